What follows belongs to an exercise in optimizing a design on an open flow for small area; a production flow would make more cautious choices.
Function was checked by simulation only, so behaviour that the tests miss may differ from the original.
The runs stand in the order in which they began. Some may have run side by side, so a run need not build on the results above it, and the first need not be the original design.
Not every run is shown, and edits may drop behaviour that the tests do not exercise.
Power figures rest on the tool's default switching activity, not on a simulated workload.

**flow/constraint.sdc**
```tcl
create_clock -name core_clock -period 10.0 [get_ports {clk}]
set_input_delay 2.0000 -clock core_clock [delete_from_list [all_inputs] [get_ports {clk}]]
set_output_delay 2.0000 -clock core_clock [all_outputs]
set_load 0.01 [all_outputs]
```
**flow/config.mk**
```make
export PLATFORM = sky130hd
export DESIGN_NAME = xdom_top
export DESIGN_NICKNAME = xdom_top
export VERILOG_FILES = /design/flow/design.v
export SDC_FILE = /design/flow/constraint.sdc
export NUM_CORES = 4
export LEC_CHECK = 0
export CAP_MARGIN = 20
export CORE_AREA = 10 10 430 430
export DIE_AREA = 0 0 440 440
export SLEW_MARGIN = 20
```
**flow/design.v**
```verilog
`default_nettype none
package xdom_pkg;
  typedef struct packed {
    logic [8:0] unused;
    logic       ext_en;
    logic       thr_en;
    logic       disc_en;
    logic       disc_pol;
    logic       lt;
    logic       gt;
    logic       et;
  } trig_conf_t;
  typedef struct packed {
    logic [6:0] rsvd_hi;
    logic       disc_bitslip;
    logic       rsvd_7;
    logic       l1_bitslip;
    logic       l1_ce;
    logic       l1_inc;
    logic       rsvd_3;
    logic       l0_bitslip;
    logic       l0_ce;
    logic       l0_inc;
  } io_cmd_t;
  typedef union packed {
    logic [15:0] raw;
    trig_conf_t  trig_conf;
    io_cmd_t     io_cmd;
  } reg_word_u;
endpackage
`default_nettype wire
`timescale 1ns/1ps
`default_nettype none
module xdom_regs (
  input  logic                         clk,
  input  logic                         rst,
  input  logic [12-1:0]       i_adr,
  input  logic                         i_wr,
  input  logic [16-1:0]      i_wr_data,
  output xdom_pkg::trig_conf_t         o_trig_conf,
  output logic [11:0]                  o_trig_thr,
  output logic [24-1:0]  o_trig_run,
  output logic [24-1:0]  o_wvb_arm,
  output logic [24-1:0]  o_sw_mask,
  output logic [24-1:0]  o_arm_mask,
  output logic [24-1:0]  o_pulse_mask,
  output logic [5-1:0]       o_io_sel,
  output xdom_pkg::io_cmd_t            o_io_cmd,
  output logic [6-1:0]   o_pulse_single,
  output logic [6-1:0]   o_pulse_en,
  output logic [31:0]                  o_pulse_period,
  output logic                         o_pg_start,
  output logic [28-1:0]    o_pg_addr,
  output logic                         o_pg_optype,
  output logic                         o_ddr3_sys_rst,
  output logic [5-1:0]       o_scaler_sel
);
  xdom_pkg::reg_word_u  wr_word;
  xdom_pkg::trig_conf_t conf_word;
  xdom_pkg::io_cmd_t    cmd_word;
  always_comb begin
    wr_word.raw = i_wr_data;
    conf_word = wr_word.trig_conf;
    conf_word.unused = '0;
    cmd_word = wr_word.io_cmd;
    cmd_word.rsvd_hi = '0;
    cmd_word.rsvd_7 = 1'b0;
    cmd_word.rsvd_3 = 1'b0;
  end
  always_ff @(posedge clk) begin
    if (rst) begin
      o_trig_conf    <= '0;
      o_trig_thr     <= '0;
      o_trig_run     <= '0;
      o_wvb_arm      <= '0;
      o_sw_mask      <= '0;
      o_arm_mask     <= '0;
      o_pulse_mask   <= '0;
      o_io_sel       <= '0;
      o_io_cmd       <= '0;
      o_pulse_single <= '0;
      o_pulse_en     <= '0;
      o_pulse_period <= '0;
      o_pg_start     <= 1'b0;
      o_pg_addr      <= '0;
      o_pg_optype    <= 1'b0;
      o_ddr3_sys_rst <= 1'b0;
      o_scaler_sel   <= '0;
    end else begin
      o_trig_run     <= '0;
      o_wvb_arm      <= '0;
      o_io_cmd       <= '0;
      o_pulse_single <= '0;
      o_pg_start     <= 1'b0;
      if (i_wr) begin
        case (i_adr)
          12'hbfe: o_trig_conf <= conf_word;
          12'hbfd: o_trig_thr <= i_wr_data[11:0];
          12'hbfc:
            o_sw_mask[24-1:16] <= i_wr_data[24-17:0];
          12'hbfb: o_sw_mask[15:0] <= i_wr_data;
          12'hbfa:
            o_arm_mask[24-1:16] <= i_wr_data[24-17:0];
          12'hbf9: o_arm_mask[15:0] <= i_wr_data;
          12'hbf8: begin
            if (i_wr_data[0]) o_trig_run <= o_sw_mask;
            if (i_wr_data[1]) o_wvb_arm <= o_arm_mask;
          end
          12'hbe6: o_io_sel <= i_wr_data[5-1:0];
          12'hbe5: o_io_cmd <= cmd_word;
          12'hbd0:
            o_pulse_mask[24-1:16] <= i_wr_data[24-17:0];
          12'hbcf: o_pulse_mask[15:0] <= i_wr_data;
          12'hbce: begin
            o_pulse_single <= i_wr_data[6-1:0];
            o_trig_run     <= o_pulse_mask;
          end
          12'hbcd:
            o_pg_addr[28-1:16] <= i_wr_data[28-17:0];
          12'hbcc: o_pg_addr[15:0] <= i_wr_data;
          12'hbcb: o_pg_optype <= i_wr_data[0];
          12'hbca: o_pg_start <= i_wr_data[0];
          12'hbc9: o_ddr3_sys_rst <= i_wr_data[0];
          12'hbb8: o_scaler_sel <= i_wr_data[5-1:0];
          12'hbb3: o_pulse_period[31:16] <= i_wr_data;
          12'hbb2: o_pulse_period[15:0] <= i_wr_data;
          12'hbb1: o_pulse_en <= i_wr_data[6-1:0];
          default: ;
        endcase
      end
    end
  end
endmodule
`default_nettype wire
`timescale 1ns/1ps
`default_nettype none
module xdom_rd_mux (
  input  logic                                          clk,
  input  logic                                          rst,
  input  logic [12-1:0]                        i_adr,
  output logic [16-1:0]                       o_rd_data,
  input  xdom_pkg::trig_conf_t                          i_trig_conf,
  input  logic [11:0]                                   i_trig_thr,
  input  logic [24-1:0]                   i_sw_mask,
  input  logic [24-1:0]                   i_arm_mask,
  input  logic [24-1:0]                   i_pulse_mask,
  input  logic [5-1:0]                        i_io_sel,
  input  xdom_pkg::io_cmd_t                             i_io_cmd,
  input  logic [6-1:0]                    i_pulse_single,
  input  logic [6-1:0]                    i_pulse_en,
  input  logic [31:0]                                   i_pulse_period,
  input  logic [28-1:0]                     i_pg_addr,
  input  logic                                          i_pg_optype,
  input  logic                                          i_ddr3_sys_rst,
  input  logic [5-1:0]                        i_scaler_sel,
  input  logic [16-1:0]                       i_vnum,
  input  logic [24-1:0]                   i_wvb_armed,
  input  logic [24-1:0][32-1:0] i_disc_scaler,
  input  logic                                          i_pg_status
);
  logic [32-1:0] scaler_q;
  xdom_pkg::reg_word_u       rd_word;
  always_ff @(posedge clk) begin
    if (rst) begin
      scaler_q <= '0;
    end else if (i_scaler_sel < 24) begin
      scaler_q <= i_disc_scaler[i_scaler_sel];
    end else begin
      scaler_q <= '0;
    end
  end
  always_comb begin
    rd_word.raw = '0;
    case (i_adr)
      12'hfff: rd_word.raw = i_vnum;
      12'hbfe: rd_word.trig_conf = i_trig_conf;
      12'hbfd: rd_word.raw = 16'(i_trig_thr);
      12'hbfc: rd_word.raw = 16'(i_sw_mask[24-1:16]);
      12'hbfb: rd_word.raw = i_sw_mask[15:0];
      12'hbfa: rd_word.raw = 16'(i_arm_mask[24-1:16]);
      12'hbf9: rd_word.raw = i_arm_mask[15:0];
      12'hbf6: rd_word.raw = 16'(i_wvb_armed[24-1:16]);
      12'hbf5: rd_word.raw = i_wvb_armed[15:0];
      12'hbe6: rd_word.raw = 16'(i_io_sel);
      12'hbe5: rd_word.io_cmd = i_io_cmd;
      12'hbd0: rd_word.raw = 16'(i_pulse_mask[24-1:16]);
      12'hbcf: rd_word.raw = i_pulse_mask[15:0];
      12'hbce: rd_word.raw = 16'(i_pulse_single);
      12'hbcd: rd_word.raw = 16'(i_pg_addr[28-1:16]);
      12'hbcc: rd_word.raw = i_pg_addr[15:0];
      12'hbcb: rd_word.raw = 16'(i_pg_optype);
      12'hbca: rd_word.raw = 16'(i_pg_status);
      12'hbc9: rd_word.raw = 16'(i_ddr3_sys_rst);
      12'hbb8: rd_word.raw = 16'(i_scaler_sel);
      12'hbb7: rd_word.raw = scaler_q[31:16];
      12'hbb6: rd_word.raw = scaler_q[15:0];
      12'hbb3: rd_word.raw = i_pulse_period[31:16];
      12'hbb2: rd_word.raw = i_pulse_period[15:0];
      12'hbb1: rd_word.raw = 16'(i_pulse_en);
      default: ;
    endcase
  end
  assign o_rd_data = rd_word.raw;
endmodule
`default_nettype wire
`timescale 1ns/1ps
`default_nettype none
module io_ctrl_demux (
  input  logic                          clk,
  input  logic                          rst,
  input  logic [5-1:0]        i_io_sel,
  input  xdom_pkg::io_cmd_t             i_io_cmd,
  output logic [2*24-1:0] o_adc_delay_ce,
  output logic [2*24-1:0] o_adc_delay_inc,
  output logic [2*24-1:0] o_adc_bitslip,
  output logic [24-1:0]   o_discr_bitslip
);
  always_ff @(posedge clk) begin
    if (rst) begin
      o_adc_delay_ce  <= '0;
      o_adc_delay_inc <= '0;
      o_adc_bitslip   <= '0;
      o_discr_bitslip <= '0;
    end else begin
      for (int ch = 0; ch < 24; ch++) begin
        if (i_io_sel == ch) begin
          o_adc_delay_ce[2*ch +: 2]  <= {i_io_cmd.l1_ce, i_io_cmd.l0_ce};
          o_adc_delay_inc[2*ch +: 2] <= {i_io_cmd.l1_inc, i_io_cmd.l0_inc};
          o_adc_bitslip[2*ch +: 2]   <= {i_io_cmd.l1_bitslip, i_io_cmd.l0_bitslip};
          o_discr_bitslip[ch]        <= i_io_cmd.disc_bitslip;
        end else begin
          o_adc_delay_ce[2*ch +: 2]  <= 2'b00;
          o_adc_delay_inc[2*ch +: 2] <= 2'b00;
          o_adc_bitslip[2*ch +: 2]   <= 2'b00;
          o_discr_bitslip[ch]        <= 1'b0;
        end
      end
    end
  end
endmodule
`default_nettype wire
`timescale 1ns/1ps
`default_nettype none
module pulser_timer (
  input  logic                        clk,
  input  logic                        rst,
  input  logic [31:0]                 i_period,
  input  logic [6-1:0]  i_enable,
  input  logic [6-1:0]  i_single,
  output logic [6-1:0]  o_pulser_trig
);
  logic [31:0] count;
  logic [31:0] period_q;
  logic        tick;
  always_ff @(posedge clk) begin
    if (rst) begin
      count    <= '0;
      period_q <= '0;
      tick     <= 1'b0;
    end else begin
      period_q <= i_period;
      if (i_period == '0 || i_period != period_q) begin
        count <= '0;
        tick  <= 1'b0;
      end else if (count == i_period - 32'd1) begin
        count <= '0;
        tick  <= 1'b1;
      end else begin
        count <= count + 32'd1;
        tick  <= 1'b0;
      end
    end
  end
  assign o_pulser_trig = i_single | ({6{tick}} & i_enable);
endmodule
`default_nettype wire
`timescale 1ns/1ps
`default_nettype none
module page_req_fsm (
  input  logic clk,
  input  logic rst,
  input  logic i_start,
  input  logic i_mem_enable,
  input  logic i_ack,
  output logic o_req,
  output logic o_status
);
  typedef enum logic {
    IDLE,
    REQUEST
  } state_t;
  state_t state;
  logic   ack_meta;
  logic   ack_sync;
  always_ff @(posedge clk) begin
    if (rst) begin
      ack_meta <= 1'b0;
      ack_sync <= 1'b0;
    end else begin
      ack_meta <= i_ack;
      ack_sync <= ack_meta;
    end
  end
  always_ff @(posedge clk) begin
    if (rst) begin
      state <= IDLE;
    end else begin
      case (state)
        IDLE: if (i_start && i_mem_enable && !ack_sync) state <= REQUEST;
        REQUEST: if (ack_sync || !i_mem_enable) state <= IDLE;
        default: state <= IDLE;
      endcase
    end
  end
  assign o_req    = (state == REQUEST);
  assign o_status = o_req | ack_sync;
endmodule
`default_nettype wire
`timescale 1ns/1ps
`default_nettype none
module xdom_top (
  input  logic                                          clk,
  input  logic                                          rst,
  input  logic [12-1:0]                        i_adr,
  input  logic                                          i_wr,
  input  logic [16-1:0]                       i_wr_data,
  input  logic [16-1:0]                       i_vnum,
  input  logic [24-1:0]                   i_wvb_armed,
  input  logic [24-1:0][32-1:0] i_disc_scaler,
  input  logic                                          i_pg_ack,
  output logic [16-1:0]                       o_rd_data,
  output logic [16+11:0]                      o_trig_bundle,
  output logic [24-1:0]                   o_trig_run,
  output logic [24-1:0]                   o_wvb_arm,
  output logic [2*24-1:0]                 o_adc_delay_ce,
  output logic [2*24-1:0]                 o_adc_delay_inc,
  output logic [2*24-1:0]                 o_adc_bitslip,
  output logic [24-1:0]                   o_discr_bitslip,
  output logic [6-1:0]                    o_pulser_trig,
  output logic [28-1:0]                     o_pg_req_addr,
  output logic                                          o_pg_optype,
  output logic                                          o_pg_req,
  output logic                                          o_ddr3_sys_rst
);
  xdom_pkg::trig_conf_t              trig_conf;
  xdom_pkg::io_cmd_t                 io_cmd;
  logic [11:0]                       trig_thr;
  logic [24-1:0]       sw_mask;
  logic [24-1:0]       arm_mask;
  logic [24-1:0]       pulse_mask;
  logic [5-1:0]            io_sel;
  logic [5-1:0]            scaler_sel;
  logic [6-1:0]        pulse_single;
  logic [6-1:0]        pulse_en;
  logic [31:0]                       pulse_period;
  logic                              pg_start;
  logic                              pg_status;
  assign o_trig_bundle = {trig_thr, trig_conf};
  xdom_regs xdom_regs_i (
    .clk(clk), .rst(rst), .i_adr(i_adr), .i_wr(i_wr), .i_wr_data(i_wr_data),
    .o_trig_conf(trig_conf), .o_trig_thr(trig_thr),
    .o_trig_run(o_trig_run), .o_wvb_arm(o_wvb_arm),
    .o_sw_mask(sw_mask), .o_arm_mask(arm_mask), .o_pulse_mask(pulse_mask),
    .o_io_sel(io_sel), .o_io_cmd(io_cmd),
    .o_pulse_single(pulse_single), .o_pulse_en(pulse_en), .o_pulse_period(pulse_period),
    .o_pg_start(pg_start), .o_pg_addr(o_pg_req_addr), .o_pg_optype(o_pg_optype),
    .o_ddr3_sys_rst(o_ddr3_sys_rst), .o_scaler_sel(scaler_sel)
  );
  xdom_rd_mux xdom_rd_mux_i (
    .clk(clk), .rst(rst), .i_adr(i_adr), .o_rd_data(o_rd_data),
    .i_trig_conf(trig_conf), .i_trig_thr(trig_thr),
    .i_sw_mask(sw_mask), .i_arm_mask(arm_mask), .i_pulse_mask(pulse_mask),
    .i_io_sel(io_sel), .i_io_cmd(io_cmd),
    .i_pulse_single(pulse_single), .i_pulse_en(pulse_en), .i_pulse_period(pulse_period),
    .i_pg_addr(o_pg_req_addr), .i_pg_optype(o_pg_optype),
    .i_ddr3_sys_rst(o_ddr3_sys_rst), .i_scaler_sel(scaler_sel),
    .i_vnum(i_vnum), .i_wvb_armed(i_wvb_armed), .i_disc_scaler(i_disc_scaler),
    .i_pg_status(pg_status)
  );
  io_ctrl_demux io_ctrl_demux_i (
    .clk(clk), .rst(rst), .i_io_sel(io_sel), .i_io_cmd(io_cmd),
    .o_adc_delay_ce(o_adc_delay_ce), .o_adc_delay_inc(o_adc_delay_inc),
    .o_adc_bitslip(o_adc_bitslip), .o_discr_bitslip(o_discr_bitslip)
  );
  pulser_timer pulser_timer_i (
    .clk(clk), .rst(rst), .i_period(pulse_period), .i_enable(pulse_en),
    .i_single(pulse_single), .o_pulser_trig(o_pulser_trig)
  );
  page_req_fsm page_req_fsm_i (
    .clk(clk), .rst(rst), .i_start(pg_start), .i_mem_enable(o_ddr3_sys_rst),
    .i_ack(i_pg_ack), .o_req(o_pg_req), .o_status(pg_status)
  );
endmodule
`default_nettype wire
```
**flow/run.sh**
```bash
#!/bin/bash
# synth_recipe.tcl (not shown) runs the flow's synth.tcl, then flattens the netlist and writes it again
# the make line also repeats each setting of config.mk as NAME=value (left out here)
make -C /OpenROAD-flow-scripts/flow DESIGN_CONFIG=/design/flow/config.mk WORK_HOME=/design/flow/orfs CLKGATE_MAP_FILE= SYNTH_SCRIPT=/design/flow/synth_recipe.tcl finish
```
==> results of run 1 <==
## power breakdown
part           total (µW)  internal [µW]  switching (µW)
clock network        2180           1250             924
logic                 545            360             185
registers            2010           1990            13.9
## cells in the mapped netlist, types with 6 or more instances
| cell type | count |
|---|---|
| a21o_1 | 6 |
| nor4_1 | 21 |
| clkbuf_1 | 167 |
| a222oi_1 | 30 |
| o22a_1 | 16 |
| and2_1 | 195 |
| xor2_1 | 47 |
| mux2_2 | 33 |
| nand2b_1 | 15 |
| xnor2_1 | 56 |
| nor3_1 | 39 |
| inv_1 | 30 |
| mux4_2 | 224 |
| nand2_1 | 272 |
| buf_4 | 9 |
| nand4_1 | 26 |
| a221oi_1 | 11 |
| and3_1 | 27 |
| a211oi_1 | 47 |
| a21oi_1 | 145 |
| nor2_1 | 136 |
| nor2b_1 | 17 |
| buf_2 | 19 |
| a22oi_1 | 92 |
| dfxtp_1 | 499 |
| buf_1 | 31 |
| nand3_1 | 75 |
| mux2i_1 | 6 |
| o21ai_0 | 8 |
| a22o_1 | 36 |
| or3_1 | 6 |
## through the flow
step | setup WS (ns) | util [%]
6_report | 1.808 | 22.97
5_1_grt | 1.699 | 22.96
4_1_cts | 1.821 | 22.94
3_5_place_dp | 1.843 | 21.85
3_3_place_gp | 1.733 | 21.85
2_1_floorplan | 3.986 | -
## layer usage
layer / vias to the layer above / track usage [%] / share of wire (%)
met4: 16 / 9.283 / 6.4
met5: - / 0 / 0.069
li1: 10842 / - / -
met1: 12443 / 17.91 / 34
met2: 1302 / 32.86 / 54
met3: 341 / 2.483 / 5.1
## critical path, stage by stage
cell             delay, ns
clkdlybuf4s50_1       0.42
nand4b_1              0.68
or2_2                 0.64
nor2_1                0.88
a222oi_1              0.30
nand4_1               0.14
or3_1                 0.26
clkdlybuf4s50_1       0.83
## cells in the final DEF, fill, tap and decap left out, types with 8 or more instances in the layout
cell | Yosys | routed
clkbuf_16 | 0 | 52
a222oi_1 | 30 | 30
clkdlybuf4s50_1 | 0 | 1125
a211oi_1 | 47 | 47
o22a_1 | 16 | 16
nand2b_1 | 15 | 15
xor2_1 | 47 | 47
mux4_2 | 224 | 224
diode_2 | 0 | 17
xnor2_1 | 56 | 56
o21ai_0 | 8 | 8
nor2_1 | 136 | 132
a21oi_1 | 145 | 145
nand4_1 | 26 | 26
nand2_1 | 272 | 271
a22oi_1 | 92 | 92
and2_1 | 195 | 197
buf_4 | 9 | 51
nor2b_1 | 17 | 17
and3_1 | 27 | 27
nor4_1 | 21 | 18
dfxtp_1 | 499 | 495
a22o_1 | 36 | 36
bufinv_16 | 0 | 9
inv_1 | 30 | 29
nand3_1 | 75 | 75
nor3_1 | 39 | 34
conb_1 | 1 | 9
clkbuf_1 | 167 | 8
mux2_2 | 33 | 33
a221oi_1 | 11 | 11
## cell type report
class                           instances  area share [%]
Timing Repair Buffer                 1178           28.90
Clock buffer                           66           3.503
Tap cell                             2340           7.254
Clock inverter                         31           1.240
Antenna cell                           17          0.1054
Inverter                               30          0.2790
Sequential cell                       499           24.78
Multi-Input combinational cell       1651           33.94
## logic make-up after synthesis
kind of cell	after synthesis	synth area share, %
compound gates	404	11.44
xor+xnor	103	3.661
fa+ha+maj	2	0.1015
buf+inv	259	4.245
flops	499	40.54
mux	263	22.23
other cells	1	0.01522
simple gates	870	17.77
## registers in the layout, indices dropped and copies added, names as in the netlist, 5 cells and up
name	count
xdom_regs_i.o_pulse_mask	24
pulser_timer_i.period_q	32
io_ctrl_demux_i.o_adc_bitslip	48
xdom_regs_i.o_scaler_sel	5
xdom_rd_mux_i.scaler_q	32
xdom_regs_i.o_trig_run	24
pulser_timer_i.count	32
xdom_regs_i.o_trig_thr	12
xdom_regs_i.o_pulse_single	6
io_ctrl_demux_i.o_adc_delay_inc	48
xdom_regs_i.o_trig_conf	7
xdom_regs_i.o_pulse_period	32
xdom_regs_i.o_arm_mask	24
xdom_regs_i.o_sw_mask	24
xdom_regs_i.o_io_sel	5
xdom_regs_i.o_pulse_en	6
io_ctrl_demux_i.o_discr_bitslip	24
xdom_regs_i.o_wvb_arm	24
xdom_regs_i.o_pg_addr	28
io_ctrl_demux_i.o_adc_delay_ce	48
xdom_regs_i.o_io_cmd	7
## how the worst min path moves through the flow
stage | startpoint | endpoint | depth (start not counted)
floorplan | page_req_fsm_i.ack_sync | page_req_fsm_i.state | 1
global placement | xdom_regs_i.o_arm_mask[5] | xdom_regs_i.o_arm_mask[5] | 2
detailed placement | page_req_fsm_i.ack_sync | page_req_fsm_i.state | 1
CTS | page_req_fsm_i.ack_sync | page_req_fsm_i.state | 1
global route | page_req_fsm_i.ack_sync | page_req_fsm_i.state | 1
finish | page_req_fsm_i.ack_sync | page_req_fsm_i.state | 1
==> metrics.log, run 1 <==
INFO  metric cts.reportedPaths.clkPinSlew = 0.07 ns
INFO  metric remaining_drc_errors = 0
INFO  metric placement.cell_area = 38400 µm²
INFO  metric crit-reg2reg-capture = xdom_rd_mux_i.scaler_q[17]
INFO  metric finClkSkew = 0.08072 ns
INFO  metric routed_wire_length = 177.0 mm
INFO  metric area.sequential = 10000 µm²
INFO  metric boundaryPins = 1137
INFO  metric timing.final.crit_period = 8.192 ns
INFO  metric final_cell_count_no_fill = 5812
INFO  metric synthDistinctLibCells = 60
INFO  metric number_of_enable_type_register_cells_in_the_synthesized_netlist = 0
INFO  metric syn2layout_area_growth = 63.79%
INFO  metric cts_tree = done
INFO  metric worst-r2r-setup-slack = 5.73 ns
INFO  metric critPathArrivalTime = 6.19 ns
INFO  metric antenna_found_initial = 81
INFO  metric numPortBuffers = 1127
INFO  metric synth_seq_cells = 499
INFO  metric share_of_layout_cells_above_drive_strength_1 = 12.62%
INFO  metric cts_root_buffer = clkbuf_16
INFO  metric antenna_violating_nets_post_route = 0
INFO  metric die_width = 440 µm
INFO  metric detailedPlacementHpwl = 150.5 mm
INFO  metric total_leakage_power = 0.01329 µW
INFO  metric final-hold-violation-count = 0
INFO  metric design_area = 40360 µm²
INFO  metric numPlacedInstances = 5698
INFO  metric ys_async_sr_fraction = 0%
INFO  metric design.core.area = 175700 µm²
INFO  metric post-cts-setup-buffers = 0
INFO  metric rr_worst_depth = 6
INFO  metric fp-row-count = 154
INFO  metric power.total = 4731 µW
INFO  metric worstSkewPairLatency = 0.68 ns
INFO  metric setup.worst_path.end_class = output port
INFO  metric fillCellCount = 18995
INFO  metric max_slew.worst_pin.slew = 1.154 ns
INFO  metric min_path_type = reg2reg
INFO  metric maxClockFrequency = 122.1 MHz
INFO  metric worst_setup_path_start_kind = input pin
INFO  metric post_synth.cell_area_avg = 10.26 µm²
INFO  metric most_used_dff_post_synth = dfxtp_1
INFO  metric report.final.setup_viol = 0
INFO  metric cts_made_buffers = 52
INFO  metric timing.critical_path.to = o_rd_data[0]
INFO  metric cts_buffer_depth = 3
INFO  metric synth.top_cells.by_area = dfxtp_1, mux4_2, and2_1
INFO  metric drt_first_pass_iters = 8
INFO  metric synth.yosys.seq_area_share = 40.54%
INFO  metric avgViaCountPerCell = 4.292
INFO  metric pwr_density_cell = 117.2 nW/µm²
INFO  metric crit_path_max_fanout = 13
INFO  metric detail_route.wl_per_cell = 30.46 µm
INFO  metric clock-sinks = 499
INFO  metric drt_iter0_markers = 2389
INFO  metric cts.hold.buffers_added = 0
INFO  metric gr-total-overflow = 0
INFO  metric worstReg2RegStart = xdom_regs_i.o_scaler_sel[0]
INFO  metric crit_start = i_adr[10]
INFO  metric drv_slew = 0
INFO  metric synth_area_leader_cell = dfxtp_1
INFO  metric max_cap_viols = 0
INFO  metric wire_length_of_the_first_global_routing_pass = 229.8 mm
INFO  metric unrepaired_setup_endpoints_after_global_routing = no
INFO  metric finalWeightedCongestion = 0.9412
INFO  metric layout.nets = 4254
INFO  metric critPathRequiredTime = 8.00 ns
INFO  metric synth.cell_area = 24640 µm²
INFO  metric first_global_vias = 25280
INFO  metric die_outline_area = 193600 µm²
INFO  metric worst_hold_slack = 0.4036 ns
INFO  metric post-route-period-util = 81.92%
INFO  metric slew_headroom = 23.01%
INFO  metric netlist_instances = 2401
INFO  metric critical_path_class = in2out
INFO  metric post_cts.resized_instances = 0
INFO  metric vdd_ir_drop_max = 0.1136 mV
INFO  metric globalRouteTotalUtil = 17.19%
INFO  metric multi_input_comb_area = 13700 µm²
INFO  metric htree_num_levels = 2
INFO  metric initial_utilization = 14.02%
INFO  metric route.vias.total = 24944
INFO  metric die_h = 440 µm
INFO  metric synthDominantCellAreaShare = 40.54%
INFO  metric fin_setup_tns = 0 ns
INFO  metric status = complete, no violations
INFO  metric synth-warning-count = 5
INFO  metric grt_start_max_net_pins = 88
==> inputs of run 2 (changes only) <==
--- a/flow/design.v
+++ b/flow/design.v
@@ -40,6 +40,7 @@
   output xdom_pkg::trig_conf_t         o_trig_conf,
   output logic [11:0]                  o_trig_thr,
-  output logic [24-1:0]  o_trig_run,
-  output logic [24-1:0]  o_wvb_arm,
+  output logic                         o_trig_sw,
+  output logic                         o_trig_pulse,
+  output logic                         o_arm,
   output logic [24-1:0]  o_sw_mask,
   output logic [24-1:0]  o_arm_mask,
@@ -50,4 +51,5 @@
   output logic [6-1:0]   o_pulse_en,
   output logic [31:0]                  o_pulse_period,
+  output logic                         o_period_chg,
   output logic                         o_pg_start,
   output logic [28-1:0]    o_pg_addr,
@@ -72,6 +74,7 @@
       o_trig_conf    <= '0;
       o_trig_thr     <= '0;
-      o_trig_run     <= '0;
-      o_wvb_arm      <= '0;
+      o_trig_sw      <= 1'b0;
+      o_trig_pulse   <= 1'b0;
+      o_arm          <= 1'b0;
       o_sw_mask      <= '0;
       o_arm_mask     <= '0;
@@ -82,4 +85,5 @@
       o_pulse_en     <= '0;
       o_pulse_period <= '0;
+      o_period_chg   <= 1'b0;
       o_pg_start     <= 1'b0;
       o_pg_addr      <= '0;
@@ -88,8 +92,10 @@
       o_scaler_sel   <= '0;
     end else begin
-      o_trig_run     <= '0;
-      o_wvb_arm      <= '0;
+      o_trig_sw      <= 1'b0;
+      o_trig_pulse   <= 1'b0;
+      o_arm          <= 1'b0;
       o_io_cmd       <= '0;
       o_pulse_single <= '0;
+      o_period_chg   <= 1'b0;
       o_pg_start     <= 1'b0;
       if (i_wr) begin
@@ -104,6 +110,6 @@
           12'hbf9: o_arm_mask[15:0] <= i_wr_data;
           12'hbf8: begin
-            if (i_wr_data[0]) o_trig_run <= o_sw_mask;
-            if (i_wr_data[1]) o_wvb_arm <= o_arm_mask;
+            o_trig_sw <= i_wr_data[0];
+            o_arm     <= i_wr_data[1];
           end
           12'hbe6: o_io_sel <= i_wr_data[5-1:0];
@@ -114,5 +120,5 @@
           12'hbce: begin
             o_pulse_single <= i_wr_data[6-1:0];
-            o_trig_run     <= o_pulse_mask;
+            o_trig_pulse   <= 1'b1;
           end
           12'hbcd:
@@ -123,6 +129,12 @@
           12'hbc9: o_ddr3_sys_rst <= i_wr_data[0];
           12'hbb8: o_scaler_sel <= i_wr_data[5-1:0];
-          12'hbb3: o_pulse_period[31:16] <= i_wr_data;
-          12'hbb2: o_pulse_period[15:0] <= i_wr_data;
+          12'hbb3: begin
+            o_pulse_period[31:16] <= i_wr_data;
+            o_period_chg <= (i_wr_data != o_pulse_period[31:16]);
+          end
+          12'hbb2: begin
+            o_pulse_period[15:0] <= i_wr_data;
+            o_period_chg <= (i_wr_data != o_pulse_period[15:0]);
+          end
           12'hbb1: o_pulse_en <= i_wr_data[6-1:0];
           default: ;
@@ -161,12 +173,13 @@
   logic [32-1:0] scaler_q;
   xdom_pkg::reg_word_u       rd_word;
+  logic [32-1:0] scaler_d;
+  always_comb begin
+    scaler_d = '0;
+    for (int ch = 0; ch < 24; ch++)
+      scaler_d = scaler_d | ({32{i_scaler_sel == 5'(ch)}} & i_disc_scaler[ch]);
+  end
   always_ff @(posedge clk) begin
-    if (rst) begin
-      scaler_q <= '0;
-    end else if (i_scaler_sel < 24) begin
-      scaler_q <= i_disc_scaler[i_scaler_sel];
-    end else begin
-      scaler_q <= '0;
-    end
+    if (rst) scaler_q <= '0;
+    else     scaler_q <= scaler_d;
   end
   always_comb begin
@@ -216,24 +229,26 @@
   output logic [24-1:0]   o_discr_bitslip
 );
+  logic [6:0]             cmd_q;    
+  logic [5-1:0] sel_q;
   always_ff @(posedge clk) begin
-    if (rst) begin
-      o_adc_delay_ce  <= '0;
-      o_adc_delay_inc <= '0;
-      o_adc_bitslip   <= '0;
-      o_discr_bitslip <= '0;
+    if (rst || i_io_sel >= 5'(24)) begin
+      cmd_q <= '0;
     end else begin
-      for (int ch = 0; ch < 24; ch++) begin
-        if (i_io_sel == ch) begin
-          o_adc_delay_ce[2*ch +: 2]  <= {i_io_cmd.l1_ce, i_io_cmd.l0_ce};
-          o_adc_delay_inc[2*ch +: 2] <= {i_io_cmd.l1_inc, i_io_cmd.l0_inc};
-          o_adc_bitslip[2*ch +: 2]   <= {i_io_cmd.l1_bitslip, i_io_cmd.l0_bitslip};
-          o_discr_bitslip[ch]        <= i_io_cmd.disc_bitslip;
-        end else begin
-          o_adc_delay_ce[2*ch +: 2]  <= 2'b00;
-          o_adc_delay_inc[2*ch +: 2] <= 2'b00;
-          o_adc_bitslip[2*ch +: 2]   <= 2'b00;
-          o_discr_bitslip[ch]        <= 1'b0;
-        end
-      end
+      cmd_q <= {i_io_cmd.disc_bitslip,
+                i_io_cmd.l1_bitslip, i_io_cmd.l1_ce, i_io_cmd.l1_inc,
+                i_io_cmd.l0_bitslip, i_io_cmd.l0_ce, i_io_cmd.l0_inc};
+    end
+  end
+  always_ff @(posedge clk) begin
+    sel_q <= i_io_sel;
+  end
+  always_comb begin
+    for (int ch = 0; ch < 24; ch++) begin
+      logic hit;
+      hit = (sel_q == 5'(ch));
+      o_adc_delay_inc[2*ch +: 2] = {2{hit}} & {cmd_q[3], cmd_q[0]};
+      o_adc_delay_ce[2*ch +: 2]  = {2{hit}} & {cmd_q[4], cmd_q[1]};
+      o_adc_bitslip[2*ch +: 2]   = {2{hit}} & {cmd_q[5], cmd_q[2]};
+      o_discr_bitslip[ch]        = hit & cmd_q[6];
     end
   end
@@ -246,29 +261,22 @@
   input  logic                        rst,
   input  logic [31:0]                 i_period,
+  input  logic                        i_period_chg,
   input  logic [6-1:0]  i_enable,
   input  logic [6-1:0]  i_single,
   output logic [6-1:0]  o_pulser_trig
 );
-  logic [31:0] count;
-  logic [31:0] period_q;
+  logic [31:0] rem;
   logic        tick;
+  logic        restart;
+  logic        wrap;
+  assign restart = (i_period == '0) || i_period_chg;
+  assign wrap    = (rem == 32'd1);
   always_ff @(posedge clk) begin
-    if (rst) begin
-      count    <= '0;
-      period_q <= '0;
-      tick     <= 1'b0;
-    end else begin
-      period_q <= i_period;
-      if (i_period == '0 || i_period != period_q) begin
-        count <= '0;
-        tick  <= 1'b0;
-      end else if (count == i_period - 32'd1) begin
-        count <= '0;
-        tick  <= 1'b1;
-      end else begin
-        count <= count + 32'd1;
-        tick  <= 1'b0;
-      end
-    end
+    if (restart || wrap) rem <= i_period;
+    else                 rem <= rem - 32'd1;
+  end
+  always_ff @(posedge clk) begin
+    if (rst) tick <= 1'b0;
+    else     tick <= !restart && wrap;
   end
   assign o_pulser_trig = i_single | ({6{tick}} & i_enable);
@@ -355,14 +363,18 @@
   logic [31:0]                       pulse_period;
   logic                              pg_start;
+  logic                              trig_sw, trig_pulse, arm, period_chg;
   logic                              pg_status;
   assign o_trig_bundle = {trig_thr, trig_conf};
+  assign o_trig_run = ({24{trig_sw}} & sw_mask) |
+                      ({24{trig_pulse}} & pulse_mask);
+  assign o_wvb_arm  = {24{arm}} & arm_mask;
   xdom_regs xdom_regs_i (
     .clk(clk), .rst(rst), .i_adr(i_adr), .i_wr(i_wr), .i_wr_data(i_wr_data),
     .o_trig_conf(trig_conf), .o_trig_thr(trig_thr),
-    .o_trig_run(o_trig_run), .o_wvb_arm(o_wvb_arm),
+    .o_trig_sw(trig_sw), .o_trig_pulse(trig_pulse), .o_arm(arm),
     .o_sw_mask(sw_mask), .o_arm_mask(arm_mask), .o_pulse_mask(pulse_mask),
     .o_io_sel(io_sel), .o_io_cmd(io_cmd),
     .o_pulse_single(pulse_single), .o_pulse_en(pulse_en), .o_pulse_period(pulse_period),
-    .o_pg_start(pg_start), .o_pg_addr(o_pg_req_addr), .o_pg_optype(o_pg_optype),
+    .o_period_chg(period_chg), .o_pg_start(pg_start), .o_pg_addr(o_pg_req_addr), .o_pg_optype(o_pg_optype),
     .o_ddr3_sys_rst(o_ddr3_sys_rst), .o_scaler_sel(scaler_sel)
   );
@@ -384,5 +396,5 @@
   );
   pulser_timer pulser_timer_i (
-    .clk(clk), .rst(rst), .i_period(pulse_period), .i_enable(pulse_en),
+    .clk(clk), .rst(rst), .i_period(pulse_period), .i_period_chg(period_chg), .i_enable(pulse_en),
     .i_single(pulse_single), .o_pulser_trig(o_pulser_trig)
   );
==> flow/flow/run.sh (new file) <==
#!/bin/bash
set -euo pipefail
export BUFFER_PORTS_ARGS="-buffer_cell sky130_fd_sc_hd__buf_1"
bash standard.sh > standard_flow.log 2>&1
==> flow/standard.sh (new file) <==
#!/bin/bash
# synth_recipe.tcl (not shown) runs the flow's synth.tcl, then flattens the netlist and writes it again
# the make line also repeats each setting of config.mk as NAME=value (left out here)
make -C /OpenROAD-flow-scripts/flow DESIGN_CONFIG=/design/flow/config.mk WORK_HOME=/design/flow/orfs CLKGATE_MAP_FILE= SYNTH_SCRIPT=/design/flow/synth_recipe.tcl "${@:-finish}"
--- a/flow/config.mk
+++ b/flow/config.mk
@@ -7,5 +7,5 @@
 export LEC_CHECK = 0
 export CAP_MARGIN = 20
-export CORE_AREA = 10 10 430 430
-export DIE_AREA = 0 0 440 440
+export CORE_AREA = 5 5 205 205
+export DIE_AREA = 0 0 210 210
 export SLEW_MARGIN = 20
removed: flow/run.sh
==> metrics.log, run 2 <==
INFO  metric most_used_dff_post_synth = dfxtp_1
INFO  metric ys_async_sr_fraction = 0% (unchanged)
INFO  metric synth.yosys.seq_area_share = 29.77% (-11 points)
INFO  metric synth.cell_area = 17950 µm² (-27%)
INFO  metric stop_stage = I/O pin placement (3_2_place_iop)
INFO  metric synth_seq_cells = 267 (-46%)
INFO  metric status = aborted with a tool error
INFO  metric synthDistinctLibCells = 63 (+5.0%)
INFO  metric synth.top_cells.by_area = dfxtp_1, a22oi_1, nand2_1
INFO  metric die_h = 210 µm (-52%)
INFO  metric netlist_instances = 2462 (+2.5%)
INFO  metric synth_area_leader_cell = dfxtp_1
INFO  metric die_width = 210 µm (-52%)
INFO  metric fp-row-count = 73 (-53%)
INFO  metric synthTopCellsByCount = a22oi_1, nand2_1, dfxtp_1
INFO  metric synth-warning-count = 5 (unchanged)
INFO  metric initial_utilization = 45.29% (+31 points)
INFO  metric flow.first_error = [ERROR PPL-0024] Number of IO pins (1137) exceeds maximum number of available positions (754). Increase the die perimeter from 840.00um to 1546.32um.
INFO  metric number_of_enable_type_register_cells_in_the_synthesized_netlist = 0 (unchanged)
INFO  metric post_synth.cell_area_avg = 7.292 µm² (-29%)
INFO  metric synth_most_common_cell = a22oi_1
INFO  metric synthDominantCellAreaShare = 29.77% (-11 points)
-- run 2: logic make-up after synthesis --
group | count (synthesis) | share of synthesized area (%)
other | 1 | 0.02089
XOR/XNOR | 45 | 2.195
AND/OR/NAND/NOR | 1091 | 29.76
flip-flops | 267 | 29.77
multiplexers | 62 | 3.526
AO/OA/AOI/OAI | 751 | 29.31
adder cells (fa/ha/maj) | 2 | 0.1394
buffers and inverters | 243 | 5.276
==> inputs of run 3 (changes only) <==
==> flow/flow/run.sh (replaced) <==
#!/bin/bash
set -euo pipefail
export BUFFER_PORTS_ARGS="-buffer_cell sky130_fd_sc_hd__buf_1"
export PLACE_PINS_ARGS="-min_distance 1 -min_distance_in_tracks"
bash standard.sh > standard_flow.log 2>&1
--- a/flow/config.mk
+++ b/flow/config.mk
@@ -7,5 +7,5 @@
 export LEC_CHECK = 0
 export CAP_MARGIN = 20
-export CORE_AREA = 5 5 205 205
-export DIE_AREA = 0 0 210 210
+export CORE_AREA = 4 4 201 201
+export DIE_AREA = 0 0 205 205
 export SLEW_MARGIN = 20
==> metrics.log, run 3 <==
INFO  metric status = aborted with a tool error
INFO  metric stop_stage = global routing (5_1_grt)
INFO  metric flow.first_error = [ERROR GRT-0116] Global routing finished with congestion. Check the congestion regions in the DRC Viewer.
INFO  metric synth_seq_cells = 267 (unchanged)
INFO  metric grt_start_max_net_pins = 92
INFO  metric synth-warning-count = 5 (unchanged)
INFO  metric synthDistinctLibCells = 63 (unchanged)
INFO  metric wire_length_of_the_first_global_routing_pass = 194.6 mm
INFO  metric gr-total-overflow = 30
INFO  metric synth.yosys.seq_area_share = 29.77% (unchanged)
INFO  metric most_used_dff_post_synth = dfxtp_1
INFO  metric preCtsSetupSlack = 3.099 ns
INFO  metric clock-sinks = 267
INFO  metric post-cts-setup-buffers = 0
INFO  metric synth.top_cells.by_area = dfxtp_1, a22oi_1, nand2_1
INFO  metric synth.cell_area = 17950 µm² (unchanged)
INFO  metric cts_root_buffer = clkbuf_16
INFO  metric cts_buffer_depth = 3
INFO  metric globalRouteTotalUtil = 64.27%
INFO  metric detailedPlacementHpwl = 109.4 mm
INFO  metric ys_async_sr_fraction = 0% (unchanged)
INFO  metric number_of_enable_type_register_cells_in_the_synthesized_netlist = 0 (unchanged)
INFO  metric post_synth.cell_area_avg = 7.292 µm² (unchanged)
INFO  metric boundaryPins = 1137
INFO  metric finalWeightedCongestion = 1.420
INFO  metric synth_area_leader_cell = dfxtp_1
INFO  metric post_cts.resized_instances = 0
INFO  metric numPortBuffers = 1127
INFO  metric synthDominantCellAreaShare = 29.77% (unchanged)
INFO  metric cts_made_buffers = 26
INFO  metric initial_utilization = 47.33% (+2.0 points)
INFO  metric synth_most_common_cell = a22oi_1
INFO  metric die_width = 205 µm (-2.4%)
INFO  metric htree_num_levels = 1
INFO  metric netlist_instances = 2462 (unchanged)
INFO  metric die_h = 205 µm (-2.4%)
INFO  metric synthTopCellsByCount = a22oi_1, nand2_1, dfxtp_1
INFO  metric fp-row-count = 71 (-2.7%)
INFO  metric first_global_vias = 27941
INFO  metric cts.hold.buffers_added = 0
run 3: metal layers:
metal / track usage (%) / overflow
met5: 16.67 / 0
met3: 43.87 / 0
met4: 57.94 / 16
met1: 68.18 / 0
met2: 82.65 / 14
run 3: power groups by stage:
stage | registers, µW | logic (µW) | clock network (µW)
after floorplan | 1100 | 84.3 | 0
after global placement | 1100 | 276 | 0
after CTS | 1080 | 281 | 1010
after detailed placement | 1100 | 279 | 0
run 3: per-stage QoR:
stage,total power [µW],std cells,cell area [µm²],hold slack [ns],utilization (%)
3_5_place_dp,1379,3931,22480,0.4124,59.26
4_1_cts,2364,3979,23340,0.4241,61.54
3_3_place_gp,1377,3931,22480,0.4048,59.25
2_1_floorplan,1181,2470,17980,0.3507,-
run 3: cells by family after synthesis:
| kind of cell | after synthesis | share of synthesized area, % |
|---|---|---|
| buffers and inverters | 243 | 5.276 |
| AND/OR/NAND/NOR | 1091 | 29.76 |
| adder cells (fa/ha/maj) | 2 | 0.1394 |
| flip-flops | 267 | 29.77 |
| XOR/XNOR | 45 | 2.195 |
| other | 1 | 0.02089 |
| multiplexers | 62 | 3.526 |
| AO/OA/AOI/OAI | 751 | 29.31 |
run 3: worst max-delay path by stage:
| stage | startpoint | end | slack [ns] | cells after the start |
|---|---|---|---|---|
| 4_1_cts | i_adr[10] | o_rd_data[4] | 3.10 | 8 |
| 3_5_place_dp | i_adr[4] | o_rd_data[4] | 3.10 | 7 |
| 3_3_place_gp | i_adr[5] | o_rd_data[4] | 3.05 | 7 |
| 2_1_floorplan | i_adr[0] | o_rd_data[8] | 4.03 | 8 |
==> inputs of run 4 (changes only) <==
--- a/flow/design.v
+++ b/flow/design.v
@@ -229,13 +229,14 @@
   output logic [24-1:0]   o_discr_bitslip
 );
-  logic [6:0]             cmd_q;    
+  logic [6:0]             cmd_qn;   
   logic [5-1:0] sel_q;
+  logic [24-1:0] hit_n;
   always_ff @(posedge clk) begin
     if (rst || i_io_sel >= 5'(24)) begin
-      cmd_q <= '0;
+      cmd_qn <= '1;
     end else begin
-      cmd_q <= {i_io_cmd.disc_bitslip,
-                i_io_cmd.l1_bitslip, i_io_cmd.l1_ce, i_io_cmd.l1_inc,
-                i_io_cmd.l0_bitslip, i_io_cmd.l0_ce, i_io_cmd.l0_inc};
+      cmd_qn <= ~{i_io_cmd.disc_bitslip,
+                  i_io_cmd.l1_bitslip, i_io_cmd.l1_ce, i_io_cmd.l1_inc,
+                  i_io_cmd.l0_bitslip, i_io_cmd.l0_ce, i_io_cmd.l0_inc};
     end
   end
@@ -245,10 +246,14 @@
   always_comb begin
     for (int ch = 0; ch < 24; ch++) begin
-      logic hit;
-      hit = (sel_q == 5'(ch));
-      o_adc_delay_inc[2*ch +: 2] = {2{hit}} & {cmd_q[3], cmd_q[0]};
-      o_adc_delay_ce[2*ch +: 2]  = {2{hit}} & {cmd_q[4], cmd_q[1]};
-      o_adc_bitslip[2*ch +: 2]   = {2{hit}} & {cmd_q[5], cmd_q[2]};
-      o_discr_bitslip[ch]        = hit & cmd_q[6];
+      if (ch < 16) hit_n[ch] = !(sel_q == 5'(ch));
+      else         hit_n[ch] = !(sel_q[4] && sel_q[2:0] == 3'(ch));
+    end
+  end
+  always_comb begin
+    for (int ch = 0; ch < 24; ch++) begin
+      o_adc_delay_inc[2*ch +: 2] = ~({2{hit_n[ch]}} | {cmd_qn[3], cmd_qn[0]});
+      o_adc_delay_ce[2*ch +: 2]  = ~({2{hit_n[ch]}} | {cmd_qn[4], cmd_qn[1]});
+      o_adc_bitslip[2*ch +: 2]   = ~({2{hit_n[ch]}} | {cmd_qn[5], cmd_qn[2]});
+      o_discr_bitslip[ch]        = ~(hit_n[ch] | cmd_qn[6]);
     end
   end
--- a/flow/config.mk
+++ b/flow/config.mk
@@ -7,5 +7,5 @@
 export LEC_CHECK = 0
 export CAP_MARGIN = 20
-export CORE_AREA = 4 4 201 201
-export DIE_AREA = 0 0 205 205
+export CORE_AREA = 4 4 231 231
+export DIE_AREA = 0 0 235 235
 export SLEW_MARGIN = 20
==> metrics.log, run 4 <==
INFO  metric mostFrequentLayoutCell = buf_1
INFO  metric unrepaired_setup_endpoints_after_global_routing = no
INFO  metric critPathTopFamily = buffers and inverters
INFO  metric drv_slew = 0
INFO  metric numPlacedInstances = 4045 (+2.9%)
INFO  metric multi_input_comb_area = 11500 µm²
INFO  metric cts_made_buffers = 26 (unchanged)
INFO  metric antenna_violating_nets_post_route = 0
INFO  metric number_of_enable_type_register_cells_in_the_synthesized_netlist = 0 (unchanged)
INFO  metric min_path_type = reg2reg
INFO  metric post-cts-setup-buffers = 0 (unchanged)
INFO  metric final_cell_count_no_fill = 4236
INFO  metric layout.nets = 4245
INFO  metric synth_area_leader_cell = dfxtp_1
INFO  metric final-hold-violation-count = 0
INFO  metric cts.reportedPaths.clkPinSlew = 0.06 ns
INFO  metric first_global_vias = 25539
INFO  metric synth_most_common_cell = a22oi_1
INFO  metric fillCellCount = 5455
INFO  metric synth_seq_cells = 267 (unchanged)
INFO  metric post_synth.cell_area_avg = 7.366 µm² (+1.0%)
INFO  metric post_cts.resized_instances = 0 (unchanged)
INFO  metric slew_headroom = 17.52%
INFO  metric final_cell_mix = buf_1, a22oi_1, nand2_1
INFO  metric max_cap_viols = 0
INFO  metric die_outline_area = 55230 µm²
INFO  metric post_synth_mux_area_share = 5.712% (+2.2 points)
INFO  metric synthDominantCellAreaShare = 30.24% (+0.46 points)
INFO  metric clock-sinks = 267 (unchanged)
INFO  metric synthDistinctLibCells = 76 (+21%)
INFO  metric share_of_layout_cells_above_drive_strength_1 = 5.085%
INFO  metric critPathRequiredTime = 8.00 ns
INFO  metric ys_async_sr_fraction = 0% (unchanged)
INFO  metric synthTopCellsByCount = a22oi_1, nand2_1, nor2_1
INFO  metric buffer_and_inverter_count_on_the_worst_path = 3
INFO  metric power.total = 2391 µW
INFO  metric boundaryPins = 1137 (unchanged)
INFO  metric critical_path_class = in2out
INFO  metric cts_root_buffer = clkbuf_16
INFO  metric detailedPlacementHpwl = 127.4 mm (+16%)
INFO  metric die_h = 235 µm (+15%)
INFO  metric vdd_ir_drop_max = 0.1016 mV
INFO  metric gr-total-overflow = 0
INFO  metric report.final.setup_viol = 0
INFO  metric antenna_found_initial = 156
INFO  metric die_width = 235 µm (+15%)
INFO  metric fp-row-count = 82 (+15%)
INFO  metric drt_first_pass_iters = 10
INFO  metric post-route-period-util = 74.26%
INFO  metric detail_route.wl_per_cell = 37.71 µm
INFO  metric max_stage_delay = 0.80 ns
INFO  metric initial_utilization = 34.95% (-12 points)
INFO  metric timing.final.crit_period = 7.426 ns
INFO  metric most_used_dff_post_synth = dfxtp_1
INFO  metric netlist_instances = 2400 (-2.5%)
INFO  metric cts_tree = done
INFO  metric avgViaCountPerCell = 6.591
INFO  metric critical_path_cell_count = 9
INFO  metric adder_cell_area_share_of_the_yosys_netlist = 0.1416% (+0.0022 points)
INFO  metric design.core.area = 50580 µm²
INFO  metric critPathArrivalTime = 5.43 ns
INFO  metric globalRouteTotalUtil = 53.59%
INFO  metric fin_setup_tns = 0 ns
INFO  metric cts_buffer_depth = 3 (unchanged)
INFO  metric cts.hold.buffers_added = 0 (unchanged)
INFO  metric pwr_density_cell = 101.1 nW/µm²
INFO  metric route.vias.total = 27921
INFO  metric worstSkewPairLatency = 0.55 ns
INFO  metric remaining_drc_errors = 0
INFO  metric finClkSkew = 0.01794 ns
INFO  metric leading_registers_by_flop_count = pulser_timer_i.rem: 32 flops, xdom_rd_mux_i.scaler_q: 32 flops, xdom_regs_i.o_pulse_period: 32 flops
INFO  metric maxClockFrequency = 134.7 MHz
INFO  metric synth.cell_area = 17680 µm² (-1.5%)
INFO  metric setup.worst_path.end_class = output port
INFO  metric htree_num_levels = 1 (unchanged)
INFO  metric cp_cell_sequence = clkbuf_2 > nand2b_1 > nor2_1 > buf_4 > a22oi_1 > o21ai_0 > a2111oi_0 > nand3_1 > buf_1
INFO  metric whs_path_depth = 1
INFO  metric dominant_combinational_cell_family_by_area_after_synthesis = compound AO/OA/AOI/OAI gates
INFO  metric numPortBuffers = 1127 (unchanged)
INFO  metric synth-warning-count = 5 (unchanged)
INFO  metric total_leakage_power = 0.007897 µW
INFO  metric wire_length_of_the_first_global_routing_pass = 211.5 mm
INFO  metric synth-xor-area-share = 2.229% (+0.034 points)
INFO  metric syn2layout_area_growth = 33.78%
INFO  metric basic_gate_share_of_the_synthesized_area_counting_and_or_nand_and_nor_cells = 26.58% (-3.2 points)
INFO  metric max_slew.worst_pin.slew = 1.226 ns
INFO  metric area.sequential = 5345 µm²
INFO  metric finalWeightedCongestion = 1.206 (-15%)
INFO  metric synth.top_cells.by_area = dfxtp_1, a22oi_1, nand2_1
INFO  metric slowest_stage = clkbuf_2
INFO  metric synth.yosys.seq_area_share = 30.24% (+0.46 points)
INFO  metric drt_iter0_markers = 4823
INFO  metric grt_start_max_net_pins = 70
INFO  metric crit_path_max_fanout = 37
INFO  metric routed_wire_length = 159.8 mm
INFO  metric synth_compound_area_share = 29.26% (-0.053 points)
INFO  metric worst_setup_path_start_kind = input pin
INFO  metric rr_worst_depth = 7
INFO  metric status = complete, no violations
## run 4: cell types whose count changed after synthesis, moves of 11 or more
cell,before,now
nor3_1,67,44
clkbuf_1,210,131
nor4_1,25,36
and2_1,207,34
xor2_1,25,7
mux2i_1,52,84
a21oi_1,204,143
o21ai_0,11,28
xnor2_1,20,38
buf_2,1,64
nand2_1,351,374
nor2_1,186,318
nand3_1,121,77
## run 4: cell type report
type	count	area share [%]
multi-input cells	1907	48.64
flip-flops and latches	267	22.60
repair buffers	1184	19.72
well taps	672	3.555
clock buffers	35	3.111
diodes	142	1.502
clock inverters	12	0.5978
inverters	17	0.2698
## run 4: power by group
part / internal, µW / switching, µW
Sequential: 1070 / 6.99
Combinational: 111 / 187
Clock: 592 / 422
## run 4: routing by layer
metal	share of wire (%)	global-route usage (%)	routed length (µm)
met1	32	58.23	51810
met2	40	77.07	64100
met3	16	26.11	25380
met4	11	46.13	18050
met5	0.26	6.234	421
## run 4: kinds of logic after synthesis
| logic type | Yosys count |
|---|---|
| DFF | 267 |
| other | 1 |
| buffers and inverters | 234 |
| and+or+nand+nor | 1025 |
| xor gates and xnor gates | 45 |
| AOI/OAI and AO/OA | 727 |
| muxes | 99 |
| adders and majority gates | 2 |
## run 4: worst paths after layout
| kind | start | to | slack (ns) |
|---|---|---|---|
| hold reg to reg | xdom_regs_i.o_io_cmd[2] | io_ctrl_demux_i.cmd_qn[2] | 0.41 |
| setup / recovery | i_adr[0] | o_rd_data[5] | 2.57 |
| setup reg to reg | xdom_regs_i.o_scaler_sel[0] | xdom_rd_mux_i.scaler_q[2] | 6.41 |
| hold / removal | xdom_regs_i.o_io_cmd[2] | io_ctrl_demux_i.cmd_qn[2] | 0.41 |
## run 4: metrics by stage
stage | setup slack, ns | util (%) | instance area [µm²] | hold slack [ns]
final | 2.574 | 46.76 | 23650 | 0.4056
after global routing | 2.462 | 46.57 | 23560 | 0.4206
after CTS | 2.713 | 46.01 | 23270 | 0.4009
after detailed placement | 2.749 | 44.28 | 22400 | 0.3819
after global placement | 2.789 | 44.28 | 22400 | 0.3836
after floorplan | 4.474 | - | 17710 | 0.3512
==> inputs of run 5 (changes only) <==
--- a/flow/design.v
+++ b/flow/design.v
@@ -58,88 +58,58 @@
   output logic [5-1:0]       o_scaler_sel
 );
-  xdom_pkg::reg_word_u  wr_word;
-  xdom_pkg::trig_conf_t conf_word;
-  xdom_pkg::io_cmd_t    cmd_word;
-  always_comb begin
-    wr_word.raw = i_wr_data;
-    conf_word = wr_word.trig_conf;
-    conf_word.unused = '0;
-    cmd_word = wr_word.io_cmd;
-    cmd_word.rsvd_hi = '0;
-    cmd_word.rsvd_7 = 1'b0;
-    cmd_word.rsvd_3 = 1'b0;
-  end
-  always_ff @(posedge clk) begin
-    if (rst) begin
-      o_trig_conf    <= '0;
-      o_trig_thr     <= '0;
-      o_trig_sw      <= 1'b0;
-      o_trig_pulse   <= 1'b0;
-      o_arm          <= 1'b0;
-      o_sw_mask      <= '0;
-      o_arm_mask     <= '0;
-      o_pulse_mask   <= '0;
-      o_io_sel       <= '0;
-      o_io_cmd       <= '0;
-      o_pulse_single <= '0;
-      o_pulse_en     <= '0;
-      o_pulse_period <= '0;
-      o_period_chg   <= 1'b0;
-      o_pg_start     <= 1'b0;
-      o_pg_addr      <= '0;
-      o_pg_optype    <= 1'b0;
-      o_ddr3_sys_rst <= 1'b0;
-      o_scaler_sel   <= '0;
-    end else begin
-      o_trig_sw      <= 1'b0;
-      o_trig_pulse   <= 1'b0;
-      o_arm          <= 1'b0;
-      o_io_cmd       <= '0;
-      o_pulse_single <= '0;
-      o_period_chg   <= 1'b0;
-      o_pg_start     <= 1'b0;
-      if (i_wr) begin
-        case (i_adr)
-          12'hbfe: o_trig_conf <= conf_word;
-          12'hbfd: o_trig_thr <= i_wr_data[11:0];
-          12'hbfc:
-            o_sw_mask[24-1:16] <= i_wr_data[24-17:0];
-          12'hbfb: o_sw_mask[15:0] <= i_wr_data;
-          12'hbfa:
-            o_arm_mask[24-1:16] <= i_wr_data[24-17:0];
-          12'hbf9: o_arm_mask[15:0] <= i_wr_data;
-          12'hbf8: begin
-            o_trig_sw <= i_wr_data[0];
-            o_arm     <= i_wr_data[1];
-          end
-          12'hbe6: o_io_sel <= i_wr_data[5-1:0];
-          12'hbe5: o_io_cmd <= cmd_word;
-          12'hbd0:
-            o_pulse_mask[24-1:16] <= i_wr_data[24-17:0];
-          12'hbcf: o_pulse_mask[15:0] <= i_wr_data;
-          12'hbce: begin
-            o_pulse_single <= i_wr_data[6-1:0];
-            o_trig_pulse   <= 1'b1;
-          end
-          12'hbcd:
-            o_pg_addr[28-1:16] <= i_wr_data[28-17:0];
-          12'hbcc: o_pg_addr[15:0] <= i_wr_data;
-          12'hbcb: o_pg_optype <= i_wr_data[0];
-          12'hbca: o_pg_start <= i_wr_data[0];
-          12'hbc9: o_ddr3_sys_rst <= i_wr_data[0];
-          12'hbb8: o_scaler_sel <= i_wr_data[5-1:0];
-          12'hbb3: begin
-            o_pulse_period[31:16] <= i_wr_data;
-            o_period_chg <= (i_wr_data != o_pulse_period[31:16]);
-          end
-          12'hbb2: begin
-            o_pulse_period[15:0] <= i_wr_data;
-            o_period_chg <= (i_wr_data != o_pulse_period[15:0]);
-          end
-          12'hbb1: o_pulse_en <= i_wr_data[6-1:0];
-          default: ;
-        endcase
-      end
-    end
+  logic [16-1:0] wd;
+  assign wd = rst ? '0 : i_wr_data;
+  logic we_conf, we_thr, we_sw_hi, we_sw_lo, we_arm_hi, we_arm_lo, we_trig_cmd;
+  logic we_io_sel, we_io_cmd, we_pm_hi, we_pm_lo, we_single, we_pg_hi, we_pg_lo;
+  logic we_optype, we_pg_cmd, we_ddr3, we_sc_sel, we_per_hi, we_per_lo, we_pen;
+  assign we_conf     = i_wr && i_adr == 12'hbfe;
+  assign we_thr      = i_wr && i_adr == 12'hbfd;
+  assign we_sw_hi    = i_wr && i_adr == 12'hbfc;
+  assign we_sw_lo    = i_wr && i_adr == 12'hbfb;
+  assign we_arm_hi   = i_wr && i_adr == 12'hbfa;
+  assign we_arm_lo   = i_wr && i_adr == 12'hbf9;
+  assign we_trig_cmd = i_wr && i_adr == 12'hbf8;
+  assign we_io_sel   = i_wr && i_adr == 12'hbe6;
+  assign we_io_cmd   = i_wr && i_adr == 12'hbe5;
+  assign we_pm_hi    = i_wr && i_adr == 12'hbd0;
+  assign we_pm_lo    = i_wr && i_adr == 12'hbcf;
+  assign we_single   = i_wr && i_adr == 12'hbce;
+  assign we_pg_hi    = i_wr && i_adr == 12'hbcd;
+  assign we_pg_lo    = i_wr && i_adr == 12'hbcc;
+  assign we_optype   = i_wr && i_adr == 12'hbcb;
+  assign we_pg_cmd   = i_wr && i_adr == 12'hbca;
+  assign we_ddr3     = i_wr && i_adr == 12'hbc9;
+  assign we_sc_sel   = i_wr && i_adr == 12'hbb8;
+  assign we_per_hi   = i_wr && i_adr == 12'hbb3;
+  assign we_per_lo   = i_wr && i_adr == 12'hbb2;
+  assign we_pen      = i_wr && i_adr == 12'hbb1;
+  always_ff @(posedge clk) begin
+    if (rst || we_conf)   o_trig_conf <= wd[6:0];
+    if (rst || we_thr)    o_trig_thr <= wd[11:0];
+    if (rst || we_sw_hi)  o_sw_mask[24-1:16] <= wd[24-17:0];
+    if (rst || we_sw_lo)  o_sw_mask[15:0] <= wd;
+    if (rst || we_arm_hi) o_arm_mask[24-1:16] <= wd[24-17:0];
+    if (rst || we_arm_lo) o_arm_mask[15:0] <= wd;
+    if (rst || we_io_sel) o_io_sel <= wd[5-1:0];
+    if (rst || we_pm_hi)  o_pulse_mask[24-1:16] <= wd[24-17:0];
+    if (rst || we_pm_lo)  o_pulse_mask[15:0] <= wd;
+    if (rst || we_pg_hi)  o_pg_addr[28-1:16] <= wd[28-17:0];
+    if (rst || we_pg_lo)  o_pg_addr[15:0] <= wd;
+    if (rst || we_optype) o_pg_optype <= wd[0];
+    if (rst || we_ddr3)   o_ddr3_sys_rst <= wd[0];
+    if (rst || we_sc_sel) o_scaler_sel <= wd[5-1:0];
+    if (rst || we_per_hi) o_pulse_period[31:16] <= wd;
+    if (rst || we_per_lo) o_pulse_period[15:0] <= wd;
+    if (rst || we_pen)    o_pulse_en <= wd[6-1:0];
+  end
+  always_ff @(posedge clk) begin
+    o_trig_sw      <= we_trig_cmd && wd[0];
+    o_arm          <= we_trig_cmd && wd[1];
+    o_trig_pulse   <= we_single && !rst;
+    o_pulse_single <= we_single ? wd[6-1:0] : '0;
+    o_io_cmd       <= we_io_cmd ? {7'b0, wd[8], 1'b0, wd[6:4], 1'b0, wd[2:0]} : '0;
+    o_pg_start     <= we_pg_cmd && wd[0];
+    o_period_chg   <= !rst && ((we_per_hi && i_wr_data != o_pulse_period[31:16]) ||
+                               (we_per_lo && i_wr_data != o_pulse_period[15:0]));
   end
 endmodule
@@ -177,9 +147,9 @@
     scaler_d = '0;
     for (int ch = 0; ch < 24; ch++)
-      scaler_d = scaler_d | ({32{i_scaler_sel == 5'(ch)}} & i_disc_scaler[ch]);
+      scaler_d = scaler_d |
+        ({32{!rst && i_scaler_sel == 5'(ch)}} & i_disc_scaler[ch]);
   end
   always_ff @(posedge clk) begin
-    if (rst) scaler_q <= '0;
-    else     scaler_q <= scaler_d;
+    scaler_q <= scaler_d;
   end
   always_comb begin
@@ -271,13 +241,15 @@
   output logic [6-1:0]  o_pulser_trig
 );
-  logic [31:0] rem;
+  logic [31:0] count;
+  logic [31:0] count_inc;
   logic        tick;
   logic        restart;
   logic        wrap;
-  assign restart = (i_period == '0) || i_period_chg;
-  assign wrap    = (rem == 32'd1);
+  assign restart   = (i_period == '0) || i_period_chg;
+  assign count_inc = count + 32'd1;
+  assign wrap      = (count_inc == i_period);
   always_ff @(posedge clk) begin
-    if (restart || wrap) rem <= i_period;
-    else                 rem <= rem - 32'd1;
+    if (restart || wrap) count <= '0;
+    else                 count <= count_inc;
   end
   always_ff @(posedge clk) begin
==> flow/flow/run.sh (replaced) <==
#!/bin/bash
set -euo pipefail
export BUFFER_PORTS_ARGS="-buffer_cell sky130_fd_sc_hd__buf_1"
bash standard.sh > standard_flow.log 2>&1
--- a/flow/config.mk
+++ b/flow/config.mk
@@ -6,6 +6,7 @@
 export NUM_CORES = 4
 export LEC_CHECK = 0
-export CAP_MARGIN = 20
-export CORE_AREA = 4 4 231 231
-export DIE_AREA = 0 0 235 235
-export SLEW_MARGIN = 20
+export CAP_MARGIN = 0
+export CORE_AREA = 5 5 325 325
+export CTS_BUF_LIST = sky130_fd_sc_hd__clkbuf_4 sky130_fd_sc_hd__clkbuf_8
+export DIE_AREA = 0 0 330 330
+export SLEW_MARGIN = 0
==> metrics.log, run 5 <==
INFO  metric max_slew.worst_pin.slew = 1.389 ns (+0.1629 ns)
INFO  metric antenna_violating_nets_post_route = 0 (unchanged)
INFO  metric rr_worst_depth = 8 (+1)
INFO  metric die_h = 330 µm (+40%)
INFO  metric placement.cell_area = 22870 µm² (+2.1%)
INFO  metric detail_route.wl_per_cell = 48.22 µm (+28%)
INFO  metric post_synth_mux_area_share = 0.3992% (-5.3 points)
INFO  metric maxClockFrequency = 134.4 MHz (-0.22%)
INFO  metric detailedPlacementHpwl = 180.4 mm (+42%)
INFO  metric highest_metal_layer_with_signal_wires = met5
INFO  metric antenna_found_initial = 234 (+50%)
INFO  metric finalWeightedCongestion = 1.043 (-14%)
INFO  metric synth-warning-count = 5 (unchanged)
INFO  metric detail_route.wirelength.met1 = 76.80 mm (+48%)
INFO  metric synth.top_cells.by_area = edfxtp_1, a22oi_1, dfxtp_1
INFO  metric netlist_instances = 1821 (-24%)
INFO  metric share_of_layout_cells_above_drive_strength_1 = 6.941% (+1.9 points)
INFO  metric ys_async_sr_fraction = 0% (unchanged)
INFO  metric synth_most_common_cell = a22oi_1
INFO  metric drv_slew = 0 (unchanged)
INFO  metric cts_tree = done
INFO  metric cts_buffer_depth = 3 (unchanged)
INFO  metric design_area = 24260 µm² (+2.6%)
INFO  metric final-hold-violation-count = 0 (unchanged)
INFO  metric min_path_type = reg2reg
INFO  metric initial_utilization = 16.64% (-18 points)
INFO  metric cts.hold.buffers_added = 0 (unchanged)
INFO  metric whs_path_depth = 0 (-1)
INFO  metric route.vias.total = 24875 (-11%)
INFO  metric synthDistinctLibCells = 76 (unchanged)
INFO  metric cts_made_buffers = 46 (+77%)
INFO  metric gr-total-overflow = 0 (unchanged)
INFO  metric fp-row-count = 117 (+43%)
INFO  metric most_used_dff_post_synth = edfxtp_1
INFO  metric worst_hold_slack = 0.3822 ns (-0.02339 ns)
INFO  metric route.met2.wl = 88.79 mm (+39%)
INFO  metric crit_path_max_fanout = 16 (-57%)
INFO  metric report.final.setup_viol = 0 (unchanged)
INFO  metric slew_headroom = 7.409% (-10 points)
INFO  metric adder_cell_area_share_of_the_yosys_netlist = 0.07393% (-0.068 points)
INFO  metric synth-xor-area-share = 4.827% (+2.6 points)
INFO  metric drt_iter0_markers = 3909 (-19%)
INFO  metric critPathArrivalTime = 5.44 ns (about the same)
INFO  metric synth_area_leader_cell = edfxtp_1
INFO  metric synth_compound_area_share = 27.90% (-1.4 points)
INFO  metric synth_seq_cells = 267 (unchanged)
INFO  metric final_cell_mix = buf_1, a22oi_1, nor2_1
INFO  metric worstSkewPairLatency = 0.66 ns (+0.11 ns)
INFO  metric unrepaired_setup_endpoints_after_global_routing = no
INFO  metric layout.nets = 3742 (-12%)
INFO  metric post-route-util = 23.84% (-23 points)
INFO  metric fin_setup_tns = 0 ns (unchanged)
INFO  metric total_leakage_power = 0.007409 µW (-6.2%)
INFO  metric basic_gate_share_of_the_synthesized_area_counting_and_or_nand_and_nor_cells = 21.17% (-5.4 points)
INFO  metric first_global_vias = 22257 (-13%)
INFO  metric dominant_combinational_cell_family_by_area_after_synthesis = compound AO/OA/AOI/OAI gates
INFO  metric synth.cell_area = 16920 µm² (-4.3%)
INFO  metric avgViaCountPerCell = 5.639 (-14%)
INFO  metric timing.final.crit_period = 7.442 ns (+0.01623 ns)
INFO  metric critPathRequiredTime = 8.00 ns (about the same)
INFO  metric status = complete, no violations
INFO  metric synthDominantCellAreaShare = 29.98% (-0.25 points)
INFO  metric grt_start_max_net_pins = 33 (-53%)
INFO  metric critical_path_class = in2out
INFO  metric synth.yosys.seq_area_share = 41.58% (+11 points)
INFO  metric post-route-period-util = 74.42% (+0.16 points)
INFO  metric syn2layout_area_growth = 43.33%
INFO  metric pwr_density_cell = 138.3 nW/µm² (+37%)
INFO  metric setup.worst_path.end_class = output port
INFO  metric die_outline_area = 108900 µm² (+97%)
INFO  metric clock-sinks = 267 (unchanged)
INFO  metric finClkSkew = 0.04606 ns (+0.02812 ns)
INFO  metric post_cts.resized_instances = 0 (unchanged)
INFO  metric routed_wire_length = 212.7 mm (+33%)
INFO  metric globalRouteTotalUtil = 36.63% (-17 points)
INFO  metric power.total = 3354 µW (+40%)
INFO  metric cts_root_buffer = clkbuf_8
INFO  metric design.core.area = 101700 µm² (+100%)
INFO  metric worst_setup_path_start_kind = input pin
INFO  metric remaining_drc_errors = 0 (unchanged)
INFO  metric die_width = 330 µm (+40%)
INFO  metric mostFrequentLayoutCell = buf_1
INFO  metric drt_first_pass_iters = 9 (-1)
INFO  metric max_cap_viols = 0 (unchanged)
INFO  metric htree_num_levels = 2 (+1)
INFO  metric synthTopCellsByCount = a22oi_1, nor2_1, edfxtp_1
INFO  metric numPortBuffers = 1127 (unchanged)
INFO  metric number_of_enable_type_register_cells_in_the_synthesized_netlist = 169 (+169)
INFO  metric post_synth.cell_area_avg = 9.294 µm² (+26%)
INFO  metric leading_registers_by_flop_count = pulser_timer_i.count: 32 flops, xdom_rd_mux_i.scaler_q: 32 flops, xdom_regs_i.o_pulse_period: 32 flops
INFO  metric vdd_ir_drop_max = 0.07674 mV (-24%)
INFO  metric post-cts-setup-buffers = 0 (unchanged)
INFO  metric cts.reportedPaths.clkPinSlew = 0.07 ns (about the same)
INFO  metric boundaryPins = 1137 (unchanged)
INFO  metric met3RoutedLength = 29.53 mm (+16%)
INFO  metric wire_length_of_the_first_global_routing_pass = 255.2 mm (+21%)
[run 5: cell types whose count changed after synthesis, sizes merged, moves of 22 or more]
cell    change
nand2     -312
dfxtp     -169
edfxtp    +169
a21oi     -135
a22oi      -97
mux2i      -84
a221oi     +64
nand4      +63
buf        -59
a22o       +56
xor2       +48
nor2       -43
nor3       -27
o21ai      -22
[run 5: worst paths after layout]
check,from,endpoint,slack (ns)
max,i_adr[10],o_rd_data[1],2.56
min,xdom_regs_i.o_io_sel[1],io_ctrl_demux_i.sel_q[1],0.38
max reg2reg,pulser_timer_i.count[2],pulser_timer_i.count[15],5.66
min reg2reg,xdom_regs_i.o_io_sel[1],io_ctrl_demux_i.sel_q[1],0.38
[run 5: per-layer routing]
| metal | vias up | global-route usage (%) |
|---|---|---|
| li1 | 9571 | - |
| met1 | 12255 | 43.16 |
| met2 | 2382 | 53.51 |
| met3 | 565 | 17.16 |
| met4 | 102 | 23.45 |
| met5 | - | 0 |
[run 5: through the flow]
stage	cells	setup slack [ns]
6_report	4411	2.558
3_3_place_gp	4221	2.748
4_1_cts	4307	2.699
5_1_grt	4351	2.634
3_5_place_dp	4221	2.701
2_1_floorplan	1829	3.961
[run 5: final cells by class]
type | instances | area [µm²]
Tap cell | 1368 | 1712
Sequential cell | 267 | 7037
Inverter | 9 | 33.78
Fill cell | 11542 | 77480
Clock inverter | 31 | 431.7
Multi-Input combinational cell | 1399 | 9469
Timing Repair Buffer | 1178 | 4614
Clock buffer | 55 | 700.7
Antenna cell | 104 | 260.3
[run 5: cell families (layout without fill, tap and decap cells)]
kind of cell | after synthesis | count (layout)
fa+ha+maj | 1 | 1
other cells | 1 | 113
xor+xnor | 90 | 90
simple gates | 703 | 703
flops | 267 | 267
buf+inv | 163 | 1273
mux | 6 | 6
compound gates | 590 | 590
[run 5: where the power goes]
group	switching [µW]	internal, µW	leakage, µW
Combinational	396	207	0.00440
Sequential	177	1280	0.00243
Clock	556	734	0.000574
[run 5: critical path, stage by stage]
cell,delay (ns)
buf_1,0.11
and4b_1,0.37
nand3_1,0.18
or4_1,0.72
nor2_2,1.08
a222oi_1,0.30
and3_1,0.26
nand4_1,0.21
buf_1,0.18
==> inputs of run 6 (changes only) <==
==> flow/flow/run.sh (replaced) <==
#!/bin/bash
# The standard layout (standard.sh), with two changes:
#  - synthesis is the standard one except that ABC maps the logic with an
#    area-oriented script (flow/abc_area.script) instead of the speed script;
#    the flip-flops are mapped before ABC runs, so they are untouched;
#  - each port is buffered by the smallest buffer cell instead of the default
#    delay buffer.
set -euo pipefail
here=$(pwd)

# Standard synthesis script with only the abc script swapped
sed 's#log_cmd abc {\*}\$abc_args#log_cmd abc {*}[lreplace $abc_args 1 1 '"$here"'/flow/abc_area.script]#' \
  "$FLOW_HOME/scripts/synth.tcl" > my_synth_core.tcl
grep -q 'flow/abc_area.script' my_synth_core.tcl
sed 's#source \$::env(SCRIPTS_DIR)/synth.tcl#source '"$here"'/my_synth_core.tcl#' synth_recipe.tcl > my_synth.tcl
grep -q 'my_synth_core.tcl' my_synth.tcl
sed 's#/synth_recipe\.tcl#/my_synth.tcl#' standard.sh > my_standard.sh
grep -q 'SYNTH_SCRIPT=[^ ]*/my_synth.tcl' my_standard.sh

export BUFFER_PORTS_ARGS="-buffer_cell sky130_fd_sc_hd__buf_1"
bash my_standard.sh "$@" > standard_flow.log 2>&1
==> flow/flow/abc_area.script (new file) <==
&get -n
&st
&dch
&nf -R 1000 -p -C 32 -F 8 -A 4
&put
mfs2
&get -n
&st
&dch
&nf -R 1000 -p -C 32 -F 8 -A 4
&put
mfs2
&get -n
&st
&dch
&nf -R 1000 -p -C 32 -F 8 -A 4
&put
==> metrics.log, run 6 <==
INFO  metric worstSkewPairLatency = 0.70 ns (+0.04 ns)
INFO  metric cp_cell_sequence = buf_1 > nand3_1 > or2_0 > or4_1 > nor2_2 > a221oi_1 > nand4_1 > buf_1
INFO  metric netlist_instances = 1477 (-19%)
INFO  metric vdd_ir_drop_max = 0.08579 mV (+12%)
INFO  metric synth.cell_area = 15040 µm² (-11%)
INFO  metric die_width = 330 µm (unchanged)
INFO  metric post-cts-setup-buffers = 0 (unchanged)
INFO  metric status = complete, no violations
INFO  metric preCtsSetupSlack = 3.294 ns (+0.5928 ns)
INFO  metric synthDistinctLibCells = 43 (-43%)
INFO  metric fp-row-count = 117 (unchanged)
INFO  metric slew_headroom = 12.02% (+4.6 points)
INFO  metric layout.nets = 3545 (-5.3%)
INFO  metric max_cap_viols = 0 (unchanged)
INFO  metric antenna_violating_nets_post_route = 0 (unchanged)
INFO  metric max_slew.worst_pin.slew = 1.317 ns (-0.07184 ns)
INFO  metric boundaryPins = 1137 (unchanged)
INFO  metric fin_setup_tns = 0 ns (unchanged)
INFO  metric fin_ws = 3.145 ns (+0.5872 ns)
INFO  metric unrepaired_setup_endpoints_after_global_routing = no
INFO  metric drv_slew = 0 (unchanged)
INFO  metric detailedPlacementHpwl = 138.7 mm (-23%)
INFO  metric cts_root_buffer = clkbuf_8
INFO  metric numPortBuffers = 1127 (unchanged)
INFO  metric critPathArrivalTime = 4.85 ns (-0.59 ns)
INFO  metric syn2layout_area_growth = 51.76%
INFO  metric placement.cell_area = 21530 µm² (-5.8%)
INFO  metric finClkSkew = 0.07295 ns (+0.02689 ns)
INFO  metric globalRouteTotalUtil = 28.28% (-8.3 points)
INFO  metric worst_setup_path_start_kind = input pin
INFO  metric synth-warning-count = 5 (unchanged)
INFO  metric clock-sinks = 267 (unchanged)
INFO  metric route.vias.total = 22125 (-11%)
INFO  metric synth.top_cells.by_area = edfxtp_1, a222oi_1, dfxtp_1
INFO  metric pwr_density_cell = 141.0 nW/µm² (+2.0%)
INFO  metric first_global_vias = 20395 (-8.4%)
INFO  metric critical_path_class = in2out
INFO  metric cts_made_buffers = 50 (+8.7%)
INFO  metric crit_path_max_fanout = 18 (+2)
INFO  metric maxClockFrequency = 145.9 MHz (+8.6%)
INFO  metric report.final.setup_viol = 0 (unchanged)
INFO  metric drt_iter0_markers = 4089 (+4.6%)
INFO  metric remaining_drc_errors = 0 (unchanged)
INFO  metric final-hold-violation-count = 0 (unchanged)
INFO  metric share_of_layout_cells_above_drive_strength_1 = 6.446% (-0.50 points)
INFO  metric die_outline_area = 108900 µm² (unchanged)
INFO  metric cts.hold.buffers_added = 0 (unchanged)
INFO  metric most_used_dff_post_synth = edfxtp_1
INFO  metric synth_most_common_cell = nor2_1
INFO  metric initial_utilization = 14.78% (-1.9 points)
INFO  metric grt_start_max_net_pins = 44 (+33%)
INFO  metric power.total = 3219 µW (-4.0%)
INFO  metric max_stage_delay = 0.88 ns (-0.20 ns)
INFO  metric routed_wire_length = 165.8 mm (-22%)
INFO  metric total_leakage_power = 0.006988 µW (-5.7%)
INFO  metric cts.reportedPaths.clkPinSlew = 0.07 ns (about the same)
INFO  metric path_common_cell = buf_1
INFO  metric wire_length_of_the_first_global_routing_pass = 203.1 mm (-20%)
INFO  metric design_area = 22830 µm² (-5.9%)
INFO  metric worst_hold_slack = 0.3936 ns (+0.01142 ns)
INFO  metric ys_async_sr_fraction = 0% (unchanged)
INFO  metric cts_buffer_depth = 3 (unchanged)
INFO  metric drt_first_pass_iters = 9 (unchanged)
INFO  metric gr-total-overflow = 0 (unchanged)
INFO  metric slowest_stage = nor2_2
INFO  metric detail_route.wl_per_cell = 40.01 µm (-17%)
INFO  metric critPathRequiredTime = 8.00 ns (about the same)
INFO  metric number_of_enable_type_register_cells_in_the_synthesized_netlist = 169 (unchanged)
INFO  metric design.core.area = 101700 µm² (unchanged)
INFO  metric avgViaCountPerCell = 5.338 (-5.3%)
INFO  metric cts_tree = done
INFO  metric antenna_found_initial = 84 (-64%)
INFO  metric synthDominantCellAreaShare = 33.74% (+3.8 points)
INFO  metric post_synth.cell_area_avg = 10.18 µm² (+9.6%)
INFO  metric timing.final.crit_period = 6.855 ns (-0.5872 ns)
INFO  metric post_cts.resized_instances = 0 (unchanged)
INFO  metric die_h = 330 µm (unchanged)
INFO  metric synth_area_leader_cell = edfxtp_1
INFO  metric leading_registers_by_flop_count = pulser_timer_i.count: 32 flops, xdom_rd_mux_i.scaler_q: 32 flops, xdom_regs_i.o_pulse_period: 32 flops
INFO  metric post-route-period-util = 68.55% (-5.9 points)
INFO  metric synth.yosys.seq_area_share = 46.78% (+5.2 points)
INFO  metric htree_num_levels = 2 (unchanged)
INFO  metric synth_seq_cells = 267 (unchanged)
INFO  metric min_path_type = reg2reg
INFO  metric synthTopCellsByCount = nor2_1, a222oi_1, edfxtp_1
INFO  metric setup.worst_path.end_class = output port
INFO  metric finalWeightedCongestion = 1.033 (-1.0%)
INFO  metric mostFrequentLayoutCell = buf_1
INFO  metric final_cell_mix = buf_1, nor2_1, a222oi_1
run 6: changes by cell type in the layout (fill, tap and decap cells not counted), moves of 23 or more:
cell and delta:
a222oi_1 +192, a22oi_1 -175, diode_2 -73, a22o_1 -60, a221oi_1 -54, nand4_1 -33, and2_1 -27, and2_0 +24
nand3_1 +23
run 6: cell families after synthesis:
| family | after synthesis | synth area share, % |
|---|---|---|
| flops | 267 | 46.78 |
| other cells | 1 | 0.02493 |
| fa+ha+maj | 1 | 0.08317 |
| xor+xnor | 81 | 4.716 |
| buf+inv | 10 | 0.4741 |
| compound gates | 469 | 27.45 |
| simple gates | 648 | 20.47 |
run 6: final cells by class:
cell class	instances	area, µm²
fillers	11474	78910
clock inverters	36	447.9
repair buffers	1176	4601
multi-input cells	1208	8182
well taps	1368	1712
clock buffers	58	767.0
flip-flops and latches	267	7037
inverters	1	3.754
diodes	31	77.57
run 6: worst paths after layout:
kind / startpoint / to / slack (ns) / depth (start not counted)
hold reg to reg: xdom_regs_i.o_io_sel[0] / io_ctrl_demux_i.sel_q[0] / 0.39 / 0
setup / recovery: i_adr[11] / o_rd_data[7] / 3.15 / 8
hold / removal: xdom_regs_i.o_io_sel[0] / io_ctrl_demux_i.sel_q[0] / 0.39 / 0
setup reg to reg: pulser_timer_i.count[0] / pulser_timer_i.count[3] / 5.53 / 18
run 6: report_power, final:
part | internal [µW] | leakage [µW] | switching [µW]
clock | 760 | 0.000618 | 576
sequential | 1270 | 0.00243 | 163
combinational | 153 | 0.00394 | 292
run 6: routing by layer:
layer,wire length (µm),vias to the layer above,part of all wire (%),GRT usage [%]
li1,-,8853,-,-
met1,63240,11120,38,34.41
met2,74960,1780,45,45.39
met3,19580,332,12,10.63
met4,7824,40,4.7,11.12
met5,247,-,0.15,0
run 6: critical path: cells and delay by family:
kind,cells,cell delay (ns)
AO/OA/AOI/OAI,1,0.26
AND/OR/NAND/NOR,5,2.27
buffers and inverters,2,0.30
run 6: stage by stage:
stage	std cells	util, %
finish	4145	22.44
floorplan	1485	-
detailed placement	4020	21.17
CTS	4114	22.36
global route	4125	22.39
global placement	4020	21.17
==> inputs of run 7 (changes only) <==
--- a/flow/design.v
+++ b/flow/design.v
@@ -241,15 +241,13 @@
   output logic [6-1:0]  o_pulser_trig
 );
-  logic [31:0] count;
-  logic [31:0] count_inc;
+  logic [31:0] rem;
   logic        tick;
   logic        restart;
   logic        wrap;
-  assign restart   = (i_period == '0) || i_period_chg;
-  assign count_inc = count + 32'd1;
-  assign wrap      = (count_inc == i_period);
+  assign restart = (i_period == '0) || i_period_chg;
+  assign wrap    = (rem == 32'd1);
   always_ff @(posedge clk) begin
-    if (restart || wrap) count <= '0;
-    else                 count <= count_inc;
+    if (restart || wrap) rem <= i_period;
+    else                 rem <= rem - 32'd1;
   end
   always_ff @(posedge clk) begin
--- a/flow/config.mk
+++ b/flow/config.mk
@@ -8,5 +8,7 @@
 export CAP_MARGIN = 0
 export CORE_AREA = 5 5 325 325
-export CTS_BUF_LIST = sky130_fd_sc_hd__clkbuf_4 sky130_fd_sc_hd__clkbuf_8
+export CTS_BUF_LIST = sky130_fd_sc_hd__clkbuf_8
+export CTS_CLUSTER_DIAMETER = 50
+export CTS_CLUSTER_SIZE = 14
 export DIE_AREA = 0 0 330 330
 export SLEW_MARGIN = 0
==> metrics.log, run 7 <==
INFO  metric report.final.setup_viol = 0 (unchanged)
INFO  metric first_global_vias = 20490 (+0.47%)
INFO  metric detail_route.wl_per_cell = 37.29 µm (-6.8%)
INFO  metric grt_start_max_net_pins = 62 (+41%)
INFO  metric wire_length_of_the_first_global_routing_pass = 192.0 mm (-5.5%)
INFO  metric critPathRequiredTime = 8.00 ns (about the same)
INFO  metric internal_power = 1857 µW (-15%)
INFO  metric max_cap_viols = 0 (unchanged)
INFO  metric initial_utilization = 14.63% (-0.16 points)
INFO  metric fp-row-count = 117 (unchanged)
INFO  metric post-cts-setup-buffers = 0 (unchanged)
INFO  metric synth.yosys.seq_area_share = 47.29% (+0.51 points)
INFO  metric drt_first_pass_iters = 10 (+1)
INFO  metric antenna_found_initial = 83 (-1.2%)
INFO  metric syn2layout_area_growth = 50.29%
INFO  metric ys_async_sr_fraction = 0% (unchanged)
INFO  metric most_used_dff_post_synth = edfxtp_1
INFO  metric synthTopCellsByCount = nor2_1, a222oi_1, edfxtp_1
INFO  metric synthDistinctLibCells = 41 (-4.7%)
INFO  metric path_common_cell = buf_1
INFO  metric layout.nets = 3523 (-0.62%)
INFO  metric share_clk_of_total_power = 35.5% (-6.0 points)
INFO  metric finClkSkew = 0.02131 ns (-0.05164 ns)
INFO  metric synth_seq_cells = 267 (unchanged)
INFO  metric cts_buffer_depth = 3 (unchanged)
INFO  metric cts_root_buffer = clkbuf_8
INFO  metric synth.top_cells.by_area = edfxtp_1, a222oi_1, dfxtp_1
INFO  metric gr-total-overflow = 0 (unchanged)
INFO  metric die_outline_area = 108900 µm² (unchanged)
INFO  metric route.vias.total = 21705 (-1.9%)
INFO  metric vdd_ir_drop_max = 0.09121 mV (+6.3%)
INFO  metric final_cell_count_no_fill = 4116 (-0.70%)
INFO  metric setup.worst_path.end_class = output port
INFO  metric share_of_power_burned_in_combinational_logic = 15.2% (+1.4 points)
INFO  metric pwr_density_cell = 126.4 nW/µm² (-10%)
INFO  metric final_cell_mix = buf_1, nor2_1, a222oi_1
INFO  metric net-switching-power = 970.9 µW (-5.9%)
INFO  metric fin_setup_tns = 0 ns (unchanged)
INFO  metric remaining_drc_errors = 0 (unchanged)
INFO  metric max_slew.worst_pin.slew = 1.382 ns (+0.06481 ns)
INFO  metric drt_iter0_markers = 3768 (-7.9%)
INFO  metric clock-sinks = 267 (unchanged)
INFO  metric antenna_violating_nets_post_route = 0 (unchanged)
INFO  metric finalWeightedCongestion = 1.072 (+3.8%)
INFO  metric seqPwrFrac = 49.3% (+4.7 points)
INFO  metric slowest_stage = nor2_2
INFO  metric globalRouteTotalUtil = 26.05% (-2.2 points)
INFO  metric worst-r2r-setup-slack = 6.18 ns (+0.65 ns)
INFO  metric post_cts.resized_instances = 0 (unchanged)
INFO  metric routed_wire_length = 153.5 mm (-7.5%)
INFO  metric numPlacedInstances = 4007 (-0.32%)
INFO  metric synth_most_common_cell = nor2_1
INFO  metric min_path_type = reg2reg
INFO  metric buffer_and_inverter_count_on_the_worst_path = 2 (unchanged)
INFO  metric htree_num_levels = 2 (unchanged)
INFO  metric avgViaCountPerCell = 5.273 (-1.2%)
INFO  metric leading_registers_by_flop_count = pulser_timer_i.rem: 32 flops, xdom_rd_mux_i.scaler_q: 32 flops, xdom_regs_i.o_pulse_period: 32 flops
INFO  metric mostFrequentLayoutCell = buf_1
INFO  metric die_width = 330 µm (unchanged)
INFO  metric boundaryPins = 1137 (unchanged)
INFO  metric numPortBuffers = 1127 (unchanged)
INFO  metric cts.reportedPaths.clkPinSlew = 0.08 ns (about the same)
INFO  metric cts_tree = done
INFO  metric worstSkewPairLatency = 0.63 ns (-0.07 ns)
INFO  metric number_of_enable_type_register_cells_in_the_synthesized_netlist = 169 (unchanged)
INFO  metric final-hold-violation-count = 0 (unchanged)
INFO  metric drv_slew = 0 (unchanged)
INFO  metric post_synth.cell_area_avg = 10.20 µm² (+0.15%)
INFO  metric synthDominantCellAreaShare = 34.10% (+0.37 points)
INFO  metric cts_made_buffers = 40 (-20%)
INFO  metric synth.cell_area = 14880 µm² (-1.1%)
INFO  metric netlist_instances = 1459 (-1.2%)
INFO  metric detailedPlacementHpwl = 126.0 mm (-9.1%)
INFO  metric maxClockFrequency = 137.1 MHz (-6.0%)
INFO  metric critical_path_class = in2out
INFO  metric crit_path_max_fanout = 17 (-1)
INFO  metric unrepaired_setup_endpoints_after_global_routing = no
INFO  metric timing.final.crit_period = 7.292 ns (+0.4368 ns)
INFO  metric post-route-period-util = 72.92% (+4.4 points)
INFO  metric design.core.area = 101700 µm² (unchanged)
INFO  metric critPathArrivalTime = 5.29 ns (+0.44 ns)
INFO  metric status = complete, no violations
INFO  metric cts.hold.buffers_added = 0 (unchanged)
INFO  metric power.switching_fraction = 34.34% (+2.3 points)
INFO  metric synth-warning-count = 5 (unchanged)
INFO  metric worst_setup_path_start_kind = input pin
INFO  metric synth_area_leader_cell = edfxtp_1
INFO  metric die_h = 330 µm (unchanged)
INFO  metric critPathTopFamily = simple AND/OR/NAND/NOR gates
INFO  metric total_leakage_power = 0.006768 µW (-3.1%)
INFO  metric cp_cell_sequence = buf_1 > nand3_1 > or2_0 > nand3b_1 > or4_1 > nor2_2 > a22oi_1 > and4_1 > nand4_1 > buf_1
INFO  metric slew_headroom = 7.538% (-4.5 points)
INFO  metric max_stage_delay = 0.89 ns (about the same)
INFO  metric share_of_layout_cells_above_drive_strength_1 = 5.789% (-0.66 points)
-- run 7: cell types whose count changed in the layout (fill, tap and decap cells not counted), sizes merged, moves of 8 or more --
| cell | delta |
|---|---|
| a221oi | +22 |
| xnor2 | -8 |
| nand2 | +10 |
| bufinv | -9 |
| a222oi | -8 |
| inv | +18 |
| nand3 | -19 |
| clkbuf | -17 |
| a21oi | +27 |
| xor2 | -13 |
| a22oi | -20 |
| clkinv | -9 |
-- run 7: per-stage QoR --
stage / setup slack, ns / util (%) / power (µW) / hold slack [ns] / area, µm²
global placement: 2.821 / 21.03 / 1843 / 0.3980 / 21400
detailed placement: 2.838 / 21.04 / 1841 / 0.3977 / 21400
global route: 2.593 / 21.94 / 2937 / 0.4150 / 22330
CTS: 2.826 / 21.89 / 2862 / 0.3714 / 22270
floorplan: 3.410 / - / 1472 / 0.3484 / 14910
finish: 2.708 / 21.98 / 2828 / 0.4104 / 22360
-- run 7: per-layer routing --
layer | vias up | track usage [%] | wire (µm)
met5 | - | 0 | 197
met4 | 30 | 13.31 | 9510
met3 | 350 | 8.828 | 18150
met2 | 1850 | 40.92 | 68090
met1 | 10698 | 31.79 | 57520
li1 | 8777 | - | -
-- run 7: kinds of logic (layout without fill, tap and decap cells) --
group,after synthesis,count (layout),synth area share (%)
other,1,45,0.02520
DFF,267,267,47.29
AOI/OAI and AO/OA,480,480,28.01
xor gates and xnor gates,60,60,3.531
buffers and inverters,12,1257,0.5297
muxes,3,3,0.2270
and+or+nand+nor,634,634,20.22
adders and majority gates,2,2,0.1681
-- run 7: layout make-up --
cell class / count / area, µm²
diodes: 36 / 90.09
clock inverters: 31 / 292.8
well taps: 1368 / 1712
flip-flops and latches: 267 / 7037
repair buffers: 1181 / 4637
inverters: 3 / 11.26
fillers: 11431 / 79380
clock buffers: 42 / 578.1
multi-input cells: 1188 / 8006
-- run 7: power by group through the flow --
stage               clock, µW  combinational (µW)  sequential [µW]
floorplan                   0                 123             1350
global placement            0                 416             1430
detailed placement          0                 419             1420
CTS                      1040                 422             1400
global route             1090                 450             1400
finish                   1010                 428             1390
-- run 7: path summary, 6_finish.rpt --
kind | start | to | cells past startpoint
worst max-delay path | i_adr[8] | o_rd_data[4] | 10
worst min-delay path | xdom_regs_i.o_io_cmd[2] | io_ctrl_demux_i.cmd_qn[2] | 1
worst max register to register | xdom_regs_i.o_scaler_sel[3] | xdom_rd_mux_i.scaler_q[9] | 9
worst min register to register | xdom_regs_i.o_io_cmd[2] | io_ctrl_demux_i.cmd_qn[2] | 1
==> inputs of run 8 (changes only) <==
--- a/flow/flow/run.sh
+++ b/flow/flow/run.sh
@@ -1,9 +1,9 @@
 #!/bin/bash
-# The standard layout (standard.sh), with two changes:
+# The standard layout (standard.sh), with these changes:
 #  - synthesis is the standard one except that ABC maps the logic with an
 #    area-oriented script (flow/abc_area.script) instead of the speed script;
 #    the flip-flops are mapped before ABC runs, so they are untouched;
 #  - each port is buffered by the smallest buffer cell instead of the default
-#    delay buffer.
+#    delay buffer;
 set -euo pipefail
 here=$(pwd)
@@ -19,3 +19,5 @@
 
 export BUFFER_PORTS_ARGS="-buffer_cell sky130_fd_sc_hd__buf_1"
+export CTS_ARGS="-sink_clustering_enable -repair_clock_nets -dont_use_dummy_load \
+  -buf_list sky130_fd_sc_hd__clkbuf_8 -sink_clustering_size 14 -sink_clustering_max_diameter 50"
 bash my_standard.sh "$@" > standard_flow.log 2>&1
--- a/flow/config.mk
+++ b/flow/config.mk
@@ -6,5 +6,5 @@
 export NUM_CORES = 4
 export LEC_CHECK = 0
-export CAP_MARGIN = 0
+export CAP_MARGIN = 10
 export CORE_AREA = 5 5 325 325
 export CTS_BUF_LIST = sky130_fd_sc_hd__clkbuf_8
@@ -12,3 +12,3 @@
 export CTS_CLUSTER_SIZE = 14
 export DIE_AREA = 0 0 330 330
-export SLEW_MARGIN = 0
+export SLEW_MARGIN = 10
==> metrics.log, run 8 <==
INFO  metric status = complete, no violations
INFO  metric basic_gate_share_of_the_synthesized_area_counting_and_or_nand_and_nor_cells = 20.22% (unchanged)
INFO  metric report.final.setup_viol = 0 (unchanged)
INFO  metric number_of_enable_type_register_cells_in_the_synthesized_netlist = 169 (unchanged)
INFO  metric wire_length_of_the_first_global_routing_pass = 191.4 mm (-0.29%)
INFO  metric synth_area_leader_cell = edfxtp_1
INFO  metric whs_path_depth = 1 (unchanged)
INFO  metric crit_path_max_fanout = 17 (unchanged)
INFO  metric synth-warning-count = 5 (unchanged)
INFO  metric drt_first_pass_iters = 13 (+3)
INFO  metric post_cts.resized_instances = 0 (unchanged)
INFO  metric synth_most_common_cell = nor2_1
INFO  metric ys_async_sr_fraction = 0% (unchanged)
INFO  metric synthDistinctLibCells = 41 (unchanged)
INFO  metric numPortBuffers = 1127 (unchanged)
INFO  metric mostFrequentLayoutCell = buf_1
INFO  metric dominant_combinational_cell_family_by_area_after_synthesis = compound AO/OA/AOI/OAI gates
INFO  metric critPathArrivalTime = 5.30 ns (about the same)
INFO  metric area.sequential = 7037 µm² (unchanged)
INFO  metric route.vias.total = 21787 (+0.38%)
INFO  metric finalWeightedCongestion = 1.072 (unchanged)
INFO  metric worst-r2r-setup-slack = 6.13 ns (-0.05 ns)
INFO  metric clock-sinks = 267 (unchanged)
INFO  metric cp_cell_sequence = buf_1 > nand3_1 > or2_0 > nand3b_1 > or4_1 > nor2_2 > a22oi_1 > and4_1 > nand4_1 > buf_1
INFO  metric grt.met2_usage = 41.67% (+0.75 points)
INFO  metric post_synth.cell_area_avg = 10.20 µm² (unchanged)
INFO  metric setup.worst_path.end_class = output port
INFO  metric die_outline_area = 108900 µm² (unchanged)
INFO  metric cts_root_buffer = clkbuf_8
INFO  metric unrepaired_setup_endpoints_after_global_routing = no
INFO  metric vdd_ir_drop_max = 0.08298 mV (-9.0%)
INFO  metric rr_worst_depth = 9 (unchanged)
INFO  metric post-route-period-util = 73.01% (+0.092 points)
INFO  metric max_cap_viols = 0 (unchanged)
INFO  metric min_delay_worst_endpoint = io_ctrl_demux_i.cmd_qn[0]
INFO  metric post_synth_mux_area_share = 0.2270% (unchanged)
INFO  metric die_width = 330 µm (unchanged)
INFO  metric min_path_type = reg2reg
INFO  metric cts.hold.buffers_added = 0 (unchanged)
INFO  metric share_of_layout_cells_above_drive_strength_1 = 4.927% (-0.86 points)
INFO  metric max_slew.worst_pin.slew = 1.269 ns (-0.1125 ns)
INFO  metric final_cell_count_no_fill = 4082 (-0.83%)
INFO  metric slew_headroom = 15.21% (+7.7 points)
INFO  metric detailedPlacementHpwl = 126.0 mm (about the same)
INFO  metric finClkSkew = 0.06512 ns (+0.04381 ns)
INFO  metric fp-row-count = 117 (unchanged)
INFO  metric leading_registers_by_flop_count = pulser_timer_i.rem: 32 flops, xdom_rd_mux_i.scaler_q: 32 flops, xdom_regs_i.o_pulse_period: 32 flops
INFO  metric slowest_stage = nor2_2
INFO  metric avgViaCountPerCell = 5.337 (+1.2%)
INFO  metric fillCellCount = 11426 (-0.044%)
INFO  metric detail_route.wl_per_cell = 37.50 µm (+0.57%)
INFO  metric crit-reg2reg-capture = xdom_rd_mux_i.scaler_q[24]
INFO  metric top_usage_layer = met2
INFO  metric layout.nets = 3523 (unchanged)
INFO  metric final_cell_mix = buf_1, nor2_1, a222oi_1
INFO  metric post-cts-setup-buffers = 0 (unchanged)
INFO  metric worstReg2RegStart = xdom_regs_i.o_scaler_sel[3]
INFO  metric synthTopCellsByCount = nor2_1, a222oi_1, edfxtp_1
INFO  metric multi_input_comb_area = 8015 µm² (+0.11%)
INFO  metric synth_seq_cells = 267 (unchanged)
INFO  metric maxClockFrequency = 137.0 MHz (-0.13%)
INFO  metric synth-xor-area-share = 3.531% (unchanged)
INFO  metric numPlacedInstances = 4007 (unchanged)
INFO  metric cts_buffer_depth = 3 (unchanged)
INFO  metric boundaryPins = 1137 (unchanged)
INFO  metric path_common_cell = buf_1
INFO  metric die_h = 330 µm (unchanged)
INFO  metric timing.final.crit_period = 7.301 ns (+0.009170 ns)
INFO  metric critical_path_class = in2out
INFO  metric worstSkewPairLatency = 0.61 ns (-0.02 ns)
INFO  metric fin_setup_tns = 0 ns (unchanged)
INFO  metric drt_iter0_markers = 4107 (+9.0%)
INFO  metric synth_compound_area_share = 28.01% (unchanged)
INFO  metric pwr_density_cell = 117.8 nW/µm² (-6.8%)
INFO  metric total_leakage_power = 0.006595 µW (-2.5%)
INFO  metric htree_num_levels = 2 (unchanged)
INFO  metric worst_setup_path_start_kind = input pin
INFO  metric globalRouteTotalUtil = 25.94% (-0.11 points)
INFO  metric design.core.area = 101700 µm² (unchanged)
INFO  metric cts_tree = done
INFO  metric drv_slew = 0 (unchanged)
INFO  metric remaining_drc_errors = 0 (unchanged)
INFO  metric grt_use_met1 = 31.53% (-0.27 points)
INFO  metric synth.cell_area = 14880 µm² (unchanged)
INFO  metric min-delay-start = xdom_regs_i.o_io_cmd[0]
INFO  metric syn2layout_area_growth = 48.18%
INFO  metric most_used_dff_post_synth = edfxtp_1
INFO  metric max_stage_delay = 0.90 ns (about the same)
INFO  metric netlist_instances = 1459 (unchanged)
INFO  metric routed_wire_length = 153.1 mm (-0.26%)
INFO  metric gr-total-overflow = 0 (unchanged)
INFO  metric grt_use_met3 = 8.816% (-0.012 points)
INFO  metric initial_utilization = 14.63% (unchanged)
INFO  metric first_global_vias = 20325 (-0.81%)
INFO  metric final-hold-violation-count = 0 (unchanged)
INFO  metric synth.top_cells.by_area = edfxtp_1, a222oi_1, dfxtp_1
INFO  metric adder_cell_area_share_of_the_yosys_netlist = 0.1682% (unchanged)
INFO  metric grt_start_max_net_pins = 62 (unchanged)
INFO  metric cts_made_buffers = 40 (unchanged)
INFO  metric synth.yosys.seq_area_share = 47.29% (unchanged)
INFO  metric synthDominantCellAreaShare = 34.10% (unchanged)
INFO  metric antenna_found_initial = 82 (-1.2%)
INFO  metric cts.reportedPaths.clkPinSlew = 0.08 ns (about the same)
INFO  metric critPathRequiredTime = 8.00 ns (about the same)
INFO  metric antenna_violating_nets_post_route = 0 (unchanged)
-- run 8: area by class of cell --
cell class,instances,share of cell area [%]
diodes,35,0.3972
clock buffers,40,2.497
well taps,1368,7.763
inverters,3,0.05107
repair buffers,1181,21.03
flip-flops and latches,267,31.91
multi-input cells,1188,36.35
-- run 8: where the power goes --
group	total (µW)	leakage (µW)	switching (µW)	internal (µW)
logic	428	0.00388	283	145
clock network	774	0.000288	423	351
registers	1400	0.00243	120	1270
-- run 8: cell families after synthesis --
kind of cell / after synthesis
adder cells (fa/ha/maj): 2
other: 1
buffers and inverters: 12
AO/OA/AOI/OAI: 480
flip-flops: 267
XOR/XNOR: 60
AND/OR/NAND/NOR: 634
multiplexers: 3
-- run 8: critical path: cells and delay by family --
kind	cells	cell delay, ns
and+or+nand+nor	7	2.69
AOI/OAI and AO/OA	1	0.21
buffers and inverters	2	0.39
-- run 8: per-layer routing --
| layer | wire, µm | part of all wire, % | vias up |
|---|---|---|---|
| li1 | - | - | 8728 |
| met1 | 56140 | 37 | 10778 |
| met2 | 69330 | 45 | 1914 |
| met3 | 19290 | 13 | 333 |
| met4 | 8075 | 5.3 | 34 |
| met5 | 224 | 0.15 | - |
-- run 8: how the worst max path moves through the flow --
| stage | startpoint | to |
|---|---|---|
| final | i_adr[8] | o_rd_data[4] |
| after detailed placement | i_adr[8] | o_rd_data[4] |
| after global placement | i_adr[8] | o_rd_data[4] |
| after floorplan | i_adr[9] | o_rd_data[0] |
| after CTS | i_adr[8] | o_rd_data[4] |
| after global routing | i_adr[8] | o_rd_data[4] |
-- run 8: metrics by stage --
stage	worst slack (ns)	power [µW]	area, µm²	hold slack (ns)	util, %
after floorplan	3.410	1472	14910	0.3484	-
after global placement	2.821	1843	21400	0.3980	21.03
after detailed placement	2.841	1840	21400	0.3977	21.04
after CTS	2.839	2625	21950	0.4051	21.58
after global routing	2.610	2700	22020	0.3929	21.64
final	2.699	2597	22050	0.3735	21.67
==> inputs of run 9 (changes only) <==
--- a/flow/config.mk
+++ b/flow/config.mk
@@ -12,3 +12,4 @@
 export CTS_CLUSTER_SIZE = 14
 export DIE_AREA = 0 0 330 330
+export GPL_TIMING_DRIVEN = 0
 export SLEW_MARGIN = 10
==> metrics.log, run 9 <==
INFO  metric status = complete, no violations
INFO  metric most_used_dff_post_synth = edfxtp_1
INFO  metric dominant_combinational_cell_family_by_area_after_synthesis = compound AO/OA/AOI/OAI gates
INFO  metric min_delay_worst_endpoint = io_ctrl_demux_i.cmd_qn[2]
INFO  metric antenna_found_initial = 77 (-6.1%)
INFO  metric synth-warning-count = 5 (unchanged)
INFO  metric synth_seq_cells = 267 (unchanged)
INFO  metric cts_made_buffers = 23 (-43%)
INFO  metric worst_hold_slack = 0.3856 ns (+0.01210 ns)
INFO  metric cts.reportedPaths.clkPinSlew = 0.10 ns (+0.02 ns)
INFO  metric remaining_drc_errors = 0 (unchanged)
INFO  metric critical_path_class = in2out
INFO  metric fillCellCount = 11472 (+0.40%)
INFO  metric netlist_instances = 1459 (unchanged)
INFO  metric final_cell_count_no_fill = 4085 (+0.073%)
INFO  metric rr_worst_depth = 10 (+1)
INFO  metric numPlacedInstances = 4026 (+0.47%)
INFO  metric htree_num_levels = 1 (-1)
INFO  metric maxClockFrequency = 137.9 MHz (+0.69%)
INFO  metric post_cts.resized_instances = 0 (unchanged)
INFO  metric die_outline_area = 108900 µm² (unchanged)
INFO  metric final-hold-violation-count = 0 (unchanged)
INFO  metric total_leakage_power = 0.006674 µW (+1.2%)
INFO  metric post-route-util = 21.97% (+0.30 points)
INFO  metric basic_gate_share_of_the_synthesized_area_counting_and_or_nand_and_nor_cells = 20.22% (unchanged)
INFO  metric wire_length_of_the_first_global_routing_pass = 187.2 mm (-2.2%)
INFO  metric share_of_layout_cells_above_drive_strength_1 = 5.222% (+0.29 points)
INFO  metric layout.nets = 3525 (+0.057%)
INFO  metric drt_iter0_markers = 4210 (+2.5%)
INFO  metric post-cts-setup-buffers = 0 (unchanged)
INFO  metric synthDistinctLibCells = 41 (unchanged)
INFO  metric avgViaCountPerCell = 5.285 (-0.99%)
INFO  metric leading_registers_by_flop_count = pulser_timer_i.rem: 32 flops, xdom_rd_mux_i.scaler_q: 32 flops, xdom_regs_i.o_pulse_period: 32 flops
INFO  metric setup.worst_path.end_class = output port
INFO  metric slew_headroom = 8.947% (-6.3 points)
INFO  metric critPathRequiredTime = 8.00 ns (about the same)
INFO  metric die_width = 330 µm (unchanged)
INFO  metric seqPwrFrac = 57.3% (+3.6 points)
INFO  metric min_path_type = reg2reg
INFO  metric final_cell_mix = buf_1, nor2_1, a222oi_1
INFO  metric fp-row-count = 117 (unchanged)
INFO  metric share_clk_of_total_power = 23.9% (-5.9 points)
INFO  metric post-route-period-util = 72.51% (-0.50 points)
INFO  metric synth_most_common_cell = nor2_1
INFO  metric cts_root_buffer = clkbuf_8
INFO  metric drt_first_pass_iters = 13 (unchanged)
INFO  metric clock-sinks = 267 (unchanged)
INFO  metric synth_area_leader_cell = edfxtp_1
INFO  metric crit-reg2reg-capture = xdom_rd_mux_i.scaler_q[23]
INFO  metric synth.top_cells.by_area = edfxtp_1, a222oi_1, dfxtp_1
INFO  metric pwr_density_cell = 106.2 nW/µm² (-9.9%)
INFO  metric initial_utilization = 14.63% (unchanged)
INFO  metric post_synth.cell_area_avg = 10.20 µm² (unchanged)
INFO  metric synthDominantCellAreaShare = 34.10% (unchanged)
INFO  metric synth-xor-area-share = 3.531% (unchanged)
INFO  metric unrepaired_setup_endpoints_after_global_routing = no
INFO  metric detailedPlacementHpwl = 128.2 mm (+1.7%)
INFO  metric report.final.setup_viol = 0 (unchanged)
INFO  metric max_cap_viols = 0 (unchanged)
INFO  metric synth.cell_area = 14880 µm² (unchanged)
INFO  metric cts.hold.buffers_added = 0 (unchanged)
INFO  metric cts_tree = done
INFO  metric synth.yosys.seq_area_share = 47.29% (unchanged)
INFO  metric antenna_violating_nets_post_route = 0 (unchanged)
INFO  metric whs_path_depth = 1 (unchanged)
INFO  metric worst-r2r-setup-slack = 5.81 ns (-0.32 ns)
INFO  metric worstReg2RegStart = xdom_regs_i.o_scaler_sel[0]
INFO  metric net-switching-power = 742.3 µW (-10%)
INFO  metric vdd_ir_drop_max = 0.08233 mV (-0.78%)
INFO  metric gr-total-overflow = 0 (unchanged)
INFO  metric timing.final.crit_period = 7.251 ns (-0.04996 ns)
INFO  metric routed_wire_length = 149.8 mm (-2.1%)
INFO  metric crit_path_max_fanout = 13 (-4)
INFO  metric syn2layout_area_growth = 50.21%
INFO  metric synth_compound_area_share = 28.01% (unchanged)
INFO  metric post_synth_mux_area_share = 0.2270% (unchanged)
INFO  metric adder_cell_area_share_of_the_yosys_netlist = 0.1682% (unchanged)
INFO  metric internal_power = 1631 µW (-7.9%)
INFO  metric share_of_power_burned_in_combinational_logic = 18.8% (+2.3 points)
INFO  metric finClkSkew = 0.03852 ns (-0.02660 ns)
INFO  metric detail_route.wl_per_cell = 36.68 µm (-2.2%)
INFO  metric design.core.area = 101700 µm² (unchanged)
INFO  metric mostFrequentLayoutCell = buf_1
INFO  metric number_of_enable_type_register_cells_in_the_synthesized_netlist = 169 (unchanged)
INFO  metric worst_setup_path_start_kind = input pin
INFO  metric max_slew.worst_pin.slew = 1.364 ns (+0.09465 ns)
INFO  metric die_h = 330 µm (unchanged)
INFO  metric drv_slew = 0 (unchanged)
INFO  metric power.switching_fraction = 31.28% (-0.53 points)
INFO  metric worstSkewPairLatency = 0.58 ns (-0.03 ns)
INFO  metric min-delay-start = xdom_regs_i.o_io_cmd[2]
INFO  metric critPathArrivalTime = 5.25 ns (-0.05 ns)
INFO  metric area.sequential = 7039 µm² (about the same)
INFO  metric globalRouteTotalUtil = 25.26% (-0.68 points)
INFO  metric multi_input_comb_area = 8023 µm² (about the same)
INFO  metric ys_async_sr_fraction = 0% (unchanged)
INFO  metric cts_buffer_depth = 3 (unchanged)
INFO  metric boundaryPins = 1137 (unchanged)
INFO  metric first_global_vias = 20227 (-0.48%)
INFO  metric route.vias.total = 21588 (-0.91%)
INFO  metric finalWeightedCongestion = 1.009 (-5.9%)
INFO  metric grt_start_max_net_pins = 41 (-34%)
INFO  metric synthTopCellsByCount = nor2_1, a222oi_1, edfxtp_1
INFO  metric numPortBuffers = 1127 (unchanged)
[run 9: kinds of logic (layout without fill, tap and decap cells)]
group | after synthesis | in the layout
flops | 267 | 267
other cells | 1 | 45
simple gates | 634 | 634
mux | 3 | 3
buf+inv | 12 | 1226
fa+ha+maj | 2 | 2
xor+xnor | 60 | 60
compound gates | 480 | 480
[run 9: per-layer routing]
metal	vias to the layer above	global-route usage, %	wire [µm]
li1	8733	-	-
met1	10650	32.21	58300
met2	1897	40.39	67460
met3	288	6.661	16280
met4	20	10.89	7667
met5	-	0	118
[run 9: how the worst max path moves through the flow]
stage                        start                         end  slack [ns]  depth (start not counted)
after floorplan           i_adr[9]                o_rd_data[0]        3.41                          9
after global placement         rst  xdom_rd_mux_i.scaler_q[12]       -2.25                          8
after detailed placement  i_adr[8]                o_rd_data[2]        2.87                         11
after CTS                 i_adr[8]                o_rd_data[2]        2.85                         11
after global routing      i_adr[8]                o_rd_data[2]        2.64                         11
final                     i_adr[8]                o_rd_data[2]        2.75                         11
[run 9: layout make-up]
type	count	area share, %
antenna	36	0.4030
tap	1368	7.657
sequential	267	31.49
multi-input combinational	1188	35.89
clock buffer	23	1.416
buffer	9	0.3023
inverter	3	0.05038
timing repair buffer	1191	22.79
[run 9: power groups by stage]
stage | sequential (µW) | clock [µW] | combinational (µW)
after floorplan | 1350 | 0 | 123
after global placement | 1380 | 0 | 429
after detailed placement | 1380 | 0 | 445
after CTS | 1360 | 572 | 448
after global routing | 1370 | 615 | 469
final | 1360 | 566 | 447
[run 9: stage by stage]
step	setup TNS [ns]	total power, µW	setup WS (ns)	area, µm²
finish	0	2373	2.749	22350
floorplan	0	1472	3.410	14910
CTS	0	2376	2.847	22260
global placement	-41.07	1807	-2.252	20850
detailed placement	0	1826	2.866	21940
global route	0	2451	2.639	22340
[run 9: critical path, stage by stage]
cell     delay [ns]
buf_1          0.13
nand3_1        0.23
or2_0          0.35
nor2_1         0.12
nand2_1        0.15
or4b_1         0.61
nor2_1         0.87
a22oi_1        0.20
and4_1         0.22
nand4_1        0.15
buf_1          0.21
==> inputs of run 10 (changes only) <==
--- a/flow/config.mk
+++ b/flow/config.mk
@@ -12,4 +12,4 @@
 export CTS_CLUSTER_SIZE = 14
 export DIE_AREA = 0 0 330 330
-export GPL_TIMING_DRIVEN = 0
+export PLACE_DENSITY = 0.75
 export SLEW_MARGIN = 10
==> metrics.log, run 10 <==
INFO  metric status = complete, no violations
INFO  metric netlist_instances = 1459 (unchanged)
INFO  metric boundaryPins = 1137 (unchanged)
INFO  metric slew_headroom = 15.21% (+6.3 points)
INFO  metric post-cts-setup-buffers = 0 (unchanged)
INFO  metric share_of_layout_cells_above_drive_strength_1 = 5.169% (-0.053 points)
INFO  metric critPathRequiredTime = 8.00 ns (about the same)
INFO  metric worst_setup_path_start_kind = input pin
INFO  metric synth_seq_cells = 267 (unchanged)
INFO  metric synth-warning-count = 5 (unchanged)
INFO  metric total_leakage_power = 0.006641 µW (-0.48%)
INFO  metric finClkSkew = 0.07975 ns (+0.04123 ns)
INFO  metric unrepaired_setup_endpoints_after_global_routing = no
INFO  metric rr_worst_depth = 8 (-2)
INFO  metric design_area = 22130 µm² (-0.99%)
INFO  metric cts_buffer_depth = 3 (unchanged)
INFO  metric number_of_enable_type_register_cells_in_the_synthesized_netlist = 169 (unchanged)
INFO  metric synthTopCellsByCount = nor2_1, a222oi_1, edfxtp_1
INFO  metric remaining_drc_errors = 0 (unchanged)
INFO  metric maxClockFrequency = 138.7 MHz (+0.60%)
INFO  metric min_path_type = reg2reg
INFO  metric area.sequential = 7037 µm² (about the same)
INFO  metric post_synth.cell_area_avg = 10.20 µm² (unchanged)
INFO  metric placement.cell_area = 21470 µm² (-2.2%)
INFO  metric crit-reg2reg-capture = xdom_rd_mux_i.scaler_q[19]
INFO  metric mostFrequentLayoutCell = buf_1
INFO  metric worstReg2RegStart = xdom_regs_i.o_scaler_sel[0]
INFO  metric critical_path_class = in2out
INFO  metric post-route-period-util = 72.08% (-0.43 points)
INFO  metric die_outline_area = 108900 µm² (unchanged)
INFO  metric critPathArrivalTime = 5.21 ns (-0.04 ns)
INFO  metric finalWeightedCongestion = 1.006 (-0.32%)
INFO  metric final-hold-violation-count = 0 (unchanged)
INFO  metric antenna_found_initial = 92 (+19%)
INFO  metric wire_length_of_the_first_global_routing_pass = 201.5 mm (+7.6%)
INFO  metric power.total = 2625 µW (+11%)
INFO  metric worstSkewPairLatency = 0.63 ns (+0.05 ns)
INFO  metric design.core.area = 101700 µm² (unchanged)
INFO  metric drt_first_pass_iters = 11 (-2)
INFO  metric synth.yosys.seq_area_share = 47.29% (unchanged)
INFO  metric avgViaCountPerCell = 5.394 (+2.1%)
INFO  metric pwr_density_cell = 118.6 nW/µm² (+12%)
INFO  metric vdd_ir_drop_max = 0.08909 mV (+8.2%)
INFO  metric antenna_violating_nets_post_route = 0 (unchanged)
INFO  metric globalRouteTotalUtil = 27.75% (+2.5 points)
INFO  metric post_cts.resized_instances = 0 (unchanged)
INFO  metric most_used_dff_post_synth = edfxtp_1
INFO  metric numPortBuffers = 1127 (unchanged)
INFO  metric routed_wire_length = 163.1 mm (+8.8%)
INFO  metric synthDominantCellAreaShare = 34.10% (unchanged)
INFO  metric drv_slew = 0 (unchanged)
INFO  metric worst-r2r-setup-slack = 6.05 ns (+0.24 ns)
INFO  metric route.vias.total = 22098 (+2.4%)
INFO  metric crit_start = i_adr[9]
INFO  metric drt_iter0_markers = 4002 (-4.9%)
INFO  metric synth_most_common_cell = nor2_1
INFO  metric synthDistinctLibCells = 41 (unchanged)
INFO  metric clock-sinks = 267 (unchanged)
INFO  metric final_cell_mix = buf_1, nor2_1, a222oi_1
INFO  metric fillCellCount = 11522 (+0.44%)
INFO  metric die_width = 330 µm (unchanged)
INFO  metric leading_registers_by_flop_count = pulser_timer_i.rem: 32 flops, xdom_rd_mux_i.scaler_q: 32 flops, xdom_regs_i.o_pulse_period: 32 flops
INFO  metric gr-total-overflow = 0 (unchanged)
INFO  metric cts_made_buffers = 41 (+78%)
INFO  metric cts.reportedPaths.clkPinSlew = 0.07 ns (-0.03 ns)
INFO  metric fp-row-count = 117 (unchanged)
INFO  metric detail_route.wl_per_cell = 39.80 µm (+8.5%)
INFO  metric report.final.setup_viol = 0 (unchanged)
INFO  metric initial_utilization = 14.63% (unchanged)
INFO  metric crit_path_max_fanout = 17 (+4)
INFO  metric synth.top_cells.by_area = edfxtp_1, a222oi_1, dfxtp_1
INFO  metric syn2layout_area_growth = 48.73%
INFO  metric fin_setup_tns = 0 ns (unchanged)
INFO  metric cts_tree = done
INFO  metric grt_start_max_net_pins = 48 (+17%)
INFO  metric max_cap_viols = 0 (unchanged)
INFO  metric layout.nets = 3533 (+0.23%)
INFO  metric timing.critical_path.to = o_rd_data[4]
INFO  metric die_h = 330 µm (unchanged)
INFO  metric setup.worst_path.end_class = output port
INFO  metric max_slew.worst_pin.slew = 1.272 ns (-0.09202 ns)
INFO  metric synth_area_leader_cell = edfxtp_1
INFO  metric synth.cell_area = 14880 µm² (unchanged)
INFO  metric timing.final.crit_period = 7.208 ns (-0.04331 ns)
INFO  metric post-route-util = 21.75% (-0.22 points)
INFO  metric cts.hold.buffers_added = 0 (unchanged)
INFO  metric first_global_vias = 20749 (+2.6%)
INFO  metric detailedPlacementHpwl = 136.1 mm (+6.2%)
INFO  metric multi_input_comb_area = 8004 µm² (-0.23%)
INFO  metric htree_num_levels = 2 (+1)
INFO  metric ys_async_sr_fraction = 0% (unchanged)
INFO  metric cts_root_buffer = clkbuf_8
==> run 10: cell types whose count changed in the layout (fill, tap and decap cells not counted), moves of 3 or more <==
cell      before  now
buf_4         32   63
diode_2       36   40
clkbuf_8      23   41
buf_6         12    0
buf_8          5    0
nor2_2         6    3
nor2_1       248  251
buf_16         3    0
buf_2          3    0
buf_12        19    0
==> run 10: metal layers <==
layer  part of all wire (%)  vias to the layer above  global-route usage, %
li1                       -                     8756                      -
met1                     37                    10900                  33.60
met5                  0.061                        -                      0
met3                    9.4                      389                  5.539
met4                    6.7                       14                  16.21
met2                     47                     2039                  45.86
==> run 10: how the worst min path moves through the flow <==
| stage | start | endpoint | slack (ns) | cells after the start |
|---|---|---|---|---|
| global route | xdom_regs_i.o_io_cmd[1] | io_ctrl_demux_i.cmd_qn[1] | 0.41 | 1 |
| global placement | xdom_regs_i.o_io_cmd[1] | io_ctrl_demux_i.cmd_qn[1] | 0.38 | 1 |
| finish | xdom_regs_i.o_io_cmd[1] | io_ctrl_demux_i.cmd_qn[1] | 0.40 | 1 |
| CTS | xdom_regs_i.o_io_cmd[2] | io_ctrl_demux_i.cmd_qn[2] | 0.41 | 1 |
| detailed placement | xdom_regs_i.o_io_cmd[1] | io_ctrl_demux_i.cmd_qn[1] | 0.39 | 1 |
| floorplan | xdom_regs_i.o_io_sel[2] | io_ctrl_demux_i.sel_q[2] | 0.35 | 0 |
==> run 10: stage by stage <==
step                std cells  hold slack, ns  setup WS [ns]
floorplan                1467          0.3484          3.410
global placement         4016          0.3811          2.955
detailed placement       4016          0.3923          2.878
CTS                      4057          0.4057          2.867
global route             4083          0.4094          2.777
finish                   4097          0.4002          2.792
==> run 10: area by class of cell <==
| type | count | share of cell area, % |
|---|---|---|
| diodes | 40 | 0.4523 |
| clock buffers | 41 | 2.550 |
| inverters | 3 | 0.05088 |
| multi-input cells | 1188 | 36.16 |
| flip-flops and latches | 267 | 31.79 |
| well taps | 1368 | 7.734 |
| repair buffers | 1190 | 21.26 |
==> run 10: critical path, stage by stage <==
cell,delay [ns]
buf_1,0.11
nand3_1,0.20
or2_0,0.34
nand3b_1,0.29
or4_1,0.60
nor2_2,0.87
a22oi_1,0.20
and4_1,0.23
nand4_1,0.17
buf_1,0.18
==> run 10: cells by family after synthesis <==
logic type	count (synthesis)	synth area share, %
simple gates	634	20.22
compound gates	480	28.01
flops	267	47.29
xor+xnor	60	3.531
buf+inv	12	0.5297
mux	3	0.2270
fa+ha+maj	2	0.1681
other cells	1	0.02520
==> run 10: power by group <==
part           total, µW  internal, µW  switching [µW]
Sequential          1400          1270             122
Clock                791           359             432
Combinational        437           146             291
Total               2630          1780             846
==> inputs of run 11 (changes only) <==
--- a/flow/flow/run.sh
+++ b/flow/flow/run.sh
@@ -20,4 +20,4 @@
 export BUFFER_PORTS_ARGS="-buffer_cell sky130_fd_sc_hd__buf_1"
 export CTS_ARGS="-sink_clustering_enable -repair_clock_nets -dont_use_dummy_load \
-  -buf_list sky130_fd_sc_hd__clkbuf_8 -sink_clustering_size 14 -sink_clustering_max_diameter 50"
+  -buf_list sky130_fd_sc_hd__clkbuf_16 -sink_clustering_size 20 -sink_clustering_max_diameter 60"
 bash my_standard.sh "$@" > standard_flow.log 2>&1
--- a/flow/config.mk
+++ b/flow/config.mk
@@ -8,8 +8,7 @@
 export CAP_MARGIN = 10
 export CORE_AREA = 5 5 325 325
-export CTS_BUF_LIST = sky130_fd_sc_hd__clkbuf_8
-export CTS_CLUSTER_DIAMETER = 50
-export CTS_CLUSTER_SIZE = 14
+export CTS_BUF_LIST = sky130_fd_sc_hd__clkbuf_16
+export CTS_CLUSTER_DIAMETER = 60
+export CTS_CLUSTER_SIZE = 20
 export DIE_AREA = 0 0 330 330
-export PLACE_DENSITY = 0.75
 export SLEW_MARGIN = 10
==> metrics.log, run 11 <==
INFO  metric status = complete, no violations
INFO  metric critPathRequiredTime = 8.00 ns (about the same)
INFO  metric final_cell_mix = buf_1, nor2_1, a222oi_1
INFO  metric netlist_instances = 1459 (unchanged)
INFO  metric rr_worst_depth = 9 (+1)
INFO  metric cts_tree = done
INFO  metric synthTopCellsByCount = nor2_1, a222oi_1, edfxtp_1
INFO  metric gr-total-overflow = 0 (unchanged)
INFO  metric post_synth.cell_area_avg = 10.20 µm² (unchanged)
INFO  metric timing.final.crit_period = 7.312 ns (+0.1042 ns)
INFO  metric die_width = 330 µm (unchanged)
INFO  metric max_cap_viols = 0 (unchanged)
INFO  metric synthDominantCellAreaShare = 34.10% (unchanged)
INFO  metric ys_async_sr_fraction = 0% (unchanged)
INFO  metric worst_setup_path_start_kind = input pin
INFO  metric setup.worst_path.end_class = output port
INFO  metric final_cell_count_no_fill = 4076 (-0.51%)
INFO  metric number_of_enable_type_register_cells_in_the_synthesized_netlist = 169 (unchanged)
INFO  metric post-route-period-util = 73.12% (+1.0 points)
INFO  metric grt_start_max_net_pins = 62 (+29%)
INFO  metric first_global_vias = 20259 (-2.4%)
INFO  metric drt_iter0_markers = 4152 (+3.7%)
INFO  metric detailedPlacementHpwl = 126.0 mm (-7.4%)
INFO  metric layout.nets = 3517 (-0.45%)
INFO  metric remaining_drc_errors = 0 (unchanged)
INFO  metric synth-warning-count = 5 (unchanged)
INFO  metric initial_utilization = 14.63% (unchanged)
INFO  metric worstReg2RegStart = xdom_regs_i.o_scaler_sel[3]
INFO  metric min_delay_worst_endpoint = io_ctrl_demux_i.cmd_qn[0]
INFO  metric post_cts.resized_instances = 0 (unchanged)
INFO  metric die_outline_area = 108900 µm² (unchanged)
INFO  metric cts_buffer_depth = 3 (unchanged)
INFO  metric preCtsSetupSlack = 2.841 ns (-0.03743 ns)
INFO  metric maxClockFrequency = 136.8 MHz (-1.4%)
INFO  metric numPlacedInstances = 4007 (-0.22%)
INFO  metric min-delay-start = xdom_regs_i.o_io_cmd[0]
INFO  metric globalRouteTotalUtil = 25.92% (-1.8 points)
INFO  metric cts.reportedPaths.clkPinSlew = 0.07 ns (about the same)
INFO  metric finalWeightedCongestion = 1.072 (+6.6%)
INFO  metric slew_headroom = 14.89% (-0.32 points)
INFO  metric synth.yosys.seq_area_share = 47.29% (unchanged)
INFO  metric syn2layout_area_growth = 50.20%
INFO  metric worst-r2r-setup-slack = 6.12 ns (+0.07 ns)
INFO  metric crit-reg2reg-capture = xdom_rd_mux_i.scaler_q[24]
INFO  metric most_used_dff_post_synth = edfxtp_1
INFO  metric share_of_layout_cells_above_drive_strength_1 = 4.714% (-0.46 points)
INFO  metric unrepaired_setup_endpoints_after_global_routing = no
INFO  metric route.vias.total = 21760 (-1.5%)
INFO  metric whs_path_depth = 1 (unchanged)
INFO  metric design.core.area = 101700 µm² (unchanged)
INFO  metric worst_hold_slack = 0.3841 ns (-0.01616 ns)
INFO  metric worstSkewPairLatency = 0.56 ns (-0.07 ns)
INFO  metric synth_area_leader_cell = edfxtp_1
INFO  metric fin_ws = 2.688 ns (-0.1042 ns)
INFO  metric antenna_violating_nets_post_route = 0 (unchanged)
INFO  metric critPathArrivalTime = 5.31 ns (+0.10 ns)
INFO  metric synth_seq_cells = 267 (unchanged)
INFO  metric mostFrequentLayoutCell = buf_1
INFO  metric report.final.setup_viol = 0 (unchanged)
INFO  metric synthDistinctLibCells = 41 (unchanged)
INFO  metric die_h = 330 µm (unchanged)
INFO  metric boundaryPins = 1137 (unchanged)
INFO  metric clock-sinks = 267 (unchanged)
INFO  metric fp-row-count = 117 (unchanged)
INFO  metric synth_most_common_cell = nor2_1
INFO  metric cts.hold.buffers_added = 0 (unchanged)
INFO  metric total_leakage_power = 0.006727 µW (+1.3%)
INFO  metric antenna_found_initial = 83 (-9.8%)
INFO  metric crit_path_max_fanout = 17 (unchanged)
INFO  metric fin_setup_tns = 0 ns (unchanged)
INFO  metric leading_registers_by_flop_count = pulser_timer_i.rem: 32 flops, xdom_rd_mux_i.scaler_q: 32 flops, xdom_regs_i.o_pulse_period: 32 flops
INFO  metric routed_wire_length = 152.9 mm (-6.2%)
INFO  metric min_path_type = reg2reg
INFO  metric post-cts-setup-buffers = 0 (unchanged)
INFO  metric avgViaCountPerCell = 5.339 (-1.0%)
INFO  metric pwr_density_cell = 128.0 nW/µm² (+7.9%)
INFO  metric numPortBuffers = 1127 (unchanged)
INFO  metric cts_root_buffer = clkbuf_16
INFO  metric synth.top_cells.by_area = edfxtp_1, a222oi_1, dfxtp_1
INFO  metric detail_route.wl_per_cell = 37.51 µm (-5.8%)
INFO  metric max_slew.worst_pin.slew = 1.274 ns (+0.002159 ns)
INFO  metric final-hold-violation-count = 0 (unchanged)
INFO  metric drt_first_pass_iters = 12 (+1)
INFO  metric drv_slew = 0 (unchanged)
INFO  metric critical_path_class = in2out
INFO  metric cts_made_buffers = 34 (-17%)
INFO  metric htree_num_levels = 2 (unchanged)
INFO  metric synth.cell_area = 14880 µm² (unchanged)
INFO  metric finClkSkew = 0.06562 ns (-0.01413 ns)
INFO  metric wire_length_of_the_first_global_routing_pass = 191.4 mm (-5.0%)
INFO  metric vdd_ir_drop_max = 0.1069 mV (+20%)
[run 11: changes by cell type in the layout (fill, tap and decap cells not counted), sizes merged]
cell	delta
buf	-9
clkbuf	-7
diode	-5
[run 11: cell type report]
type	instances	area, µm²
Multi-Input combinational cell	1188	8015
Inverter	3	11.26
Antenna cell	35	87.58
Timing Repair Buffer	1181	4637
Sequential cell	267	7037
Fill cell	11395	79390
Tap cell	1368	1712
Clock buffer	34	850.8
[run 11: per-stage QoR]
step                      utilization, %  area (µm²)  total power, µW
after floorplan                        -       14910             1472
after global placement             21.03       21400             1843
after detailed placement           21.04       21400             1840
after CTS                          21.87       22250             2894
after global routing               21.93       22320             2967
final                              21.97       22350             2860
[run 11: kinds of logic (layout without fill, tap and decap cells)]
family	count (synthesis)	count (layout)	synth area share [%]
buffers and inverters	12	1218	0.5297
adders and majority gates	2	2	0.1681
xor gates and xnor gates	60	60	3.531
and+or+nand+nor	634	634	20.22
DFF	267	267	47.29
muxes	3	3	0.2270
other	1	44	0.02520
AOI/OAI and AO/OA	480	480	28.01
[run 11: how the worst max path moves through the flow]
stage | depth (start not counted) | start | end | slack [ns]
final | 10 | i_adr[8] | o_rd_data[1] | 2.69
after global routing | 10 | i_adr[8] | o_rd_data[4] | 2.62
after CTS | 10 | i_adr[8] | o_rd_data[4] | 2.84
after detailed placement | 10 | i_adr[8] | o_rd_data[4] | 2.84
after global placement | 10 | i_adr[8] | o_rd_data[4] | 2.82
after floorplan | 9 | i_adr[9] | o_rd_data[0] | 3.41
[run 11: routing by layer]
metal	routed length (µm)	track usage, %
met3	18680	8.876
met5	239	0
met4	8074	11.82
met1	56520	31.51
met2	69370	41.51
[run 11: critical path: stages]
cell      delay (ns)
buf_1           0.11
nand3_1         0.20
or2_0           0.34
nand3b_1        0.28
or4_1           0.58
nor2_2          0.90
a221oi_1        0.24
and3_1          0.22
nand4_1         0.10
buf_1           0.32
[run 11: power by group]
group          total (µW)  switching, µW  leakage [µW]  internal (µW)
registers            1400            120       0.00243           1280
logic                 428            283       0.00388            145
clock network        1040            445      0.000419            592
==> inputs of run 12 (changes only) <==
--- a/flow/flow/run.sh
+++ b/flow/flow/run.sh
@@ -6,4 +6,6 @@
 #  - each port is buffered by the smallest buffer cell instead of the default
 #    delay buffer;
+#  - after global routing, gates on paths with spare slack are downsized
+#    (RECOVER_POWER), which shrinks cells the earlier repairs had upsized;
 set -euo pipefail
 here=$(pwd)
@@ -18,6 +20,7 @@
 grep -q 'SYNTH_SCRIPT=[^ ]*/my_synth.tcl' my_standard.sh
 
+export RECOVER_POWER=100
 export BUFFER_PORTS_ARGS="-buffer_cell sky130_fd_sc_hd__buf_1"
 export CTS_ARGS="-sink_clustering_enable -repair_clock_nets -dont_use_dummy_load \
-  -buf_list sky130_fd_sc_hd__clkbuf_16 -sink_clustering_size 20 -sink_clustering_max_diameter 60"
+  -buf_list sky130_fd_sc_hd__clkbuf_8 -sink_clustering_size 14 -sink_clustering_max_diameter 50"
 bash my_standard.sh "$@" > standard_flow.log 2>&1
--- a/flow/config.mk
+++ b/flow/config.mk
@@ -8,7 +8,7 @@
 export CAP_MARGIN = 10
 export CORE_AREA = 5 5 325 325
-export CTS_BUF_LIST = sky130_fd_sc_hd__clkbuf_16
-export CTS_CLUSTER_DIAMETER = 60
-export CTS_CLUSTER_SIZE = 20
+export CTS_BUF_LIST = sky130_fd_sc_hd__clkbuf_8
+export CTS_CLUSTER_DIAMETER = 50
+export CTS_CLUSTER_SIZE = 14
 export DIE_AREA = 0 0 330 330
 export SLEW_MARGIN = 10
==> metrics.log, run 12 <==
INFO  metric status = complete, but fails checks
INFO  metric failed_layout_checks = capacitance limit, slew limit
INFO  metric design.core.area = 101700 µm² (unchanged)
INFO  metric unrepaired_setup_endpoints_after_global_routing = no
INFO  metric critical_path_class = in2reg
INFO  metric fp-row-count = 117 (unchanged)
INFO  metric finalWeightedCongestion = 1.072 (unchanged)
INFO  metric globalRouteTotalUtil = 25.94% (about the same)
INFO  metric pwr_density_cell = 118.1 nW/µm² (-7.7%)
INFO  metric routed_wire_length = 153.0 mm (about the same)
INFO  metric die_width = 330 µm (unchanged)
INFO  metric die_h = 330 µm (unchanged)
INFO  metric min_path_type = reg2reg
INFO  metric share_of_layout_cells_above_drive_strength_1 = 4.181% (-0.53 points)
INFO  metric htree_num_levels = 2 (unchanged)
INFO  metric slew_headroom = -75.56% (-90 points)
INFO  metric placement.cell_area = 21400 µm² (unchanged)
INFO  metric crit_path_max_fanout = 43 (+26)
INFO  metric grt_start_max_net_pins = 62 (unchanged)
INFO  metric cts.hold.buffers_added = 0 (unchanged)
INFO  metric worst-r2r-setup-slack = 4.47 ns (-1.65 ns)
INFO  metric maxClockFrequency = 127.5 MHz (-6.8%)
INFO  metric synth.top_cells.by_area = edfxtp_1, a222oi_1, dfxtp_1
INFO  metric post-route-period-util = 78.42% (+5.3 points)
INFO  metric fillCellCount = 11446 (+0.45%)
INFO  metric layout.nets = 3523 (+0.17%)
INFO  metric total_leakage_power = 0.006546 µW (-2.7%)
INFO  metric numPlacedInstances = 4007 (unchanged)
INFO  metric setup.worst_path.end_class = flip-flop
INFO  metric rr_worst_depth = 9 (unchanged)
INFO  metric finClkSkew = 0.06560 ns (-0.00002380 ns)
INFO  metric synth.yosys.seq_area_share = 47.29% (unchanged)
INFO  metric post_synth.cell_area_avg = 10.20 µm² (unchanged)
INFO  metric worstSkewPairLatency = 0.61 ns (+0.05 ns)
INFO  metric timing.final.crit_period = 7.842 ns (+0.5303 ns)
INFO  metric area.sequential = 7037 µm² (unchanged)
INFO  metric drt_first_pass_iters = 13 (+1)
INFO  metric wire_length_of_the_first_global_routing_pass = 191.4 mm (about the same)
INFO  metric detail_route.wl_per_cell = 37.47 µm (-0.11%)
INFO  metric drv_slew = 274 (+274)
INFO  metric post_cts.resized_instances = 0 (unchanged)
INFO  metric power.total = 2596 µW (-9.2%)
INFO  metric syn2layout_area_growth = 47.64%
INFO  metric critPathArrivalTime = 8.30 ns (+2.99 ns)
INFO  metric synth-warning-count = 5 (unchanged)
INFO  metric boundaryPins = 1137 (unchanged)
INFO  metric post-cts-setup-buffers = 0 (unchanged)
INFO  metric gr-total-overflow = 0 (unchanged)
INFO  metric design_area = 21970 µm² (-1.7%)
INFO  metric cts_tree = done
INFO  metric numPortBuffers = 1127 (unchanged)
INFO  metric worst_setup_path_start_kind = input pin
INFO  metric first_global_vias = 20325 (+0.33%)
INFO  metric route.vias.total = 21813 (+0.24%)
INFO  metric critPathRequiredTime = 10.46 ns (+2.46 ns)
INFO  metric most_used_dff_post_synth = edfxtp_1
INFO  metric initial_utilization = 14.63% (unchanged)
INFO  metric mostFrequentLayoutCell = buf_1
INFO  metric report.final.setup_viol = 0 (unchanged)
INFO  metric synth_area_leader_cell = edfxtp_1
INFO  metric multi_input_comb_area = 7978 µm² (-0.47%)
INFO  metric max_slew.worst_pin.slew = 2.633 ns (+1.359 ns)
INFO  metric detailedPlacementHpwl = 126.0 mm (unchanged)
INFO  metric avgViaCountPerCell = 5.342 (about the same)
INFO  metric cts.reportedPaths.clkPinSlew = 0.08 ns (about the same)
INFO  metric synth_most_common_cell = nor2_1
INFO  metric number_of_enable_type_register_cells_in_the_synthesized_netlist = 169 (unchanged)
INFO  metric final-hold-violation-count = 0 (unchanged)
INFO  metric synthDominantCellAreaShare = 34.10% (unchanged)
INFO  metric synth.cell_area = 14880 µm² (unchanged)
INFO  metric leading_registers_by_flop_count = pulser_timer_i.rem: 32 flops, xdom_rd_mux_i.scaler_q: 32 flops, xdom_regs_i.o_pulse_period: 32 flops
INFO  metric synthTopCellsByCount = nor2_1, a222oi_1, edfxtp_1
INFO  metric ys_async_sr_fraction = 0% (unchanged)
INFO  metric remaining_drc_errors = 0 (unchanged)
INFO  metric max_cap_viols = 12 (+12)
INFO  metric antenna_violating_nets_post_route = 0 (unchanged)
INFO  metric synth_seq_cells = 267 (unchanged)
INFO  metric die_outline_area = 108900 µm² (unchanged)
INFO  metric vdd_ir_drop_max = 0.08309 mV (-22%)
INFO  metric fin_setup_tns = 0 ns (unchanged)
INFO  metric cts_made_buffers = 40 (+18%)
INFO  metric timing.critical_path.to = xdom_rd_mux_i.scaler_q[18]
INFO  metric synthDistinctLibCells = 41 (unchanged)
INFO  metric worstReg2RegStart = xdom_regs_i.o_scaler_sel[4]
INFO  metric min-delay-start = xdom_regs_i.o_io_cmd[0]
INFO  metric antenna_found_initial = 82 (-1.2%)
INFO  metric final_cell_count_no_fill = 4083 (+0.17%)
INFO  metric post-route-util = 21.59% (-0.37 points)
INFO  metric drt_iter0_markers = 3947 (-4.9%)
INFO  metric clock-sinks = 267 (unchanged)
INFO  metric final_cell_mix = buf_1, nor2_1, a222oi_1
INFO  metric cts_root_buffer = clkbuf_8
INFO  metric cts_buffer_depth = 3 (unchanged)
INFO  metric netlist_instances = 1459 (unchanged)
INFO  metric crit_start = rst
INFO  metric crit-reg2reg-capture = xdom_rd_mux_i.scaler_q[18]
run 12: logic make-up after synthesis:
logic type	share of synthesized area [%]
AOI/OAI and AO/OA	28.01
xor gates and xnor gates	3.531
adders and majority gates	0.1681
buffers and inverters	0.5297
DFF	47.29
muxes	0.2270
other	0.02520
and+or+nand+nor	20.22
run 12: worst min path at each step:
stage / slack (ns) / endpoint / cells past startpoint
finish: 0.37 / io_ctrl_demux_i.cmd_qn[0] / 1
global route: 0.39 / io_ctrl_demux_i.cmd_qn[0] / 1
CTS: 0.41 / io_ctrl_demux_i.cmd_qn[0] / 1
detailed placement: 0.40 / io_ctrl_demux_i.cmd_qn[2] / 1
global placement: 0.40 / io_ctrl_demux_i.cmd_qn[2] / 1
floorplan: 0.35 / io_ctrl_demux_i.sel_q[2] / 0
run 12: final cells by class:
cell class / instances / share of cell area (%)
Sequential cell: 267 / 32.03
Tap cell: 1368 / 7.791
Inverter: 3 / 0.05126
Antenna cell: 36 / 0.4100
Clock buffer: 40 / 2.506
Multi-Input combinational cell: 1188 / 36.31
Timing Repair Buffer: 1181 / 20.90
run 12: power by group:
part / switching, µW / leakage, µW / total, µW / internal, µW
combinational: 282 / 0.00383 / 426 / 145
sequential: 121 / 0.00243 / 1400 / 1280
clock: 422 / 0.000288 / 773 / 351
total: 825 / 0.00655 / 2600 / 1770
run 12: per-layer routing:
metal	vias to the layer above	part of all wire (%)	GRT usage [%]
li1	8735	-	-
met1	10762	37	31.53
met2	1946	45	41.67
met3	336	13	8.816
met4	34	5.5	11.67
met5	-	0.14	0
run 12: stage by stage:
step	hold WS [ns]	setup slack, ns
finish	0.3701	2.158
global route	0.3929	1.943
CTS	0.4051	2.839
detailed placement	0.3977	2.841
global placement	0.3980	2.821
floorplan	0.3484	3.410
run 12: critical path, cell delays in order:
cell and delay (ns):
clkbuf_2 0.08, clkbuf_1 0.95, nor2_1 0.61, nand2_1 0.26
nor2_1 1.17, clkbuf_1 0.57, clkbuf_1 1.47, a22oi_1 0.55
nand3_1 0.24, a221oi_1 0.07, nand4_1 0.24
==> inputs of run 13 (changes only) <==
--- a/flow/flow/run.sh
+++ b/flow/flow/run.sh
@@ -6,6 +6,4 @@
 #  - each port is buffered by the smallest buffer cell instead of the default
 #    delay buffer;
-#  - after global routing, gates on paths with spare slack are downsized
-#    (RECOVER_POWER), which shrinks cells the earlier repairs had upsized;
 set -euo pipefail
 here=$(pwd)
@@ -20,7 +18,6 @@
 grep -q 'SYNTH_SCRIPT=[^ ]*/my_synth.tcl' my_standard.sh
 
-export RECOVER_POWER=100
 export BUFFER_PORTS_ARGS="-buffer_cell sky130_fd_sc_hd__buf_1"
 export CTS_ARGS="-sink_clustering_enable -repair_clock_nets -dont_use_dummy_load \
-  -buf_list sky130_fd_sc_hd__clkbuf_8 -sink_clustering_size 14 -sink_clustering_max_diameter 50"
+  -buf_list sky130_fd_sc_hd__clkbuf_8 -sink_clustering_size 18 -sink_clustering_max_diameter 50"
 bash my_standard.sh "$@" > standard_flow.log 2>&1
--- a/flow/config.mk
+++ b/flow/config.mk
@@ -10,5 +10,5 @@
 export CTS_BUF_LIST = sky130_fd_sc_hd__clkbuf_8
 export CTS_CLUSTER_DIAMETER = 50
-export CTS_CLUSTER_SIZE = 14
+export CTS_CLUSTER_SIZE = 18
 export DIE_AREA = 0 0 330 330
 export SLEW_MARGIN = 10
==> metrics.log, run 13 <==
INFO  metric avgViaCountPerCell = 5.321 (-0.40%)
INFO  metric die_outline_area = 108900 µm² (unchanged)
INFO  metric detailedPlacementHpwl = 126.0 mm (unchanged)
INFO  metric post-route-period-util = 73.30% (-5.1 points)
INFO  metric boundaryPins = 1137 (unchanged)
INFO  metric die_h = 330 µm (unchanged)
INFO  metric post_synth.cell_area_avg = 10.20 µm² (unchanged)
INFO  metric design_area = 22040 µm² (+0.31%)
INFO  metric design.core.area = 101700 µm² (unchanged)
INFO  metric slew_headroom = 17.11% (+93 points)
INFO  metric max_stage_delay = 0.88 ns (-0.59 ns)
INFO  metric cp_cell_sequence = buf_1 > nand3_1 > or2_0 > nand3b_1 > or4_1 > nor2_2 > a22oi_1 > and4_1 > nand4_1 > buf_1
INFO  metric cts.hold.buffers_added = 0 (unchanged)
INFO  metric synth.top_cells.by_area = edfxtp_1, a222oi_1, dfxtp_1
INFO  metric worstSkewPairLatency = 0.62 ns (about the same)
INFO  metric number_of_enable_type_register_cells_in_the_synthesized_netlist = 169 (unchanged)
INFO  metric netlist_instances = 1459 (unchanged)
INFO  metric gr-total-overflow = 0 (unchanged)
INFO  metric path_common_cell = buf_1
INFO  metric most_used_dff_post_synth = edfxtp_1
INFO  metric pwr_density_cell = 117.0 nW/µm² (-0.99%)
INFO  metric routed_wire_length = 153.0 mm (about the same)
INFO  metric antenna_violating_nets_post_route = 0 (unchanged)
INFO  metric critical_path_class = in2out
INFO  metric fp-row-count = 117 (unchanged)
INFO  metric antenna_found_initial = 82 (unchanged)
INFO  metric final_cell_mix = buf_1, nor2_1, a222oi_1
INFO  metric cts_root_buffer = clkbuf_8
INFO  metric grt_start_max_net_pins = 62 (unchanged)
INFO  metric first_global_vias = 20288 (-0.18%)
INFO  metric leading_registers_by_flop_count = pulser_timer_i.rem: 32 flops, xdom_rd_mux_i.scaler_q: 32 flops, xdom_regs_i.o_pulse_period: 32 flops
INFO  metric detail_route.wl_per_cell = 37.49 µm (about the same)
INFO  metric net-switching-power = 815.8 µW (-1.1%)
INFO  metric post_cts.resized_instances = 0 (unchanged)
INFO  metric maxClockFrequency = 136.4 MHz (+7.0%)
INFO  metric initial_utilization = 14.63% (unchanged)
INFO  metric cts_tree = done
INFO  metric worst_setup_path_start_kind = input pin
INFO  metric worst-r2r-setup-slack = 6.07 ns (+1.60 ns)
INFO  metric layout.nets = 3522 (-0.028%)
INFO  metric mostFrequentLayoutCell = buf_1
INFO  metric numPortBuffers = 1127 (unchanged)
INFO  metric fin_setup_tns = 0 ns (unchanged)
INFO  metric min_path_type = reg2reg
INFO  metric share_clk_of_total_power = 29.3% (-0.5 points)
INFO  metric slowest_stage = nor2_2
INFO  metric clock-sinks = 267 (unchanged)
INFO  metric drt_first_pass_iters = 14 (+1)
INFO  metric synth_area_leader_cell = edfxtp_1
INFO  metric synth_most_common_cell = nor2_1
INFO  metric crit_path_max_fanout = 17 (-60%)
INFO  metric synth.yosys.seq_area_share = 47.29% (unchanged)
INFO  metric drv_slew = 0 (-100%)
INFO  metric critPathArrivalTime = 5.33 ns (-2.97 ns)
INFO  metric ys_async_sr_fraction = 0% (unchanged)
INFO  metric cts_buffer_depth = 3 (unchanged)
INFO  metric synth-warning-count = 5 (unchanged)
INFO  metric report.final.setup_viol = 0 (unchanged)
INFO  metric max_cap_viols = 0 (-12)
INFO  metric route.vias.total = 21721 (-0.42%)
INFO  metric seqPwrFrac = 54.1% (+0.3 points)
INFO  metric cts_made_buffers = 39 (-2.5%)
INFO  metric setup.worst_path.end_class = output port
INFO  metric total_leakage_power = 0.006588 µW (+0.64%)
INFO  metric synth.cell_area = 14880 µm² (unchanged)
INFO  metric placement.cell_area = 21400 µm² (unchanged)
INFO  metric fin_ws = 2.670 ns (+0.5118 ns)
INFO  metric share_of_layout_cells_above_drive_strength_1 = 4.892% (+0.71 points)
INFO  metric finClkSkew = 0.09658 ns (+0.03098 ns)
INFO  metric die_width = 330 µm (unchanged)
INFO  metric htree_num_levels = 2 (unchanged)
INFO  metric post-route-util = 21.66% (+0.068 points)
INFO  metric final-hold-violation-count = 0 (unchanged)
INFO  metric status = complete, no violations
INFO  metric syn2layout_area_growth = 48.10%
INFO  metric max_slew.worst_pin.slew = 1.241 ns (-1.393 ns)
INFO  metric remaining_drc_errors = 0 (unchanged)
INFO  metric synthTopCellsByCount = nor2_1, a222oi_1, edfxtp_1
INFO  metric power.switching_fraction = 31.65% (-0.12 points)
INFO  metric vdd_ir_drop_max = 0.07594 mV (-8.6%)
INFO  metric finalWeightedCongestion = 1.072 (unchanged)
INFO  metric globalRouteTotalUtil = 25.95% (about the same)
INFO  metric synth_seq_cells = 267 (unchanged)
INFO  metric timing.final.crit_period = 7.330 ns (-0.5119 ns)
INFO  metric unrepaired_setup_endpoints_after_global_routing = no
INFO  metric share_of_power_burned_in_combinational_logic = 16.5% (about the same)
INFO  metric synthDistinctLibCells = 41 (unchanged)
INFO  metric post-cts-setup-buffers = 0 (unchanged)
INFO  metric wire_length_of_the_first_global_routing_pass = 191.5 mm (about the same)
INFO  metric synthDominantCellAreaShare = 34.10% (unchanged)
INFO  metric internal_power = 1762 µW (-0.50%)
INFO  metric preCtsSetupSlack = 2.841 ns (unchanged)
INFO  metric cts.reportedPaths.clkPinSlew = 0.08 ns (about the same)
INFO  metric drt_iter0_markers = 4017 (+1.8%)
INFO  metric critPathRequiredTime = 8.00 ns (-2.46 ns)
[run 13: cell counts after synthesis]
No cell type changed its count.
[run 13: logic make-up after synthesis]
logic type / share of synthesized area [%]
xor+xnor: 3.531
buf+inv: 0.5297
flops: 47.29
simple gates: 20.22
other cells: 0.02520
fa+ha+maj: 0.1681
compound gates: 28.01
mux: 0.2270
[run 13: critical path, delay by kind of cell]
family / cells / cell delay (ns)
AOI/OAI and AO/OA: 1 / 0.20
and+or+nand+nor: 7 / 2.68
buffers and inverters: 2 / 0.43
[run 13: worst paths after layout]
check	end	cells past startpoint	start
min	io_ctrl_demux_i.cmd_qn[0]	1	xdom_regs_i.o_io_cmd[0]
min reg2reg	io_ctrl_demux_i.cmd_qn[0]	1	xdom_regs_i.o_io_cmd[0]
max	o_rd_data[4]	10	i_adr[8]
max reg2reg	xdom_rd_mux_i.scaler_q[24]	9	xdom_regs_i.o_scaler_sel[3]
[run 13: cell type report]
cell class,instances,area (µm²)
fill,11437,79700
multi-input combinational,1188,8015
sequential,267,7037
timing repair buffer,1181,4637
tap,1368,1712
clock buffer,39,536.8
antenna,36,90.09
inverter,3,11.26
[run 13: metrics by stage]
stage	hold slack (ns)	total power, µW	std cells
after global placement	0.3980	1843	4006
final	0.3537	2578	4082
after CTS	0.3876	2612	4046
after detailed placement	0.3977	1840	4007
after floorplan	0.3484	1472	1467
after global routing	0.3819	2686	4068
[run 13: layer usage]
layer	share of wire, %	vias to the layer above	global-route usage, %
met3	12	310	8.840
met5	0.14	-	0
met4	5.2	32	11.78
met1	37	10764	31.58
li1	-	8726	-
met2	45	1889	41.56
[run 13: power groups by stage]
stage | registers [µW] | logic, µW | clock network [µW]
floorplan | 1350 | 123 | 0
global placement | 1430 | 416 | 0
detailed placement | 1420 | 419 | 0
CTS | 1400 | 422 | 792
global route | 1400 | 451 | 833
finish | 1400 | 426 | 755
==> inputs of run 14 (changes only) <==
--- a/flow/flow/run.sh
+++ b/flow/flow/run.sh
@@ -20,4 +20,4 @@
 export BUFFER_PORTS_ARGS="-buffer_cell sky130_fd_sc_hd__buf_1"
 export CTS_ARGS="-sink_clustering_enable -repair_clock_nets -dont_use_dummy_load \
-  -buf_list sky130_fd_sc_hd__clkbuf_8 -sink_clustering_size 18 -sink_clustering_max_diameter 50"
+  -buf_list sky130_fd_sc_hd__clkbuf_8 -sink_clustering_size 14 -sink_clustering_max_diameter 50"
 bash my_standard.sh "$@" > standard_flow.log 2>&1
--- a/flow/flow/abc_area.script
+++ b/flow/flow/abc_area.script
@@ -1,4 +1,5 @@
 &get -n
 &st
+&deepsyn -J 20
 &dch
 &nf -R 1000 -p -C 32 -F 8 -A 4
--- a/flow/config.mk
+++ b/flow/config.mk
@@ -10,5 +10,5 @@
 export CTS_BUF_LIST = sky130_fd_sc_hd__clkbuf_8
 export CTS_CLUSTER_DIAMETER = 50
-export CTS_CLUSTER_SIZE = 18
+export CTS_CLUSTER_SIZE = 14
 export DIE_AREA = 0 0 330 330
 export SLEW_MARGIN = 10
==> metrics.log, run 14 <==
INFO  metric status = complete, no violations
INFO  metric critPathTopFamily = simple AND/OR/NAND/NOR gates
INFO  metric detailedPlacementHpwl = 167.4 mm (+33%)
INFO  metric clock-sinks = 267 (unchanged)
INFO  metric mostFrequentLayoutCell = buf_1
INFO  metric initial_utilization = 14.49% (-0.13 points)
INFO  metric total_leakage_power = 0.006520 µW (-1.0%)
INFO  metric final_cell_mix = buf_1, nor2_1, a222oi_1
INFO  metric gr-total-overflow = 0 (unchanged)
INFO  metric critPathRequiredTime = 8.00 ns (about the same)
INFO  metric worst_setup_path_start_kind = input pin
INFO  metric htree_num_levels = 2 (unchanged)
INFO  metric design_area = 22120 µm² (+0.36%)
INFO  metric route.met2.wl = 82.99 mm (+19%)
INFO  metric finClkSkew = 0.1164 ns (+0.01982 ns)
INFO  metric die_outline_area = 108900 µm² (unchanged)
INFO  metric max_stage_delay = 0.97 ns (+0.09 ns)
INFO  metric met3RoutedLength = 30.08 mm (+62%)
INFO  metric critical_path_class = in2out
INFO  metric routed_wire_length = 198.4 mm (+30%)
INFO  metric buffer_and_inverter_count_on_the_worst_path = 2 (unchanged)
INFO  metric cts_tree = done
INFO  metric finalWeightedCongestion = 1.031 (-3.8%)
INFO  metric placement.cell_area = 21230 µm² (-0.81%)
INFO  metric netlist_instances = 1457 (-0.14%)
INFO  metric grt_start_max_net_pins = 63 (+1.6%)
INFO  metric design.core.area = 101700 µm² (unchanged)
INFO  metric cts_root_buffer = clkbuf_8
INFO  metric worst_hold_slack = 0.4099 ns (+0.05621 ns)
INFO  metric maxClockFrequency = 135.9 MHz (-0.38%)
INFO  metric leading_registers_by_flop_count = pulser_timer_i.rem: 32 flops, xdom_rd_mux_i.scaler_q: 32 flops, xdom_regs_i.o_pulse_period: 32 flops
INFO  metric share_of_power_burned_in_combinational_logic = 16.3% (-0.2 points)
INFO  metric most_used_dff_post_synth = edfxtp_1
INFO  metric worstSkewPairLatency = 0.65 ns (+0.03 ns)
INFO  metric layout.nets = 3513 (-0.26%)
INFO  metric cts_made_buffers = 41 (+5.1%)
INFO  metric synth-warning-count = 5 (unchanged)
INFO  metric critPathArrivalTime = 5.36 ns (+0.03 ns)
INFO  metric antenna_found_initial = 238 (+190%)
INFO  metric cts_buffer_depth = 3 (unchanged)
INFO  metric slowest_stage = nor2_2
INFO  metric vdd_ir_drop_max = 0.07851 mV (+3.4%)
INFO  metric unrepaired_setup_endpoints_after_global_routing = no
INFO  metric synth_area_leader_cell = edfxtp_1
INFO  metric synth.top_cells.by_area = edfxtp_1, a222oi_1, dfxtp_1
INFO  metric report.final.setup_viol = 0 (unchanged)
INFO  metric synthDistinctLibCells = 42 (+2.4%)
INFO  metric power.switching_fraction = 33.42% (+1.8 points)
INFO  metric highest_metal_layer_with_signal_wires = met5
INFO  metric numPortBuffers = 1127 (unchanged)
INFO  metric fin_setup_tns = 0 ns (unchanged)
INFO  metric seqPwrFrac = 53.1% (-1.0 points)
INFO  metric drt_first_pass_iters = 13 (-1)
INFO  metric power.total = 2668 µW (+3.5%)
INFO  metric post_synth.cell_area_avg = 10.12 µm² (-0.78%)
INFO  metric wire_length_of_the_first_global_routing_pass = 238.6 mm (+25%)
INFO  metric remaining_drc_errors = 0 (unchanged)
INFO  metric crit_path_max_fanout = 18 (+1)
INFO  metric min_path_type = reg2reg
INFO  metric synth.yosys.seq_area_share = 47.73% (+0.44 points)
INFO  metric drv_slew = 0 (unchanged)
INFO  metric pwr_density_cell = 120.6 nW/µm² (+3.1%)
INFO  metric synth_seq_cells = 267 (unchanged)
INFO  metric share_clk_of_total_power = 30.6% (+1.3 points)
INFO  metric setup.worst_path.end_class = output port
INFO  metric syn2layout_area_growth = 50.02%
INFO  metric die_width = 330 µm (unchanged)
INFO  metric share_of_layout_cells_above_drive_strength_1 = 4.721% (-0.17 points)
INFO  metric slew_headroom = 15.90% (-1.2 points)
INFO  metric post-cts-setup-buffers = 0 (unchanged)
INFO  metric detail_route.wl_per_cell = 47.61 µm (+27%)
INFO  metric die_h = 330 µm (unchanged)
INFO  metric timing.final.crit_period = 7.358 ns (+0.02790 ns)
INFO  metric net-switching-power = 891.5 µW (+9.3%)
INFO  metric fp-row-count = 117 (unchanged)
INFO  metric detail_route.wirelength.met1 = 73.28 mm (+29%)
INFO  metric route.vias.total = 23519 (+8.3%)
INFO  metric max_slew.worst_pin.slew = 1.260 ns (+0.01937 ns)
INFO  metric cts.hold.buffers_added = 0 (unchanged)
INFO  metric synthTopCellsByCount = nor2_1, a222oi_1, edfxtp_1
INFO  metric max_cap_viols = 0 (unchanged)
INFO  metric synth.cell_area = 14740 µm² (-0.92%)
INFO  metric post-route-period-util = 73.58% (+0.28 points)
INFO  metric antenna_violating_nets_post_route = 0 (unchanged)
INFO  metric synthDominantCellAreaShare = 34.42% (+0.32 points)
INFO  metric internal_power = 1776 µW (+0.81%)
INFO  metric first_global_vias = 20971 (+3.4%)
INFO  metric boundaryPins = 1137 (unchanged)
INFO  metric number_of_enable_type_register_cells_in_the_synthesized_netlist = 169 (unchanged)
INFO  metric cts.reportedPaths.clkPinSlew = 0.08 ns (about the same)
INFO  metric synth_most_common_cell = nor2_1
INFO  metric avgViaCountPerCell = 5.644 (+6.1%)
INFO  metric final-hold-violation-count = 0 (unchanged)
INFO  metric drt_iter0_markers = 5155 (+28%)
INFO  metric ys_async_sr_fraction = 0% (unchanged)
INFO  metric globalRouteTotalUtil = 34.01% (+8.1 points)
INFO  metric cp_cell_sequence = buf_1 > nand4_1 > nor2b_1 > nand2_1 > or3_1 > or3_1 > nor2_2 > a222oi_1 > and3_1 > nand4_1 > buf_1
INFO  metric post_cts.resized_instances = 0 (unchanged)
## run 14: final cells by class
cell class	instances	area, µm²
clock buffer	41	564.3
sequential	267	7037
inverter	19	71.32
fill	11511	79620
antenna	130	325.3
timing repair buffer	1172	4569
tap	1368	1712
multi-input combinational	1170	7840
## run 14: cell families after synthesis
kind of cell / share of synthesized area, %
AND/OR/NAND/NOR: 19.39
multiplexers: 0.1527
buffers and inverters: 0.9419
flip-flops: 47.73
adder cells (fa/ha/maj): 0.1697
XOR/XNOR: 1.723
other: 0.02543
AO/OA/AOI/OAI: 29.87
## run 14: per-stage QoR
stage	setup WS (ns)	std cells	util [%]
after floorplan	3.843	1465	-
after global placement	2.733	3996	20.87
after detailed placement	2.733	3996	20.87
after CTS	2.714	4037	21.42
after global routing	2.588	4075	21.51
final	2.642	4167	21.74
## run 14: power groups by stage
| stage | clock network, µW | registers [µW] | logic (µW) |
|---|---|---|---|
| 2_1_floorplan | 0 | 1340 | 126 |
| 3_3_place_gp | 0 | 1430 | 422 |
| 3_5_place_dp | 0 | 1430 | 423 |
| 4_1_cts | 831 | 1410 | 425 |
| 5_1_grt | 864 | 1410 | 449 |
| 6_report | 816 | 1420 | 436 |
## run 14: metal layers
| metal | vias up | track usage, % |
|---|---|---|
| met1 | 11489 | 40.79 |
| met3 | 586 | 18.46 |
| met4 | 90 | 15.52 |
| met5 | - | 0 |
| li1 | 8901 | - |
| met2 | 2453 | 49.98 |
## run 14: final timing paths
kind                                                   from                         end  slack, ns  cells past startpoint
worst max-delay path                               i_adr[8]                o_rd_data[1]       2.64                     11
worst min-delay path                xdom_regs_i.o_io_cmd[2]   io_ctrl_demux_i.cmd_qn[2]       0.41                      1
worst max register to register  xdom_regs_i.o_scaler_sel[1]  xdom_rd_mux_i.scaler_q[22]       6.19                      7
worst min register to register      xdom_regs_i.o_io_cmd[2]   io_ctrl_demux_i.cmd_qn[2]       0.41                      1

==> separate check: timing with driven ports <==
The results above use ideal ports. As a check the final layouts listed here were re-extracted and re-timed, cells and wires unchanged.
Step 1 assumes that a clkbuf_16 drives the clock port and a buf_2 every other input.
Step 2, shift: input delay + t, output delay - t, t = (earliest + latest rising clock arrival at the registers) / 2. This alone moves slack from input paths to output paths.
a / b / c = ideal ports / drivers / drivers and shift; a / b = the first two.
run	t (ns)	slack for setup (ns)	worst register clock-pin slew, ns
run 1	0.708	1.808 / 1.778 / 1.778	0.07 / 0.07
run 4	0.595	2.574 / 2.527 / 2.527	0.07 / 0.07
run 5	0.703	2.558 / 2.528 / 2.528	0.08 / 0.08
run 6	0.728	3.145 / 3.107 / 3.107	0.07 / 0.07
run 7	0.669	2.708 / 2.678 / 2.678	0.10 / 0.10
run 8	0.631	2.699 / 2.667 / 2.667	0.10 / 0.10
run 9	0.593	2.749 / 2.720 / 2.720	0.10 / 0.10
run 10	0.643	2.792 / 2.758 / 2.758	0.10 / 0.10
run 11	0.570	2.688 / 2.656 / 2.656	0.09 / 0.09
run 12	0.634	2.158 / 2.147 / 1.547	0.10 / 0.10
run 13	0.631	2.670 / 2.638 / 2.638	0.11 / 0.11
run 14	0.675	2.642 / 2.615 / 2.615	0.09 / 0.09
The setup slack of run 12, which loses most, moves by -0.011 ns with the drivers and by -0.611 ns with both steps.
